This design comes from an exercise in tuning for a short achievable clock period and few clock cycles on the open sky130 flow, not from production work. Function was checked by simulation only, so behaviour that the tests miss may differ from the original. The runs stand in the order in which they began. Some may have run side by side, so a run need not build on the results above it, and the first need not be the original design. The series may have gaps, and a smaller design here may also do less where the tests do not look. Power and IR drop assume default switching activity.

==> flow/constraint.sdc <==
create_clock -name core_clock -period 6.0 [get_ports {clock}]
set_input_delay 1.2000 -clock core_clock [delete_from_list [all_inputs] [get_ports {clock}]]
set_output_delay 1.2000 -clock core_clock [all_outputs]
set_load 0.01 [all_outputs]
==> flow/run.sh <==
#!/bin/bash
# synth_recipe.tcl (not shown) runs the flow's synth.tcl, then flattens the netlist and writes it again
# the make line also repeats each setting of config.mk as NAME=value (left out here)
make -C /OpenROAD-flow-scripts/flow DESIGN_CONFIG=/design/flow/config.mk WORK_HOME=/design/flow/orfs CLKGATE_MAP_FILE= SYNTH_SCRIPT=/design/flow/synth_recipe.tcl finish
==> flow/design.v <==
package dcache_pkg;
    localparam int LINES_DEF = 16;
    localparam int WORDS_DEF = 4;
    localparam int OFFSET_W = $clog2(WORDS_DEF);
    localparam int INDEX_W = $clog2(LINES_DEF);
    localparam int TAG_W = 30 - OFFSET_W - INDEX_W;
    typedef enum logic [2:0] {IDLE, LOOKUP, REFILL, WRITE, DONE} state_t;
endpackage
module dcache_data_array
#(
    parameter int LINES = dcache_pkg::LINES_DEF,
    parameter int WORDS = dcache_pkg::WORDS_DEF,
    localparam int AW = $clog2(LINES * WORDS)
) (
    input  logic          clock,
    input  logic          we,
    input  logic [AW-1:0] waddr,
    input  logic [31:0]   wdata,
    input  logic [AW-1:0] raddr,
    output logic [31:0]   rdata
);
    logic [31:0] mem [LINES*WORDS];
    always_ff @(posedge clock) begin
        if (we) mem[waddr] <= wdata;
    end
    assign rdata = mem[raddr];
endmodule
module dcache_ctrl
#(
    parameter int LINES = dcache_pkg::LINES_DEF,
    parameter int WORDS = dcache_pkg::WORDS_DEF
) (
    input  logic        clock,
    input  logic        reset,
    input  logic        cpu_req,
    input  logic        cpu_we,
    input  logic [31:0] cpu_addr,
    input  logic [31:0] cpu_wdata,
    output logic [31:0] cpu_rdata,
    output logic        cpu_ready,
    output logic        cpu_busy,
    input  logic        flush,
    output logic        mem_req,
    output logic        mem_we,
    output logic [31:0] mem_addr,
    output logic [31:0] mem_wdata,
    input  logic [31:0] mem_rdata,
    input  logic        mem_ack,
    output logic [15:0] hit_count,
    output logic [15:0] miss_count
);
    localparam int OW = $clog2(WORDS);
    localparam int IW = $clog2(LINES);
    localparam int TW = 30 - OW - IW;
    dcache_pkg::state_t state, next;
    logic [29:0] addr_q;
    logic we_q;
    logic [31:0] wdata_q;
    logic [TW-1:0] tags [LINES];
    logic [LINES-1:0] valid;
    logic [OW-1:0] cnt;
    logic [TW-1:0] tag;
    logic [IW-1:0] idx;
    logic [OW-1:0] off;
    logic hit, last, accept, arr_we;
    logic [31:0] arr_rdata;
    logic unused_addr_bits;
    assign unused_addr_bits = ^cpu_addr[1:0];
    assign tag = addr_q[29 -: TW];
    assign idx = addr_q[OW +: IW];
    assign off = addr_q[OW-1:0];
    assign hit = valid[idx] && tags[idx] == tag;
    assign last = cnt == OW'(WORDS - 1);
    assign accept = state == dcache_pkg::IDLE && cpu_req && !flush;
    always_comb begin
        next = state;
        case (state)
            dcache_pkg::IDLE:    next = accept ? dcache_pkg::LOOKUP : dcache_pkg::IDLE;
            dcache_pkg::LOOKUP:  next = we_q ? dcache_pkg::WRITE : (hit ? dcache_pkg::DONE : dcache_pkg::REFILL);
            dcache_pkg::REFILL:  next = (mem_ack && last) ? dcache_pkg::DONE : dcache_pkg::REFILL;
            dcache_pkg::WRITE:   next = mem_ack ? dcache_pkg::DONE : dcache_pkg::WRITE;
            default: next = dcache_pkg::IDLE;
        endcase
    end
    always_comb begin
        cpu_ready = state == dcache_pkg::DONE;
        cpu_busy = state != dcache_pkg::IDLE;
        mem_req = state == dcache_pkg::REFILL || state == dcache_pkg::WRITE;
        mem_we = state == dcache_pkg::WRITE;
        mem_addr = state == dcache_pkg::REFILL ? {tag, idx, cnt, 2'b00} : (state == dcache_pkg::WRITE ? {addr_q, 2'b00} : 32'd0);
        mem_wdata = state == dcache_pkg::WRITE ? wdata_q : 32'd0;
        arr_we = mem_ack && (state == dcache_pkg::REFILL || (state == dcache_pkg::WRITE && hit));
    end
    dcache_data_array #(.LINES(LINES), .WORDS(WORDS)) u_data (
        .clock(clock),
        .we(arr_we),
        .waddr({idx, state == dcache_pkg::REFILL ? cnt : off}),
        .wdata(state == dcache_pkg::REFILL ? mem_rdata : wdata_q),
        .raddr({idx, off}),
        .rdata(arr_rdata)
    );
    always_ff @(posedge clock) begin
        if (accept) begin
            addr_q <= cpu_addr[31:2];
            we_q <= cpu_we;
            wdata_q <= cpu_wdata;
        end
        if (!reset && state == dcache_pkg::REFILL && mem_ack && last) tags[idx] <= tag;
    end
    always_ff @(posedge clock) begin
        if (reset) begin
            state <= dcache_pkg::IDLE;
            valid <= '0;
            cnt <= '0;
            hit_count <= '0;
            miss_count <= '0;
            cpu_rdata <= '0;
        end else begin
            state <= next;
            if (state == dcache_pkg::IDLE && flush) valid <= '0;
            if (state == dcache_pkg::LOOKUP && !we_q) begin
                if (hit) begin
                    cpu_rdata <= arr_rdata;
                    hit_count <= hit_count + 16'(hit_count != 16'hFFFF);
                end else begin
                    valid[idx] <= 1'b0;
                    cnt <= '0;
                    miss_count <= miss_count + 16'(miss_count != 16'hFFFF);
                end
            end
            if (state == dcache_pkg::REFILL && mem_ack) begin
                cnt <= cnt + 1'b1;
                if (cnt == off) cpu_rdata <= mem_rdata;
                if (last) valid[idx] <= 1'b1;
            end
        end
    end
endmodule
==> flow/config.mk <==
export PLATFORM = sky130hd
export DESIGN_NAME = dcache_ctrl
export DESIGN_NICKNAME = dcache_ctrl
export VERILOG_FILES = /design/flow/design.v
export SDC_FILE = /design/flow/constraint.sdc
export NUM_CORES = 4
export LEC_CHECK = 0
export CAP_MARGIN = 20
export CORE_MARGIN = 2
export CORE_UTILIZATION = 40
export SLEW_MARGIN = 20
==> notes.md, run 1 <==
Synth
Summing every instance area after synthesis gives 0.100 mm². The synthesized netlist devotes less than 1% of its cell area to adder and majority cells. Of the post-synthesis cell area, the part taken by muxes is 18.1%. The number of flops mapped to enable cells by yosys is around 2500. The largest family of logic cells by synthesized area is multiplexers. The average footprint of a synthesized cell is about 22 µm². The simple-gate portion of the synthesized area is 2.53%. The fraction of registers with async set or reset after synthesis is 0%. Synthesis produced 4457 cells. The synthesized netlist devotes 1.08% of its cell area to compound gates. During synthesis, Yosys emitted a total of 2 warnings. The most used flip-flop cell after synthesis is edfxtp_1.

Counting distinct cell types in the post-synthesis netlist gives 67. Of the total synthesized cell area, the portion taken by XOR and XNOR cells is 0.437%. The number of synthesized register bits is between 2000 and 3000.

The sequential area share after synthesis is about 77%.

GRT
The number of antenna violations at the first check in global routing is 17. The via count of the first global-routing pass is roughly 50000. The combined global-route utilization of all metal layers is 19.6%. Entering global routing, the biggest net connects 95 pins. The total global routing overflow is 0.

The first global-routing pass estimated around 360000 µm of wire.

Place
The HPWL after detailed placement is 150000 µm. Routability-driven placement finished with a final weighted congestion of roughly 0.80. Timing analysis after detailed placement gives a worst setup slack of 909 ps. After detailed placement, the design holds a cell count of about 8000. The count of input and output buffers is 229.

After detailed placement, the total cell area comes to 0.109 mm².

Critical path
The type of the setup path with the least slack is flip-flop to flip-flop. For the worst setup path, the data required time is 6550 ps. The worst-case reg-to-reg path depth is 13. The slack of the worst reg-to-reg path is 980 ps. The data arrival time of the critical path is 5570 ps. The terminus of the critical flop-to-flop path is u_data.mem[51][23]. The type of origin of the critical path is a flip-flop. The worst setup path is captured at a flip-flop. Along the worst path, the maximum fanout reaches 38.

Final layout
Once layout is complete, the utilization of the core stands at 47.3%. The share of layout cells above drive strength 1 is 29.9%. After the last flow step, the layout net total stands at approximately 5100.

The finished cells cover 0.118 mm². The count of placed standard cells in the final layout, fillers left out is 8492. From synthesis to final layout, the design area changed by 17.4%.

Clocking
The total setup buffers inserted after CTS is 0. The clock root buffer is clkbuf_16. Clock latency on the worst-skew pair, taken at its later pin, is slightly above 900 ps.

The clock drives 2586 sinks. TritonCTS built the clock tree. The number of clock buffers inserted by TritonCTS is 283.

In this run, post-CTS repair resized a total of 0 instances. Clock-pin slew was measured on the worst setup and hold paths at 60 ps. CTS built an H-tree with a depth of 5. The maximum clock path buffer count is 4. For this design, the CTS-stage hold fixing added 0 buffers.

Worst hold path
The worst min-delay path category is flip-flop to flip-flop. The hold-critical path endpoint is hit_count[15]. The worst min-delay path startpoint is hit_count[15].

The worst hold path depth is 2.

STA
The timing-limited maximum frequency is 199 MHz. Setup repair after global routing left no endpoint under its margin. The least setup slack across all paths after layout is ~980 ps. Clock skew on the completed layout was measured at 72.0 ps.

The headroom to the max-slew limit is a little over a quarter. The post-route fraction of the period consumed by the critical path is a little over four fifths. The minimum clock period after layout is 5020 ps.

At the pin with the least slew margin, the transition time is 1080 ps. Setup violations remaining at the end of the flow were counted as 0. Across all hold checks on the routed design, the worst slack comes to slightly above 500 ps. The hold violation total from the final report is 0. Adding up every negative setup slack in the final design gives 0 ps.

The final-report max-slew violation count is 0.

Die
The core outline area is about 0.25 mm². The initial utilization of the core area, before any placement, comes to 40.3%. The die covers 0.255 mm².

The floorplan has 183 rows. The height of the die is 505 µm. between 200 and 250 I/O pins were placed. The x dimension of the die is roughly 500 µm.

Flow run
Across the run, the number of max-cap violations was 0.

Drt
The post-detailed-routing wire length is 253000 µm. The iteration-0 DRC count of the detailed router is between 5000 and 6000. The average wire per cell in the routed design is 29.7 µm.

In this run the remaining antenna-violating nets after routing total 0. The first TritonRoute pass finished after 5 iterations. The residual DRC count is 0. Across all layers, the routed design uses 48500 vias. The routed via count divided by cell count is around 5.7.

Pwr
The cell area power density is 334 mW/mm². The total power draw is between 30 and 40 mW. For this design the static power due to leakage is roughly 37 nW. The highest ir drop seen on vdd is 0.000359 V.

Status
The flow ran to the end and the layout has no timing, DRC or antenna violations.
[logic make-up after synthesis]
kind of cell               count (synthesis)
and+or+nand+nor                          512
adders and majority gates                 10
xor gates and xnor gates                  50
muxes                                    877
AOI/OAI and AO/OA                        153
buffers and inverters                    268
DFF                                     2586
other                                      1
[where the power goes]
part	internal, mW	leakage [nW]	switching (mW)
clock	9.56	4.21	6.79
combinational	1.22	9.17	1.60
sequential	19.9	23.2	0.144
[cell usage after synthesis, drive strengths merged, types with 17 or more instances]
library cell,instances,area share [%]
a211oi,44,0.33
a21oi,21,0.10
and2,28,0.17
and3,50,0.31
buf,86,0.46
clkbuf,169,0.63
dfxtp,91,1.8
edfxtp,2495,75
mux2,61,0.69
mux2i,70,0.70
mux4,746,17
nand2,92,0.35
nand3,25,0.12
nor2,162,0.61
nor2b,27,0.17
nor3,46,0.24
nor4,37,0.25
o21ai,17,0.085
xnor2,36,0.31
[sequential cells by signal, indices dropped and copies added, names as in the netlist, named ones only]
name	cells
wdata_q	32
addr_q	30
valid	16
state	3
cnt	2
u_data.mem	2048
tags	384
cpu_rdata	32
miss_count	16
hit_count	16
we_q	1
[area by class of cell]
type | instances | area (µm²)
Fill cell | 20200 | 131000
Sequential cell | 2586 | 76800
Multi-Input combinational cell | 1604 | 23000
Clock buffer | 366 | 7730
Timing Repair Buffer | 476 | 5110
Tap cell | 3330 | 4170
Clock inverter | 111 | 861
Inverter | 13 | 51.3
Antenna cell | 6 | 15.0
[critical path, cell delays in order, from the launching register on]
cell       delay, ps
dfxtp_4          820
buf_4            370
mux4_2           530
mux4_2           490
xnor2_1          240
o2111a_1         330
o2111ai_2        230
nor4_4           190
buf_4            350
nand4_1          140
o21a_2           200
buf_12           180
nor2_4           170
buf_12           280
[per-layer routing]
layer / vias to the layer above / share of wire [%] / wire length (µm) / global-route usage, %
li1: 19900 / - / - / -
met1: 26300 / 42 / 105000 / 27.5
met2: 1819 / 48 / 122000 / 31.6
met3: 385 / 7.2 / 18300 / 3.39
met4: 0 / 2.7 / 6930 / 5.57
met5: - / 0 / 0 / 0
[placed cells by master (no fill, tap or decap), types with 36 or more instances in the layout]
cell type / n
a211oi_1: 44
edfxtp_1: 2495
mux2i_1: 70
clkinv_2: 42
clkdlybuf4s50_1: 228
nor2_1: 82
clkbuf_16: 295
mux2_2: 48
clkbuf_1: 63
buf_4: 171
dfxtp_1: 84
buf_12: 77
nor3_1: 41
nand2_1: 91
and3_1: 50
xnor2_1: 36
mux4_2: 746
nor2_4: 68
clkinv_1: 44
nor4_1: 36
[worst max path at each step]
stage	end	slack, ps	cells past startpoint
after global placement	u_data.mem[39][5]	970	13
final	u_data.mem[51][23]	980	13
after global routing	u_data.mem[15][22]	730	14
after detailed placement	u_data.mem[15][5]	910	13
after CTS	u_data.mem[15][22]	870	13
after floorplan	u_data.mem[11][0]	1080	15
Testbench counts, summed over its fixed seeds: cycles 113,378.
==> run 2: changes to the inputs <==
==> flow/design.v (replaced) <==
package dcache_pkg;
    localparam int LINES_DEF = 16;
    localparam int WORDS_DEF = 4;
    localparam int OFFSET_W = $clog2(WORDS_DEF);
    localparam int INDEX_W = $clog2(LINES_DEF);
    localparam int TAG_W = 30 - OFFSET_W - INDEX_W;
endpackage
module dcache_data_array
#(
    parameter int LINES = dcache_pkg::LINES_DEF,
    parameter int WORDS = dcache_pkg::WORDS_DEF,
    localparam int AW = $clog2(LINES * WORDS)
) (
    input  logic          clock,
    input  logic          we,
    input  logic [AW-1:0] waddr,
    input  logic [31:0]   wdata,
    input  logic [AW-1:0] raddr,
    output logic [31:0]   rdata
);
    logic [31:0] mem [LINES*WORDS];
    always_ff @(posedge clock) begin
        if (we) mem[waddr] <= wdata;
    end
    assign rdata = mem[raddr];
endmodule
module dcache_ctrl
#(
    parameter int LINES = dcache_pkg::LINES_DEF,
    parameter int WORDS = dcache_pkg::WORDS_DEF
) (
    input  logic        clock,
    input  logic        reset,
    input  logic        cpu_req,
    input  logic        cpu_we,
    input  logic [31:0] cpu_addr,
    input  logic [31:0] cpu_wdata,
    output logic [31:0] cpu_rdata,
    output logic        cpu_ready,
    output logic        cpu_busy,
    input  logic        flush,
    output logic        mem_req,
    output logic        mem_we,
    output logic [31:0] mem_addr,
    output logic [31:0] mem_wdata,
    input  logic [31:0] mem_rdata,
    input  logic        mem_ack,
    output logic [15:0] hit_count,
    output logic [15:0] miss_count
);
    localparam int OW = $clog2(WORDS);
    localparam int IW = $clog2(LINES);
    localparam int TW = 30 - OW - IW;
    logic idle_q;                  
    logic store_q, refill_q;       
    logic shit_q;                  
    logic [OW-1:0] off_q;          
    logic [TW-1:0] tags [LINES];
    logic [LINES-1:0] valid;
    logic wr_q;                    
    logic [IW+OW-1:0] waddr_q;
    logic [31:0] wdata_q;
    logic [31:0] arr_rdata;
    logic [LINES-1:0] match;
    logic hit, accept, ack, last;
    logic [TW-1:0] rtag;
    logic [IW-1:0] ridx;
    logic [OW-1:0] rcnt;
    logic unused_addr_bits;
    assign unused_addr_bits = ^cpu_addr[1:0];
    always_comb begin
        for (int i = 0; i < LINES; i++) match[i] = valid[i] && tags[i] == cpu_addr[31 -: TW];
    end
    assign hit = match[cpu_addr[2+OW +: IW]];
    assign accept = idle_q && cpu_req && !flush;
    assign rtag = mem_addr[31 -: TW];
    assign ridx = mem_addr[2+OW +: IW];
    assign rcnt = mem_addr[2 +: OW];
    assign ack = mem_req && mem_ack;
    assign last = rcnt == OW'(WORDS - 1);
    dcache_data_array #(.LINES(LINES), .WORDS(WORDS)) u_data (
        .clock(clock),
        .we(wr_q),
        .waddr(waddr_q),
        .wdata(wdata_q),
        .raddr(cpu_addr[2 +: IW+OW]),
        .rdata(arr_rdata)
    );
    always_ff @(posedge clock) begin
        if (idle_q) begin
            mem_addr <= {cpu_addr[31:2+OW], cpu_we ? cpu_addr[2 +: OW] : OW'(0), 2'b00};
            mem_we <= cpu_we;
            mem_wdata <= cpu_wdata;
            off_q <= cpu_addr[2 +: OW];
            cpu_rdata <= arr_rdata;
        end
        if (accept) shit_q <= hit;
        if (ack) begin
            waddr_q <= {ridx, store_q ? mem_addr[2 +: OW] : rcnt};
            wdata_q <= store_q ? mem_wdata : mem_rdata;
            if (refill_q) begin
                if (rcnt == off_q) cpu_rdata <= mem_rdata;
                mem_addr[2 +: OW] <= rcnt + 1'b1;
                if (last) tags[ridx] <= rtag;
            end
        end
    end
    always_ff @(posedge clock) begin
        if (reset) begin
            idle_q <= 1'b1;
            cpu_ready <= 1'b0;
            cpu_busy <= 1'b0;
            mem_req <= 1'b0;
            store_q <= 1'b0;
            refill_q <= 1'b0;
            wr_q <= 1'b0;
            valid <= '0;
            hit_count <= '0;
            miss_count <= '0;
        end else begin
            wr_q <= ack && (refill_q || shit_q);
            if (idle_q && flush) valid <= '0;
            if (accept) begin
                idle_q <= 1'b0;
                cpu_busy <= 1'b1;
                if (cpu_we) begin
                    mem_req <= 1'b1;
                    store_q <= 1'b1;
                end else if (hit) begin
                    cpu_ready <= 1'b1;
                    hit_count <= hit_count + 16'(hit_count != 16'hFFFF);
                end else begin
                    mem_req <= 1'b1;
                    refill_q <= 1'b1;
                    miss_count <= miss_count + 16'(miss_count != 16'hFFFF);
                end
            end
            if (cpu_ready) begin
                cpu_ready <= 1'b0;
                cpu_busy <= 1'b0;
                idle_q <= 1'b1;
            end
            if (ack && (store_q || last)) begin
                mem_req <= 1'b0;
                store_q <= 1'b0;
                refill_q <= 1'b0;
                cpu_ready <= 1'b1;
                if (refill_q) valid[ridx] <= 1'b1;
            end
        end
    end
endmodule
==> notes.md, run 2 <==
Status
The run finished with no timing, DRC or antenna violations.

Synth
The average footprint of a synthesized cell is 21.9 µm². The cell area after synthesis is 0.102 mm². The synthesized design spends more area on one cell type than any other, namely edfxtp_1. The Yosys step of the flow raised 2 warnings. For this run, the leading register cell type out of synthesis is edfxtp_1. For this run, the register share of the synthesized area comes to 76.4%. The most instantiated library cell after synthesis is edfxtp_1.

Yosys attributes the largest share of cell area to edfxtp_1, mux4_2, xor2_1, dfxtp_1, xnor2_1. In the synthesized netlist, the cells that appear most often are edfxtp_1, mux4_2, xor2_1. The cell count after synthesis came out at 4647. The synthesized design contains 2623 register bits. The number of flops mapped to enable cells by yosys is ~2500.

In the synthesized netlist the async set-or-reset flop fraction comes to 0%. The top cell type's share of synthesized area is 74.6%. The distinct cell type count after synthesis is 58.

Pwr
The highest ir drop seen on vdd is 0.000340 V. The static power due to leakage is 36.8 nW. The cell area power density is approximately 330 mW/mm².

Final layout
The filler cells instantiated in the layout total approximately 21000. The register with the most flip-flops in the layout has ~2000 of them. The relative area change from synthesis to final layout is 16.1%. The register containing the most flip-flops in the final layout is u_data.mem.

The library cells used most frequently in the layout, excluding fill and tap cells, are edfxtp_1, mux4_2, clkbuf_16. The largest registers in the layout are u_data.mem (2048), tags (384). The most common cell after layout, fill and taps aside is edfxtp_1. The post-route netlist has 26.1% of its cells at a drive strength greater than 1. In the final design database the tool counted 5269 nets.

Drt
In the routed layout, each cell is associated on average with a via count of between 5 and 6. The count of antenna-violating nets left after detailed routing is 0. After detailed routing, the average wire length per cell comes to 31.1 µm.

Wires add up to 271000 µm. After detailed routing, the number of remaining DRC violations is 0. For this run, the detailed router's first-pass iteration total came to 10. In this run, the number of DRC markers left after iteration 0 of detailed routing was 6171.

The routed layout has 49600 vias.

Clocking
The hold-fix buffer count after cts is 0. TritonCTS built the clock tree. Post-CTS repair changed the size of 0 cells. The number of clock buffers inserted by TritonCTS is 286. After clock tree synthesis, the clock-pin slew on the worst setup and hold paths is 60 ps.

Clock tree synthesis selected as its root buffer the cell clkbuf_16. The clock latency of the later-clocked register in the worst-skew pair is 940 ps. The clock sink count is roughly 2600.

The total setup buffers inserted after CTS is 0. Counting along the longest clock path gives a buffer depth of 4. The H-tree depth reported by CTS is 5.

GRT
The global-route wire length before repair is 379000 µm. After global routing the overflow that remains totals 0. Global routing used a little over 20% of the available tracks across all layers. The number of antenna violations at the first check in global routing is 13. The via count of the first global-routing pass is 50200.

Entering global routing, the biggest net connects 70 pins.

Worst hold path
The startpoint identified for the worst hold timing path is cpu_busy. The worst hold path depth is 1. The worst min-delay path category is flip-flop to flip-flop.

Critical path
The buffering stage count on the worst path with inverters included is 4. STA classifies the critical path endpoint as a flip-flop. Data on the critical path is required at its endpoint by approximately 6800 ps. The worst setup path is launched from an input pin. The worst-case reg-to-reg path depth is 3.

Among cell families on the critical path, the largest total delay comes from buffers and inverters. The critical path is of the input pin to flip-flop type. The largest incremental delay on the critical path is 1020 ps. The cell count along the critical path is 12. The launch point of the worst path is cpu_addr[10]. The largest fanout on the critical path is 32.

The slowest cell on the critical path is clkdlybuf4s50_1. Traced cell by cell, the critical path runs through clkdlybuf4s50_1, buf_4, xor2_1, nor4_1, nand4_1, o21ai_0, o32ai_2, a22o_4, inv_4, buf_4, or3_1, a21oi_1. The cell seen most often among critical-path stages is buf_4. The source of the worst register-to-register timing path is waddr_q[5]. For the worst setup path, the data arrival time is between 5000 and 6000 ps.

STA
Setup violations remaining at the end of the flow were counted as 0. The hold violation total from the final report is 0. The final-report max-slew violation count is 0.

The worst hold-check slack is 463 ps. The post-route fraction of the period consumed by the critical path is 71.3%. Static timing analysis puts the maximum clock frequency at 234 MHz. The worst path in the final design needs a cycle of 4280 ps, including I/O delays and setup. The final clock skew is 73.9 ps. At the pin with the least slew margin, the transition time is 1150 ps. Setup repair after global routing left no endpoint under its margin.

The headroom to the max-slew limit is a little under a quarter. Summed over all failing endpoints, the final setup total negative slack is 0 ps.

Die
The initial utilization of the core area, before any placement, comes to 40.2%. The floorplan step defined a core boundary enclosing 0.254 mm². The die is 509 µm wide. The I/O pin count is approximately 230. In this run the core area contains 185 standard-cell rows. The floorplan step set the die height to 509 µm.

The area of the die is 0.259 mm².

Place
The count of input and output buffers is roughly 230. After legalization and detailed placement, the total HPWL measured 152000 µm. The routability congestion estimate from global placement is 0.813.

Flow run
Across the run, the number of max-cap violations was 0.
## run 2: layer usage
layer | up-vias | global-route usage (%) | part of all wire (%) | routed length, µm
li1 | 20300 | - | - | -
met1 | 27000 | 27.9 | 40 | 108000
met2 | 1989 | 34.5 | 50 | 135000
met3 | 411 | 3.68 | 7.2 | 19500
met4 | 0 | 6.21 | 3.1 | 8300
met5 | - | 0 | 0 | 0
## run 2: power breakdown
group,total [mW],leakage [nW],internal (mW),switching (mW)
Combinational,1.99,9.07,0.875,1.12
Clock,16.5,4.18,9.65,6.90
Sequential,20.2,23.6,20.1,0.111
## run 2: cell type report
class | count | area, µm² | share of cell area [%]
diodes | 1 | 2.50 | 0.00211
well taps | 3366 | 4210 | 3.56
clock buffers | 369 | 7630 | 6.44
inverters | 22 | 85.1 | 0.0719
clock inverters | 109 | 950 | 0.802
flip-flops and latches | 2623 | 77900 | 65.8
multi-input cells | 1755 | 23200 | 19.6
repair buffers | 468 | 4430 | 3.74
## run 2: path summary, 6_finish.rpt
path / slack, ps / end
worst max-delay path: 1720 / miss_count[4]
worst min-delay path: 460 / cpu_busy
worst max register to register: 2450 / u_data.mem[29][8]
worst min register to register: 460 / cpu_busy
## run 2: worst reg2reg max path, stage by stage (launching register included)
cell,delay [ps]
edfxtp_1,630
nand4b_1,900
nor2_4,1180
buf_4,460
## run 2: logic make-up after synthesis
kind of cell / share of synthesized area [%]
compound gates: 1.01
buf+inv: 1.43
mux: 15.4
other cells: 0.00368
flops: 76.4
xor+xnor: 3.34
fa+ha+maj: 0.135
simple gates: 2.32
## run 2: per-stage QoR
| step | instances | cell area (µm²) | util, % | setup WS (ps) | power [mW] |
|---|---|---|---|---|---|
| CTS | 8711 | 118000 | 46.6 | 1780 | 39.0 |
| finish | 8713 | 118000 | 46.7 | 1720 | 38.7 |
| global route | 8712 | 118000 | 46.7 | 1690 | 39.8 |
| floorplan | 4648 | 102000 | - | 2080 | 21.7 |
| detailed placement | 8233 | 110000 | 43.3 | 819 | 22.6 |
| global placement | 8228 | 110000 | 43.2 | 832 | 22.6 |
Testbench counts for the RTL of run 2, summed over its fixed seeds: cycles 101,378.
==> run 3: changes to the inputs <==
--- a/flow/config.mk
+++ b/flow/config.mk
@@ -6,6 +6,8 @@
 export NUM_CORES = 4
 export LEC_CHECK = 0
+export ABC_CLOCK_PERIOD_IN_PS = 2500
 export CAP_MARGIN = 20
 export CORE_MARGIN = 2
 export CORE_UTILIZATION = 40
+export SETUP_SLACK_MARGIN = 3.5
 export SLEW_MARGIN = 20
==> notes.md, run 3 <==
Status
The flow ran to the end and the layout has no timing, DRC or antenna violations.

Synth
The cell type with the highest aggregate area in the netlist is edfxtp_1. The distinct cell type count after synthesis is 58. The synthesized design contains between 2000 and 3000 register bits.

The synthesized design devotes to its leading area cell type 74.6% of total area. The cell count after synthesis is 4647. After synthesis the cells add up to 0.102 mm².

The most instantiated library cell after synthesis is edfxtp_1. The average footprint of a synthesized cell is 21.9 µm². The sequential area share after synthesis is 76.4%. During synthesis, Yosys emitted a total of 2 warnings.

The most common flop cell mapped by yosys is edfxtp_1. By count the netlist is led by edfxtp_1, mux4_2, xor2_1. The number of flops mapped to enable cells by yosys is 2534. Counting flops with an async set or reset pin after synthesis yields a share of 0%. Yosys attributes the largest share of cell area to edfxtp_1, mux4_2, xor2_1, dfxtp_1, xnor2_1.

Critical path
The largest incremental delay on the critical path is 700 ps. The critical path runs through a total of 8 cells. The required time of the worst setup path is ~6800 ps. The terminus of the critical flop-to-flop path is hit_count[1]. The largest fanout on the critical path is 6.

The worst setup path is captured at a flip-flop. The data arrival time of the critical path is about 3800 ps. The worst-case reg-to-reg path depth is 10.

Traced cell by cell, the critical path runs through buf_16, buf_12, buf_12, mux4_2, mux4_2, mux2_4, o211ai_1, a31oi_1. For flop-to-flop paths, the worst setup slack is around 3200 ps. The type of origin of the critical path is an input pin.

The number of buffers and inverters on the critical path is 3. For this design, the slowest cell found on the critical path is o211ai_1. The worst setup path is of the input pin to flip-flop kind.

The startpoint identified for the worst register-to-register timing path is tags[0][19]. The family with the most delay on the worst path is multiplexers.

Drt
After detailed routing, the number of remaining DRC violations is 0. The count of antenna-violating nets left after detailed routing is 0. After detailed routing, the average wire length per cell comes to 32.8 µm. The overall via count from detail_route is 53000. The routed via count divided by cell count is 5.81.

The detailed router finished its first iteration with about 6700 violations. The number of optimization iterations in the first detailed-route pass is 5. The post-detailed-routing wire length is ~300000 µm.

Place
The count of input and output buffers is about 230. The pre-CTS setup slack is 793 ps. The post-detailed-placement half-perimeter wirelength is 151000 µm. Routability-driven placement finished with a final weighted congestion of ~0.82.

GRT
The global-route wire length before repair is 412000 µm. Summed over all layers, the global routing overflow is 0. Entering global routing, the biggest net connects 65 pins. The via count of the first global-routing pass is 52900. The number of antenna violations at the first check in global routing is 8.

In the global route stage, overall resource usage came out at 22.8%.

STA
Derived from the worst setup path, the maximum achievable clock frequency is 328 MHz. The hold violation total from the final report is 0. The headroom to the max-slew limit is 22.8%. At the pin with the least slew margin, the transition time is 1160 ps. The minimum clock period after layout is between 3000 and 4000 ps.

The accumulated negative setup slack is 0 ps. The final setup violation count is 0. Dividing the final minimum period by the clock period gives roughly 51%. The final-report max-slew violation count is 0. Setup repair after global routing could not meet its margin everywhere.

The final clock skew is between 50 and 60 ps. The least setup slack across all paths after layout is 2950 ps.

Clocking
The maximum clock path buffer count is 4. For this design, the sink count on the clock tree is 2623. The H-tree generated during clock tree synthesis spans 5 levels. Clock tree synthesis selected as its root buffer the cell clkbuf_16. The clock latency of the later-clocked register in the worst-skew pair is 930 ps. TritonCTS built the clock tree. For this design, the CTS-stage hold fixing added 0 buffers.

The register clock-pin slew on the reported worst setup and hold paths is 60 ps. TritonCTS created 282 clock buffers.

Final layout
The register with the most flip-flops in the layout has 2048 of them. Cells with a size suffix above 1 make up between 30% and 40% of the layout. From synthesis to final layout, the design area changed by 23.2%. u_data.mem holds more flip-flops than any other register.

The number of nets at the end of the flow is 5680. The library cells used most frequently in the layout, excluding fill and tap cells, are edfxtp_1, mux4_2, buf_4. The most common cell after layout, fill and taps aside is edfxtp_1.

Counting the fill cells in the layout gives 20200. In the final layout, the registers with the most flip-flops are u_data.mem (2048), tags (384).

Worst hold path
Counting instances, the worst hold path has a depth of 1. In this run the worst hold path is classified as flip-flop to flip-flop. The worst min-delay path startpoint is cpu_busy.

The worst hold path terminates at cpu_busy.

Pwr
In this run the power density over the cells is 312 mW/mm². The total power draw is 39.2 mW. The static power due to leakage is 40.4 nW. VDD sags by at most 0.000340 V.

Die
The area of the die is 0.259 mm². The I/O pin count is 234. The number of placement rows is 185. The x dimension of the die is 509 µm. The core outline area is ~0.25 mm². The height of the die is 509 µm. The initial core utilization is 40.2%.

Flow run
Max-cap violations in this run came to 0.
==> run 3: cell counts after synthesis <==
Identical to the previous run, type by type.
==> run 3: worst register-to-register path, cell delays in order, from the launching register on <==
cell and delay (ps):
edfxtp_1 380, xor2_1 170, nor3b_1 350, nand4_1 330
o22ai_4 310, o32ai_4 140, buf_4 180, a22o_4 310
buf_6 170, o211a_1 210, a31o_2 200
==> run 3: power breakdown <==
part / switching, mW / internal [mW] / total (mW)
clock: 6.93 / 9.51 / 16.4
sequential: 0.0858 / 20.1 / 20.2
combinational: 1.35 / 1.21 / 2.57
==> run 3: what timing repair did <==
| item | in CTS | in global routing |
|---|---|---|
| hold endpoints to repair | 0 | 0 |
| gates cloned | 78 | 4 |
| pin swaps | 174 | 75 |
| setup buffers | 300 | 56 |
| gates resized for setup | 1299 | 119 |
| setup endpoints to repair | 2353 | 1259 |
==> run 3: how the worst max path moves through the flow <==
| stage | from | end | slack [ps] |
|---|---|---|---|
| after floorplan | cpu_addr[2] | cpu_rdata[11] | 2670 |
| after global placement | cpu_addr[22] | miss_count[12] | 900 |
| after detailed placement | cpu_addr[22] | hit_count[13] | 790 |
| after CTS | mem_we | mem_we | 2930 |
| after global routing | cpu_addr[2] | cpu_rdata[24] | 3000 |
| final | cpu_addr[2] | cpu_rdata[16] | 2950 |
==> run 3: area by class of cell <==
| cell class | count | area, µm² | share of cell area, % |
|---|---|---|---|
| antenna | 3 | 7.51 | 0.00598 |
| clock buffer | 349 | 7460 | 5.94 |
| clock inverter | 125 | 1020 | 0.816 |
| inverter | 22 | 95.1 | 0.0757 |
| multi-input combinational | 1775 | 24500 | 19.5 |
| sequential | 2623 | 78000 | 62.1 |
| tap | 3366 | 4210 | 3.35 |
| timing repair buffer | 860 | 10200 | 8.11 |
| timing repair inverter | 3 | 43.8 | 0.0349 |
==> run 3: routing by layer <==
layer | GRT usage (%) | vias to the layer above | routed length [µm]
met4 | 8.06 | 4 | 11600
met2 | 38.3 | 2589 | 149000
li1 | - | 21200 | -
met5 | 0 | - | 27
met3 | 3.96 | 530 | 23700
met1 | 29.9 | 28700 | 114000
==> run 3: stage by stage <==
step | cells | hold WS (ps) | cell area (µm²) | util [%]
after floorplan | 4648 | 446 | 103000 | -
after global placement | 8205 | 453 | 110000 | 43.2
after detailed placement | 8211 | 452 | 110000 | 43.3
after CTS | 9063 | 470 | 124000 | 49.1
after global routing | 9123 | 483 | 126000 | 49.5
final | 9126 | 468 | 126000 | 49.5
==> run 3: cells by family (layout without fill, tap and decap cells) <==
logic type                 Yosys count  in the layout  synth area share (%)
adders and majority gates           11             11                 0.135
xor gates and xnor gates           389            389                  3.34
other                                1              5               0.00368
and+or+nand+nor                    465            485                  2.32
AOI/OAI and AO/OA                  149            149                  1.01
buffers and inverters              270           1359                  1.43
muxes                              739            739                  15.4
DFF                               2623           2623                  76.4
==> run 4: changes to the inputs <==
==> flow/design.v (replaced) <==
package dcache_pkg;
    localparam int LINES_DEF = 16;
    localparam int WORDS_DEF = 4;
    localparam int OFFSET_W = $clog2(WORDS_DEF);
    localparam int INDEX_W = $clog2(LINES_DEF);
    localparam int TAG_W = 30 - OFFSET_W - INDEX_W;
endpackage
module dcache_data_array
#(
    parameter int LINES = dcache_pkg::LINES_DEF,
    parameter int WORDS = dcache_pkg::WORDS_DEF,
    localparam int AW = $clog2(LINES * WORDS)
) (
    input  logic          clock,
    input  logic          we,
    input  logic [AW-1:0] waddr,
    input  logic [31:0]   wdata,
    input  logic [AW-1:0] raddr,
    output logic [31:0]   rdata
);
    logic [31:0] mem [LINES*WORDS];
    always_ff @(posedge clock) begin
        if (we) mem[waddr] <= wdata;
    end
    assign rdata = mem[raddr];
endmodule
module dcache_ctrl
#(
    parameter int LINES = dcache_pkg::LINES_DEF,
    parameter int WORDS = dcache_pkg::WORDS_DEF
) (
    input  logic        clock,
    input  logic        reset,
    input  logic        cpu_req,
    input  logic        cpu_we,
    input  logic [31:0] cpu_addr,
    input  logic [31:0] cpu_wdata,
    output logic [31:0] cpu_rdata,
    output logic        cpu_ready,
    output logic        cpu_busy,
    input  logic        flush,
    output logic        mem_req,
    output logic        mem_we,
    output logic [31:0] mem_addr,
    output logic [31:0] mem_wdata,
    input  logic [31:0] mem_rdata,
    input  logic        mem_ack,
    output logic [15:0] hit_count,
    output logic [15:0] miss_count
);
    localparam int OW = $clog2(WORDS);
    localparam int IW = $clog2(LINES);
    localparam int TW = 30 - OW - IW;
    logic idle_q;                  
    logic rdy_q;                   
    logic mreq_q;                  
    logic refill_q;                
    logic shit_q;                  
    logic end_q;                   
    logic sel_q;                   
    logic [OW-1:0] cnt_q;          
    logic [TW-1:0] tags [LINES];
    logic [LINES-1:0] valid;
    logic [31:0] rdata_q;
    logic [31:0] arr_rdata;
    logic [LINES-1:0] match;
    logic hit, accept, ack, arr_we;
    logic [TW-1:0] tag;
    logic [IW-1:0] idx;
    logic [OW-1:0] off;
    logic unused_addr_bits;
    assign unused_addr_bits = ^cpu_addr[1:0];
    assign tag = cpu_addr[31 -: TW];
    assign idx = cpu_addr[2+OW +: IW];
    assign off = cpu_addr[2 +: OW];
    always_comb begin
        for (int i = 0; i < LINES; i++) match[i] = valid[i] && tags[i] == tag;
    end
    assign hit = match[idx];
    assign accept = idle_q && cpu_req && !flush;
    assign ack = mreq_q && mem_ack;
    assign mem_req = mreq_q || (accept && cpu_we);
    assign mem_we = cpu_we;
    assign mem_addr = {cpu_addr[31:2+OW], cpu_we ? off : cnt_q, 2'b00};
    assign mem_wdata = cpu_wdata;
    assign cpu_ready = rdy_q || (mem_ack && end_q);
    assign cpu_rdata = sel_q ? mem_rdata : rdata_q;
    assign arr_we = ack && (refill_q || shit_q);
    dcache_data_array #(.LINES(LINES), .WORDS(WORDS)) u_data (
        .clock(clock),
        .we(arr_we),
        .waddr({idx, refill_q ? cnt_q : off}),
        .wdata(refill_q ? mem_rdata : cpu_wdata),
        .raddr({idx, off}),
        .rdata(arr_rdata)
    );
    always_ff @(posedge clock) begin
        if (idle_q) rdata_q <= arr_rdata;
        if (accept) shit_q <= hit;
        if (ack && refill_q) begin
            if (cnt_q == off) rdata_q <= mem_rdata;
            if (end_q) tags[idx] <= tag;
        end
    end
    always_ff @(posedge clock) begin
        if (reset) begin
            idle_q <= 1'b1;
            rdy_q <= 1'b0;
            cpu_busy <= 1'b0;
            mreq_q <= 1'b0;
            refill_q <= 1'b0;
            end_q <= 1'b0;
            sel_q <= 1'b0;
            cnt_q <= '0;
            valid <= '0;
            hit_count <= '0;
            miss_count <= '0;
        end else begin
            if (idle_q && flush) valid <= '0;
            rdy_q <= 1'b0;
            if (accept) begin
                if (cpu_we) begin
                    idle_q <= 1'b0;
                    cpu_busy <= 1'b1;
                    mreq_q <= 1'b1;
                    end_q <= 1'b1;
                end else if (hit) begin
                    idle_q <= 1'b0;
                    rdy_q <= 1'b1;
                    hit_count <= hit_count + 16'(hit_count != 16'hFFFF);
                end else begin
                    idle_q <= 1'b0;
                    cpu_busy <= 1'b1;
                    mreq_q <= 1'b1;
                    refill_q <= 1'b1;
                    miss_count <= miss_count + 16'(miss_count != 16'hFFFF);
                end
            end
            if (rdy_q) idle_q <= 1'b1;
            if (ack) begin
                if (refill_q) begin
                    cnt_q <= cnt_q + 1'b1;
                    end_q <= cnt_q == OW'(WORDS - 2);
                    sel_q <= cnt_q == OW'(WORDS - 2) && off == OW'(WORDS - 1);
                end
                if (end_q) begin
                    idle_q <= 1'b1;
                    cpu_busy <= 1'b0;
                    mreq_q <= 1'b0;
                    refill_q <= 1'b0;
                    end_q <= 1'b0;
                    sel_q <= 1'b0;
                    if (refill_q) valid[idx] <= 1'b1;
                end
            end
        end
    end
endmodule
--- a/flow/config.mk
+++ b/flow/config.mk
@@ -10,4 +10,4 @@
 export CORE_MARGIN = 2
 export CORE_UTILIZATION = 40
-export SETUP_SLACK_MARGIN = 3.5
+export SETUP_SLACK_MARGIN = 3.0
 export SLEW_MARGIN = 20
==> notes.md, run 4 <==
Status
The flow ran to the end and the layout has no timing, DRC or antenna violations.

Drt
The residual DRC count is 0. Once detail routing completed, the nets flagged for antenna violations numbered 0. The number of optimization iterations in the first detailed-route pass is 5. Wires add up to approximately 270000 µm.

In the routed layout, each cell is associated on average with a via count of 5.64. The overall via count from detail_route is roughly 49000. The average wire per cell in the routed design is roughly 31 µm. For this block, the initial DRC count from the detailed router was 5549.

Place
The post-detailed-placement half-perimeter wirelength is 139000 µm. At the end of routability-driven placement, the weighted congestion stood at 0.800. Including well taps, the total number of placed cells is 8023. The count of input and output buffers is around 230.

Synth
The number of flops mapped to enable cells by yosys is between 2000 and 2500. For this run, the leading register cell type out of synthesis is edfxtp_1. The largest total area in the synthesized netlist belongs to edfxtp_1. The number of synthesized register bits is 2522. Of the synthesized area, sequential elements account for 75.2%. The distinct cell type count after synthesis is 52. Synthesis handed over a netlist of 4592 instances. The average footprint of a synthesized cell is approximately 22 µm². The most common cell in the synthesized netlist is edfxtp_1. After synthesis, the most frequently instantiated cells are edfxtp_1, mux4_2, xor2_1. After synthesis the cells add up to 0.0995 mm².

The top cell type's share of synthesized area is between 70 and 80%. By area the synthesized netlist is led by edfxtp_1, mux4_2, xor2_1, dfxtp_1, xnor2_1. The count of yosys warnings during synthesis is 2.

Counting flops with an async set or reset pin after synthesis yields a share of 0%.

GRT
The total global routing overflow is 0. The via count of the first global-routing pass is 49200. The number of antenna violations at the first check in global routing is 11. The first global-routing pass estimated 369000 µm of wire. Entering global routing, the biggest net connects between 80 and 90 pins. Global routing used 20.7% of the available tracks across all layers.

STA
Based on the critical path, the design can be clocked at up to 290 MHz. The headroom to the max-slew limit is 27.0%. Subtracting the final worst setup slack from the clock period gives 3450 ps. Across all hold checks on the routed design, the worst slack comes to 458 ps. The final-report max-slew violation count is 0. The worst path uses 57.4% of the clock period. Setup repair after global routing could not meet its margin everywhere. The hold violation total from the final report was 0.

The accumulated negative setup slack is 0 ps. Clock skew on the completed layout was measured at ~70 ps. Setup violations remaining at the end of the flow were counted as 0. The measured slew at the worst slew-check pin is 1090 ps.

Final layout
The library cell used most frequently in the layout, excluding fill and tap cells, is edfxtp_1. The final core utilization is 48.1%. The flip-flop count of the largest register after layout is 2048.

The library cells used most frequently in the layout, excluding fill and tap cells, are edfxtp_1, mux4_2, clkbuf_16. The largest registers in the layout are u_data.mem (2048), tags (384), rdata_q (32). The register containing the most flip-flops in the final layout is u_data.mem.

The relative area change from synthesis to final layout is 19.9%. The number of nets at the end of the flow is ~5300. The share of layout cells above drive strength 1 is approximately a third. The count of placed standard cells in the final layout, fillers left out is 8670.

Clocking
The number of clock buffers inserted by TritonCTS is 274. The clock latency of the later-clocked register in the worst-skew pair is 920 ps. The clock sink count is 2522. In this run the deepest clock path goes through 4 buffers. The clock tree from TritonCTS is done. The H-tree depth reported by CTS is 5.

The register clock-pin slew on the reported worst setup and hold paths is 60 ps. The clock root buffer is clkbuf_16.

Die
Measured along the y axis, the die boundary spans 503 µm. The x dimension of the die is 503 µm. The area of the die is 0.253 mm². The initial core utilization is between 40% and 50%. Pin placement for this block handled about 230 I/O pins. The region available for standard cell placement spans 0.248 mm². The initialized floorplan defines 183 standard-cell rows.

Flow run
Across the run, the number of max-cap violations was 0.

Pwr
The cell area power density is about 320 mW/mm². IR analysis of the VDD net gives a maximum drop of 0.000217 V. In this run the static leakage power is 38.1 nW. The completed layout was analyzed and its total power is approximately 38 mW.

Worst hold path
The worst min-delay path category is flip-flop to flip-flop.

Critical path
Data arrives at the worst endpoint at ~2300 ps. STA puts the critical path data required time at 4800 ps. The worst setup path is captured at an output port. The setup path with the least slack is of type flip-flop to output port. In this run the register-to-register setup slack is 2930 ps. The type of origin of the critical path is a flip-flop. The largest fanout on the critical path is 8.
-- run 4: kinds of logic (layout without fill, tap and decap cells) --
logic type / Yosys count / after routing / synth area share (%)
buf+inv: 329 / 1071 / 1.82
other cells: 1 / 7 / 0.00377
fa+ha+maj: 10 / 10 / 0.126
mux: 773 / 773 / 16.3
flops: 2522 / 2522 / 75.2
compound gates: 136 / 136 / 0.883
simple gates: 431 / 431 / 2.20
xor+xnor: 390 / 390 / 3.43
-- run 4: report_power, final --
group | leakage, nW | switching [mW] | total (mW) | internal [mW]
combinational | 11.6 | 1.41 | 2.49 | 1.07
clock | 3.98 | 6.53 | 15.6 | 9.12
sequential | 22.6 | 0.0336 | 19.5 | 19.5
total | 38.1 | 7.98 | 37.6 | 29.6
-- run 4: final cells by class --
cell class / count / area, µm²
diodes: 5 / 12.5
clock buffers: 352 / 7370
clock inverters: 98 / 747
fillers: 20000 / 129000
inverters: 18 / 111
multi-input cells: 1742 / 24300
flip-flops and latches: 2522 / 74900
well taps: 3330 / 4170
repair buffers: 602 / 7640
repair inverters: 1 / 8.76
-- run 4: worst paths after layout --
| check | startpoint | to | cells past startpoint |
|---|---|---|---|
| min reg2reg | valid[0] | valid[0] | 2 |
| max | sel_q | cpu_rdata[7] | 5 |
| min | valid[0] | valid[0] | 2 |
| max reg2reg | tags[15][10] | hit_count[1] | 11 |
-- run 4: repair_timing --
item,CTS,global route
setup endpoints to repair,2232,1311
pin swaps,44,44
setup buffers,105,40
gates cloned,28,16
hold buffers,0,0
gates resized for setup,721,140
-- run 4: stage by stage --
step / setup slack (ps) / cell area [µm²]
final: 2550 / 119000
after global routing: 2510 / 119000
after CTS: 2480 / 118000
after detailed placement: 1100 / 107000
after global placement: 1140 / 107000
after floorplan: 2430 / 101000
-- run 4: routing by layer --
metal	global-route usage [%]	wire length, µm	up-vias
met1	27.6	106000	26600
li1	-	-	20100
met5	0	20	-
met3	3.69	18500	368
met2	34.7	135000	1888
met4	6.17	7830	2
-- run 4: critical path: stages, from the launching register on --
cell and delay (ps):
dfxtp_4 420, buf_12 140, buf_16 150, buf_6 110
mux2_4 360, buf_6 150
Testbench counts for the RTL of run 4, summed over its fixed seeds: cycles 89,742.
==> run 5: changes to the inputs <==
==> flow/design.v (replaced) <==
package dcache_pkg;
    localparam int LINES_DEF = 16;
    localparam int WORDS_DEF = 4;
    localparam int OFFSET_W = $clog2(WORDS_DEF);
    localparam int INDEX_W = $clog2(LINES_DEF);
    localparam int TAG_W = 30 - OFFSET_W - INDEX_W;
endpackage
module dcache_data_array
#(
    parameter int LINES = dcache_pkg::LINES_DEF,
    parameter int WORDS = dcache_pkg::WORDS_DEF,
    localparam int AW = $clog2(LINES * WORDS)
) (
    input  logic          clock,
    input  logic          we,
    input  logic [AW-1:0] waddr,
    input  logic [31:0]   wdata,
    input  logic [AW-1:0] raddr,
    output logic [31:0]   rdata
);
    logic [31:0] mem [LINES*WORDS];
    always_ff @(posedge clock) begin
        if (we) mem[waddr] <= wdata;
    end
    assign rdata = mem[raddr];
endmodule
module dcache_ctrl
#(
    parameter int LINES = dcache_pkg::LINES_DEF,
    parameter int WORDS = dcache_pkg::WORDS_DEF
) (
    input  logic        clock,
    input  logic        reset,
    input  logic        cpu_req,
    input  logic        cpu_we,
    input  logic [31:0] cpu_addr,
    input  logic [31:0] cpu_wdata,
    output logic [31:0] cpu_rdata,
    output logic        cpu_ready,
    output logic        cpu_busy,
    input  logic        flush,
    output logic        mem_req,
    output logic        mem_we,
    output logic [31:0] mem_addr,
    output logic [31:0] mem_wdata,
    input  logic [31:0] mem_rdata,
    input  logic        mem_ack,
    output logic [15:0] hit_count,
    output logic [15:0] miss_count
);
    localparam int OW = $clog2(WORDS);
    localparam int IW = $clog2(LINES);
    localparam int TW = 30 - OW - IW;
    logic idle_q;                  
    logic store_q, refill_q;       
    logic shit_q;                  
    logic byp_q;                   
    logic [OW-1:0] cnt_q;          
    logic [OW-1:0] cnt_d;
    logic [TW-1:0] tags [LINES];
    logic [LINES-1:0] valid;
    logic wr_q;                    
    logic [IW+OW-1:0] waddr_q;
    logic [31:0] wdata_q;
    logic [31:0] arr_rdata;
    logic [LINES-1:0] match, sel;
    logic hit, accept, ack, last;
    logic [15:0] hit_inc, miss_inc;
    logic [TW-1:0] tag;
    logic [IW-1:0] idx;
    logic [OW-1:0] off;
    logic unused_addr_bits;
    assign unused_addr_bits = ^cpu_addr[1:0];
    assign tag = cpu_addr[31 -: TW];
    assign idx = cpu_addr[2+OW +: IW];
    assign off = cpu_addr[2 +: OW];
    always_comb begin
        for (int i = 0; i < LINES; i++) begin
            match[i] = valid[i] && tags[i] == tag;
            sel[i] = idx == IW'(i);
        end
    end
    assign hit = |(match & sel);
    assign accept = idle_q && cpu_req && !flush;
    assign ack = mem_req && mem_ack;
    assign last = cnt_q == OW'(WORDS - 1);
    assign cnt_d = cnt_q + OW'(ack && refill_q);
    assign hit_inc = hit_count + 16'(hit_count != 16'hFFFF);
    assign miss_inc = miss_count + 16'(miss_count != 16'hFFFF);
    dcache_data_array #(.LINES(LINES), .WORDS(WORDS)) u_data (
        .clock(clock),
        .we(wr_q),
        .waddr(waddr_q),
        .wdata(wdata_q),
        .raddr({idx, off}),
        .rdata(arr_rdata)
    );
    always_ff @(posedge clock) begin
        mem_addr <= {cpu_addr[31:2+OW], cpu_we ? off : cnt_d, 2'b00};
        mem_we <= cpu_we;
        mem_wdata <= cpu_wdata;
        cpu_rdata <= byp_q ? mem_rdata : arr_rdata;
        if (accept) shit_q <= hit;
        waddr_q <= {idx, store_q ? off : cnt_q};
        wdata_q <= store_q ? cpu_wdata : mem_rdata;
        if (ack && refill_q && last) tags[idx] <= tag;
    end
    always_ff @(posedge clock) begin
        if (reset) begin
            idle_q <= 1'b1;
            cpu_ready <= 1'b0;
            cpu_busy <= 1'b0;
            mem_req <= 1'b0;
            store_q <= 1'b0;
            refill_q <= 1'b0;
            byp_q <= 1'b0;
            cnt_q <= '0;
            wr_q <= 1'b0;
            valid <= '0;
            hit_count <= '0;
            miss_count <= '0;
        end else begin
            wr_q <= ack && (refill_q || shit_q);
            if (idle_q && flush) valid <= '0;
            if (accept) begin
                idle_q <= 1'b0;
                cpu_busy <= 1'b1;
                if (cpu_we) begin
                    mem_req <= 1'b1;
                    store_q <= 1'b1;
                end else if (hit) begin
                    cpu_ready <= 1'b1;
                    hit_count <= hit_inc;
                end else begin
                    mem_req <= 1'b1;
                    refill_q <= 1'b1;
                    miss_count <= miss_inc;
                end
            end
            if (cpu_ready) begin
                cpu_ready <= 1'b0;
                cpu_busy <= 1'b0;
                idle_q <= 1'b1;
            end
            if (ack && refill_q) begin
                cnt_q <= cnt_d;
                byp_q <= cnt_q == OW'(WORDS - 2) && off == OW'(WORDS - 1);
            end
            if (ack && (store_q || last)) begin
                mem_req <= 1'b0;
                store_q <= 1'b0;
                refill_q <= 1'b0;
                byp_q <= 1'b0;
                cpu_ready <= 1'b1;
                if (refill_q) valid[idx] <= 1'b1;
            end
        end
    end
endmodule
--- a/flow/config.mk
+++ b/flow/config.mk
@@ -9,5 +9,7 @@
 export CAP_MARGIN = 20
 export CORE_MARGIN = 2
-export CORE_UTILIZATION = 40
-export SETUP_SLACK_MARGIN = 3.0
+export CORE_UTILIZATION = 50
+export CTS_CLUSTER_DIAMETER = 60
+export CTS_CLUSTER_SIZE = 25
+export SETUP_SLACK_MARGIN = 3.5
 export SLEW_MARGIN = 20
==> notes.md, run 5 <==
Status
The flow ran to the end and the layout has no timing, DRC or antenna violations.

STA
The timing-limited maximum frequency is between 300 and 400 MHz. The headroom to the max-slew limit is between 10% and 20%. The hold violation total from the final report came to 0. Setup repair after global routing could not meet its margin everywhere. The measured slew at the worst slew-check pin is 1260 ps. The clock arrives with 31.8 ps of skew. Setup violations remaining at the end of the flow were counted as 0. The final-report max-slew violation count is 0.

The accumulated negative setup slack is 0 ps. The worst path uses approximately 52% of the clock period. Subtracting the final worst setup slack from the clock period gives 3110 ps.

Synth
By area the synthesized netlist is led by edfxtp_1, mux4_2, dfxtp_1, xor2_1, nor4_1. The average footprint of a synthesized cell is 21.5 µm². Sequential elements use 75.6% of the synthesized area. Sorting the synthesized cells by how often they occur yields edfxtp_1, mux4_2, xor2_1. The cell area after synthesis is 0.102 mm². The cell type with the highest aggregate area in the netlist is edfxtp_1. The cell count after synthesis is 4727. The most instantiated library cell after synthesis is edfxtp_1. Counting flops and latches in the post-synthesis netlist gives 2620. The number of flops mapped to enable cells by yosys is around 2400. The fraction of registers with async set or reset after synthesis is 0%. In the synthesized netlist the dominant register cell turns out to be edfxtp_1.

Counting distinct cell types in the post-synthesis netlist gives 55. During synthesis, Yosys emitted a total of 2 warnings. After synthesis, the largest area contributor takes up 71.9% of total cell area.

Critical path
By startpoint and endpoint, the worst setup path is classified as input pin to flip-flop. The slowest cell on the critical path is mux4_2. Walking the worst path, the cells encountered are buf_16, buf_12, buf_12, buf_16, buf_12, buf_16, mux4_2, mux4_2, mux4_2, mux2_2. In this run the worst path has a maximum fanout of 7. The required time of the worst setup path is 6750 ps.

Data on the critical path arrives at its endpoint at 3860 ps. The largest incremental delay on the critical path is 550 ps. The worst setup path is launched from an input pin. The slack of the worst reg-to-reg path is 3130 ps. The worst setup path is captured at a flip-flop.

Drt
The routed via count divided by cell count is 6.28. The iteration-0 DRC count of the detailed router is 6563. The first detailed-routing pass took 7 iterations.

The routed layout has between 50000 and 60000 vias. The post-detailed-routing wire length is 288000 µm. The count of antenna-violating nets left after detailed routing is 0. Dividing the detail-routed wire length by the instance count gives roughly 35 µm. The residual DRC count is 0.

Pwr
The cell area power density is 294 mW/mm². The highest ir drop seen on vdd is 0.000360 V. The analysis attributes to cell leakage a power of 38.8 nW.

GRT
The first global-routing pass estimated ~400000 µm of wire. Global routing consumed, over all layers together, 27.8% of the routing resources. The number of antenna violations at the first check in global routing came to 6. Entering global routing, the biggest net connects 65 pins.

The via count of the first global-routing pass is 50900. The total global routing overflow is 0.

Final layout
The register with the most flip-flops in the layout has between 2000 and 2500 of them. For this run, the share of the core covered by cells in the final layout is roughly 60%. Ranked by flip-flop count, first place goes to u_data.mem. The share of layout cells above drive strength 1 is 37.3%.

The number of nets at the end of the flow is 5534. In the layout the commonest cells are edfxtp_1, mux4_2, xor2_1. Leaving out fill and tap cells, the most frequent cell in the layout is edfxtp_1. The relative area change from synthesis to final layout is 19.5%. In the final layout, the registers with the most flip-flops are u_data.mem (2048), tags (384).

Place
The count of input and output buffers is 229. The routability congestion estimate from global placement is 0.814. The HPWL after detailed placement is between 150000 and 200000 µm.

Worst hold path
The worst min-delay path category is flip-flop to flip-flop.

Clocking
TritonCTS built the clock tree. The clock root buffer is clkbuf_16. The maximum clock path buffer count is 3.

TritonCTS created around 170 clock buffers. The clock sink count is 2620. The H-tree depth reported by CTS is 4. The later pin in the worst-skew pair is clocked with a latency of 860 ps. The register clock-pin slew on the reported worst setup and hold paths is 90 ps.

Die
The die is 455 µm tall. The die covers around 0.21 mm². The x dimension of the die is 455 µm. After floorplanning, the core was divided into 165 placement rows. 234 I/O pins were placed. The core region is a little over 0.2 mm². Once the floorplan was initialized, standard cells occupied roughly 50% of the core.

Flow run
The count of maximum capacitance violations is 0.
==> run 5: cell count changes after synthesis, sizes merged, moves of 30 or more <==
cell | before | now
a21oi | 70 | 3
buf | 193 | 143
dfxtp | 89 | 187
nor2 | 143 | 175
nor2b | 5 | 35
nor4 | 55 | 139
xnor2 | 128 | 55
xor2 | 262 | 334
==> run 5: repair_timing <==
action                     in CTS  in global routing
setup buffers                 214                 43
pin swaps                     128                 36
setup endpoints to repair    2291                671
resized for setup            1020                141
gates cloned                   81                 12
hold buffers                    0                  0
==> run 5: area by class of cell <==
cell class,count,area (µm²)
fill,14200,80700
sequential,2620,77100
multi-input combinational,1875,25500
timing repair buffer,743,9220
clock buffer,184,4460
tap,2672,3340
clock inverter,143,1810
inverter,8,51.3
antenna,2,5.00
==> run 5: routing by layer <==
layer	GRT usage (%)	vias up	part of all wire [%]	routed length, µm
li1	-	21000	-	-
met1	39.5	28200	41	117000
met2	45.1	2205	49	141000
met3	4.27	396	7.1	20400
met4	7.77	2	2.8	8170
met5	0	-	0.0045	13
==> run 5: kinds of logic after synthesis <==
kind of cell               count (synthesis)  synth area share [%]
buffers and inverters                    257                  1.23
other                                      1               0.00369
AOI/OAI and AO/OA                         60                 0.442
DFF                                     2620                  75.6
adders and majority gates                 10                 0.123
muxes                                    773                  16.0
and+or+nand+nor                          617                  3.28
xor gates and xnor gates                 389                  3.35
==> run 5: path summary, 6_finish.rpt <==
check | cells after the start | start | to
worst min-delay path | 2 | valid[15] | valid[15]
worst max register to register | 12 | miss_count[5] | miss_count[14]
worst max-delay path | 10 | cpu_addr[2] | cpu_rdata[14]
worst min register to register | 2 | valid[15] | valid[15]
==> run 5: power breakdown <==
part	leakage [nW]	internal (mW)	switching (mW)
clock	3.01	6.17	7.04
combinational	12.3	1.06	1.07
sequential	23.4	20.1	0.286
==> run 5: stage by stage <==
| stage | cells | hold WS [ps] | power (mW) | setup slack, ps | instance area [µm²] |
|---|---|---|---|---|---|
| floorplan | 4728 | 432 | 21.8 | 2350 | 103000 |
| global placement | 7563 | 440 | 22.6 | 1270 | 109000 |
| detailed placement | 7567 | 445 | 22.6 | 1220 | 109000 |
| CTS | 8189 | 457 | 35.9 | 2910 | 120000 |
| global route | 8246 | 490 | 36.7 | 2910 | 121000 |
| finish | 8247 | 457 | 35.7 | 2890 | 121000 |
==> run 5: critical path, delay by kind of cell <==
| family | cells | cell delay (ps) |
|---|---|---|
| buf+inv | 6 | 740 |
| mux | 4 | 1890 |
Testbench counts for the RTL of run 5, summed over its fixed seeds: cycles 101,378.
==> run 6: changes to the inputs <==
==> flow/design.v (replaced) <==
package dcache_pkg;
    localparam int LINES_DEF = 16;
    localparam int WORDS_DEF = 4;
    localparam int OFFSET_W = $clog2(WORDS_DEF);
    localparam int INDEX_W = $clog2(LINES_DEF);
    localparam int TAG_W = 30 - OFFSET_W - INDEX_W;
endpackage
module dcache_data_array
#(
    parameter int LINES = dcache_pkg::LINES_DEF,
    parameter int WORDS = dcache_pkg::WORDS_DEF,
    localparam int AW = $clog2(LINES * WORDS)
) (
    input  logic          clock,
    input  logic          we,
    input  logic [AW-1:0] waddr,
    input  logic [31:0]   wdata,
    input  logic [AW-1:0] raddr,
    output logic [31:0]   rdata
);
    logic [31:0] mem [LINES*WORDS];
    logic [LINES*WORDS-1:0] rsel;
    always_ff @(posedge clock) begin
        if (we) mem[waddr] <= wdata;
    end
    always_comb begin
        rdata = '0;
        for (int i = 0; i < LINES*WORDS; i++) begin
            rsel[i] = raddr == AW'(i);
            rdata = rdata | (mem[i] & {32{rsel[i]}});
        end
    end
endmodule
module dcache_ctrl
#(
    parameter int LINES = dcache_pkg::LINES_DEF,
    parameter int WORDS = dcache_pkg::WORDS_DEF
) (
    input  logic        clock,
    input  logic        reset,
    input  logic        cpu_req,
    input  logic        cpu_we,
    input  logic [31:0] cpu_addr,
    input  logic [31:0] cpu_wdata,
    output logic [31:0] cpu_rdata,
    output logic        cpu_ready,
    output logic        cpu_busy,
    input  logic        flush,
    output logic        mem_req,
    output logic        mem_we,
    output logic [31:0] mem_addr,
    output logic [31:0] mem_wdata,
    input  logic [31:0] mem_rdata,
    input  logic        mem_ack,
    output logic [15:0] hit_count,
    output logic [15:0] miss_count
);
    localparam int OW = $clog2(WORDS);
    localparam int IW = $clog2(LINES);
    localparam int TW = 30 - OW - IW;
    logic idle_q;                  
    logic rdy_q;                   
    logic mreq_q;                  
    logic refill_q;                
    logic shit_q;                  
    logic end_q;                   
    logic byp_q;                   
    logic [OW-1:0] cnt_q;          
    logic [TW-1:0] tags [LINES];
    logic [LINES-1:0] valid;
    logic [31:0] rdata_q;
    logic [31:0] arr_rdata;
    logic [LINES-1:0] match;
    logic hit, accept, ack, arr_we;
    logic [TW-1:0] tag;
    logic [IW-1:0] idx;
    logic [OW-1:0] off;
    logic unused_addr_bits;
    assign unused_addr_bits = ^cpu_addr[1:0];
    assign tag = cpu_addr[31 -: TW];
    assign idx = cpu_addr[2+OW +: IW];
    assign off = cpu_addr[2 +: OW];
    always_comb begin
        for (int i = 0; i < LINES; i++) match[i] = valid[i] && tags[i] == tag;
    end
    assign hit = match[idx];
    assign accept = idle_q && cpu_req && !flush;
    assign ack = mreq_q && mem_ack;
    assign mem_req = mreq_q || (accept && cpu_we);
    assign mem_we = cpu_we;
    assign mem_addr = {cpu_addr[31:2+OW], cpu_we ? off : cnt_q, 2'b00};
    assign mem_wdata = cpu_wdata;
    assign cpu_ready = rdy_q || (mem_ack && end_q);
    assign cpu_rdata = rdata_q;
    assign arr_we = ack && (refill_q || shit_q);
    dcache_data_array #(.LINES(LINES), .WORDS(WORDS)) u_data (
        .clock(clock),
        .we(arr_we),
        .waddr({idx, refill_q ? cnt_q : off}),
        .wdata(refill_q ? mem_rdata : cpu_wdata),
        .raddr({idx, off}),
        .rdata(arr_rdata)
    );
    always_ff @(posedge clock) begin
        rdata_q <= byp_q ? mem_rdata : arr_rdata;
        if (accept) shit_q <= hit;
        if (ack && refill_q && cnt_q == OW'(WORDS - 1)) tags[idx] <= tag;
    end
    always_ff @(posedge clock) begin
        if (reset) begin
            idle_q <= 1'b1;
            rdy_q <= 1'b0;
            cpu_busy <= 1'b0;
            mreq_q <= 1'b0;
            refill_q <= 1'b0;
            end_q <= 1'b0;
            byp_q <= 1'b0;
            cnt_q <= '0;
            valid <= '0;
            hit_count <= '0;
            miss_count <= '0;
        end else begin
            if (idle_q && flush) valid <= '0;
            rdy_q <= 1'b0;
            if (accept) begin
                if (cpu_we) begin
                    idle_q <= 1'b0;
                    cpu_busy <= 1'b1;
                    mreq_q <= 1'b1;
                    end_q <= 1'b1;
                end else if (hit) begin
                    idle_q <= 1'b0;
                    rdy_q <= 1'b1;
                    hit_count <= hit_count + 16'(hit_count != 16'hFFFF);
                end else begin
                    idle_q <= 1'b0;
                    cpu_busy <= 1'b1;
                    mreq_q <= 1'b1;
                    refill_q <= 1'b1;
                    miss_count <= miss_count + 16'(miss_count != 16'hFFFF);
                end
            end
            if (rdy_q) begin
                idle_q <= 1'b1;
                cpu_busy <= 1'b0;
            end
            if (ack) begin
                if (refill_q) begin
                    cnt_q <= cnt_q + 1'b1;
                    end_q <= cnt_q == OW'(WORDS - 2) && off != OW'(WORDS - 1);
                    byp_q <= cnt_q == OW'(WORDS - 2) && off == OW'(WORDS - 1);
                end
                if (byp_q) rdy_q <= 1'b1;
                if (end_q || byp_q) begin
                    idle_q <= !byp_q;
                    cpu_busy <= byp_q;
                    mreq_q <= 1'b0;
                    refill_q <= 1'b0;
                    end_q <= 1'b0;
                    byp_q <= 1'b0;
                    if (refill_q) valid[idx] <= 1'b1;
                end
            end
        end
    end
endmodule
--- a/flow/config.mk
+++ b/flow/config.mk
@@ -6,5 +6,5 @@
 export NUM_CORES = 4
 export LEC_CHECK = 0
-export ABC_CLOCK_PERIOD_IN_PS = 2500
+export ABC_CLOCK_PERIOD_IN_PS = 1000
 export CAP_MARGIN = 20
 export CORE_MARGIN = 2
@@ -12,4 +12,4 @@
 export CTS_CLUSTER_DIAMETER = 60
 export CTS_CLUSTER_SIZE = 25
-export SETUP_SLACK_MARGIN = 3.5
+export SETUP_SLACK_MARGIN = 3.1
 export SLEW_MARGIN = 20
==> notes.md, run 6 <==
Status
The run finished with no timing, DRC or antenna violations.

Drt
The iteration-0 DRC count of the detailed router is 13300. After detailed routing, the average wire length per cell comes to 44.3 µm. Before antenna repair, the detailed router went through 6 iterations. The count of antenna-violating nets left after detailed routing is 0.

In the routed design, unresolved DRC markers number 0. Wires add up to 386000 µm. The overall via count from detail_route is 62300. Using the TritonRoute via totals, the vias-per-cell ratio works out to slightly above 7.

Die
The I/O pin count is 234. The area of the die is 0.191 mm². The initial utilization of the core area, before any placement, comes to 50.2%.

The x dimension of the die is 437 µm. The initialized floorplan defines 159 standard-cell rows. The height of the die is 437 µm. The core outline area is 0.187 mm².

STA
The accumulated negative setup slack is 0 ps. The post-route fraction of the period consumed by the critical path is 52.3%. The least setup slack across all paths after layout is 2860 ps. The final-report max-slew violation count came to 0. The worst path in the final design needs a cycle of 3140 ps, including I/O delays and setup.

Setup repair after global routing could not meet its margin everywhere. Derived from the worst setup path, the maximum achievable clock frequency is 319 MHz. Clock skew on the completed layout was measured at roughly 38 ps. The measured slew at the worst slew-check pin is 1160 ps. The headroom to the max-slew limit is 22.4%. The hold violation total from the final report is 0.

Setup violations remaining at the end of the flow were counted as 0.

GRT
The global-route wire length before repair is 499000 µm. The largest net degree at the start of global routing is 65. The number of antenna violations at the first check in global routing is 17. After global routing the overflow that remains totals 0. The combined global-route utilization of all metal layers is 39.1%. The via count of the first global-routing pass is 55500.

Final layout
Registers take around 0.075 mm². The count of placed standard cells in the final layout, fillers left out is 8704. The register with the most flip-flops in the layout has 2048 of them. The share of layout cells above drive strength 1 is between 20% and 30%. The final core utilization is 61.7%.

The largest registers in the layout are u_data.mem (2048), tags (384), rdata_q (32). The number of nets at the end of the flow is 6182. Leaving out fill and tap cells, the most frequent cell in the layout is edfxtp_1. The library cells used most frequently in the layout, excluding fill and tap cells, are edfxtp_1, a22oi_1, buf_4. Compared with the post-synthesis result, the final layout area differs by 22.9%. In the final layout, the multi-input gates occupy between 0.02 and 0.025 mm². Fill cells in the final layout number between 10000 and 15000. u_data.mem holds more flip-flops than any other register.

Synth
Summing every instance area after synthesis gives 0.0939 mm². Sorting the synthesized cells by area gives the leading types as edfxtp_1, a22oi_1, a22o_1, a221oi_1, xor2_1. The average footprint of a synthesized cell is around 18 µm². The number of flops mapped to enable cells by yosys is 2433. The number of synthesized register bits is around 2500.

The commonest cells after synthesis are edfxtp_1, a22oi_1, a22o_1. The fraction of registers with async set or reset after synthesis is 0%. Of the synthesized area, sequential elements account for 79.7%. The top cell type's share of synthesized area is about 78%. The cell type with the highest aggregate area in the netlist is edfxtp_1.

For this run, the number of Yosys warnings is 2. Among all cell types in the netlist, the one instantiated most often is edfxtp_1. Counting distinct cell types in the post-synthesis netlist gives 48. Among all flip-flop cells after synthesis, the most frequent one is edfxtp_1. The cell count after synthesis is between 5000 and 6000.

Clocking
The number of clock buffers inserted by TritonCTS is between 150 and 200. The clock root buffer is clkbuf_16. In this run the number of H-tree levels came out at 4.

The clock tree from TritonCTS is done. In this run the deepest clock path goes through 3 buffers. The clock reaches the later pin of the worst-skew pair after 870 ps. Clock tree synthesis found a total of 2522 sinks. The register clock-pin slew on the reported worst setup and hold paths is around 90 ps.

Critical path
The largest fanout on the critical path is 6. The worst setup path is of the input pin to flip-flop kind. The data arrival time of the critical path is just under 4000 ps. The type of origin of the critical path is an input pin.

The worst register-to-register path begins at refill_q. The most critical setup path has its startpoint at cpu_addr[24]. For the worst setup path, the data required time is between 6000 and 7000 ps.

The critical path goes through buf_16, buf_12, buf_12, buf_6, xor2_2, nor4_1, nand4_1, nor4_4, o22ai_4, and4_4, buf_6, or4_4, a21oi_2. The slowest stage of the critical path belongs to the cell or4_4. The largest incremental delay on the critical path is 500 ps. The nature of the critical path endpoint is a flip-flop.

Place
Timing analysis after detailed placement gives a worst setup slack of 649 ps. The count of input and output buffers is 229. The cell count after placement is 7987.

At the end of routability-driven placement, the weighted congestion stood at 0.863. The wire-length estimate of the detail-placed layout is roughly 210000 µm.

Pwr
The total power draw is 33.5 mW. The highest ir drop seen on vdd is 0.000254 V. In this run the power density over the cells is 290 mW/mm². The static power due to leakage is 37.4 nW.

Flow run
Across the run, the number of max-cap violations was 0.

Worst hold path
The worst min-delay path startpoint is valid[0]. The worst hold path belongs to the class flip-flop to flip-flop.
## run 6: changes by cell type in the layout (fill, tap and decap cells not counted), sizes merged, moves of 115 or more
| cell | change |
|---|---|
| nand3 | +120 |
| buf | +155 |
| xor2 | -115 |
| a221oi | +246 |
| mux4 | -672 |
| a22oi | +480 |
| a22o | +248 |
## run 6: routing by layer
metal | routed length, µm | up-vias | GRT usage (%)
met1 | 132000 | 31700 | 53.1
met5 | 76 | - | 0
met3 | 62400 | 1319 | 11.9
li1 | - | 23200 | -
met2 | 165000 | 6029 | 56.8
met4 | 26900 | 12 | 20.9
## run 6: where the power goes
group          switching [mW]  internal [mW]  total (mW)
Sequential             0.0416           19.4        19.5
Clock                    6.64           5.61        12.3
Combinational            1.14          0.627        1.77
Total                    7.83           25.7        33.5
## run 6: cells by family (layout without fill, tap and decap cells)
kind of cell / Yosys count / after routing / share of synthesized area (%)
flops: 2522 / 2522 / 79.7
fa+ha+maj: 12 / 12 / 0.160
buf+inv: 362 / 1282 / 1.96
simple gates: 790 / 796 / 4.41
compound gates: 1164 / 1164 / 9.74
other cells: 1 / 8 / 0.00399
xor+xnor: 388 / 388 / 3.62
mux: 37 / 37 / 0.447
## run 6: final cells by class
cell class	instances	area share [%]
Inverter	10	0.0628
Antenna cell	6	0.0130
Clock inverter	120	1.23
Sequential cell	2522	64.8
Tap cell	2495	2.70
Timing Repair Buffer	971	9.42
Timing Repair inverter	4	0.0563
Multi-Input combinational cell	2399	18.0
Clock buffer	177	3.65
## run 6: path summary, 6_finish.rpt
path / slack (ps) / end / cells after the start
worst max-delay path: 2860 / hit_count[7] / 13
worst min-delay path: 490 / valid[0] / 2
worst max register to register: 2950 / tags[9][15] / 3
worst min register to register: 490 / valid[0] / 2
## run 6: repair_timing
| item | in CTS | in global routing |
|---|---|---|
| setup buffers | 280 | 106 |
| gates resized for setup | 811 | 295 |
| pin swaps | 137 | 192 |
| hold buffers | 0 | 0 |
| gates cloned | 14 | 12 |
| endpoints found under the setup margin | 2584 | 643 |
## run 6: worst max-delay path, delay by kind of cell
family          cells  cell delay (ps)
xor+xnor            1              130
simple gates        5             1670
compound gates      2              270
buf+inv             5              620
## run 6: per-stage QoR
step                      area (µm²)  hold slack, ps
after floorplan                95200             446
after global placement        102000             467
after detailed placement      102000             475
after CTS                     113000             492
after global routing          115000             519
final                         115000             491
Testbench counts for the RTL of run 6, summed over its fixed seeds: cycles 90,878.
==> run 7: changes to the inputs <==
==> flow/design.v (replaced) <==
package dcache_pkg;
    localparam int LINES_DEF = 16;
    localparam int WORDS_DEF = 4;
    localparam int OFFSET_W = $clog2(WORDS_DEF);
    localparam int INDEX_W = $clog2(LINES_DEF);
    localparam int TAG_W = 30 - OFFSET_W - INDEX_W;
endpackage
module dcache_data_array
#(
    parameter int LINES = dcache_pkg::LINES_DEF,
    parameter int WORDS = dcache_pkg::WORDS_DEF,
    localparam int AW = $clog2(LINES * WORDS)
) (
    input  logic          clock,
    input  logic          we,
    input  logic [AW-1:0] waddr,
    input  logic [31:0]   wdata,
    input  logic [AW-1:0] raddr,
    output logic [31:0]   rdata
);
    logic [31:0] mem [LINES*WORDS];
    always_ff @(posedge clock) begin
        if (we) mem[waddr] <= wdata;
    end
    assign rdata = mem[raddr];
endmodule
module dcache_ctrl
#(
    parameter int LINES = dcache_pkg::LINES_DEF,
    parameter int WORDS = dcache_pkg::WORDS_DEF
) (
    input  logic        clock,
    input  logic        reset,
    input  logic        cpu_req,
    input  logic        cpu_we,
    input  logic [31:0] cpu_addr,
    input  logic [31:0] cpu_wdata,
    output logic [31:0] cpu_rdata,
    output logic        cpu_ready,
    output logic        cpu_busy,
    input  logic        flush,
    output logic        mem_req,
    output logic        mem_we,
    output logic [31:0] mem_addr,
    output logic [31:0] mem_wdata,
    input  logic [31:0] mem_rdata,
    input  logic        mem_ack,
    output logic [15:0] hit_count,
    output logic [15:0] miss_count
);
    localparam int OW = $clog2(WORDS);
    localparam int IW = $clog2(LINES);
    localparam int TW = 30 - OW - IW;
    logic idle_q;                  
    logic look_q;                  
    logic store_q, refill_q;       
    logic shit_q;                  
    logic byp_q;                   
    logic [29:0] a_q;              
    logic [OW-1:0] cnt_q;          
    logic [OW-1:0] cnt_d;
    logic [TW-1:0] tags [LINES];
    logic [LINES-1:0] valid;
    logic wr_q;                    
    logic [IW+OW-1:0] waddr_q;
    logic [31:0] wdata_q;
    logic [31:0] arr_rdata;
    logic [LINES-1:0] match, sel;
    logic hit, accept, ack, last;
    logic [15:0] hit_inc, miss_inc;
    logic [TW-1:0] tag;
    logic [IW-1:0] idx;
    logic [OW-1:0] off;
    logic unused_addr_bits;
    assign unused_addr_bits = ^cpu_addr[1:0];
    assign tag = a_q[29 -: TW];
    assign idx = a_q[OW +: IW];
    assign off = a_q[OW-1:0];
    always_comb begin
        for (int i = 0; i < LINES; i++) begin
            match[i] = valid[i] && tags[i] == tag;
            sel[i] = idx == IW'(i);
        end
    end
    assign hit = |(match & sel);
    assign accept = idle_q && cpu_req && !flush;
    assign ack = mem_req && mem_ack;
    assign last = cnt_q == OW'(WORDS - 1);
    assign cnt_d = cnt_q + OW'(ack && refill_q);
    assign hit_inc = hit_count + 16'(hit_count != 16'hFFFF);
    assign miss_inc = miss_count + 16'(miss_count != 16'hFFFF);
    dcache_data_array #(.LINES(LINES), .WORDS(WORDS)) u_data (
        .clock(clock),
        .we(wr_q),
        .waddr(waddr_q),
        .wdata(wdata_q),
        .raddr({idx, off}),
        .rdata(arr_rdata)
    );
    always_ff @(posedge clock) begin
        a_q <= cpu_addr[31:2];
        mem_addr <= {cpu_addr[31:2+OW], cpu_we ? cpu_addr[2 +: OW] : cnt_d, 2'b00};
        mem_we <= cpu_we;
        mem_wdata <= cpu_wdata;
        cpu_rdata <= byp_q ? mem_rdata : arr_rdata;
        if (look_q) shit_q <= hit;
        waddr_q <= {idx, store_q ? off : cnt_q};
        wdata_q <= store_q ? mem_wdata : mem_rdata;
        if (ack && refill_q && last) tags[idx] <= tag;
    end
    always_ff @(posedge clock) begin
        if (reset) begin
            idle_q <= 1'b1;
            look_q <= 1'b0;
            cpu_ready <= 1'b0;
            cpu_busy <= 1'b0;
            mem_req <= 1'b0;
            store_q <= 1'b0;
            refill_q <= 1'b0;
            byp_q <= 1'b0;
            cnt_q <= '0;
            wr_q <= 1'b0;
            valid <= '0;
            hit_count <= '0;
            miss_count <= '0;
        end else begin
            wr_q <= ack && (refill_q || shit_q);
            if (idle_q && flush) valid <= '0;
            look_q <= 1'b0;
            if (accept) begin
                idle_q <= 1'b0;
                cpu_busy <= 1'b1;
                look_q <= 1'b1;
                if (cpu_we) begin
                    mem_req <= 1'b1;
                    store_q <= 1'b1;
                end
            end
            if (look_q && !store_q) begin
                if (hit) begin
                    cpu_ready <= 1'b1;
                    hit_count <= hit_inc;
                end else begin
                    mem_req <= 1'b1;
                    refill_q <= 1'b1;
                    miss_count <= miss_inc;
                end
            end
            if (cpu_ready) begin
                cpu_ready <= 1'b0;
                cpu_busy <= 1'b0;
                idle_q <= 1'b1;
            end
            if (ack && refill_q) begin
                cnt_q <= cnt_d;
                byp_q <= cnt_q == OW'(WORDS - 2) && off == OW'(WORDS - 1);
            end
            if (ack && (store_q || last)) begin
                mem_req <= 1'b0;
                store_q <= 1'b0;
                refill_q <= 1'b0;
                byp_q <= 1'b0;
                cpu_ready <= 1'b1;
                if (refill_q) valid[idx] <= 1'b1;
            end
        end
    end
endmodule
--- a/flow/config.mk
+++ b/flow/config.mk
@@ -6,10 +6,10 @@
 export NUM_CORES = 4
 export LEC_CHECK = 0
-export ABC_CLOCK_PERIOD_IN_PS = 1000
+export ABC_CLOCK_PERIOD_IN_PS = 2000
 export CAP_MARGIN = 20
 export CORE_MARGIN = 2
-export CORE_UTILIZATION = 50
+export CORE_UTILIZATION = 45
 export CTS_CLUSTER_DIAMETER = 60
 export CTS_CLUSTER_SIZE = 25
-export SETUP_SLACK_MARGIN = 3.1
+export SETUP_SLACK_MARGIN = 3.6
 export SLEW_MARGIN = 20
==> notes.md, run 7 <==
GRT
The global-route wire length before repair is 405000 µm. Summed over all layers, the global routing overflow is 0. The combined global-route utilization of all metal layers is about a quarter. The via count of the first global-routing pass came to ~52000.

The number of antenna violations at the first check in global routing is 8. Entering global routing, the biggest net connects 90 pins.

Clocking
The maximum clock path buffer count is 3. The number of clock buffers inserted by TritonCTS is 167. TritonCTS built the clock tree.

The register clock-pin slew on the reported worst setup and hold paths is 90 ps. The clock drives ~2600 sinks. The clock root buffer is clkbuf_16.

CTS built an H-tree with a depth of 4. The clock latency of the later-clocked register in the worst-skew pair is just under 900 ps.

Synth
Counting instances in the post-synthesis netlist gives the leading cell types as edfxtp_1, mux4_2, xor2_1. Of the total synthesized cell area, the portion taken by full adders, half adders and majority gates is 0.123%. By area the synthesized netlist is led by edfxtp_1, mux4_2, dfxtp_1, xor2_1, nor4_1. During synthesis, Yosys emitted a total of 2 warnings. The most common flop cell mapped by yosys is edfxtp_1. The sequential area share after synthesis is between 70% and 80%. The cell count after synthesis is approximately 4700. The cell type with the highest aggregate area in the netlist is edfxtp_1.

The number of flops mapped to enable cells by yosys is 2433. In this run the cell area of the synthesized design comes to 0.102 mm². The complex-gate fraction of the synthesized area is less than 1%. The simple-gate portion of the synthesized area is about 3.2%. The multiplexer share of the synthesized area is 15.7%. After synthesis, the largest area contributor takes up 71.7% of total cell area. The synthesized netlist devotes 3.43% of its cell area to XOR and XNOR gates. The most instantiated library cell after synthesis is edfxtp_1. By area, the combinational part of the netlist is dominated by multiplexers. Averaged over all synthesized cells, the footprint is 21.5 µm². Of all flip-flops after synthesis, the portion carrying an async set or reset was 0%. Counting flops and latches in the post-synthesis netlist gives about 2600. The distinct cell type count after synthesis is 59.

Critical path
The slack of the worst reg-to-reg path is 2870 ps. The critical path is of the flip-flop to flip-flop type. The terminus of the critical flop-to-flop path is cpu_rdata[7].

The critical path contains buffers and inverters numbering 4 combined. The worst-case reg-to-reg path depth is 8. The most numerous cell type found on the critical path is mux4_2.

The largest incremental delay on the critical path is 600 ps. The largest individual stage delay along the critical path comes from the cell mux4_2. In this design, the largest share of critical-path delay is due to multiplexers. The nature of the critical path endpoint is a flip-flop. The type of origin of the critical path is a flip-flop. In this run the critical register-to-register path is launched from a_q[0].

The largest fanout on the critical path is 8. The required time of the worst setup path is ~6800 ps. Data arrives at the worst endpoint at roughly 3900 ps. The critical path goes through buf_12, buf_16, buf_12, buf_16, mux4_2, mux4_2, mux4_2, mux2_4.

STA
The hold violation total from the final report is 0. Subtracting the final worst setup slack from the clock period gives 3130 ps. Headroom to the max-slew limit came out at 25.4%. The final-report max-slew violation count is 0.

For the final routed database, the setup TNS stands at 0 ps. In the post-route analysis, the smallest setup slack over all paths is roughly 2900 ps. Setup repair after global routing could not meet its margin everywhere. Of the available clock period, the critical path in the final layout requires 52.2%.

The final clock skew is 57.3 ps. Timing would allow up to 319 MHz. The final setup violation count is 0. For the pin with the worst max-slew slack, the measured transition is 1120 ps. The worst hold-check slack is 462 ps.

Worst hold path
The worst hold path begins at valid[15]. The worst hold path was traced through 2 stages. The tightest min-delay check is of the flip-flop to flip-flop type. For hold timing, the worst endpoint is valid[15].

Die
The height of the die is around 480 µm. The core outline area is 0.225 mm². The number of placement rows is between 150 and 200. For this design the top-level I/O count stands at 234. Measured along the x axis, the die boundary spans 480 µm. For this configuration, the core starts out at a cell density of between 40% and 50%. The die covers 0.230 mm².

Place
Input and output buffers added on the ports amount to 229. Detailed placement ended at an HPWL of 149000 µm. The pre-CTS setup slack is 1790 ps.

The routability congestion estimate from global placement is 0.854.

Pwr
The highest ir drop seen on vdd is 0.000322 V. Summed over all cells, the static leakage comes to 39.0 nW. Power spread over the standard cell area amounts to 290 mW/mm².

The total power draw is 35.6 mW.

Drt
The overall via count from detail_route is 52800. After detailed routing, the number of remaining DRC violations is 0. The count of antenna-violating nets left after detailed routing is 0.

Dividing the detail-routed wire length by the instance count gives 33.8 µm. The post-detailed-routing wire length is 292000 µm. In the routed layout, each cell is associated on average with a via count of 6.11.

The iteration-0 DRC count of the detailed router is 7084. The first TritonRoute pass finished after 6 iterations.

Final layout
Cells with a size suffix above 1 make up between 30% and 40% of the layout. More flip-flops sit in one register than any other, and that register is u_data.mem. In the final design database the tool counted 5610 nets.

The most common cell after layout, fill and taps aside is edfxtp_1. The flip-flop count of the largest register after layout is 2048. Leaving out fill and tap cells, the most frequent cells in the layout are edfxtp_1, mux4_2, xor2_1.

The largest registers in the layout are u_data.mem (2048), tags (384). The relative area change from synthesis to final layout is 20.3%. The final core utilization is a little over half.

Status
The run finished with no timing, DRC or antenna violations.

Flow run
The count of maximum capacitance violations is 0.
run 7: changes by cell type in the layout (fill, tap and decap cells not counted), sizes merged, moves of 77 or more:
cell | previous run | this run
a22oi | 482 | 2
mux4 | 0 | 672
nand4 | 159 | 62
dlygate4sd2 | 107 | 1
a221oi | 246 | 0
xor2 | 219 | 385
a21oi | 99 | 22
buf | 808 | 718
a22o | 248 | 0
nand3 | 157 | 51
dfxtp | 89 | 194
xnor2 | 169 | 14
run 7: cell type report:
| type | count | area (µm²) |
|---|---|---|
| Tap cell | 2992 | 3740 |
| Clock inverter | 134 | 1680 |
| Timing Repair inverter | 2 | 17.5 |
| Fill cell | 16900 | 102000 |
| Multi-Input combinational cell | 1853 | 25300 |
| Timing Repair Buffer | 832 | 10100 |
| Antenna cell | 5 | 12.5 |
| Inverter | 15 | 77.6 |
| Sequential cell | 2627 | 77300 |
| Clock buffer | 181 | 4300 |
run 7: tightest hold or removal path, stage by stage, from the launching register on:
cell and delay [ps]:
dfxtp_1 320, nand2_1 50, a21oi_1 50
run 7: per-layer routing:
layer  vias to the layer above  part of all wire (%)  GRT usage [%]
met5                         -                0.0031              0
li1                      21200                     -              -
met3                       410                   8.1           3.96
met1                     28800                    41           36.4
met2                      2473                    48           39.5
met4                         2                   2.8           6.79
run 7: kinds of logic (layout without fill, tap and decap cells):
logic type / after synthesis / after routing
flops: 2627 / 2627
mux: 748 / 748
simple gates: 594 / 605
xor+xnor: 399 / 399
buf+inv: 281 / 1164
compound gates: 89 / 89
fa+ha+maj: 10 / 10
other cells: 1 / 7
run 7: worst max path at each step:
stage,depth (start not counted),startpoint,slack (ps),endpoint
2_1_floorplan,14,a_q[3],3210,miss_count[11]
3_3_place_gp,10,a_q[2],1800,miss_count[15]
3_5_place_dp,10,a_q[2],1790,miss_count[9]
4_1_cts,8,a_q[0],2860,cpu_rdata[11]
5_1_grt,13,a_q[15],2750,hit_count[14]
6_report,8,a_q[0],2870,cpu_rdata[7]
run 7: power by group:
group          internal, mW  leakage (nW)  switching [mW]
clock                  5.97          2.90            6.92
combinational          1.10          12.6            1.06
sequential             20.1          23.5           0.375
total                  27.2          39.0            8.35
run 7: what timing repair did:
action / 4_1_cts / 5_1_grt
gates resized for setup: 1014 / 162
pin swaps: 110 / 50
hold buffers: 0 / 0
endpoints found under the setup margin: 2392 / 911
setup buffers: 352 / 53
cloned: 47 / 13
run 7: through the flow:
step                instance area (µm²)  cells
floorplan                        103000   4750
global placement                 109000   7841
detailed placement               109000   7856
CTS                              121000   8570
global route                     123000   8637
finish                           123000   8641
Testbench counts for the RTL of run 7, summed over its fixed seeds: cycles 109,886.
==> run 8: changes to the inputs <==
==> flow/design.v (replaced) <==
package dcache_pkg;
    localparam int LINES_DEF = 16;
    localparam int WORDS_DEF = 4;
    localparam int OFFSET_W = $clog2(WORDS_DEF);
    localparam int INDEX_W = $clog2(LINES_DEF);
    localparam int TAG_W = 30 - OFFSET_W - INDEX_W;
endpackage
module dcache_data_array
#(
    parameter int LINES = dcache_pkg::LINES_DEF,
    parameter int WORDS = dcache_pkg::WORDS_DEF,
    localparam int AW = $clog2(LINES * WORDS)
) (
    input  logic          clock,
    input  logic          we,
    input  logic [AW-1:0] waddr,
    input  logic [31:0]   wdata,
    input  logic [AW-1:0] raddr,
    output logic [31:0]   rdata
);
    logic [31:0] mem [LINES*WORDS];
    always_ff @(posedge clock) begin
        if (we) mem[waddr] <= wdata;
    end
    assign rdata = mem[raddr];
endmodule
module dcache_ctrl
#(
    parameter int LINES = dcache_pkg::LINES_DEF,
    parameter int WORDS = dcache_pkg::WORDS_DEF
) (
    input  logic        clock,
    input  logic        reset,
    input  logic        cpu_req,
    input  logic        cpu_we,
    input  logic [31:0] cpu_addr,
    input  logic [31:0] cpu_wdata,
    output logic [31:0] cpu_rdata,
    output logic        cpu_ready,
    output logic        cpu_busy,
    input  logic        flush,
    output logic        mem_req,
    output logic        mem_we,
    output logic [31:0] mem_addr,
    output logic [31:0] mem_wdata,
    input  logic [31:0] mem_rdata,
    input  logic        mem_ack,
    output logic [15:0] hit_count,
    output logic [15:0] miss_count
);
    localparam int OW = $clog2(WORDS);
    localparam int IW = $clog2(LINES);
    localparam int TW = 30 - OW - IW;
    logic idle_q;                  
    logic rdy_q;                   
    logic mreq_q;                  
    logic refill_q;                
    logic shit_q;                  
    logic end_q;                   
    logic miss_q;                  
    logic byp_q;                   
    logic [OW-1:0] cnt_q;          
    logic [TW-1:0] tags [LINES];
    logic [LINES-1:0] valid;
    logic [31:0] rdata_q;
    logic [31:0] arr_rdata;
    logic [LINES-1:0] match;
    logic hit, accept, ack, arr_we;
    logic [TW-1:0] tag;
    logic [IW-1:0] idx;
    logic [OW-1:0] off;
    logic unused_addr_bits;
    assign unused_addr_bits = ^cpu_addr[1:0];
    assign tag = cpu_addr[31 -: TW];
    assign idx = cpu_addr[2+OW +: IW];
    assign off = cpu_addr[2 +: OW];
    always_comb begin
        for (int i = 0; i < LINES; i++) match[i] = valid[i] && tags[i] == tag;
    end
    assign hit = match[idx];
    assign accept = idle_q && cpu_req && !flush;
    assign ack = mreq_q && mem_ack;
    assign mem_req = mreq_q || (accept && cpu_we);
    assign mem_we = cpu_we;
    assign mem_addr = {cpu_addr[31:2+OW], cpu_we ? off : cnt_q, 2'b00};
    assign mem_wdata = cpu_wdata;
    assign cpu_ready = rdy_q || (mem_ack && end_q);
    assign cpu_rdata = rdata_q;
    assign arr_we = ack && (refill_q || shit_q);
    dcache_data_array #(.LINES(LINES), .WORDS(WORDS)) u_data (
        .clock(clock),
        .we(arr_we),
        .waddr({idx, refill_q ? cnt_q : off}),
        .wdata(refill_q ? mem_rdata : cpu_wdata),
        .raddr({idx, off}),
        .rdata(arr_rdata)
    );
    always_ff @(posedge clock) begin
        rdata_q <= byp_q ? mem_rdata : arr_rdata;
        if (accept) shit_q <= hit;
        if (ack && refill_q && cnt_q == OW'(WORDS - 1)) tags[idx] <= tag;
    end
    always_ff @(posedge clock) begin
        if (reset) begin
            idle_q <= 1'b1;
            rdy_q <= 1'b0;
            cpu_busy <= 1'b0;
            mreq_q <= 1'b0;
            refill_q <= 1'b0;
            end_q <= 1'b0;
            byp_q <= 1'b0;
            miss_q <= 1'b0;
            cnt_q <= '0;
            valid <= '0;
            hit_count <= '0;
            miss_count <= '0;
        end else begin
            if (idle_q && flush) valid <= '0;
            rdy_q <= 1'b0;
            if (accept) begin
                if (cpu_we) begin
                    idle_q <= 1'b0;
                    cpu_busy <= 1'b1;
                    mreq_q <= 1'b1;
                    end_q <= 1'b1;
                end else if (hit) begin
                    idle_q <= 1'b0;
                    rdy_q <= 1'b1;
                    hit_count <= hit_count + 16'(hit_count != 16'hFFFF);
                end else begin
                    idle_q <= 1'b0;
                    cpu_busy <= 1'b1;
                    mreq_q <= 1'b1;
                    refill_q <= 1'b1;
                end
            end
            miss_q <= accept && !cpu_we && !hit;
            if (miss_q) miss_count <= miss_count + 16'(miss_count != 16'hFFFF);
            if (rdy_q) begin
                idle_q <= 1'b1;
                cpu_busy <= 1'b0;
            end
            if (ack) begin
                if (refill_q) begin
                    cnt_q <= cnt_q + 1'b1;
                    end_q <= cnt_q == OW'(WORDS - 2) && off != OW'(WORDS - 1);
                    byp_q <= cnt_q == OW'(WORDS - 2) && off == OW'(WORDS - 1);
                end
                if (byp_q) rdy_q <= 1'b1;
                if (end_q || byp_q) begin
                    idle_q <= !byp_q;
                    cpu_busy <= byp_q;
                    mreq_q <= 1'b0;
                    refill_q <= 1'b0;
                    end_q <= 1'b0;
                    byp_q <= 1'b0;
                    if (refill_q) valid[idx] <= 1'b1;
                end
            end
        end
    end
endmodule
--- a/flow/config.mk
+++ b/flow/config.mk
@@ -6,10 +6,10 @@
 export NUM_CORES = 4
 export LEC_CHECK = 0
-export ABC_CLOCK_PERIOD_IN_PS = 2000
+export ABC_CLOCK_PERIOD_IN_PS = 1000
 export CAP_MARGIN = 20
 export CORE_MARGIN = 2
-export CORE_UTILIZATION = 45
+export CORE_UTILIZATION = 50
 export CTS_CLUSTER_DIAMETER = 60
 export CTS_CLUSTER_SIZE = 25
-export SETUP_SLACK_MARGIN = 3.6
+export SETUP_SLACK_MARGIN = 3.1
 export SLEW_MARGIN = 20
==> notes.md, run 8 <==
Drt
Summing over every cut layer, the via total after detailed routing is 48600. Dividing the detail-routed wire length by the instance count gives 35.2 µm. In this run the remaining antenna-violating nets after routing total 0. For this run, design rule violations remaining after detail routing come to 0. The routed via count divided by cell count is around 6.3. The number of optimization iterations in the first detailed-route pass is 6. The final layout contains routed wiring with a total length of 273000 µm. For this block, the initial DRC count from the detailed router was 6767.

Synth
Of all flip-flops after synthesis, the portion carrying an async set or reset was 0%. The most instantiated library cell after synthesis is edfxtp_1. The synthesized design contains about 2500 register bits.

Summing the areas of all xor and xnor instances in the mapped netlist gives roughly 3.6% of the synthesized area. In this run the cell area of the synthesized design comes to ~0.099 mm². The complex-gate fraction of the synthesized area is 0.443%. By area the synthesized netlist is led by edfxtp_1, mux4_2, xnor2_1, dfxtp_1, xor2_1.

Yosys mapped the design onto 49 distinct sky130hd cell types. Of the total synthesized cell area, the portion taken by AND, OR, NAND and NOR gates is under 10%. The largest total area in the synthesized netlist belongs to edfxtp_1. The synthesized design contains 2433 enable-type register cells. The commonest cells after synthesis are edfxtp_1, mux4_2, xnor2_1. Each instance of the synthesized netlist takes up on average 22.1 µm². The sequential area share after synthesis is 75.9%.

In the synthesized netlist the dominant register cell turns out to be edfxtp_1. Of the post-synthesis cell area, the part taken by muxes is between 10% and 20%. The largest family of logic cells by synthesized area is multiplexers. The adder and majority cell fraction of the synthesized area is 0.140%. The count of yosys warnings during synthesis is 2. The cell count after synthesis is 4455. The synthesized design devotes to its leading area cell type 74.1% of total area.

Clocking
In this run the deepest clock path goes through 3 buffers. For the worst-skew pair, the clock arrives at the later sink with an insertion delay of approximately 860 ps. TritonCTS built the clock tree.

The register clock-pin slew on the reported worst setup and hold paths is 80 ps. The H-tree depth reported by CTS is 4. The number of clock buffers inserted by TritonCTS is 157. The hold-fix buffer count after cts is 0. The cell sitting at the root of the clock tree is a clkbuf_16.

CTS saw 2523 sinks.

Final layout
The largest registers in the layout are u_data.mem (2048), tags (384), rdata_q (32). The register containing the most flip-flops in the final layout is u_data.mem. The register with the most flip-flops in the layout has 2048 of them. The net count of the finished layout is between 5000 and 6000.

The finished layout holds 7757 standard cells, fillers aside. The most common cell after layout, fill and taps aside is edfxtp_1. The share of layout cells above drive strength 1 is 33.9%. The area growth from synthesis to layout is 18.3%.

In the layout the commonest cells are edfxtp_1, mux4_2, xnor2_1. After routing the design area is 0.117 mm².

STA
For the final routed database, the setup TNS stands at 0 ps. The final-report max-slew violation count is 0. The hold violation total from the final report is 0. The final clock skew is 32.0 ps.

At the pin with the least slew margin, the transition time is 899 ps. Setup violations remaining at the end of the flow were counted as 0. The worst hold-check slack is 471 ps. After layout, the minimum clock period comes to roughly 3200 ps. The worst path uses 53.5% of the clock period. Based on the critical path, the design can be clocked at up to approximately 310 MHz.

In this run the tightest slew margin relative to its limit is 40.1%. Setup repair after global routing could not meet its margin everywhere. The least setup slack across all paths after layout is 2790 ps.

Die
The die is between 400 and 500 µm wide. 234 I/O pins were placed. The height of the die is 448 µm. The initial core utilization is 50.2%. The core outline area is 0.197 mm².

The die covers ~0.20 mm². The number of placement rows is 163.

Pwr
The share of total power dissipated in the clock network is 35.8%. Of the total power, registers draw 57.0%. The analysis attributes to cell leakage a power of 36.9 nW.

The internal power consumption is 26.4 mW. The switching power is slightly below 8 mW. Power spread over the standard cell area amounts to 293 mW/mm².

In this run switching power makes up 22.7% of total power. The highest ir drop seen on vdd is 0.000318 V. The power share of the combinational group is under 10%.

Place
The pre-CTS setup slack is 1390 ps. The cell count after placement is 7196. Summed over all nets, the half-perimeter wirelength after detailed placement is approximately 140000 µm. Summing all placed instances gives a cell area of 0.106 mm².

Input and output buffers added on the ports amount to 229. At the end of routability-driven placement, the weighted congestion stood at 0.780.

Critical path
The type of origin of the critical path is an input pin. The slowest stage of the critical path is the mux4_2 cell. The nature of the critical path endpoint is a flip-flop. Walking the worst path, the cells encountered are buf_16, buf_16, buf_12, buf_12, buf_8, buf_16, mux4_2, mux4_2, mux4_2, mux2_2. The type of the setup path with the least slack is input pin to flip-flop. For this run, the slowest stage of the critical path takes roughly 560 ps. The family with the most delay on the worst path is multiplexers. The largest fanout on the critical path is 7.

The required time of the worst setup path is 6740 ps. STA puts the critical path data arrival time at 3950 ps. The critical path contains buffers and inverters numbering 6 combined.

Status
The run finished with no timing, DRC or antenna violations.

GRT
The number of antenna violations at the first check in global routing came to 10. The largest net degree at the start of global routing is 65. The total global routing overflow is 0. For this run, the total global-route usage over all layers was measured as 27.2%. The first global-routing pass estimated 375000 µm of wire. The via count of the first global-routing pass is 47000.

Worst hold path
The worst min-delay path category is flip-flop to flip-flop.

Flow run
Max-cap violations in this run came to 0.
## run 8: cell types whose count changed after synthesis, sizes merged, moves of 14 or more
cell,delta
nor4,-117
nand4b,-14
nor2,-19
buf,+48
clkbuf,-21
dfxtp,-104
xnor2,+228
xor2,-225
## run 8: path summary, 6_finish.rpt
kind,startpoint,to,slack [ps],cells after the start
setup / recovery,cpu_addr[2],rdata_q[8],2790,10
hold / removal,valid[0],valid[0],470,2
setup reg to reg,hit_count[5],hit_count[7],3220,12
hold reg to reg,valid[0],valid[0],470,2
## run 8: repair_timing
action	CTS	global route
pin swaps	64	33
setup endpoints to repair	2307	563
cloned	67	14
setup buffers	129	49
resized for setup	650	82
## run 8: area by class of cell
class / instances / area, µm²
inverter: 4 / 33.8
clock inverter: 116 / 1400
clock buffer: 177 / 4230
multi-input combinational: 1641 / 23800
antenna: 9 / 22.5
tap: 2640 / 3300
fill: 14000 / 80000
timing repair buffer: 647 / 8990
sequential: 2523 / 74900
## run 8: cells by family after synthesis
group | count (synthesis)
xor gates and xnor gates | 402
DFF | 2523
adders and majority gates | 11
buffers and inverters | 297
muxes | 755
and+or+nand+nor | 403
other | 1
AOI/OAI and AO/OA | 63
## run 8: through the flow
stage	utilization [%]	power, mW
after detailed placement	53.7	21.9
after floorplan	-	21.2
after CTS	58.7	34.3
after global routing	59.3	35.0
final	59.3	34.1
after global placement	53.7	21.9
## run 8: layer usage
metal | GRT usage, % | wire length [µm] | vias up
li1 | - | - | 19500
met1 | 41.3 | 115000 | 26600
met2 | 42.4 | 131000 | 2154
met3 | 3.17 | 20300 | 315
met4 | 6.93 | 7190 | 2
met5 | 0 | 10 | -
## run 8: worst min-delay path, stage by stage (launching register included)
cell	delay, ps
dfxtp_1	320
nand2_1	50
a21oi_1	50
## run 8: power by group through the flow
stage	Sequential, mW	Clock, mW	Combinational (mW)
after floorplan	19.9	0	1.30
after global placement	19.9	0	2.03
after detailed placement	19.9	0	2.06
after CTS	19.5	12.4	2.38
after global routing	19.4	13.0	2.57
final	19.4	12.2	2.46
Testbench counts for the RTL of run 8, summed over its fixed seeds: cycles 90,878.
==> run 9: changes to the inputs <==
--- a/flow/design.v
+++ b/flow/design.v
@@ -58,4 +58,5 @@
     logic shit_q;                  
     logic end_q;                   
+    logic [15:0] hit_prev;         
     logic miss_q;                  
     logic byp_q;                   
@@ -99,4 +100,5 @@
         rdata_q <= byp_q ? mem_rdata : arr_rdata;
         if (accept) shit_q <= hit;
+        if (accept) hit_prev <= hit_count;
         if (ack && refill_q && cnt_q == OW'(WORDS - 1)) tags[idx] <= tag;
     end
@@ -119,22 +121,23 @@
             rdy_q <= 1'b0;
             if (accept) begin
+                idle_q <= 1'b0;
+                cpu_busy <= 1'b1;
                 if (cpu_we) begin
-                    idle_q <= 1'b0;
-                    cpu_busy <= 1'b1;
                     mreq_q <= 1'b1;
                     end_q <= 1'b1;
-                end else if (hit) begin
-                    idle_q <= 1'b0;
-                    rdy_q <= 1'b1;
+                end else begin
                     hit_count <= hit_count + 16'(hit_count != 16'hFFFF);
-                end else begin
-                    idle_q <= 1'b0;
-                    cpu_busy <= 1'b1;
-                    mreq_q <= 1'b1;
-                    refill_q <= 1'b1;
+                    if (hit) rdy_q <= 1'b1;
+                    else begin
+                        mreq_q <= 1'b1;
+                        refill_q <= 1'b1;
+                    end
                 end
             end
             miss_q <= accept && !cpu_we && !hit;
-            if (miss_q) miss_count <= miss_count + 16'(miss_count != 16'hFFFF);
+            if (miss_q) begin
+                hit_count <= hit_prev;
+                miss_count <= miss_count + 16'(miss_count != 16'hFFFF);
+            end
             if (rdy_q) begin
                 idle_q <= 1'b1;
==> notes.md, run 9 <==
Place
The standard cell area after detailed placement is 0.106 mm². The post-detailed-placement half-perimeter wirelength is 137000 µm. The cell count after placement is 7231. The routability congestion estimate from global placement is 0.763.

During placement, the flow inserted port buffers numbering 229.

STA
In the finished design, the share of the clock period the worst path needs comes to 53.2%. The final-report max-slew violation count is 0. The timing-limited maximum frequency is 313 MHz.

The final setup violation count is 0. The headroom to the max-slew limit is roughly 27%. Setup repair after global routing could not meet its margin everywhere. Hold is met by between 400 and 500 ps. The measured slew at the worst slew-check pin is 1100 ps. The accumulated negative setup slack is 0 ps. The clock period could shrink to 3190 ps.

The final clock skew is 34.3 ps. The hold violation total from the final report came to 0.

Final layout
The most common cell after layout, fill and taps aside is edfxtp_1. In the layout the commonest cells are edfxtp_1, mux4_2, xnor2_1. Relative to the synthesized area, the layout overhead comes to 17.2%. The share of layout cells above drive strength 1 is 31.4%.

The largest registers in the layout are u_data.mem (2048), tags (384), rdata_q (32). In the final design database the tool counted 5060 nets. The register with the most flip-flops in the layout has approximately 2000 of them. The register with the most flip-flops in the final layout is u_data.mem. The count of placed standard cells in the final layout, fillers left out is around 7700. The design area is 0.116 mm².

Clocking
Clock-pin slew was measured on the worst setup and hold paths at ~90 ps. The number of clock buffers inserted by TritonCTS is 162. The clock drives between 2000 and 3000 sinks. The clock tree from TritonCTS is done.

In this run the clock root is driven by a clkbuf_16. The clock latency of the later-clocked register in the worst-skew pair is around 840 ps. The maximum clock path buffer count is 3. The H-tree generated during clock tree synthesis spans 4 levels.

Synth
The distinct cell type count after synthesis is 47. Sorting the synthesized cells by area gives the leading types as edfxtp_1, mux4_2, xnor2_1, dfxtp_1, xor2_1. The cell area after synthesis is slightly below 0.1 mm². The top cell type's share of synthesized area is 74.3%.

The Yosys step of the flow raised 2 warnings. The average instance in the mapped netlist occupies 22.1 µm². The most used flip-flop cell after synthesis is edfxtp_1.

The cell type with the highest aggregate area in the netlist is edfxtp_1. The share of the Yosys chip area taken by registers is 76.2%. The most instantiated library cell after synthesis is edfxtp_1. The commonest cells after synthesis are edfxtp_1, mux4_2, xnor2_1. In the synthesized netlist the async set-or-reset flop fraction comes to 0%. The cell count after synthesis is 4477. The number of synthesized register bits is 2539. Counting flops with a built-in enable in the synthesized netlist gives 2449.

GRT
Global routing consumed, over all layers together, 26.5% of the routing resources. The number of antenna violations at the first check in global routing is 4. The via count of the first global-routing pass came to 47500.

The global-route wire length before repair is 374000 µm. Entering global routing, the biggest net connects 65 pins. After global routing the overflow that remains totals 0.

Drt
The count of antenna-violating nets left after detailed routing is 0. Summed over all nets, wire length on met2 after detailed routing comes to 134000 µm. The topmost layer with routed signal wires is met5.

After detailed routing, the number of remaining DRC violations is 0. The number of optimization iterations in the first detailed-route pass is 5. The routed via count divided by cell count is 6.19.

After detailed routing, the average wire length per cell comes to 34.7 µm. The iteration-0 DRC count of the detailed router is 5500. For this block, wires on met1 add up to 110000 µm. After detailed routing, the met3 layer carries 17200 µm of wire. The overall via count from detail_route is around 48000. Summed over all layers, the routed wires come to between 200000 and 300000 µm.

Critical path
Counting stages on the worst path, the most repeated cell is mux4_2. The data arrival time of the critical path is roughly 4000 ps. Walking the worst path, the cells encountered are buf_16, buf_16, buf_12, buf_12, buf_4, mux4_2, mux4_2, mux4_2, mux2_2. By startpoint and endpoint, the worst setup path is classified as input pin to flip-flop. The nature of the critical path endpoint is a flip-flop.

The slowest stage of the critical path belongs to the cell mux4_2. The largest fanout on the critical path is 18. STA classifies the critical path startpoint as an input pin. For the worst setup path, the data required time is 6730 ps.

In this design, the stage delay of the slowest critical-path cell is 640 ps.

Worst hold path
In this run the worst hold path is classified as flip-flop to flip-flop.

Die
The height of the die is 449 µm. The floorplan step defined a die boundary enclosing 0.201 mm². The die is 449 µm wide.

The initialized floorplan defines 163 standard-cell rows. The core outline area is 0.197 mm². The initial utilization of the core area, before any placement, comes to between 50% and 60%.

The I/O pin count is 234.

Flow run
The count of maximum capacitance violations is 0.

Pwr
The design draws between 30 and 40 mW. Across the VDD grid, the largest voltage drop is 0.000313 V. Dividing total power by cell area gives a power density of 296 mW/mm².

For this design the static power due to leakage is 36.6 nW.

Status
The flow ran to the end and the layout has no timing, DRC or antenna violations.
-- run 9: cell types whose count changed in the layout (fill, tap and decap cells not counted), moves of 13 or more --
cell,before,now
buf_4,186,149
buf_12,105,74
nor2_1,56,79
edfxtp_1,2433,2449
xnor2_1,239,254
a21oi_1,6,20
a21oi_4,14,0
buf_16,83,97
nor4_1,28,42
nor4_2,14,0
nor2b_1,15,2
-- run 9: timing repair --
item	4_1_cts	5_1_grt
pin swaps	28	3
gates cloned	68	15
setup buffers	89	20
setup endpoints to repair	2530	55
hold buffers	0	0
gates resized for setup	641	41
-- run 9: power breakdown --
part           total, mW  switching, mW  internal, mW
Combinational       2.39           1.32          1.07
Sequential          19.6         0.0229          19.6
Clock               12.4           6.53          5.84
Total               34.3           7.87          26.5
-- run 9: layout make-up --
cell class	instances	area, µm²
fillers	14100	81100
repair buffers	599	8430
repair inverters	1	5.00
flip-flops and latches	2539	75400
inverters	7	51.3
diodes	4	10.0
clock buffers	181	4280
clock inverters	119	1430
multi-input cells	1637	23000
well taps	2640	3300
-- run 9: final timing paths --
kind	from	cells past startpoint	slack, ps	endpoint
setup reg to reg	refill_q	5	3150	u_data.mem[7][11]
hold / removal	hit_prev[2]	2	480	hit_count[2]
setup / recovery	cpu_addr[3]	9	2810	rdata_q[0]
hold reg to reg	hit_prev[2]	2	480	hit_count[2]
-- run 9: metal layers --
metal / up-vias / global-route usage, %
met2: 1764 / 43.9
met1: 26300 / 38.2
li1: 19400 / -
met4: 4 / 6.19
met5: - / 0
met3: 318 / 3.13
-- run 9: logic make-up after synthesis --
logic type	synth area share [%]
adders and majority gates	0.139
DFF	76.2
other	0.00379
and+or+nand+nor	1.98
buffers and inverters	1.51
muxes	16.1
AOI/OAI and AO/OA	0.452
xor gates and xnor gates	3.66
-- run 9: per-stage QoR --
step,setup slack (ps),util [%]
finish,2810,58.8
global placement,1330,53.6
detailed placement,1340,53.6
floorplan,2520,-
global route,2850,58.8
CTS,2760,58.5
-- run 9: critical path: cells and delay by family --
kind / cells / cell delay, ps
buf+inv: 5 / 830
mux: 4 / 1860
Testbench counts for the RTL of run 9, summed over its fixed seeds: cycles 90,878.
==> run 10: changes to the inputs <==
--- a/flow/design.v
+++ b/flow/design.v
@@ -59,4 +59,5 @@
     logic end_q;                   
     logic [15:0] hit_prev;         
+    logic pend_q;                  
     logic miss_q;                  
     logic byp_q;                   
@@ -98,5 +99,5 @@
     );
     always_ff @(posedge clock) begin
-        rdata_q <= byp_q ? mem_rdata : arr_rdata;
+        rdata_q <= arr_rdata;
         if (accept) shit_q <= hit;
         if (accept) hit_prev <= hit_count;
@@ -113,4 +114,5 @@
             byp_q <= 1'b0;
             miss_q <= 1'b0;
+            pend_q <= 1'b0;
             cnt_q <= '0;
             valid <= '0;
@@ -140,4 +142,8 @@
                 miss_count <= miss_count + 16'(miss_count != 16'hFFFF);
             end
+            if (pend_q) begin
+                pend_q <= 1'b0;
+                rdy_q <= 1'b1;
+            end
             if (rdy_q) begin
                 idle_q <= 1'b1;
@@ -150,5 +156,5 @@
                     byp_q <= cnt_q == OW'(WORDS - 2) && off == OW'(WORDS - 1);
                 end
-                if (byp_q) rdy_q <= 1'b1;
+                pend_q <= byp_q;
                 if (end_q || byp_q) begin
                     idle_q <= !byp_q;
==> notes.md, run 10 <==
Die
Measured along the y axis, the die boundary spans ~450 µm. The I/O pin count is 234. The initialized floorplan defines 162 standard-cell rows.

The area of the die is 0.201 mm². The initial core utilization is 50.5%. The total area inside the core boundary comes to 0.195 mm². The x dimension of the die is 448 µm.

Clocking
The number of hold buffers added after CTS was 0. The number of clock buffers inserted by TritonCTS is 163. The clock net in this run drives a total of 2540 sinks. In this run the number of H-tree levels came out at 4. The register clock-pin slew on the reported worst setup and hold paths is about 80 ps.

The maximum clock path buffer count is 3. The clock root buffer is clkbuf_16. At the later pin of the worst-skew pair, clock insertion delay measures about 840 ps.

TritonCTS built the clock tree.

Final layout
The net count of the finished layout is 5011. The area growth from synthesis to layout is 16.7%. u_data.mem holds more flip-flops than any other register. The largest registers in the layout are u_data.mem (2048), tags (384), rdata_q (32).

In the layout the commonest cells are edfxtp_1, mux4_2, xnor2_1. Counting the fill cells in the layout gives 14000. Cells with a size suffix above 1 make up approximately 31% of the layout. The most common cell after layout, fill and taps aside is edfxtp_1. The register with the most flip-flops in the layout has 2048 of them.

GRT
The largest net degree at the start of global routing is 133. The global-route wire length before repair is 362000 µm. The via count of the first global-routing pass is 46500. Global routing used 26.0% of the available tracks across all layers. The number of antenna violations at the first check in global routing is 11. The total overflow left after global routing is 0.

Drt
The routed via count divided by cell count is 6.16. After the first detailed-routing iteration, the DRC count stood at around 6000. Once detail routing completed, the nets flagged for antenna violations numbered 0.

Detailed routing inserted a total of 47200 vias. The number of optimization iterations in the first detailed-route pass is 8. The post-detailed-routing wire length is between 200000 and 300000 µm. After detailed routing, the average wire length per cell comes to 34.0 µm. For this run, design rule violations remaining after detail routing come to 0.

STA
The hold violation total from the final report is 0. Setup violations remaining at the end of the flow were counted as 0. The worst path uses 52.7% of the clock period. In this run the tightest slew margin relative to its limit is a little under a quarter. Setup repair after global routing could not meet its margin everywhere. For the final database, setup skew stands at 34.5 ps.

For the pin with the worst max-slew slack, the measured transition is between 1000 and 1500 ps. In the final timing run, aggregate negative setup slack is 0 ps. The final-report max-slew violation count was 0.

The minimum clock period after layout is 3160 ps. The worst hold-check slack is 460 ps. Based on the critical path, the design can be clocked at up to ~320 MHz.

Status
The flow ran to the end and the layout has no timing, DRC or antenna violations.

Pwr
The power share of the combinational group is between 6 and 7%. The cell area power density is 298 mW/mm². The static power due to leakage is 36.2 nW. The internal power consumption is 26.5 mW. The worst-case IR drop observed on VDD is 0.000319 V. The share of total power dissipated in sequential elements is between 50% and 60%. The fraction of power spent switching nets is between 20 and 25%. The switching power is 7.78 mW. Per report_power, the clock group accounts for 36.4% of the total.

Synth
The most common flop cell mapped by yosys is edfxtp_1. The cell count after synthesis is 4446. For this run, the register share of the synthesized area comes to about three quarters. The number of flops mapped to enable cells by yosys is roughly 2400. After synthesis the cells add up to between 0.09 and 0.1 mm². Yosys printed 2 warnings. The top cell type's share of synthesized area is 74.6%. By area the synthesized netlist is led by edfxtp_1, mux4_2, xnor2_1, dfxtp_1, xor2_1. After synthesis, the share of flip-flops with an asynchronous set or reset is 0%.

The commonest cells after synthesis are edfxtp_1, mux4_2, xnor2_1. After synthesis, the mean cell area works out to 22.2 µm². The synthesized design contains ~2500 register bits. The cell type with the highest aggregate area in the netlist is edfxtp_1. The most instantiated library cell after synthesis is edfxtp_1. The distinct cell type count after synthesis is 48.

Critical path
The largest incremental delay on the critical path is 620 ps. The slack of the worst reg-to-reg path is ~3200 ps. In this run the worst path has a maximum fanout of 8. Data on the critical path is required at its endpoint by 6680 ps. Traced cell by cell, the critical path runs through buf_16, buf_12, buf_16, buf_16, buf_16, buf_12, mux4_2, mux4_2, mux4_2. The nature of the critical path endpoint is a flip-flop. The slowest stage of the critical path is the mux4_2 cell. At the worst endpoint, the arrival time is about 3800 ps. By instance count, the cell type seen most on the critical path is buf_16. The type of origin of the critical path is an input pin. Grouping stages by cell kind, the critical path spends the most delay in multiplexers. The type of the setup path with the least slack is input pin to flip-flop. The buffering stage count on the worst path with inverters included is 6.

Place
The post-detailed-placement half-perimeter wirelength is 138000 µm. The congestion estimate from routability-driven global placement came to between 0.7 and 0.8. During placement, the flow inserted port buffers numbering 229.

Worst hold path
The worst min-delay path category is flip-flop to flip-flop.

Flow run
Max-cap violations in this run came to 0.
==> run 10: cell types whose count changed after synthesis, moves of 13 or more <==
cell | before | now
xnor2_1 | 254 | 219
mux2_2 | 65 | 33
xor2_1 | 159 | 191
buf_2 | 77 | 57
nand2_1 | 31 | 50
buf_1 | 24 | 40
nand3_1 | 40 | 25
clkbuf_1 | 127 | 113
buf_4 | 63 | 76
==> run 10: cell type report <==
type	instances	area, µm²	share of cell area (%)
inverter	7	43.8	0.0381
tap	2624	3280	2.85
sequential	2540	75400	65.6
clock inverter	125	1550	1.35
multi-input combinational	1613	22700	19.7
antenna	2	5.00	0.00435
timing repair buffer	573	7740	6.73
clock buffer	180	4270	3.71
==> run 10: logic make-up after synthesis <==
logic type | count (synthesis) | synth area share [%]
compound gates | 73 | 0.467
simple gates | 401 | 1.98
fa+ha+maj | 11 | 0.140
xor+xnor | 410 | 3.64
mux | 716 | 15.8
flops | 2540 | 76.4
buf+inv | 294 | 1.49
other cells | 1 | 0.00380
==> run 10: worst paths after layout <==
| path | startpoint | end | cells after the start |
|---|---|---|---|
| hold reg to reg | pend_q | rdy_q | 1 |
| setup reg to reg | mreq_q | u_data.mem[39][24] | 6 |
| setup / recovery | cpu_addr[2] | rdata_q[29] | 9 |
| hold / removal | pend_q | rdy_q | 1 |
==> run 10: layer usage <==
| layer | vias to the layer above | wire, µm | track usage, % |
|---|---|---|---|
| met4 | 4 | 5850 | 6.18 |
| li1 | 19200 | - | - |
| met3 | 312 | 16800 | 3.54 |
| met1 | 25900 | 109000 | 37.8 |
| met2 | 1756 | 129000 | 42.1 |
| met5 | - | 87 | 0.265 |
==> run 10: what timing repair did <==
action	CTS	global route
gates cloned	42	13
setup buffers	96	29
pin swaps	47	12
gates resized for setup	564	40
setup endpoints to repair	2358	260
==> run 10: metrics by stage <==
step / utilization [%] / power (mW) / std cells / cell area, µm² / worst slack [ps]
after CTS: 58.4 / 34.5 / 7620 / 114000 / 2730
after global routing: 58.9 / 35.3 / 7662 / 115000 / 2870
after detailed placement: 53.9 / 22.0 / 7177 / 105000 / 1420
after floorplan: - / 21.2 / 4447 / 99900 / 2730
final: 58.9 / 34.3 / 7664 / 115000 / 2840
after global placement: 53.9 / 22.0 / 7176 / 105000 / 1450
==> run 10: power groups by stage <==
stage	Sequential [mW]	Combinational, mW	Clock [mW]
2_1_floorplan	20.0	1.22	0
3_3_place_gp	20.0	1.93	0
3_5_place_dp	20.0	1.96	0
4_1_cts	19.6	2.16	12.7
5_1_grt	19.6	2.32	13.3
6_report	19.6	2.20	12.5
Testbench counts for the RTL of run 10, summed over its fixed seeds: cycles 92,014.
==> run 11: changes to the inputs <==
--- a/flow/design.v
+++ b/flow/design.v
@@ -59,5 +59,4 @@
     logic end_q;                   
     logic [15:0] hit_prev;         
-    logic pend_q;                  
     logic miss_q;                  
     logic byp_q;                   
@@ -99,5 +98,5 @@
     );
     always_ff @(posedge clock) begin
-        rdata_q <= arr_rdata;
+        rdata_q <= byp_q ? mem_rdata : arr_rdata;
         if (accept) shit_q <= hit;
         if (accept) hit_prev <= hit_count;
@@ -114,5 +113,4 @@
             byp_q <= 1'b0;
             miss_q <= 1'b0;
-            pend_q <= 1'b0;
             cnt_q <= '0;
             valid <= '0;
@@ -142,8 +140,4 @@
                 miss_count <= miss_count + 16'(miss_count != 16'hFFFF);
             end
-            if (pend_q) begin
-                pend_q <= 1'b0;
-                rdy_q <= 1'b1;
-            end
             if (rdy_q) begin
                 idle_q <= 1'b1;
@@ -156,5 +150,5 @@
                     byp_q <= cnt_q == OW'(WORDS - 2) && off == OW'(WORDS - 1);
                 end
-                pend_q <= byp_q;
+                if (byp_q) rdy_q <= 1'b1;
                 if (end_q || byp_q) begin
                     idle_q <= !byp_q;
--- a/flow/config.mk
+++ b/flow/config.mk
@@ -12,4 +12,6 @@
 export CTS_CLUSTER_DIAMETER = 60
 export CTS_CLUSTER_SIZE = 25
-export SETUP_SLACK_MARGIN = 3.1
+export GPL_ROUTABILITY_DRIVEN = 0
+export PLACE_DENSITY_LB_ADDON = 0.2
+export SETUP_SLACK_MARGIN = 3.3
 export SLEW_MARGIN = 20
==> notes.md, run 11 <==
Synth
After synthesis, the cell types taking the most area are edfxtp_1, mux4_2, xnor2_1, dfxtp_1, xor2_1. Yosys mapped a number of flops with a built-in enable equal to approximately 2400. The xor/xnor share of the synthesized area is 3.66%. The cell area after synthesis is 0.0989 mm².

In the synthesized netlist, the number of instances is 4477. The average footprint of a synthesized cell is between 20 and 25 µm². The most instantiated library cell after synthesis is edfxtp_1. The count of yosys warnings during synthesis is 2. The portion of synthesized area spent on multiplexers is around 16%. Summing the sequential cell areas from Yosys gives 76.2% of the chip area. The simple-gate portion of the synthesized area is 1.98%. Counting flops and latches in the post-synthesis netlist gives 2539. The most common flop cell mapped by yosys is edfxtp_1.

The largest family of logic cells by synthesized area is multiplexers. The adder and majority cell fraction of the synthesized area is 0.139%. The fraction of registers with async set or reset after synthesis is 0%. Yosys mapped the design onto 47 distinct sky130hd cell types. The complex-gate fraction of the synthesized area is less than 1%. edfxtp_1 takes more of the synthesized area than any other cell.

Summed over its instances, the top area cell type makes up 74.3% of the synthesized netlist area. The commonest cells after synthesis are edfxtp_1, mux4_2, xnor2_1.

Critical path
The largest fanout on the critical path is 7. In this run the critical register-to-register path is launched from refill_q. The slowest cell on the critical path is mux4_2. For the worst setup path, the data required time is 6720 ps. Counting cells, the worst reg-to-reg path comes to 3. The data arrival time of the critical path is 3950 ps. The terminus of the critical flop-to-flop path is tags[6][18].

The capturing element of the worst setup path is rdata_q[27]. The most critical setup path has its startpoint at cpu_addr[2]. The type of origin of the critical path is an input pin.

The type of the setup path with the least slack is input pin to flip-flop. Across all register-to-register paths, the minimum setup slack is 3100 ps. The worst setup path is captured at a flip-flop. Walking the worst path, the cells encountered are buf_16, buf_6, buf_12, buf_16, buf_12, buf_6, buf_12, mux4_2, mux4_2, mux4_2, mux2_4. The largest incremental delay on the critical path is 600 ps.

STA
The routed design could run at a clock period as short as between 3000 and 4000 ps. The headroom to the max-slew limit is 28.8%. Of the available clock period, the critical path in the final layout requires 54.0%.

Setup total negative slack on the finished layout was measured at 0 ps. Setup violations remaining at the end of the flow were counted as 0. Static timing analysis puts the maximum clock frequency at about 310 MHz. The hold violation total from the final report is 0. The final clock skew is about 33 ps.

For the pin with the worst max-slew slack, the measured transition is approximately 1100 ps. Setup repair after global routing could not meet its margin everywhere. The final-report max-slew violation count was 0.

Drt
After detailed routing, the total wire length is 272000 µm. The iteration-0 DRC count of the detailed router is 6971. The routed via count divided by cell count is 6.26. The average wire per cell in the routed design is approximately 35 µm. The routed layout has between 40000 and 50000 vias. The count of antenna-violating nets left after detailed routing is 0. The number of optimization iterations in the first detailed-route pass is 7. In the routed design, unresolved DRC markers number 0.

Final layout
The count of inserted antenna diode cells is 0. The register with the most flip-flops in the layout has 2048 of them. The area taken by flip-flops and latches is 0.0754 mm². Ranked by flip-flop count, first place goes to u_data.mem.

After the last flow step, the layout net total stands at 5172. The largest registers in the layout are u_data.mem (2048), tags (384), rdata_q (32). The total of fill cells in the finished design is 13800. The multi-input logic area is between 0.02 and 0.025 mm². The most common cell after layout, fill and taps aside is edfxtp_1.

The design area is 0.118 mm². The final core utilization is 59.9%. Leaving out fill and tap cells, the most frequent cells in the layout are edfxtp_1, mux4_2, xnor2_1.

The share of layout cells above drive strength 1 is 35.6%. The relative area change from synthesis to final layout is 19.2%.

Pwr
The cell area power density is 292 mW/mm². The share of total power in the clock network is a little over a third. The switching power is 7.89 mW. Cell internal power was estimated by the tool at 26.6 mW. The static power due to leakage is around 37 nW. Net switching is 22.9% of the power.

The highest ir drop seen on vdd is 0.000280 V. The design draws 34.5 mW. The power share of the combinational group is roughly 7.3%. Registers are responsible for between 50% and 60% of the overall power.

Place
After legalization and detailed placement, the total HPWL measured 137000 µm. The count of input and output buffers is roughly 230. The standard cell area after detailed placement is approximately 0.11 mm².

Clocking
The clock root buffer is clkbuf_16. The register clock-pin slew on the reported worst setup and hold paths is around 80 ps. The H-tree was split into 4 levels. The clock sink count is 2539. The number of clock buffers inserted by TritonCTS is 159. The clock latency of the later-clocked register in the worst-skew pair is approximately 860 ps. The clock tree from TritonCTS is done. The maximum clock path buffer count is 3.

Flow run
The count of maximum capacitance violations is 0.

Worst hold path
The worst hold path depth is 2. The worst min-delay path category is flip-flop to flip-flop.

Die
Pin placement for this block handled ~230 I/O pins. The core outline area is 0.197 mm². The height of the die is approximately 450 µm.

The x dimension of the die is between 400 and 500 µm. For this configuration, the core starts out at a cell density of 50.2%. The number of placement rows is 163. The area of the die is 0.201 mm².

GRT
The combined global-route utilization of all metal layers is 26.8%. The total global routing overflow is 0. The via count of the first global-routing pass is 47600.

The first global-routing pass estimated 376000 µm of wire. The number of antenna violations at the first check in global routing came to 6. The largest net degree at the start of global routing is 76.

Status
The run finished with no timing, DRC or antenna violations.
[run 11: cell count changes in the layout (fill, tap and decap cells not counted), moves of 19 or more]
cell | previous run | this run
buf_4 | 149 | 186
bufbuf_16 | 8 | 28
buf_6 | 24 | 88
nand2_1 | 35 | 16
dlygate4sd2_1 | 110 | 27
clkdlybuf4s15_2 | 4 | 24
xnor2_1 | 219 | 254
xor2_1 | 191 | 159
buf_12 | 118 | 152
buf_16 | 61 | 83
buf_2 | 33 | 62
[run 11: how the worst min path moves through the flow]
| stage | from | end | slack, ps |
|---|---|---|---|
| after floorplan | valid[0] | valid[0] | 450 |
| after global placement | hit_prev[15] | hit_count[15] | 460 |
| after detailed placement | hit_prev[14] | hit_count[14] | 470 |
| after CTS | hit_count[6] | hit_prev[6] | 470 |
| after global routing | hit_count[10] | hit_prev[10] | 490 |
| final | hit_prev[14] | hit_count[14] | 480 |
[run 11: kinds of logic after synthesis]
kind of cell / Yosys count
DFF: 2539
muxes: 743
xor gates and xnor gates: 413
and+or+nand+nor: 400
buffers and inverters: 302
AOI/OAI and AO/OA: 68
adders and majority gates: 11
other: 1
[run 11: stage by stage]
step	setup slack [ps]	hold WS [ps]	instances
after CTS	2750	474	7784
after detailed placement	1200	472	7217
after global routing	2760	488	7832
after global placement	1220	462	7217
final	2760	476	7832
after floorplan	2520	449	4478
[run 11: repair_timing]
action,CTS,global route
gates cloned,66,13
resized for setup,944,80
setup endpoints to repair,2615,369
hold buffers,0,0
endpoints found under the hold margin,0,0
setup buffers,207,34
pin swaps,59,26
[run 11: cell type report]
| class | count | share of cell area [%] |
|---|---|---|
| sequential | 2539 | 63.9 |
| multi-input combinational | 1643 | 19.8 |
| timing repair buffer | 708 | 8.59 |
| clock buffer | 178 | 3.60 |
| tap | 2640 | 2.80 |
| clock inverter | 116 | 1.26 |
| inverter | 7 | 0.0403 |
| timing repair inverter | 1 | 0.00424 |
[run 11: power groups by stage]
stage | clock network [mW] | registers, mW | logic (mW)
after floorplan | 0 | 20.0 | 1.30
after global placement | 0 | 20.0 | 1.98
after detailed placement | 0 | 20.0 | 2.02
after CTS | 12.5 | 19.6 | 2.44
after global routing | 13.1 | 19.6 | 2.61
final | 12.4 | 19.6 | 2.50
[run 11: worst max-delay path, delay by kind of cell]
kind                   cells  cell delay [ps]
buffers and inverters      7              890
muxes                      4             1820
[run 11: routing by layer]
metal | vias up | GRT usage (%) | share of wire, %
met5 | - | 0 | 0.0026
met1 | 26700 | 38.4 | 40
met3 | 358 | 3.89 | 8.0
met4 | 2 | 6.62 | 3.0
li1 | 19700 | - | -
met2 | 2354 | 43.8 | 49
Testbench counts for the RTL of run 11, summed over its fixed seeds: cycles 90,878.
==> run 12: changes to the inputs <==
--- a/flow/design.v
+++ b/flow/design.v
@@ -20,8 +20,15 @@
 );
     logic [31:0] mem [LINES*WORDS];
+    logic [LINES*WORDS-1:0] rsel;
     always_ff @(posedge clock) begin
         if (we) mem[waddr] <= wdata;
     end
-    assign rdata = mem[raddr];
+    always_comb begin
+        rdata = '0;
+        for (int i = 0; i < LINES*WORDS; i++) begin
+            rsel[i] = raddr == AW'(i);
+            rdata = rdata | (mem[i] & {32{rsel[i]}});
+        end
+    end
 endmodule
 module dcache_ctrl
--- a/flow/config.mk
+++ b/flow/config.mk
@@ -9,9 +9,7 @@
 export CAP_MARGIN = 20
 export CORE_MARGIN = 2
-export CORE_UTILIZATION = 50
+export CORE_UTILIZATION = 45
 export CTS_CLUSTER_DIAMETER = 60
 export CTS_CLUSTER_SIZE = 25
-export GPL_ROUTABILITY_DRIVEN = 0
-export PLACE_DENSITY_LB_ADDON = 0.2
-export SETUP_SLACK_MARGIN = 3.3
+export SETUP_SLACK_MARGIN = 3.1
 export SLEW_MARGIN = 20
==> notes.md, run 12 <==
STA
The hold violation total from the final report is 0. Headroom to the max-slew limit came out at 19.4%. Static timing analysis puts the maximum clock frequency at 326 MHz. After layout, the worst path uses 51.1% of the clock period.

The final-report max-slew violation count was 0. Clock skew on the completed layout was measured at 50.1 ps. The accumulated negative setup slack is 0 ps. For the pin with the worst max-slew slack, the measured transition is 1210 ps.

The final setup violation count is 0. The minimum clock period after layout is 3070 ps. Setup repair after global routing could not meet its margin everywhere.

Clocking
Buffers inserted during clock tree synthesis total roughly 160. The H-tree was split into 4 levels. The clock tree from TritonCTS is done. The clock root buffer is clkbuf_16.

For the worst-skew pair, the clock arrives at the later sink with an insertion delay of 890 ps. The maximum clock path buffer count is 3. The hold-fix buffer count after cts is 0. The register clock-pin slew on the reported worst setup and hold paths is 80 ps.

CTS saw roughly 2500 sinks.

Final layout
The relative area change from synthesis to final layout is 19.3%. Leaving out fill and tap cells, the most frequent cell in the layout is edfxtp_1. Leaving out fill and tap cells, the most frequent cells in the layout are edfxtp_1, a22oi_1, buf_4. The register containing the most flip-flops in the final layout is u_data.mem. In the final layout, the registers with the most flip-flops are u_data.mem (2048), tags (384), rdata_q (32). The number of nets at the end of the flow is 6245. The post-route netlist has 20.2% of its cells at a drive strength greater than 1.

The design area is 0.113 mm². The register with the most flip-flops in the layout has 2048 of them. Counting the fill cells in the layout gives approximately 16000.

GRT
The fraction of met1 tracks used by global routing is 45.6%. The combined global-route utilization of all metal layers is 33.6%. The total global routing overflow is 0. The first global-routing pass estimated 489000 µm of wire. The largest net degree at the start of global routing is 65.

The via count of the first global-routing pass is ~56000. For this run, global-route usage on met2 was measured as 49.4%. The met3 usage is around 10%. The number of antenna violations at the first check in global routing is 20. The peak-usage layer in the global routing report is met2.

Pwr
For this design the ratio of total power to cell area is 296 mW/mm². The static power due to leakage is 36.6 nW. The highest ir drop seen on vdd is 0.000338 V.

Critical path
The setup path with the least slack is of type input pin to output port. The worst setup path is captured at an output port. STA puts the critical path data arrival time at around 1900 ps. At the worst endpoint, the required time is between 4000 and 5000 ps.

The largest fanout on the critical path is 2. The setup check on the worst reg-to-reg path leaves a slack of between 3000 and 4000 ps. STA classifies the critical path startpoint as an input pin.

Die
The area of the die is 0.214 mm². The I/O pin count is 234. The number of placement rows is around 170. The initial core utilization is 45.2%. After floorplanning, the core was sized to cover between 0.2 and 0.25 mm². The die is 463 µm tall. In this run the horizontal extent of the chip is 463 µm.

Drt
Using the TritonRoute via totals, the vias-per-cell ratio works out to slightly below 7. The iteration-0 DRC count of the detailed router is 13400. Summing over every cut layer, the via total after detailed routing is 61100. The number of optimization iterations in the first detailed-route pass is 9. The residual DRC count is 0. The post-detailed-routing wire length is 370000 µm. The count of antenna-violating nets left after detailed routing is 0. The average wire per cell in the routed design is 40.8 µm.

Synth
Yosys mapped a number of flops with a built-in enable equal to between 2000 and 2500. The most common flop cell mapped by yosys is edfxtp_1. The average footprint of a synthesized cell is 17.3 µm².

The most instantiated library cell after synthesis is edfxtp_1. After synthesis the cells add up to 0.0946 mm². In this run the biggest area consumer among cell types represents just under 80% of the synthesized area. Sorting the synthesized cells by how often they occur yields edfxtp_1, a22oi_1, nand2_1. The number of synthesized register bits is 2539. For this run, asynchronously set or reset flops after synthesis account for 0%. The distinct cell type count after synthesis is between 50 and 60. The share of the Yosys chip area taken by registers is 79.6%. The cell type with the highest aggregate area in the netlist is edfxtp_1. Sorting the synthesized cells by area gives the leading types as edfxtp_1, a22oi_1, xor2_1, dfxtp_1, xnor2_1. In the synthesized netlist, the number of instances is 5477.

Yosys printed 2 warnings.

Flow run
The count of maximum capacitance violations is 0.

Place
The standard cell area after detailed placement is 0.103 mm². The post-detailed-placement half-perimeter wirelength is roughly 200000 µm. The count of input and output buffers is around 230. Routability-driven placement finished with a final weighted congestion of around 0.86.

Worst hold path
The worst min-delay path category is flip-flop to flip-flop.

Status
The run finished with no timing, DRC or antenna violations.
run 12: cell types whose count changed after synthesis, moves of 75 or more:
cell     previous run  this run
xor2_1            159       236
nand2_1            31       276
a22oi_1            18       930
mux4_2            672         0
nand4_1            73       166
xnor2_1           254       179
run 12: power breakdown:
group	switching, mW	total, mW	internal [mW]
clock	6.57	12.3	5.71
combinational	1.05	1.57	0.513
sequential	0.0305	19.6	19.6
run 12: worst max-delay path, stage by stage:
cell	delay (ps)
buf_6	90
nand3b_1	150
clkinvlp_4	110
a21o_1	170
buf_6	130
run 12: final cells by class:
class | instances | area, µm² | share of cell area [%]
antenna | 5 | 12.5 | 0.0111
clock buffer | 168 | 4040 | 3.58
clock inverter | 114 | 1490 | 1.32
inverter | 18 | 88.8 | 0.0787
multi-input combinational | 2576 | 19300 | 17.1
sequential | 2539 | 75400 | 66.8
tap | 2805 | 3510 | 3.11
timing repair buffer | 837 | 9010 | 7.98
timing repair inverter | 1 | 5.00 | 0.00443
run 12: what timing repair did:
action,CTS,global route
setup endpoints to repair,2531,113
setup buffers,231,48
pin swaps,79,44
gates resized for setup,624,108
cloned,6,1
run 12: cells by family after synthesis:
family          Yosys count  share of synthesized area, %
compound gates         1117                          8.91
fa+ha+maj                12                         0.159
simple gates            983                          5.08
flops                  2539                          79.6
mux                      47                         0.541
other cells               1                       0.00396
buf+inv                 363                          1.83
xor+xnor                415                          3.84
run 12: worst paths after layout:
| kind | from | end | cells past startpoint |
|---|---|---|---|
| worst max-delay path | cpu_req | mem_req | 5 |
| worst min-delay path | hit_prev[13] | hit_count[13] | 2 |
| worst max register to register | idle_q | end_q | 20 |
| worst min register to register | hit_prev[13] | hit_count[13] | 2 |
run 12: per-layer routing:
| metal | up-vias | wire [µm] |
|---|---|---|
| met5 | - | 144 |
| met4 | 24 | 23500 |
| met3 | 1136 | 55500 |
| met2 | 5526 | 160000 |
| met1 | 31100 | 131000 |
| li1 | 23200 | - |
run 12: stage by stage:
| step | power [mW] | worst slack [ps] | std cells | hold slack [ps] | util [%] |
|---|---|---|---|---|---|
| after CTS | 33.3 | 2920 | 9008 | 482 | 53.4 |
| after detailed placement | 21.4 | 646 | 8489 | 471 | 49.2 |
| after floorplan | 20.7 | 2700 | 5478 | 446 | - |
| after global routing | 34.1 | 2880 | 9059 | 479 | 53.9 |
| after global placement | 21.4 | 676 | 8483 | 461 | 49.1 |
| final | 33.4 | 2930 | 9063 | 483 | 53.9 |
Testbench counts for the RTL of run 12, summed over its fixed seeds: cycles 90,878.
==> run 13: changes to the inputs <==
--- a/flow/design.v
+++ b/flow/design.v
@@ -20,15 +20,8 @@
 );
     logic [31:0] mem [LINES*WORDS];
-    logic [LINES*WORDS-1:0] rsel;
     always_ff @(posedge clock) begin
         if (we) mem[waddr] <= wdata;
     end
-    always_comb begin
-        rdata = '0;
-        for (int i = 0; i < LINES*WORDS; i++) begin
-            rsel[i] = raddr == AW'(i);
-            rdata = rdata | (mem[i] & {32{rsel[i]}});
-        end
-    end
+    assign rdata = mem[raddr];
 endmodule
 module dcache_ctrl
--- a/flow/config.mk
+++ b/flow/config.mk
@@ -9,5 +9,5 @@
 export CAP_MARGIN = 20
 export CORE_MARGIN = 2
-export CORE_UTILIZATION = 45
+export CORE_UTILIZATION = 40
 export CTS_CLUSTER_DIAMETER = 60
 export CTS_CLUSTER_SIZE = 25
==> notes.md, run 13 <==
Clocking
At the later pin of the worst-skew pair, clock insertion delay measures between 800 and 900 ps. Clock-pin slew was measured on the worst setup and hold paths at roughly 80 ps. The clock root buffer is clkbuf_16. The clock tree from TritonCTS is done. CTS built an H-tree with a depth of 4. Counting the buffers created by CTS gives 163. The clock passes through at most 3 buffers. The clock sink count is 2539.

Final layout
Cells fill 47.1% of the core in the end. Of the cells placed in the final design, the portion with a size suffix greater than 1 is a little under a third. The register containing the most flip-flops in the final layout is u_data.mem. In the final layout, the registers with the most flip-flops are u_data.mem (2048), tags (384), rdata_q (32). The total of fill cells in the finished design is 20100. The finished layout holds just over 8000 standard cells, fillers aside. The relative area change from synthesis to final layout is 17.1%. The flip-flop count of the largest register after layout is 2048. The net count of the finished layout is 5034.

Leaving out fill and tap cells, the most frequent cell in the layout is edfxtp_1. In the layout the commonest cells are edfxtp_1, mux4_2, xnor2_1. After routing the design area is 0.116 mm².

Synth
Sorting the synthesized cells by how often they occur yields edfxtp_1, mux4_2, xnor2_1. By area the synthesized netlist is led by edfxtp_1, mux4_2, xnor2_1, dfxtp_1, xor2_1. The count of yosys warnings during synthesis is 2. After synthesis the netlist holds a flip-flop and latch count of 2539. The cell area after synthesis is 0.0989 mm². The cell count after synthesis is roughly 4500. The synthesized design contains 2449 enable-type register cells. The sequential area share after synthesis is between 70% and 80%. In this run the biggest area consumer among cell types represents 74.3% of the synthesized area. For this run, the leading register cell type out of synthesis is edfxtp_1. Yosys instantiated no cell more often than edfxtp_1. The fraction of registers with async set or reset after synthesis is 0%. Averaged over all synthesized cells, the footprint is roughly 22 µm². Yosys mapped the design onto 47 distinct sky130hd cell types.

Summed over all instances, the cell type with the most area after synthesis is edfxtp_1.

Drt
The overall via count from detail_route is 47300. The routed via count divided by cell count is between 5 and 6. After the first detailed-routing iteration, the DRC count stood at 5866. After detailed routing, the total wire length is 257000 µm. After detailed routing, the average wire length per cell comes to 31.1 µm. The first detailed-routing pass took 5 iterations. Once detail routing completed, the nets flagged for antenna violations numbered 0. After detailed routing, the number of remaining DRC violations is 0.

Critical path
The capturing element of the worst setup path is mem_req. For the worst setup path, the data arrival time is 1890 ps. The largest fanout on the critical path is 2. Tracing the worst setup path back leads to its startpoint at flush.

Traced cell by cell, the critical path runs through buf_6, nand3b_1, clkinvlp_4, a21o_1, buf_6. The terminus of the critical flop-to-flop path is tags[6][14]. The cell seen most often among critical-path stages is buf_6. Data on the critical path is required at its endpoint by 4800 ps. The nature of the critical path endpoint is an output port.

The type of origin of the critical path is an input pin. The startpoint identified for the worst register-to-register timing path is refill_q. The largest incremental delay on the critical path is around 200 ps. For this design, the slowest cell found on the critical path is a21o_1. The worst register-to-register path has a depth of 4. The worst setup path is of the input pin to output port kind.

Setup slack on the worst reg-to-reg path comes out at slightly above 3000 ps.

STA
The hold violation total from the final report came to 0. The worst hold-check slack is 470 ps. After layout, the worst path uses 51.6% of the clock period. The headroom to the max-slew limit is a little over a quarter. The timing-limited maximum frequency is 323 MHz. The minimum clock period after layout is 3090 ps.

At the pin with the least slew margin, the transition time is 1090 ps. The final clock skew is approximately 59 ps. The final-report max-slew violation count is 0. Setup repair after global routing could not meet its margin everywhere.

In the final timing run, aggregate negative setup slack is 0 ps. The final setup violation count is 0.

Pwr
The static power due to leakage is 36.1 nW. The highest ir drop seen on vdd is 0.000306 V. The cell area power density is 296 mW/mm².

Die
The I/O pin count is 234. The number of placement rows is 182. From left edge to right edge, the die measures between 500 and 600 µm. Measured along the y axis, the die boundary spans 501 µm. The die covers 0.251 mm². The total area inside the core boundary comes to 0.246 mm².

The initial core utilization is 40.2%.

Place
Once placement completed, the tool counted placed cells totaling 7801. Routability-driven placement finished with a final weighted congestion of 0.762. The count of buffers added on input and output ports is 229. The post-detailed-placement half-perimeter wirelength is 135000 µm. The standard cell area after detailed placement is 0.106 mm².

GRT
The total global routing overflow is 0. The via count of the first global-routing pass came to 47200. Entering global routing, the biggest net connects 81 pins. The combined global-route utilization of all metal layers is 20.2%. The global-route wire length before repair is 361000 µm. The number of antenna violations at the first check in global routing came to 10.

Status
The flow ran to the end and the layout has no timing, DRC or antenna violations.

Worst hold path
The min-delay analysis places its worst path in the category flip-flop to flip-flop.

Flow run
The count of maximum capacitance violations is 0.
[run 13: metrics by stage]
stage / power (mW) / setup WS [ps]
after floorplan: 21.3 / 2520
after global routing: 35.3 / 2870
after detailed placement: 22.0 / 1280
after global placement: 22.0 / 1310
after CTS: 34.5 / 2590
final: 34.3 / 2910
[run 13: area by class of cell]
type / count / area (µm²) / share of cell area [%]
Tap cell: 3220 / 4030 / 3.48
Timing Repair inverter: 1 / 5.00 / 0.00432
Antenna cell: 3 / 7.51 / 0.00648
Timing Repair Buffer: 566 / 7390 / 6.38
Clock inverter: 122 / 1580 / 1.37
Sequential cell: 2539 / 75400 / 65.1
Multi-Input combinational cell: 1643 / 23100 / 20.0
Inverter: 7 / 47.5 / 0.0411
Clock buffer: 181 / 4260 / 3.68
[run 13: cells by family after synthesis]
| family | count (synthesis) | synth area share (%) |
|---|---|---|
| XOR/XNOR | 413 | 3.66 |
| AND/OR/NAND/NOR | 400 | 1.98 |
| buffers and inverters | 302 | 1.51 |
| adder cells (fa/ha/maj) | 11 | 0.139 |
| AO/OA/AOI/OAI | 68 | 0.452 |
| multiplexers | 743 | 16.1 |
| other | 1 | 0.00379 |
| flip-flops | 2539 | 76.2 |
[run 13: power breakdown]
group / switching (mW) / total, mW / leakage, nW / internal [mW]
logic: 1.27 / 2.28 / 10.6 / 1.01
registers: 0.0187 / 19.6 / 22.8 / 19.6
clock network: 6.60 / 12.4 / 2.81 / 5.83
total: 7.89 / 34.3 / 36.1 / 26.4
[run 13: worst min path at each step]
| stage | start | to | depth (start not counted) |
|---|---|---|---|
| CTS | hit_prev[5] | hit_count[5] | 2 |
| global route | hit_count[9] | hit_prev[9] | 0 |
| finish | hit_prev[5] | hit_count[5] | 2 |
| global placement | hit_prev[15] | hit_count[15] | 2 |
| floorplan | valid[0] | valid[0] | 2 |
| detailed placement | hit_prev[13] | hit_count[13] | 2 |
[run 13: repair_timing]
action | CTS | global route
hold buffers | 0 | 0
setup buffers | 97 | 15
pin swaps | 21 | 9
cloned | 48 | 14
gates resized for setup | 591 | 51
setup endpoints to repair | 2423 | 262
[run 13: worst max-delay path: cells and delay by family]
kind                   cells  cell delay (ps)
buffers and inverters      3              320
AOI/OAI and AO/OA          1              200
and+or+nand+nor            1              170
[run 13: metal layers]
metal	up-vias	global-route usage, %	share of wire [%]
met3	272	2.60	6.3
met5	-	0	0.0047
li1	19400	-	-
met1	26000	28.6	42
met2	1673	33.6	50
met4	2	4.68	2.2
Testbench counts for the RTL of run 13, summed over its fixed seeds: cycles 90,878.

[port drivers added, routing unchanged]
How much do the figures lean on ideal ports? The routed layouts below were timed once more, with nothing changed but the port constraints. Step 1 sets driving cells, clkbuf_16 on the clock port and buf_2 on the other inputs (assumed; they add their load-dependent delay and slew). Step 2 times the ports against the registers' clock, not the clock port: input delays grow and output delays shrink by t, the midpoint of the rising clock arrivals with the driver on. Slacks: ideal / step 1 / step 2; pairs: ideal / step 1.
run	t (ns)	setup WS [ns]	hold slack, ns	clock arrival spread, ns
run 1	0.980	0.975 / 0.975 / 0.975	0.503 / 0.503 / 0.503	0.072 / 0.072
run 2	1.008	1.722 / 1.754 / 0.745	0.463 / 0.463 / 0.463	0.077 / 0.077
run 3	1.012	2.953 / 2.642 / 1.630	0.468 / 0.468 / 0.468	0.072 / 0.072
run 4	0.975	2.555 / 2.467 / 1.814	0.458 / 0.458 / 0.458	0.083 / 0.082
run 5	0.939	2.891 / 2.625 / 1.686	0.457 / 0.457 / 0.457	0.048 / 0.048
run 6	0.937	2.865 / 2.865 / 1.939	0.491 / 0.491 / 0.491	0.052 / 0.052
run 7	0.926	2.866 / 2.866 / 2.771	0.462 / 0.462 / 0.462	0.062 / 0.062
run 8	0.928	2.787 / 2.579 / 1.658	0.471 / 0.471 / 0.471	0.044 / 0.045
run 9	0.925	2.808 / 2.660 / 1.735	0.483 / 0.483 / 0.483	0.048 / 0.047
run 10	0.917	2.836 / 2.638 / 1.740	0.460 / 0.460 / 0.460	0.040 / 0.040
run 11	0.932	2.763 / 2.580 / 1.676	0.476 / 0.476 / 0.476	0.044 / 0.044
run 12	0.953	2.934 / 2.862 / 2.007	0.483 / 0.483 / 0.483	0.058 / 0.058
run 13	0.915	2.906 / 2.727 / 1.811	0.470 / 0.470 / 0.470	0.069 / 0.069
After both steps every run listed still meets setup and hold. The setup slack of run 3, which loses most, moves by -0.311 ns with the drivers and by -1.323 ns with both steps.
